Background: an optimization exercise with open tools, aiming at small area, a short achievable clock period and few clock cycles per item. Do not read the settings as production practice.
RTL that was checked went through simulation tests only; none was proved equivalent to the original.
Runs are listed by start time; runs that overlapped did not see each other's results, and the first one shown may already differ from the original design.
The series may have gaps, and a smaller design here may also do less where the tests do not look.
Only the layout flow was run in run 3; the RTL was not checked for function there.
Power figures rest on the tool's default switching activity, not on a simulated workload.

[design.v]
package ptx_pkg;
    localparam int MODE_BITS      = 2;
    localparam int ANGLE_BITS     = 14;
    localparam int FACTOR_BITS    = 16;
    localparam int CFG_INDEX_BITS = 3;
    typedef enum logic [MODE_BITS-1:0] {
        MODE_ROTATE    = 2'd0,
        MODE_TRANSLATE = 2'd1,
        MODE_SCALE     = 2'd2,
        MODE_PASS      = 2'd3
    } ptx_mode_t;
    localparam logic [CFG_INDEX_BITS-1:0] REG_MODE     = 3'd0;
    localparam logic [CFG_INDEX_BITS-1:0] REG_PIVOT_X  = 3'd1;
    localparam logic [CFG_INDEX_BITS-1:0] REG_PIVOT_Y  = 3'd2;
    localparam logic [CFG_INDEX_BITS-1:0] REG_ANGLE    = 3'd3;
    localparam logic [CFG_INDEX_BITS-1:0] REG_OFFSET_X = 3'd4;
    localparam logic [CFG_INDEX_BITS-1:0] REG_OFFSET_Y = 3'd5;
    localparam logic [CFG_INDEX_BITS-1:0] REG_FACTOR_X = 3'd6;
    localparam logic [CFG_INDEX_BITS-1:0] REG_FACTOR_Y = 3'd7;
    typedef struct packed {
        logic      valid;
        logic [MODE_BITS-1:0] mode;
        logic      x_above;
        logic      x_below;
        logic      y_above;
        logic      y_below;
    } ptx_stage_ctrl_t;
    typedef enum logic [1:0] {
        TRIG_IDLE  = 2'd0,
        TRIG_ITER  = 2'd1,
        TRIG_ROUND = 2'd2
    } ptx_trig_state_t;
    localparam int ANG_FULL    = 5760;
    localparam int ANG_HALF    = 2880;
    localparam int ANG_QUARTER = 1440;
    localparam int ANGLE_SHIFT = 12;
    localparam int CORDIC_STAGES = 18;
    localparam int CORDIC_FRAC   = 30;
    localparam int ITER_BITS     = 5;
    localparam int XY_BITS       = 33;
    localparam int Z_BITS        = 28;
    localparam logic signed [XY_BITS-1:0] CORDIC_GAIN = 33'sd652032874;
endpackage
import ptx_pkg::*;
module ptx_trig #(
    parameter int TRIG_FRAC_BITS = 15
) (
    input  logic                                 aclk,
    input  logic                                 aresetn,
    input  logic                                 start,
    input  logic [ptx_pkg::ANGLE_BITS-1:0]       angle,
    output logic signed [TRIG_FRAC_BITS+1:0]     sine,
    output logic signed [TRIG_FRAC_BITS+1:0]     cosine,
    output logic                                 busy
);
    localparam int TW    = TRIG_FRAC_BITS + 2;
    localparam int SHIFT = CORDIC_FRAC - TRIG_FRAC_BITS;
    localparam int RW    = XY_BITS + 1;
    localparam logic signed [RW-1:0] ROUND_HALF =
        {{(RW-SHIFT){1'b0}}, 1'b1, {(SHIFT-1){1'b0}}};
    localparam logic signed [RW-1:0] ONE_R =
        {{(RW-TRIG_FRAC_BITS-1){1'b0}}, 1'b1, {TRIG_FRAC_BITS{1'b0}}};
    localparam logic signed [TW-1:0] ONE_T = {2'b01, {TRIG_FRAC_BITS{1'b0}}};
    ptx_pkg::ptx_trig_state_t state_reg, state_next;
    logic [ITER_BITS-1:0] iter_reg;
    logic signed [XY_BITS-1:0] x_reg, y_reg;
    logic signed [Z_BITS-1:0] z_reg;
    logic flip_reg;
    logic signed [TW-1:0] sine_reg, cosine_reg;
    logic do_step, do_round;
    logic signed [ANGLE_BITS:0] ang_wide, ang_mod, ang_half, ang_fold;
    logic fold_flip;
    logic signed [Z_BITS-1:0] z_load, z_step, atan_val;
    logic signed [XY_BITS-1:0] x_shift, y_shift, x_step, y_step;
    function automatic logic signed [TW-1:0] trig_round(input logic signed [XY_BITS-1:0] v,
                                                        input logic flip);
        logic signed [RW-1:0] w;
        logic signed [TW-1:0] r;
        w = ($signed({v[XY_BITS-1], v}) + ROUND_HALF) >>> SHIFT;
        if (w > ONE_R) begin
            r = ONE_T;
        end else if (w < -ONE_R) begin
            r = -ONE_T;
        end else begin
            r = w[TW-1:0];
        end
        if (flip) begin
            r = -r;
        end
        trig_round = r;
    endfunction
    always_comb begin
        ang_wide = {angle[ANGLE_BITS-1], angle};
        if (ang_wide < -ANG_FULL) begin
            ang_mod = (ANGLE_BITS+1)'(ang_wide + 2 * ANG_FULL);
        end else if (ang_wide < 0) begin
            ang_mod = (ANGLE_BITS+1)'(ang_wide + ANG_FULL);
        end else if (ang_wide >= ANG_FULL) begin
            ang_mod = (ANGLE_BITS+1)'(ang_wide - ANG_FULL);
        end else begin
            ang_mod = ang_wide;
        end
        if (ang_mod >= ANG_HALF) begin
            ang_half = (ANGLE_BITS+1)'(ang_mod - ANG_FULL);
        end else begin
            ang_half = ang_mod;
        end
        fold_flip = 1'b0;
        if (ang_half > ANG_QUARTER) begin
            ang_fold  = (ANGLE_BITS+1)'(ang_half - ANG_HALF);
            fold_flip = 1'b1;
        end else if (ang_half < -ANG_QUARTER) begin
            ang_fold  = (ANGLE_BITS+1)'(ang_half + ANG_HALF);
            fold_flip = 1'b1;
        end else begin
            ang_fold = ang_half;
        end
        z_load = {{(Z_BITS-ANGLE_BITS-1-ANGLE_SHIFT){ang_fold[ANGLE_BITS]}}, ang_fold,
                  {ANGLE_SHIFT{1'b0}}};
    end
    always_comb begin
        case (iter_reg)
            5'd0:    atan_val = Z_BITS'(2949120);
            5'd1:    atan_val = Z_BITS'(1740968);
            5'd2:    atan_val = Z_BITS'(919880);
            5'd3:    atan_val = Z_BITS'(466945);
            5'd4:    atan_val = Z_BITS'(234378);
            5'd5:    atan_val = Z_BITS'(117303);
            5'd6:    atan_val = Z_BITS'(58666);
            5'd7:    atan_val = Z_BITS'(29335);
            5'd8:    atan_val = Z_BITS'(14668);
            5'd9:    atan_val = Z_BITS'(7334);
            5'd10:   atan_val = Z_BITS'(3667);
            5'd11:   atan_val = Z_BITS'(1833);
            5'd12:   atan_val = Z_BITS'(917);
            5'd13:   atan_val = Z_BITS'(458);
            5'd14:   atan_val = Z_BITS'(229);
            5'd15:   atan_val = Z_BITS'(115);
            5'd16:   atan_val = Z_BITS'(57);
            5'd17:   atan_val = Z_BITS'(29);
            default: atan_val = '0;
        endcase
    end
    always_comb begin
        x_shift = x_reg >>> iter_reg;
        y_shift = y_reg >>> iter_reg;
        if (!z_reg[Z_BITS-1]) begin
            x_step = x_reg - y_shift;
            y_step = y_reg + x_shift;
            z_step = z_reg - atan_val;
        end else begin
            x_step = x_reg + y_shift;
            y_step = y_reg - x_shift;
            z_step = z_reg + atan_val;
        end
    end
    always_comb begin
        state_next = state_reg;
        case (state_reg)
            TRIG_IDLE: begin
                if (start) begin
                    state_next = TRIG_ITER;
                end
            end
            TRIG_ITER: begin
                if (start) begin
                    state_next = TRIG_ITER;
                end else if (iter_reg == ITER_BITS'(CORDIC_STAGES - 1)) begin
                    state_next = TRIG_ROUND;
                end
            end
            TRIG_ROUND: begin
                if (start) begin
                    state_next = TRIG_ITER;
                end else begin
                    state_next = TRIG_IDLE;
                end
            end
            default: state_next = TRIG_IDLE;
        endcase
    end
    always_comb begin
        busy     = 1'b1;
        do_step  = 1'b0;
        do_round = 1'b0;
        case (state_reg)
            TRIG_IDLE:  busy     = 1'b0;
            TRIG_ITER:  do_step  = 1'b1;
            TRIG_ROUND: do_round = 1'b1;
            default:    busy     = 1'b0;
        endcase
    end
    always_ff @(posedge aclk) begin
        if (!aresetn) begin
            state_reg  <= TRIG_IDLE;
            iter_reg   <= '0;
            sine_reg   <= '0;
            cosine_reg <= ONE_T;
        end else begin
            state_reg <= state_next;
            if (start) begin
                iter_reg <= '0;
            end else if (do_step) begin
                iter_reg <= iter_reg + ITER_BITS'(1);
            end
            if (do_round && !start) begin
                sine_reg   <= trig_round(y_reg, flip_reg);
                cosine_reg <= trig_round(x_reg, flip_reg);
            end
        end
    end
    always_ff @(posedge aclk) begin
        if (start) begin
            x_reg    <= CORDIC_GAIN;
            y_reg    <= '0;
            z_reg    <= z_load;
            flip_reg <= fold_flip;
        end else if (do_step) begin
            x_reg <= x_step;
            y_reg <= y_step;
            z_reg <= z_step;
        end
    end
    assign sine   = sine_reg;
    assign cosine = cosine_reg;
endmodule
import ptx_pkg::*;
module ptx_mul_stage #(
    parameter int COORD_BITS     = 24,
    parameter int TRIG_FRAC_BITS = 15
) (
    input  logic                                        aclk,
    input  logic                                        aresetn,
    input  logic                                        in_load,
    input  logic signed [COORD_BITS-1:0]                in_x,
    input  logic signed [COORD_BITS-1:0]                in_y,
    output logic                                        in_room,
    input  logic [ptx_pkg::MODE_BITS-1:0]                mode,
    input  logic signed [COORD_BITS-1:0]                pivot_x,
    input  logic signed [COORD_BITS-1:0]                pivot_y,
    input  logic signed [COORD_BITS-1:0]                offset_x,
    input  logic signed [COORD_BITS-1:0]                offset_y,
    input  logic signed [ptx_pkg::FACTOR_BITS-1:0]      factor_x,
    input  logic signed [ptx_pkg::FACTOR_BITS-1:0]      factor_y,
    input  logic signed [TRIG_FRAC_BITS+1:0]            sine,
    input  logic signed [TRIG_FRAC_BITS+1:0]            cosine,
    input  logic                                        out_room,
    output ptx_pkg::ptx_stage_ctrl_t                    prod_ctrl,
    output logic signed [COORD_BITS+TRIG_FRAC_BITS+2:0] rot_xc,
    output logic signed [COORD_BITS+TRIG_FRAC_BITS+2:0] rot_ys,
    output logic signed [COORD_BITS+TRIG_FRAC_BITS+2:0] rot_xs,
    output logic signed [COORD_BITS+TRIG_FRAC_BITS+2:0] rot_yc,
    output logic [COORD_BITS+ptx_pkg::FACTOR_BITS:0]    scl_x,
    output logic [COORD_BITS+ptx_pkg::FACTOR_BITS:0]    scl_y,
    output logic signed [COORD_BITS:0]                  trn_x,
    output logic signed [COORD_BITS:0]                  trn_y,
    output logic signed [COORD_BITS-1:0]                pass_x,
    output logic signed [COORD_BITS-1:0]                pass_y
);
    localparam int CB = COORD_BITS;
    localparam int PW = COORD_BITS + TRIG_FRAC_BITS + 3;
    localparam int AF = FACTOR_BITS + 1;
    localparam int SW = COORD_BITS + FACTOR_BITS + 1;
    logic a_valid_reg;
    logic signed [CB-1:0] a_x_reg, a_y_reg;
    ptx_pkg::ptx_stage_ctrl_t ctrl_reg, ctrl_next;
    logic b_room;
    logic signed [CB:0] dx, dy, sdx, sdy, sdx_neg, sdy_neg, trn_x_next, trn_y_next;
    logic [CB-1:0] mag_x, mag_y;
    logic signed [AF-1:0] fx_wide, fy_wide, fx_neg, fy_neg;
    logic [AF-1:0] fx_abs, fy_abs;
    logic signed [PW-1:0] rot_xc_next, rot_ys_next, rot_xs_next, rot_yc_next;
    logic [SW-1:0] scl_x_next, scl_y_next;
    logic signed [PW-1:0] rot_xc_reg, rot_ys_reg, rot_xs_reg, rot_yc_reg;
    logic [SW-1:0] scl_x_reg, scl_y_reg;
    logic signed [CB:0] trn_x_reg, trn_y_reg;
    logic signed [CB-1:0] pass_x_reg, pass_y_reg;
    assign b_room  = !ctrl_reg.valid || out_room;
    assign in_room = !a_valid_reg || b_room;
    always_comb begin
        dx  = {a_x_reg[CB-1], a_x_reg} - {pivot_x[CB-1], pivot_x};
        dy  = {a_y_reg[CB-1], a_y_reg} - {pivot_y[CB-1], pivot_y};
        sdx = -dx;
        sdy = -dy;
        sdx_neg = dx;
        sdy_neg = dy;
        mag_x = sdx[CB] ? sdx_neg[CB-1:0] : sdx[CB-1:0];
        mag_y = sdy[CB] ? sdy_neg[CB-1:0] : sdy[CB-1:0];
        fx_wide = {factor_x[FACTOR_BITS-1], factor_x};
        fy_wide = {factor_y[FACTOR_BITS-1], factor_y};
        fx_neg  = -fx_wide;
        fy_neg  = -fy_wide;
        fx_abs  = fx_wide[AF-1] ? fx_neg : fx_wide;
        fy_abs  = fy_wide[AF-1] ? fy_neg : fy_wide;
        rot_xc_next = dx * cosine;
        rot_ys_next = dy * sine;
        rot_xs_next = dx * sine;
        rot_yc_next = dy * cosine;
        scl_x_next  = mag_x * fx_abs;
        scl_y_next  = mag_y * fy_abs;
        trn_x_next  = {a_x_reg[CB-1], a_x_reg} + {offset_x[CB-1], offset_x};
        trn_y_next  = {a_y_reg[CB-1], a_y_reg} + {offset_y[CB-1], offset_y};
        ctrl_next.valid   = a_valid_reg;
        ctrl_next.mode    = mode;
        ctrl_next.x_above = a_x_reg > pivot_x;
        ctrl_next.x_below = a_x_reg < pivot_x;
        ctrl_next.y_above = a_y_reg > pivot_y;
        ctrl_next.y_below = a_y_reg < pivot_y;
    end
    always_ff @(posedge aclk) begin
        if (!aresetn) begin
            a_valid_reg <= 1'b0;
            ctrl_reg    <= '0;
        end else begin
            if (in_room) begin
                a_valid_reg <= in_load;
            end
            if (b_room) begin
                ctrl_reg <= ctrl_next;
            end
        end
    end
    always_ff @(posedge aclk) begin
        if (in_load) begin
            a_x_reg <= in_x;
            a_y_reg <= in_y;
        end
        if (b_room && a_valid_reg) begin
            rot_xc_reg <= rot_xc_next;
            rot_ys_reg <= rot_ys_next;
            rot_xs_reg <= rot_xs_next;
            rot_yc_reg <= rot_yc_next;
            scl_x_reg  <= scl_x_next;
            scl_y_reg  <= scl_y_next;
            trn_x_reg  <= trn_x_next;
            trn_y_reg  <= trn_y_next;
            pass_x_reg <= a_x_reg;
            pass_y_reg <= a_y_reg;
        end
    end
    assign prod_ctrl = ctrl_reg;
    assign rot_xc    = rot_xc_reg;
    assign rot_ys    = rot_ys_reg;
    assign rot_xs    = rot_xs_reg;
    assign rot_yc    = rot_yc_reg;
    assign scl_x     = scl_x_reg;
    assign scl_y     = scl_y_reg;
    assign trn_x     = trn_x_reg;
    assign trn_y     = trn_y_reg;
    assign pass_x    = pass_x_reg;
    assign pass_y    = pass_y_reg;
endmodule
import ptx_pkg::*;
module ptx_out_stage #(
    parameter int COORD_BITS     = 24,
    parameter int TRIG_FRAC_BITS = 15
) (
    input  logic                                        aclk,
    input  logic                                        aresetn,
    input  ptx_pkg::ptx_stage_ctrl_t                    prod_ctrl,
    input  logic signed [COORD_BITS+TRIG_FRAC_BITS+2:0] rot_xc,
    input  logic signed [COORD_BITS+TRIG_FRAC_BITS+2:0] rot_ys,
    input  logic signed [COORD_BITS+TRIG_FRAC_BITS+2:0] rot_xs,
    input  logic signed [COORD_BITS+TRIG_FRAC_BITS+2:0] rot_yc,
    input  logic [COORD_BITS+ptx_pkg::FACTOR_BITS:0]    scl_x,
    input  logic [COORD_BITS+ptx_pkg::FACTOR_BITS:0]    scl_y,
    input  logic signed [COORD_BITS:0]                  trn_x,
    input  logic signed [COORD_BITS:0]                  trn_y,
    input  logic signed [COORD_BITS-1:0]                pass_x,
    input  logic signed [COORD_BITS-1:0]                pass_y,
    input  logic signed [COORD_BITS-1:0]                pivot_x,
    input  logic signed [COORD_BITS-1:0]                pivot_y,
    output logic                                        out_room,
    output logic                                        m_valid,
    input  logic                                        m_ready,
    output logic signed [COORD_BITS-1:0]                m_out_x,
    output logic signed [COORD_BITS-1:0]                m_out_y,
    output logic                                        m_clipped
);
    localparam int CB = COORD_BITS;
    localparam int PW = COORD_BITS + TRIG_FRAC_BITS + 3;
    localparam int SW = COORD_BITS + FACTOR_BITS + 1;
    localparam int MW = SW - 7;
    localparam int WW = COORD_BITS + 12;
    localparam logic signed [PW:0] ROT_HALF =
        {{(PW+1-TRIG_FRAC_BITS){1'b0}}, 1'b1, {(TRIG_FRAC_BITS-1){1'b0}}};
    localparam logic [SW:0] SCL_HALF = (SW+1)'(128);
    localparam logic signed [WW-1:0] HI_W = {{(WW-CB+1){1'b0}}, {(CB-1){1'b1}}};
    localparam logic signed [WW-1:0] LO_W = ~HI_W;
    logic m_valid_reg;
    logic signed [CB-1:0] m_x_reg, m_y_reg;
    logic m_clip_reg;
    logic signed [PW:0] rsum_x, rsum_y, rshift_x, rshift_y;
    logic signed [WW-1:0] rot_x, rot_y, res_x, res_y;
    logic [CB:0] sat_x, sat_y;
    function automatic logic signed [WW-1:0] sext_coord(input logic signed [CB-1:0] v);
        sext_coord = {{(WW-CB){v[CB-1]}}, v};
    endfunction
    function automatic logic signed [WW-1:0] scale_axis(input logic signed [CB-1:0] p,
                                                        input logic [SW-1:0] prod,
                                                        input logic above,
                                                        input logic below);
        logic [SW:0] rounded;
        logic signed [WW-1:0] m;
        logic signed [WW-1:0] r;
        rounded = {1'b0, prod} + SCL_HALF;
        m = {{(WW-MW){1'b0}}, rounded[SW:8]};
        if (above) begin
            r = sext_coord(p) + m;
        end else if (below) begin
            r = sext_coord(p) - m;
        end else begin
            r = sext_coord(p);
        end
        scale_axis = r;
    endfunction
    function automatic logic [CB:0] sat_coord(input logic signed [WW-1:0] v);
        logic [CB:0] r;
        if (v > HI_W) begin
            r = {1'b1, HI_W[CB-1:0]};
        end else if (v < LO_W) begin
            r = {1'b1, LO_W[CB-1:0]};
        end else begin
            r = {1'b0, v[CB-1:0]};
        end
        sat_coord = r;
    endfunction
    assign out_room = !m_valid_reg || m_ready;
    always_comb begin
        rsum_x   = {rot_xc[PW-1], rot_xc} - {rot_ys[PW-1], rot_ys} + ROT_HALF;
        rsum_y   = {rot_xs[PW-1], rot_xs} + {rot_yc[PW-1], rot_yc} + ROT_HALF;
        rshift_x = rsum_x >>> TRIG_FRAC_BITS;
        rshift_y = rsum_y >>> TRIG_FRAC_BITS;
        rot_x    = rshift_x[WW-1:0] + sext_coord(pivot_x);
        rot_y    = rshift_y[WW-1:0] + sext_coord(pivot_y);
        case (prod_ctrl.mode)
            MODE_ROTATE: begin
                res_x = rot_x;
                res_y = rot_y;
            end
            MODE_TRANSLATE: begin
                res_x = {{(WW-CB-1){trn_x[CB]}}, trn_x};
                res_y = {{(WW-CB-1){trn_y[CB]}}, trn_y};
            end
            MODE_SCALE: begin
                res_x = scale_axis(pivot_x, scl_x, prod_ctrl.x_above, prod_ctrl.x_below);
                res_y = scale_axis(pivot_y, scl_y, prod_ctrl.y_above, prod_ctrl.y_below);
            end
            default: begin
                res_x = sext_coord(pass_x);
                res_y = sext_coord(pass_y);
            end
        endcase
        sat_x = sat_coord(res_x);
        sat_y = sat_coord(res_y);
    end
    always_ff @(posedge aclk) begin
        if (!aresetn) begin
            m_valid_reg <= 1'b0;
        end else if (out_room) begin
            m_valid_reg <= prod_ctrl.valid;
        end
    end
    always_ff @(posedge aclk) begin
        if (out_room && prod_ctrl.valid) begin
            m_x_reg    <= sat_x[CB-1:0];
            m_y_reg    <= sat_y[CB-1:0];
            m_clip_reg <= sat_x[CB] | sat_y[CB];
        end
    end
    assign m_valid   = m_valid_reg;
    assign m_out_x   = m_x_reg;
    assign m_out_y   = m_y_reg;
    assign m_clipped = m_clip_reg;
endmodule
import ptx_pkg::*;
module point_transform_2d_core #(
    parameter int COORD_BITS     = 24,
    parameter int TRIG_FRAC_BITS = 15
) (
    input  logic                                     aclk,
    input  logic                                     aresetn,
    input  logic                                     cfg_wr_en,
    input  logic [ptx_pkg::CFG_INDEX_BITS-1:0]       cfg_index,
    input  logic [((COORD_BITS > ptx_pkg::FACTOR_BITS) ? COORD_BITS
                   : ptx_pkg::FACTOR_BITS)-1:0]      cfg_wdata,
    input  logic                                     s_valid,
    output logic                                     s_ready,
    input  logic signed [COORD_BITS-1:0]             s_in_x,
    input  logic signed [COORD_BITS-1:0]             s_in_y,
    output logic                                     m_valid,
    input  logic                                     m_ready,
    output logic signed [COORD_BITS-1:0]             m_out_x,
    output logic signed [COORD_BITS-1:0]             m_out_y,
    output logic                                     m_clipped
);
    localparam int CB = COORD_BITS;
    localparam int TW = TRIG_FRAC_BITS + 2;
    localparam int PW = COORD_BITS + TRIG_FRAC_BITS + 3;
    localparam int SW = COORD_BITS + FACTOR_BITS + 1;
    logic [MODE_BITS-1:0] mode_reg;
    logic signed [CB-1:0] pivot_x_reg, pivot_y_reg, offset_x_reg, offset_y_reg;
    logic signed [FACTOR_BITS-1:0] factor_x_reg, factor_y_reg;
    logic angle_start, trig_busy, in_room, in_load, out_room;
    logic signed [TW-1:0] sine, cosine;
    ptx_pkg::ptx_stage_ctrl_t prod_ctrl;
    logic signed [PW-1:0] rot_xc, rot_ys, rot_xs, rot_yc;
    logic [SW-1:0] scl_x, scl_y;
    logic signed [CB:0] trn_x, trn_y;
    logic signed [CB-1:0] pass_x, pass_y;
    assign angle_start = cfg_wr_en && (cfg_index == REG_ANGLE);
    assign s_ready     = in_room && !trig_busy && !angle_start;
    assign in_load     = s_valid && s_ready;
    always_ff @(posedge aclk) begin
        if (!aresetn) begin
            mode_reg     <= MODE_ROTATE;
            pivot_x_reg  <= '0;
            pivot_y_reg  <= '0;
            offset_x_reg <= '0;
            offset_y_reg <= '0;
            factor_x_reg <= FACTOR_BITS'(256);
            factor_y_reg <= FACTOR_BITS'(256);
        end else if (cfg_wr_en) begin
            case (cfg_index)
                REG_MODE:     mode_reg     <= cfg_wdata[MODE_BITS-1:0];
                REG_PIVOT_X:  pivot_x_reg  <= cfg_wdata[CB-1:0];
                REG_PIVOT_Y:  pivot_y_reg  <= cfg_wdata[CB-1:0];
                REG_OFFSET_X: offset_x_reg <= cfg_wdata[CB-1:0];
                REG_OFFSET_Y: offset_y_reg <= cfg_wdata[CB-1:0];
                REG_FACTOR_X: factor_x_reg <= cfg_wdata[FACTOR_BITS-1:0];
                REG_FACTOR_Y: factor_y_reg <= cfg_wdata[FACTOR_BITS-1:0];
                default: ;
            endcase
        end
    end
    ptx_trig #(
        .TRIG_FRAC_BITS(TRIG_FRAC_BITS)
    ) u_trig (
        .aclk    (aclk),
        .aresetn (aresetn),
        .start   (angle_start),
        .angle   (cfg_wdata[ANGLE_BITS-1:0]),
        .sine    (sine),
        .cosine  (cosine),
        .busy    (trig_busy)
    );
    ptx_mul_stage #(
        .COORD_BITS     (COORD_BITS),
        .TRIG_FRAC_BITS (TRIG_FRAC_BITS)
    ) u_mul_stage (
        .aclk      (aclk),
        .aresetn   (aresetn),
        .in_load   (in_load),
        .in_x      (s_in_x),
        .in_y      (s_in_y),
        .in_room   (in_room),
        .mode      (mode_reg),
        .pivot_x   (pivot_x_reg),
        .pivot_y   (pivot_y_reg),
        .offset_x  (offset_x_reg),
        .offset_y  (offset_y_reg),
        .factor_x  (factor_x_reg),
        .factor_y  (factor_y_reg),
        .sine      (sine),
        .cosine    (cosine),
        .out_room  (out_room),
        .prod_ctrl (prod_ctrl),
        .rot_xc    (rot_xc),
        .rot_ys    (rot_ys),
        .rot_xs    (rot_xs),
        .rot_yc    (rot_yc),
        .scl_x     (scl_x),
        .scl_y     (scl_y),
        .trn_x     (trn_x),
        .trn_y     (trn_y),
        .pass_x    (pass_x),
        .pass_y    (pass_y)
    );
    ptx_out_stage #(
        .COORD_BITS     (COORD_BITS),
        .TRIG_FRAC_BITS (TRIG_FRAC_BITS)
    ) u_out_stage (
        .aclk      (aclk),
        .aresetn   (aresetn),
        .prod_ctrl (prod_ctrl),
        .rot_xc    (rot_xc),
        .rot_ys    (rot_ys),
        .rot_xs    (rot_xs),
        .rot_yc    (rot_yc),
        .scl_x     (scl_x),
        .scl_y     (scl_y),
        .trn_x     (trn_x),
        .trn_y     (trn_y),
        .pass_x    (pass_x),
        .pass_y    (pass_y),
        .pivot_x   (pivot_x_reg),
        .pivot_y   (pivot_y_reg),
        .out_room  (out_room),
        .m_valid   (m_valid),
        .m_ready   (m_ready),
        .m_out_x   (m_out_x),
        .m_out_y   (m_out_y),
        .m_clipped (m_clipped)
    );
endmodule
[run.sh]
#!/bin/bash
# synth_recipe.tcl (not shown) runs the flow's synth.tcl, then flattens the netlist and writes it again
# the make line also repeats each setting of config.mk as NAME=value (left out here)
make -C /OpenROAD-flow-scripts/flow DESIGN_CONFIG=/design/flow/config.mk WORK_HOME=/design/flow/orfs CLKGATE_MAP_FILE= SYNTH_SCRIPT=/design/flow/synth_recipe.tcl finish
[config.mk]
export PLATFORM = sky130hd
export DESIGN_NAME = point_transform_2d_core
export DESIGN_NICKNAME = point_transform_2d_core
export VERILOG_FILES = /design/flow/design.v
export SDC_FILE = /design/flow/constraint.sdc
export NUM_CORES = 4
export LEC_CHECK = 0
export CAP_MARGIN = 20
export CORE_MARGIN = 2
export CORE_UTILIZATION = 40
export SLEW_MARGIN = 20
[constraint.sdc]
create_clock -name core_clock -period 14.0 [get_ports {aclk}]
set_input_delay 2.8000 -clock core_clock [delete_from_list [all_inputs] [get_ports {aclk}]]
set_output_delay 2.8000 -clock core_clock [all_outputs]
set_load 0.01 [all_outputs]
==> impl_metrics.xml, run 1 <==
<?xml version="1.0" encoding="UTF-8"?>
<metrics>
  <group name="timing">
    <metric name="timing.clock.skew" unit="ns">0.134</metric>
    <metric name="max_slew_margin" unit="">0.178</metric>
    <metric name="fin_worst_hold_slack" unit="ns">0.469</metric>
    <metric name="timing.final.crit_share" unit="">0.957</metric>
    <metric name="final-max-slew-violation-count" unit="">0</metric>
    <metric name="finalWorstSetupSlack" unit="ns">0.596</metric>
    <metric name="max_slew.worst_pin.slew" unit="ns">1.23</metric>
    <metric name="fin_setup_tns" unit="ns">0</metric>
    <metric name="post-route-min-period" unit="ns">13.40</metric>
    <metric name="finalSetupViolations" unit="">0</metric>
    <metric name="max_freq" unit="MHz">74.6</metric>
    <metric name="timing_hold_violations_final" unit="">0</metric>
    <metric name="unrepaired_setup_endpoints_after_global_routing" unit="">no</metric>
  </group>
  <group name="floorplanning">
    <metric name="die_w" unit="µm">606</metric>
    <metric name="fp.dieArea" unit="µm²">367000</metric>
    <metric name="io_pins" unit="">131</metric>
    <metric name="core-area" unit="µm²">362000</metric>
    <metric name="initial_core_util" unit="">0.401</metric>
    <metric name="floorplan.die.height" unit="µm">606</metric>
    <metric name="placement_rows" unit="">221</metric>
  </group>
  <group name="clocking">
    <metric name="cts.sinks" unit="">728</metric>
    <metric name="cts.clk_slew.worst_paths" unit="ns">0.06</metric>
    <metric name="post_cts_buffers" unit="">0</metric>
    <metric name="htreeDepth" unit="">3</metric>
    <metric name="clkLatencyLatePin" unit="ns">0.91</metric>
    <metric name="cts.path.max_buffers" unit="">4</metric>
    <metric name="tritoncts.num_buffers" unit="">106</metric>
    <metric name="tritoncts" unit="">done</metric>
    <metric name="clockRootBuffer" unit="">clkbuf_16</metric>
  </group>
  <group name="routing">
    <metric name="initial_drt_pass_iterations" unit="">6</metric>
    <metric name="routed_wirelength" unit="mm">466</metric>
    <metric name="ant_nets" unit="">0</metric>
    <metric name="post_drt_wl_per_cell" unit="µm">22.1</metric>
    <metric name="per_cell_via_count_in_the_routed_design" unit="">5.42</metric>
    <metric name="vias" unit="">114000</metric>
    <metric name="drtIter0Drc" unit="">8820</metric>
    <metric name="remaining_drc_errors" unit="">0</metric>
  </group>
  <group name="power">
    <metric name="largest_voltage_drop_on_the_vdd_net" unit="mV">0.119</metric>
    <metric name="power_leakage" unit="nW">69.1</metric>
    <metric name="pwr_density_cell" unit="nW/µm²">94.0</metric>
    <metric name="total_power" unit="mW">14.7</metric>
  </group>
  <group name="global_route">
    <metric name="grt_antenna_before_repair" unit="">45</metric>
    <metric name="first_global_vias" unit="">116000</metric>
    <metric name="grt_first_pass_wirelength" unit="mm">715</metric>
    <metric name="grt_usage" unit="">0.256</metric>
    <metric name="grt-ovfl-total" unit="">0</metric>
    <metric name="grt_max_degree" unit="">149</metric>
  </group>
  <group name="final_layout">
    <metric name="final_layout_size_suffix_gt1_frac" unit="">0.0533</metric>
    <metric name="areaGrowthSynthToFinish" unit="%">7.76</metric>
    <metric name="design.final.nets" unit="">19800</metric>
    <metric name="most_frequent_standard_cell_in_the_layout_excluding_fill_and_tap_cells" unit="">inv_1</metric>
    <metric name="commonest_non_fill_non_tap_cells_in_the_layout" unit="">inv_1, fa_1, nand2_1</metric>
  </group>
  <group name="yosys">
    <metric name="ys_ff_latch" unit="">728</metric>
    <metric name="syn_avg_cell_area" unit="µm²">8.83</metric>
    <metric name="dominant_synthesized_flop_cell" unit="">edfxtp_1</metric>
    <metric name="synth_enable_flop_cells" unit="">448</metric>
    <metric name="postSynth.asyncResetShare" unit="">0</metric>
    <metric name="synth_seq_area_share" unit="">0.131</metric>
    <metric name="yosys_warnings" unit="">4</metric>
    <metric name="syn_area" unit="µm²">145000</metric>
    <metric name="synth_cell_types" unit="">98</metric>
    <metric name="post_synth_inst_count" unit="">16400</metric>
  </group>
  <group name="critical_path">
    <metric name="crit_path_end_kind" unit="">flip-flop</metric>
    <metric name="critical_path_arrival" unit="ns">13.99</metric>
    <metric name="critical_path.most_common_cell" unit="">fa_1</metric>
    <metric name="crit_required" unit="ns">14.59</metric>
    <metric name="worst-setup-path-type" unit="">flip-flop to flip-flop</metric>
    <metric name="critical-path-max-stage-delay" unit="ns">0.69</metric>
    <metric name="critical_path.max_fanout" unit="">8</metric>
    <metric name="cp_slowest_cell" unit="">o41ai_1</metric>
    <metric name="timing.critical_path.from_type" unit="">flip-flop</metric>
  </group>
  <group name="place">
    <metric name="finalWeightedCongestion" unit="">0.958</metric>
    <metric name="numPortBuffers" unit="">130</metric>
    <metric name="place_worst_setup_slack" unit="ns">0.556</metric>
    <metric name="detailedPlacementHpwl" unit="mm">366</metric>
  </group>
  <group name="worst_hold_path">
    <metric name="hold_path_class" unit="">flip-flop to flip-flop</metric>
  </group>
  <group name="run">
    <metric name="cap_viol_max_count" unit="">0</metric>
  </group>
  <group name="status">
    <metric name="status" unit="">finished clean</metric>
  </group>
</metrics>
[stage by stage]
| step | util | cells | instance area (µm²) |
|---|---|---|---|
| final | 0.432 | 21100 | 156000 |
| after global routing | 0.432 | 21100 | 156000 |
| after CTS | 0.432 | 21100 | 156000 |
| after detailed placement | 0.422 | 20900 | 153000 |
| after global placement | 0.422 | 20900 | 152000 |
| after floorplan | - | 16500 | 145000 |
[cell usage after synthesis (all sizes together), types with 53 or more instances]
master,number,area share
a31oi,91,0.0039
or2,54,0.0023
and2,666,0.029
a211oi,98,0.0051
or3,70,0.0030
clkbuf,680,0.018
mux2i,109,0.0075
buf,86,0.0024
a21oi,620,0.021
o211ai,55,0.0028
nand4,68,0.0029
o21a,132,0.0068
inv,2774,0.072
xor2,266,0.016
nand2,2232,0.058
a21o,189,0.0098
mux4,120,0.019
nand2b,182,0.0078
o21ai,504,0.017
a21boi,177,0.0092
fa,2331,0.32
edfxtp,448,0.093
and3,117,0.0050
nor2b,201,0.0087
nand3,207,0.0071
nor3,261,0.0096
xnor2,591,0.036
nor2,970,0.025
ha,1215,0.10
o31ai,53,0.0027
dfxtp,280,0.039
[path summary, 6_finish.rpt]
kind / from / end / slack (ns) / depth (start not counted)
worst max-delay path: pivot_x_reg[1]$_SDFFE_PN0P_ / u_mul_stage.scl_x_reg[40]$_DFFE_PP_ / 0.60 / 40
worst min-delay path: mode_reg[0]$_SDFFE_PN0P_ / u_mul_stage.ctrl_reg[4]$_SDFFE_PN0P_ / 0.47 / 2
worst max register to register: pivot_x_reg[1]$_SDFFE_PN0P_ / u_mul_stage.scl_x_reg[40]$_DFFE_PP_ / 0.60 / 40
worst min register to register: mode_reg[0]$_SDFFE_PN0P_ / u_mul_stage.ctrl_reg[4]$_SDFFE_PN0P_ / 0.47 / 2
[final cells by class]
type | instances | area, µm²
Inverter | 2776 | 10400
Clock inverter | 60 | 711
Multi-Input combinational cell | 12200 | 114000
Sequential cell | 728 | 19100
Fill cell | 35700 | 205000
Clock buffer | 133 | 2930
Timing Repair Buffer | 403 | 3370
Antenna cell | 20 | 50.0
Tap cell | 4794 | 6000
[what timing repair did]
item	in CTS	in global routing
hold buffers	0	0
gates resized for setup	0	3
setup endpoints to repair	0	2
[cell families after synthesis]
family / Yosys count / share of synthesized area
AOI/OAI and AO/OA: 2309 / 0.103
xor gates and xnor gates: 857 / 0.0522
adders and majority gates: 3546 / 0.427
buffers and inverters: 3542 / 0.0918
DFF: 728 / 0.131
muxes: 260 / 0.0286
other: 2 / 0.0000518
and+or+nand+nor: 5180 / 0.166
[critical path, delay by kind of cell (launching register included)]
family	cells	cell delay, ns
xor gates and xnor gates	2	0.45
buffers and inverters	7	0.65
muxes	1	0.35
and+or+nand+nor	3	0.93
DFF	1	0.45
adders and majority gates	8	3.96
AOI/OAI and AO/OA	19	6.33
[power breakdown]
group | leakage (nW) | switching [mW] | internal, mW
Clock | 1.76 | 1.16 | 1.69
Sequential | 6.53 | 0.418 | 2.68
Combinational | 60.8 | 5.46 | 3.28
[routing by layer]
| metal | wire length, µm | vias up | GRT usage |
|---|---|---|---|
| met5 | 122 | - | 0 |
| li1 | - | 52000 | - |
| met3 | 38400 | 801 | 0.0499 |
| met2 | 212000 | 3968 | 0.412 |
| met4 | 21100 | 18 | 0.101 |
| met1 | 194000 | 57700 | 0.338 |
Testbench counts, summed over its fixed seeds: cycles 16,072, items 14,130.
==> run 2, diff against run 1 <==
==> design.v (replaced) <==
package ptx_pkg;
    localparam int MODE_BITS      = 2;
    localparam int ANGLE_BITS     = 14;
    localparam int FACTOR_BITS    = 16;
    localparam int CFG_INDEX_BITS = 3;
    localparam logic [MODE_BITS-1:0] MODE_ROTATE    = 2'd0;
    localparam logic [MODE_BITS-1:0] MODE_TRANSLATE = 2'd1;
    localparam logic [MODE_BITS-1:0] MODE_SCALE     = 2'd2;
    localparam logic [MODE_BITS-1:0] MODE_PASS      = 2'd3;
    localparam logic [CFG_INDEX_BITS-1:0] REG_MODE     = 3'd0;
    localparam logic [CFG_INDEX_BITS-1:0] REG_PIVOT_X  = 3'd1;
    localparam logic [CFG_INDEX_BITS-1:0] REG_PIVOT_Y  = 3'd2;
    localparam logic [CFG_INDEX_BITS-1:0] REG_ANGLE    = 3'd3;
    localparam logic [CFG_INDEX_BITS-1:0] REG_OFFSET_X = 3'd4;
    localparam logic [CFG_INDEX_BITS-1:0] REG_OFFSET_Y = 3'd5;
    localparam logic [CFG_INDEX_BITS-1:0] REG_FACTOR_X = 3'd6;
    localparam logic [CFG_INDEX_BITS-1:0] REG_FACTOR_Y = 3'd7;
    localparam int ANG_FULL    = 5760;
    localparam int ANG_HALF    = 2880;
    localparam int ANG_QUARTER = 1440;
    localparam int ANGLE_SHIFT = 12;
    localparam int CORDIC_STAGES = 18;
    localparam int CORDIC_FRAC   = 30;
    localparam int ITER_BITS     = 5;
    localparam int XY_BITS       = 33;
    localparam int Z_BITS        = 28;
    localparam logic signed [XY_BITS-1:0] CORDIC_GAIN = 33'sd652032874;
    localparam int COEF_BITS  = 17;
    localparam int DIGITS     = 9;
    localparam int SUM_BITS   = 42;
endpackage
import ptx_pkg::*;
module ptx_trig (
    input  logic                                 aclk,
    input  logic                                 aresetn,
    input  logic                                 start,
    input  logic [ptx_pkg::ANGLE_BITS-1:0]       angle,
    output logic signed [16:0]                   sine,
    output logic signed [16:0]                   cosine,
    output logic                                 flip,
    output logic                                 busy
);
    localparam int TW    = 17;
    localparam int SHIFT = CORDIC_FRAC - 15;
    localparam int RW    = XY_BITS + 1;
    localparam logic signed [RW-1:0] ROUND_HALF =
        {{(RW-SHIFT){1'b0}}, 1'b1, {(SHIFT-1){1'b0}}};
    localparam logic signed [RW-1:0] ONE_R =
        {{(RW-15-1){1'b0}}, 1'b1, {15{1'b0}}};
    localparam logic signed [TW-1:0] ONE_T = {2'b01, {15{1'b0}}};
    localparam logic signed [XY_BITS-1:0] ONE_XY = XY_BITS'(1) <<< CORDIC_FRAC;
    logic active_reg;
    logic [ITER_BITS-1:0] iter_reg;
    logic [ANGLE_BITS-1:0] angle_reg;
    logic signed [TW-1:0] sine_reg, cosine_reg;
    logic signed [Z_BITS-1:0] z_first;
    logic signed [XY_BITS-1:0] x_reg, y_reg;
    logic signed [Z_BITS-1:0] z_reg;
    logic flip_reg;
    logic signed [ANGLE_BITS:0] ang_wide, ang_mod, ang_half, ang_fold;
    logic fold_flip;
    logic signed [Z_BITS-1:0] z_load, z_step, atan_val;
    logic signed [XY_BITS-1:0] x_shift, y_shift, x_step, y_step;
    function automatic logic signed [TW-1:0] trig_round(input logic signed [XY_BITS-1:0] v);
        logic signed [RW-1:0] w;
        logic signed [TW-1:0] r;
        w = ($signed({v[XY_BITS-1], v}) + ROUND_HALF) >>> SHIFT;
        if (w > ONE_R) begin
            r = ONE_T;
        end else if (w < -ONE_R) begin
            r = -ONE_T;
        end else begin
            r = w[TW-1:0];
        end
        trig_round = r;
    endfunction
    always_comb begin
        ang_wide = {angle_reg[ANGLE_BITS-1], angle_reg};
        if (ang_wide < -ANG_FULL) begin
            ang_mod = (ANGLE_BITS+1)'(ang_wide + 2 * ANG_FULL);
        end else if (ang_wide < 0) begin
            ang_mod = (ANGLE_BITS+1)'(ang_wide + ANG_FULL);
        end else if (ang_wide >= ANG_FULL) begin
            ang_mod = (ANGLE_BITS+1)'(ang_wide - ANG_FULL);
        end else begin
            ang_mod = ang_wide;
        end
        if (ang_mod >= ANG_HALF) begin
            ang_half = (ANGLE_BITS+1)'(ang_mod - ANG_FULL);
        end else begin
            ang_half = ang_mod;
        end
        fold_flip = 1'b0;
        if (ang_half > ANG_QUARTER) begin
            ang_fold  = (ANGLE_BITS+1)'(ang_half - ANG_HALF);
            fold_flip = 1'b1;
        end else if (ang_half < -ANG_QUARTER) begin
            ang_fold  = (ANGLE_BITS+1)'(ang_half + ANG_HALF);
            fold_flip = 1'b1;
        end else begin
            ang_fold = ang_half;
        end
        z_load = {{(Z_BITS-ANGLE_BITS-1-ANGLE_SHIFT){ang_fold[ANGLE_BITS]}}, ang_fold,
                  {ANGLE_SHIFT{1'b0}}};
        z_first = z_load[Z_BITS-1] ? z_load + Z_BITS'(2949120) : z_load - Z_BITS'(2949120);
    end
    always_comb begin
        case (iter_reg)
            5'd0:    atan_val = Z_BITS'(2949120);
            5'd1:    atan_val = Z_BITS'(1740968);
            5'd2:    atan_val = Z_BITS'(919880);
            5'd3:    atan_val = Z_BITS'(466945);
            5'd4:    atan_val = Z_BITS'(234378);
            5'd5:    atan_val = Z_BITS'(117303);
            5'd6:    atan_val = Z_BITS'(58666);
            5'd7:    atan_val = Z_BITS'(29335);
            5'd8:    atan_val = Z_BITS'(14668);
            5'd9:    atan_val = Z_BITS'(7334);
            5'd10:   atan_val = Z_BITS'(3667);
            5'd11:   atan_val = Z_BITS'(1833);
            5'd12:   atan_val = Z_BITS'(917);
            5'd13:   atan_val = Z_BITS'(458);
            5'd14:   atan_val = Z_BITS'(229);
            5'd15:   atan_val = Z_BITS'(115);
            5'd16:   atan_val = Z_BITS'(57);
            5'd17:   atan_val = Z_BITS'(29);
            default: atan_val = '0;
        endcase
    end
    always_comb begin
        x_shift = x_reg >>> iter_reg;
        y_shift = y_reg >>> iter_reg;
        if (!z_reg[Z_BITS-1]) begin
            x_step = x_reg - y_shift;
            y_step = y_reg + x_shift;
            z_step = z_reg - atan_val;
        end else begin
            x_step = x_reg + y_shift;
            y_step = y_reg - x_shift;
            z_step = z_reg + atan_val;
        end
    end
    always_ff @(posedge aclk) begin
        if (!aresetn) begin
            active_reg <= 1'b0;
            iter_reg   <= '0;
        end else if (start) begin
            active_reg <= 1'b1;
            iter_reg   <= '0;
        end else if (active_reg) begin
            iter_reg <= iter_reg + ITER_BITS'(1);
            if (iter_reg == ITER_BITS'(CORDIC_STAGES - 1)) begin
                active_reg <= 1'b0;
            end
        end
    end
    always_ff @(posedge aclk) begin
        if (start) begin
            angle_reg <= angle;
        end
    end
    always_ff @(posedge aclk) begin
        if (!aresetn) begin
            x_reg    <= ONE_XY;
            y_reg    <= '0;
            flip_reg <= 1'b0;
        end else if (active_reg) begin
            if (iter_reg == '0) begin
                x_reg    <= CORDIC_GAIN;
                y_reg    <= z_load[Z_BITS-1] ? -CORDIC_GAIN : CORDIC_GAIN;
                flip_reg <= fold_flip;
            end else begin
                x_reg <= x_step;
                y_reg <= y_step;
            end
        end
    end
    always_ff @(posedge aclk) begin
        if (active_reg) begin
            z_reg <= (iter_reg == '0) ? z_first : z_step;
        end
    end
    always_ff @(posedge aclk) begin
        sine_reg   <= trig_round(y_reg);
        cosine_reg <= trig_round(x_reg);
    end
    assign sine   = sine_reg;
    assign cosine = cosine_reg;
    assign flip   = flip_reg;
    assign busy   = active_reg;
endmodule
import ptx_pkg::*;
module ptx_mul_stage (
    input  logic                       aclk,
    input  logic                       aresetn,
    input  logic                       adv,
    input  logic                       in_load,
    input  logic signed [23:0]         in_x,
    input  logic signed [23:0]         in_y,
    input  logic signed [23:0]         px,       
    input  logic signed [23:0]         py,
    input  logic signed [24:0]         pd,       
    input  logic [3*DIGITS-1:0]        sel1,     
    input  logic [3*DIGITS-1:0]        sel2,
    input  logic [3*DIGITS-1:0]        sel3,
    input  logic signed [23:0]         bx,       
    input  logic signed [23:0]         by,
    input  logic                       scale,    
    output logic                       v2,
    output logic [SUM_BITS-1:0]        re_s,
    output logic [SUM_BITS-1:0]        re_c,
    output logic [SUM_BITS-1:0]        im_s,
    output logic [SUM_BITS-1:0]        im_c
);
    localparam int W = SUM_BITS;
    localparam logic [W-1:0] K26 = 42'h2aaac000000;    
    localparam logic [W-1:0] K25 = 42'h15556000000;    
    logic v0, v1;
    logic signed [23:0] x0, y0;
    logic signed [24:0] dx1, dy1;
    logic signed [25:0] w1;
    always_ff @(posedge aclk) begin
        if (!aresetn) begin
            v0 <= 1'b0;
            v1 <= 1'b0;
            v2 <= 1'b0;
        end else if (adv) begin
            v0 <= in_load;
            v1 <= v0;
            v2 <= v1;
        end
    end
    always_ff @(posedge aclk) begin
        if (adv) begin
            x0  <= in_x;
            y0  <= in_y;
            dx1 <= 25'(x0) - 25'(px);
            dy1 <= 25'(y0) - 25'(py);
            w1  <= 26'(x0) - 26'(y0) - 26'(pd);
        end
    end
    function automatic logic [W-1:0] pp_row(input logic [26:0] m, input int n,
                                            input logic [2:0] sel, input int j);
        logic [W-1:0] r;
        logic b;
        r = '0;
        for (int i = 0; i <= n; i++) begin
            b = ((sel[0] & m[i]) | (sel[1] & ((i == 0) ? 1'b0 : m[i-1]))) ^ sel[2];
            if (2*j + i < W) r[2*j + i] = (i == n) ? ~b : b;
        end
        pp_row = r;
    endfunction
    function automatic logic [2*W-1:0] csa(input logic [W-1:0] a, input logic [W-1:0] b,
                                           input logic [W-1:0] c);
        logic [W-1:0] s, cy;
        s  = a ^ b ^ c;
        cy = (a & b) | (a & c) | (b & c);
        csa = {cy[W-2:0], 1'b0, s};
    endfunction
    logic [26:0] mw, mx, my;
    logic [W-1:0] p1 [DIGITS], p2 [DIGITS], p3 [DIGITS];
    logic [W-1:0] n1, n2, n3, cx, cy_row;
    logic posx, posy;
    logic [W-1:0] a0, a1, a2, a3, a4, a5, b0, b1, b2, b3, c0, c1, d0, d1, k1s, k1c;
    logic [W-1:0] e0, e1, e2, e3, e4, e5, e6, e7, f0, f1, f2, f3, g0, g1, h0, h1;
    logic [W-1:0] i0, i1, j0, j1, rs, rc;
    logic [W-1:0] e8, e9, e10, e11, e12, e13, e14, e15, f4, f5, f6, f7, g2, g3, h2, h3;
    logic [W-1:0] i2, i3, j2, j3, is_, ic;
    always_comb begin
        mw = {w1[25], w1};
        mx = {{2{dx1[24]}}, dx1};
        my = {{2{dy1[24]}}, dy1};
        n1 = '0;
        n2 = '0;
        n3 = '0;
        for (int j = 0; j < DIGITS; j++) begin
            p1[j] = pp_row(mw, 26, sel1[3*j +: 3], j);
            p2[j] = pp_row(mx, 25, sel2[3*j +: 3], j);
            p3[j] = pp_row(my, 25, sel3[3*j +: 3], j);
            n1[2*j] = sel1[3*j+2];
            n2[2*j] = sel2[3*j+2];
            n3[2*j] = sel3[3*j+2];
        end
        posx = scale & ~dx1[24] & (|dx1);
        posy = scale & ~dy1[24] & (|dy1);
        if (scale) begin
            cx     = {{(W-32){bx[23]}}, bx, posx, {7{~posx}}};
            cy_row = {{(W-32){by[23]}}, by, posy, {7{~posy}}};
        end else begin
            cx     = {{(W-39){bx[23]}}, bx, 1'b1, 14'd0};
            cy_row = {{(W-39){by[23]}}, by, 1'b1, 14'd0};
        end
        {a1, a0} = csa(p1[0], p1[1], p1[2]);
        {a3, a2} = csa(p1[3], p1[4], p1[5]);
        {a5, a4} = csa(p1[6], p1[7], p1[8]);
        {b1, b0} = csa(a0, a1, a2);
        {b3, b2} = csa(a3, a4, a5);
        {c1, c0} = csa(b0, b1, b2);
        {d1, d0} = csa(c0, c1, b3);
        {k1c, k1s} = csa(d0, d1, n1 | K26);
        {e1, e0} = csa(p2[0], p2[1], p2[2]);
        {e3, e2} = csa(p2[3], p2[4], p2[5]);
        {e5, e4} = csa(p2[6], p2[7], p2[8]);
        {e7, e6} = csa(n2, K25, cx);
        {f1, f0} = csa(e0, e1, e2);
        {f3, f2} = csa(e3, e4, e5);
        {g1, g0} = csa(f0, f1, f2);
        {h1, h0} = csa(f3, e6, e7);
        {i1, i0} = csa(g0, g1, h0);
        {j1, j0} = csa(i0, i1, h1);
        {rc, rs} = csa(j0, j1, k1s);
        {e9, e8}   = csa(p3[0], p3[1], p3[2]);
        {e11, e10} = csa(p3[3], p3[4], p3[5]);
        {e13, e12} = csa(p3[6], p3[7], p3[8]);
        {e15, e14} = csa(n3, K25, cy_row);
        {f5, f4} = csa(e8, e9, e10);
        {f7, f6} = csa(e11, e12, e13);
        {g3, g2} = csa(f4, f5, f6);
        {h3, h2} = csa(f7, e14, e15);
        {i3, i2} = csa(g2, g3, h2);
        {j3, j2} = csa(i2, i3, h3);
        {ic, is_} = csa(j2, j3, k1s);
    end
    logic [W-1:0] re_s_n, re_c_n, im_s_n, im_c_n;
    always_comb begin
        {re_c_n, re_s_n} = csa(rs, rc, k1c);
        {im_c_n, im_s_n} = csa(is_, ic, k1c);
    end
    always_ff @(posedge aclk) begin
        if (adv) begin
            re_s <= re_s_n;
            re_c <= re_c_n;
            im_s <= im_s_n;
            im_c <= im_c_n;
        end
    end
endmodule
import ptx_pkg::*;
module ptx_out_stage (
    input  logic                  aclk,
    input  logic                  aresetn,
    input  logic                  v2,
    input  logic [SUM_BITS-1:0]   re_s,
    input  logic [SUM_BITS-1:0]   re_c,
    input  logic [SUM_BITS-1:0]   im_s,
    input  logic [SUM_BITS-1:0]   im_c,
    input  logic                  scale,
    output logic                  adv,
    output logic                  m_valid,
    input  logic                  m_ready,
    output logic signed [23:0]    m_out_x,
    output logic signed [23:0]    m_out_y,
    output logic                  m_clipped
);
    localparam int W = SUM_BITS;
    function automatic logic [24:0] sat_sel(input logic [W-1:0] s, input logic sc);
        logic ovf;
        logic [23:0] v;
        if (sc) begin
            ovf = !((&s[W-1:31]) || !(|s[W-1:31]));
            v   = s[31:8];
        end else begin
            ovf = !((&s[W-1:38]) || !(|s[W-1:38]));
            v   = s[38:15];
        end
        if (ovf) v = s[W-1] ? 24'h800000 : 24'h7fffff;
        sat_sel = {ovf, v};
    endfunction
    logic [W-1:0] re, im;
    logic [24:0] rx, ry;
    logic [48:0] res;
    assign re  = re_s + re_c;
    assign im  = im_s + im_c;
    assign rx  = sat_sel(re, scale);
    assign ry  = sat_sel(im, scale);
    assign res = {rx[24] | ry[24], ry[23:0], rx[23:0]};
    logic m_valid_reg, k_valid_reg, m_free;
    logic [48:0] m_reg, k_reg;
    assign adv    = !k_valid_reg;
    assign m_free = !m_valid_reg || m_ready;
    always_ff @(posedge aclk) begin
        if (!aresetn) begin
            m_valid_reg <= 1'b0;
            k_valid_reg <= 1'b0;
        end else if (k_valid_reg) begin
            if (m_free) begin
                m_valid_reg <= 1'b1;
                k_valid_reg <= 1'b0;
            end
        end else if (v2) begin
            if (m_free) begin
                m_valid_reg <= 1'b1;
            end else begin
                k_valid_reg <= 1'b1;
            end
        end else if (m_free) begin
            m_valid_reg <= 1'b0;
        end
    end
    always_ff @(posedge aclk) begin
        if (m_free) begin
            m_reg <= k_valid_reg ? k_reg : res;
        end
        if (!k_valid_reg) begin
            k_reg <= res;
        end
    end
    assign m_valid   = m_valid_reg;
    assign m_out_x   = m_reg[23:0];
    assign m_out_y   = m_reg[47:24];
    assign m_clipped = m_reg[48];
endmodule
import ptx_pkg::*;
module point_transform_2d_core #(
    parameter int COORD_BITS     = 24,
    parameter int TRIG_FRAC_BITS = 15
) (
    input  logic                                     aclk,
    input  logic                                     aresetn,
    input  logic                                     cfg_wr_en,
    input  logic [ptx_pkg::CFG_INDEX_BITS-1:0]       cfg_index,
    input  logic [((COORD_BITS > ptx_pkg::FACTOR_BITS) ? COORD_BITS
                   : ptx_pkg::FACTOR_BITS)-1:0]      cfg_wdata,
    input  logic                                     s_valid,
    output logic                                     s_ready,
    input  logic signed [COORD_BITS-1:0]             s_in_x,
    input  logic signed [COORD_BITS-1:0]             s_in_y,
    output logic                                     m_valid,
    input  logic                                     m_ready,
    output logic signed [COORD_BITS-1:0]             m_out_x,
    output logic signed [COORD_BITS-1:0]             m_out_y,
    output logic                                     m_clipped
);
    localparam int CB = COORD_BITS;
    logic [MODE_BITS-1:0] mode_reg;
    logic signed [CB-1:0] pivot_x_reg, pivot_y_reg, offset_x_reg, offset_y_reg;
    logic [FACTOR_BITS-1:0] factor_x_reg, factor_y_reg;
    logic angle_start, trig_busy, adv, in_load, v2, flip;
    logic signed [16:0] sine, cosine;
    logic [SUM_BITS-1:0] re_s, re_c, im_s, im_c;
    function automatic logic [FACTOR_BITS-1:0] abs_factor(input logic [FACTOR_BITS-1:0] f);
        abs_factor = f[FACTOR_BITS-1] ? FACTOR_BITS'(-f) : f;
    endfunction
    assign angle_start = cfg_wr_en && (cfg_index == REG_ANGLE);
    assign s_ready     = adv && !trig_busy;
    assign in_load     = s_valid && s_ready;
    always_ff @(posedge aclk) begin
        if (!aresetn) begin
            mode_reg     <= MODE_ROTATE;
            pivot_x_reg  <= '0;
            pivot_y_reg  <= '0;
            offset_x_reg <= '0;
            offset_y_reg <= '0;
            factor_x_reg <= FACTOR_BITS'(256);
            factor_y_reg <= FACTOR_BITS'(256);
        end else if (cfg_wr_en) begin
            case (cfg_index)
                REG_MODE:     mode_reg     <= cfg_wdata[MODE_BITS-1:0];
                REG_PIVOT_X:  pivot_x_reg  <= cfg_wdata[CB-1:0];
                REG_PIVOT_Y:  pivot_y_reg  <= cfg_wdata[CB-1:0];
                REG_OFFSET_X: offset_x_reg <= cfg_wdata[CB-1:0];
                REG_OFFSET_Y: offset_y_reg <= cfg_wdata[CB-1:0];
                REG_FACTOR_X: factor_x_reg <= cfg_wdata[FACTOR_BITS-1:0];
                REG_FACTOR_Y: factor_y_reg <= cfg_wdata[FACTOR_BITS-1:0];
                default: ;
            endcase
        end
    end
    ptx_trig u_trig (
        .aclk    (aclk),
        .aresetn (aresetn),
        .start   (angle_start),
        .angle   (cfg_wdata[ANGLE_BITS-1:0]),
        .sine    (sine),
        .cosine  (cosine),
        .flip    (flip),
        .busy    (trig_busy)
    );
    logic rot, scl, trn;
    logic signed [CB-1:0] px, py, bx, by;
    logic signed [COEF_BITS-1:0] a1, a2, a3;
    logic signed [COEF_BITS:0] cms, cps;
    logic nflip;
    logic [3*DIGITS-1:0] sel1_reg, sel2_reg, sel3_reg;
    logic signed [CB:0] pd_reg;
    function automatic logic [3*DIGITS-1:0] booth_sel(input logic [COEF_BITS-1:0] a,
                                                      input logic f);
        logic [COEF_BITS+1:0] e;
        logic [3*DIGITS-1:0] r;
        logic b2, b1, b0;
        e = {a[COEF_BITS-1], a, 1'b0};
        for (int j = 0; j < DIGITS; j++) begin
            b2 = e[2*j+2];
            b1 = e[2*j+1];
            b0 = e[2*j];
            r[3*j]   = b1 ^ b0;
            r[3*j+1] = (b2 & ~b1 & ~b0) | (~b2 & b1 & b0);
            r[3*j+2] = b2 ^ f;
        end
        booth_sel = r;
    endfunction
    always_comb begin
        rot = (mode_reg == MODE_ROTATE);
        scl = (mode_reg == MODE_SCALE);
        trn = (mode_reg == MODE_TRANSLATE);
        px  = trn ? ~offset_x_reg : pivot_x_reg;
        py  = trn ? ~offset_y_reg : pivot_y_reg;
        bx  = trn ? {CB{1'b1}} : pivot_x_reg;
        by  = trn ? {CB{1'b1}} : pivot_y_reg;
        cms = {cosine[16], cosine} - {sine[16], sine};
        cps = {cosine[16], cosine} + {sine[16], sine};
        a1  = rot ? sine : '0;
        a2  = rot ? cms[COEF_BITS-1:0] : scl ? {1'b0, abs_factor(factor_x_reg)} : COEF_BITS'(32768);
        a3  = rot ? cps[COEF_BITS-1:0] : scl ? {1'b0, abs_factor(factor_y_reg)} : COEF_BITS'(32768);
        nflip = rot & flip;
    end
    always_ff @(posedge aclk) begin
        sel1_reg <= booth_sel(a1, nflip);
        sel2_reg <= booth_sel(a2, nflip);
        sel3_reg <= booth_sel(a3, nflip);
        pd_reg   <= (CB+1)'(px) - (CB+1)'(py);
    end
    ptx_mul_stage u_mul_stage (
        .aclk    (aclk),
        .aresetn (aresetn),
        .adv     (adv),
        .in_load (in_load),
        .in_x    (s_in_x),
        .in_y    (s_in_y),
        .px      (px),
        .py      (py),
        .pd      (pd_reg),
        .sel1    (sel1_reg),
        .sel2    (sel2_reg),
        .sel3    (sel3_reg),
        .bx      (bx),
        .by      (by),
        .scale   (scl),
        .v2      (v2),
        .re_s    (re_s),
        .re_c    (re_c),
        .im_s    (im_s),
        .im_c    (im_c)
    );
    ptx_out_stage u_out_stage (
        .aclk      (aclk),
        .aresetn   (aresetn),
        .v2        (v2),
        .re_s      (re_s),
        .re_c      (re_c),
        .im_s      (im_s),
        .im_c      (im_c),
        .scale     (scl),
        .adv       (adv),
        .m_valid   (m_valid),
        .m_ready   (m_ready),
        .m_out_x   (m_out_x),
        .m_out_y   (m_out_y),
        .m_clipped (m_clipped)
    );
endmodule
--- a/config.mk
+++ b/config.mk
@@ -6,4 +6,5 @@
 export NUM_CORES = 4
 export LEC_CHECK = 0
+export ABC_CLOCK_PERIOD_IN_PS = 3000
 export CAP_MARGIN = 20
 export CORE_MARGIN = 2
==> run 2 against run 1 <==
Against the previous run:
- register-to-register slack improved by 5.3 ns
- flip-flop and latch count increased by 63
- core utilization increased by 0.27 points
- non-clock buffer count decreased by 163
- setup slack improved by 5.3 ns
- global-route usage increased by 0.46 points
- routed wire length decreased by 38%
- synthesized area decreased by 41%
- die area decreased by 41%
- count of clock-buffer cells in the layout decreased by 4
==> impl_metrics.xml, run 2 <==
<?xml version="1.0" encoding="UTF-8"?>
<metrics>
  <group name="yosys">
    <metric name="post_synth_most_frequent_cells" unit="">inv_1, nand2_1, fa_1</metric>
    <metric name="postSynth.asyncResetShare" unit="">0</metric>
    <metric name="synth_cell_types" unit="">100</metric>
    <metric name="synth_enable_flop_cells" unit="">375</metric>
    <metric name="yosys_warnings" unit="">7</metric>
    <metric name="ys_ff_latch" unit="">791</metric>
    <metric name="dominant_synthesized_flop_cell" unit="">dfxtp_1</metric>
    <metric name="synth_top_area_cell" unit="">fa_1</metric>
    <metric name="syn_avg_cell_area" unit="µm²">9.13</metric>
    <metric name="synth_top_cell_area_share" unit="">0.178</metric>
    <metric name="post_synth_inst_count" unit="">9396</metric>
    <metric name="synthMostInstantiatedCell" unit="">inv_1</metric>
    <metric name="synth_seq_area_share" unit="">0.228</metric>
    <metric name="syn_area" unit="µm²">85800</metric>
    <metric name="synth_area_leaders" unit="">fa_1, edfxtp_1, dfxtp_1</metric>
  </group>
  <group name="critical_path">
    <metric name="worst-setup-path-type" unit="">flip-flop to flip-flop</metric>
    <metric name="critical_path.max_fanout" unit="">12</metric>
    <metric name="critical_path_arrival" unit="ns">8.62</metric>
    <metric name="critical_path.most_common_cell" unit="">ha_1</metric>
    <metric name="rr_endpoint" unit="">u_trig.z_reg[25]$_DFFE_PP_</metric>
    <metric name="worstSetupStartpoint" unit="">u_trig.angle_reg[9]$_DFFE_PP_</metric>
    <metric name="timing.critical_path.from_type" unit="">flip-flop</metric>
    <metric name="critical-path-max-stage-delay" unit="ns">0.59</metric>
    <metric name="crit_required" unit="ns">14.49</metric>
    <metric name="worst_setup_path_endpoint" unit="">u_trig.z_reg[25]$_DFFE_PP_</metric>
    <metric name="cp_slowest_cell" unit="">edfxtp_1</metric>
    <metric name="ff2ff_setup_slack" unit="ns">5.87</metric>
    <metric name="crit_path_end_kind" unit="">flip-flop</metric>
    <metric name="worst-r2r-cell-count" unit="">31</metric>
    <metric name="reg2reg_from" unit="">u_trig.angle_reg[9]$_DFFE_PP_</metric>
  </group>
  <group name="global_route">
    <metric name="grt_antenna_before_repair" unit="">19</metric>
    <metric name="first_global_vias" unit="">68600</metric>
    <metric name="grt-ovfl-total" unit="">0</metric>
    <metric name="grt_max_degree" unit="">115</metric>
    <metric name="grt_usage" unit="">0.260</metric>
    <metric name="grt_first_pass_wirelength" unit="mm">432</metric>
  </group>
  <group name="clocking">
    <metric name="clockRootBuffer" unit="">clkbuf_16</metric>
    <metric name="tritoncts" unit="">done</metric>
    <metric name="clkLatencyLatePin" unit="ns">0.82</metric>
    <metric name="cts.sinks" unit="">791</metric>
    <metric name="post_cts_buffers" unit="">0</metric>
    <metric name="hold_buffers" unit="">0</metric>
    <metric name="cts.clk_slew.worst_paths" unit="ns">0.06</metric>
    <metric name="tritoncts.num_buffers" unit="">96</metric>
    <metric name="resized_gates_after_cts" unit="">0</metric>
    <metric name="cts.path.max_buffers" unit="">3</metric>
    <metric name="htreeDepth" unit="">3</metric>
  </group>
  <group name="routing">
    <metric name="remaining_drc_errors" unit="">0</metric>
    <metric name="drtIter0Drc" unit="">7679</metric>
    <metric name="post_drt_wl_per_cell" unit="µm">24.2</metric>
    <metric name="ant_nets" unit="">0</metric>
    <metric name="routed_wirelength" unit="mm">291</metric>
    <metric name="vias" unit="">69600</metric>
    <metric name="per_cell_via_count_in_the_routed_design" unit="">5.81</metric>
    <metric name="initial_drt_pass_iterations" unit="">7</metric>
  </group>
  <group name="final_layout">
    <metric name="commonest_non_fill_non_tap_cells_in_the_layout" unit="">inv_1, fa_1, nand2_1</metric>
    <metric name="design.final.nets" unit="">10500</metric>
    <metric name="fillers" unit="">20400</metric>
    <metric name="final_layout_size_suffix_gt1_frac" unit="">0.0560</metric>
    <metric name="areaGrowthSynthToFinish" unit="%">7.75</metric>
    <metric name="most_frequent_standard_cell_in_the_layout_excluding_fill_and_tap_cells" unit="">inv_1</metric>
  </group>
  <group name="floorplanning">
    <metric name="io_pins" unit="">131</metric>
    <metric name="placement_rows" unit="">169</metric>
    <metric name="initial_core_util" unit="">0.404</metric>
    <metric name="core-area" unit="µm²">213000</metric>
    <metric name="floorplan.die.height" unit="µm">467</metric>
    <metric name="fp.dieArea" unit="µm²">218000</metric>
    <metric name="die_w" unit="µm">467</metric>
  </group>
  <group name="place">
    <metric name="place_worst_setup_slack" unit="ns">5.93</metric>
    <metric name="detailedPlacementHpwl" unit="mm">221</metric>
    <metric name="numPortBuffers" unit="">130</metric>
    <metric name="finalWeightedCongestion" unit="">0.968</metric>
  </group>
  <group name="timing">
    <metric name="timing.final.crit_share" unit="">0.581</metric>
    <metric name="max_slew.worst_pin.slew" unit="ns">1.22</metric>
    <metric name="timing.clock.skew" unit="ns">0.0884</metric>
    <metric name="final-max-slew-violation-count" unit="">0</metric>
    <metric name="max_slew_margin" unit="">0.188</metric>
    <metric name="finalSetupViolations" unit="">0</metric>
    <metric name="max_freq" unit="MHz">123</metric>
    <metric name="fin_worst_hold_slack" unit="ns">0.460</metric>
    <metric name="timing_hold_violations_final" unit="">0</metric>
    <metric name="fin_setup_tns" unit="ns">0</metric>
    <metric name="post-route-min-period" unit="ns">8.13</metric>
    <metric name="finalWorstSetupSlack" unit="ns">5.87</metric>
    <metric name="unrepaired_setup_endpoints_after_global_routing" unit="">no</metric>
  </group>
  <group name="run">
    <metric name="cap_viol_max_count" unit="">0</metric>
  </group>
  <group name="worst_hold_path">
    <metric name="hold_path_class" unit="">flip-flop to flip-flop</metric>
  </group>
  <group name="status">
    <metric name="status" unit="">finished clean</metric>
  </group>
</metrics>
[run 2: changes by cell type in the layout (fill, tap and decap cells not counted), sizes merged, moves of 270 or more]
cell   delta
a21oi   -270
a22oi   +588
and2    -609
fa     -1567
ha      -630
inv    -1589
nand2  -1466
nor2    -512
[run 2: metrics by stage]
step                instance area (µm²)   util  instances
global route                      92400  0.435      12000
global placement                  88900  0.418      11800
CTS                               92300  0.435      12000
detailed placement                88900  0.418      11800
floorplan                         85800      -       9396
finish                            92400  0.435      12000
[run 2: cell families (layout without fill, tap and decap cells)]
group	after synthesis	in the layout	share of synthesized area
AOI/OAI and AO/OA	2179	2179	0.171
xor gates and xnor gates	1127	1127	0.115
adders and majority gates	1349	1349	0.264
buffers and inverters	1844	1605	0.0821
DFF	791	791	0.228
muxes	179	179	0.0366
other	0	6	0
and+or+nand+nor	1927	1927	0.103
[run 2: final cells by class]
cell class | count | area [µm²] | share of cell area
Multi-Input combinational cell | 6761 | 59200 | 0.641
Clock inverter | 53 | 633 | 0.00685
Tap cell | 2821 | 3530 | 0.0382
Antenna cell | 6 | 15.0 | 0.000162
Sequential cell | 791 | 19600 | 0.212
Timing Repair Buffer | 240 | 2160 | 0.0233
Inverter | 1183 | 4450 | 0.0481
Clock buffer | 129 | 2810 | 0.0304
[run 2: worst max-delay path: cells and delay by family, from the launching register on]
family,cells,cell delay [ns]
XOR/XNOR,2,0.67
AND/OR/NAND/NOR,6,1.02
flip-flops,1,0.59
buffers and inverters,2,0.25
AO/OA/AOI/OAI,16,3.97
multiplexers,1,0.30
adder cells (fa/ha/maj),4,1.03
[run 2: how the worst min path moves through the flow]
stage	slack (ns)	from	endpoint	cells after the start
2_1_floorplan	0.42	u_out_stage.k_reg[23]$_DFF_P_	u_out_stage.k_reg[23]$_DFF_P_	1
3_5_place_dp	0.44	u_out_stage.k_reg[23]$_DFF_P_	u_out_stage.k_reg[23]$_DFF_P_	1
4_1_cts	0.46	u_out_stage.k_reg[23]$_DFF_P_	u_out_stage.k_reg[23]$_DFF_P_	1
6_report	0.46	u_out_stage.k_reg[23]$_DFF_P_	u_out_stage.k_reg[23]$_DFF_P_	1
5_1_grt	0.49	u_out_stage.k_reg[24]$_DFF_P_	u_out_stage.k_reg[24]$_DFF_P_	2
3_3_place_gp	0.45	u_out_stage.k_reg[23]$_DFF_P_	u_out_stage.k_reg[23]$_DFF_P_	1
[run 2: routing by layer]
| layer | track usage | vias up | routed length (µm) |
|---|---|---|---|
| met5 | 0 | - | 126 |
| met1 | 0.342 | 34100 | 119000 |
| met3 | 0.0577 | 649 | 27400 |
| met2 | 0.410 | 3508 | 130000 |
| met4 | 0.115 | 18 | 14300 |
| li1 | - | 31300 | - |
Testbench counts for the RTL of run 2, summed over its fixed seeds: cycles 16,223, items 14,130.
Power of run 2 is left out: the tool's default activity adds up to more than one toggle a clock period on the data nets, which glitch-free logic cannot reach.
==> run 3: too many edits to list; what changed since run 2 <==
design.v: 561 -> 4057 lines; modules unchanged: 3
  ptx_mul_stage: edited, 145 -> 3641 lines, shown in part
==> module ptx_mul_stage, changes in run 3, first 41 of 3670 lines <==
@@ -22,6 +22,4 @@
 );
     localparam int W = SUM_BITS;
-    localparam logic [W-1:0] K26 = 42'h2aaac000000;    
-    localparam logic [W-1:0] K25 = 42'h15556000000;    
     logic v0, v1;
     logic signed [23:0] x0, y0;
@@ -48,46 +46,52 @@
         end
     end
-    function automatic logic [W-1:0] pp_row(input logic [26:0] m, input int n,
-                                            input logic [2:0] sel, input int j);
-        logic [W-1:0] r;
+    function automatic logic [26:0] pp_row(input logic [26:0] m, input int n,
+                                           input logic [2:0] sel);
+        logic [26:0] r;
         logic b;
         r = '0;
         for (int i = 0; i <= n; i++) begin
             b = ((sel[0] & m[i]) | (sel[1] & ((i == 0) ? 1'b0 : m[i-1]))) ^ sel[2];
-            if (2*j + i < W) r[2*j + i] = (i == n) ? ~b : b;
+            r[i] = (i == n) ? ~b : b;
         end
         pp_row = r;
     endfunction
-    function automatic logic [2*W-1:0] csa(input logic [W-1:0] a, input logic [W-1:0] b,
-                                           input logic [W-1:0] c);
-        logic [W-1:0] s, cy;
-        s  = a ^ b ^ c;
-        cy = (a & b) | (a & c) | (b & c);
-        csa = {cy[W-2:0], 1'b0, s};
-    endfunction
     logic [26:0] mw, mx, my;
-    logic [W-1:0] p1 [DIGITS], p2 [DIGITS], p3 [DIGITS];
-    logic [W-1:0] n1, n2, n3, cx, cy_row;
+    logic [26:0] mw_pp0, mw_pp1, mw_pp2, mw_pp3, mw_pp4, mw_pp5, mw_pp6, mw_pp7, mw_pp8;
+    logic [26:0] mx_pp0, mx_pp1, mx_pp2, mx_pp3, mx_pp4, mx_pp5, mx_pp6, mx_pp7, mx_pp8;
+    logic [26:0] my_pp0, my_pp1, my_pp2, my_pp3, my_pp4, my_pp5, my_pp6, my_pp7, my_pp8;
+    logic [W-1:0] cx, cy_row;
     logic posx, posy;
-    logic [W-1:0] a0, a1, a2, a3, a4, a5, b0, b1, b2, b3, c0, c1, d0, d1, k1s, k1c;
removed: run.sh
==> flow/run.sh (new file) <==
#!/bin/bash
# The standard layout (standard.sh: the standard synthesis and ORFS flow,
# unchanged constraints) with the setup repair asked to leave a margin, so
# that repair_timing also works on paths that already meet the clock.
set -euo pipefail
export SETUP_SLACK_MARGIN=9
bash standard.sh > standard.log 2>&1
==> standard.sh (new file) <==
#!/bin/bash
# synth_recipe.tcl (not shown) runs the flow's synth.tcl, then flattens the netlist and writes it again
# the make line also repeats each setting of config.mk as NAME=value (left out here)
make -C /OpenROAD-flow-scripts/flow DESIGN_CONFIG=/design/flow/config.mk WORK_HOME=/design/flow/orfs CLKGATE_MAP_FILE= SYNTH_SCRIPT=/design/flow/synth_recipe.tcl "${@:-finish}"
==> run 3 against run 2 <==
Against the previous run:
- global-route usage increased by 1.4 points
- synthesized area decreased by 3.7%
- register-to-register slack improved by 2.2 ns
- via count decreased by 1.3%
- non-clock buffer count increased by 352
- setup slack improved by 2.2 ns
- critical endpoint is now u_trig.x_reg[31]$_SDFFE_PN0P_
- largest cell class unchanged
- highest routed layer unchanged
==> impl_metrics.xml, run 3 <==
<?xml version="1.0" encoding="UTF-8"?>
<metrics>
  <group name="floorplanning">
    <metric name="die_w" unit="µm">458</metric>
    <metric name="io_pins" unit="">131</metric>
    <metric name="fp.dieArea" unit="µm²">210000</metric>
    <metric name="floorplan.die.height" unit="µm">458</metric>
    <metric name="core-area" unit="µm²">205000</metric>
    <metric name="placement_rows" unit="">166</metric>
    <metric name="initial_core_util" unit="">0.403</metric>
  </group>
  <group name="critical_path">
    <metric name="critical_path.most_common_cell" unit="">buf_6</metric>
    <metric name="cp_num_buf_inv" unit="">5</metric>
    <metric name="timing.critical_path.from_type" unit="">flip-flop</metric>
    <metric name="crit_required" unit="ns">14.58</metric>
    <metric name="critical_path.max_fanout" unit="">7</metric>
    <metric name="worst-setup-path-type" unit="">flip-flop to flip-flop</metric>
    <metric name="crit_family" unit="">compound AO/OA/AOI/OAI gates</metric>
    <metric name="crit_path_end_kind" unit="">flip-flop</metric>
    <metric name="cp_slowest_cell" unit="">mux4_2</metric>
    <metric name="critical-path-max-stage-delay" unit="ns">0.53</metric>
    <metric name="critical_path_arrival" unit="ns">6.49</metric>
  </group>
  <group name="global_route">
    <metric name="grt_usage" unit="">0.274</metric>
    <metric name="grt_first_pass_wirelength" unit="mm">437</metric>
    <metric name="grt_max_degree" unit="">121</metric>
    <metric name="grt-ovfl-total" unit="">0</metric>
    <metric name="first_global_vias" unit="">67300</metric>
    <metric name="grt_antenna_before_repair" unit="">13</metric>
  </group>
  <group name="routing">
    <metric name="vias" unit="">68700</metric>
    <metric name="routed_wirelength" unit="mm">297</metric>
    <metric name="ant_nets" unit="">0</metric>
    <metric name="drtIter0Drc" unit="">7754</metric>
    <metric name="remaining_drc_errors" unit="">0</metric>
    <metric name="initial_drt_pass_iterations" unit="">7</metric>
    <metric name="post_drt_wl_per_cell" unit="µm">25.2</metric>
    <metric name="per_cell_via_count_in_the_routed_design" unit="">5.83</metric>
  </group>
  <group name="final_layout">
    <metric name="design.final.nets" unit="">10300</metric>
    <metric name="final_standard_cell_count_with_taps_included_and_fillers_excluded" unit="">11800</metric>
    <metric name="commonest_non_fill_non_tap_cells_in_the_layout" unit="">inv_1, fa_1, nand2_1</metric>
    <metric name="final_layout_size_suffix_gt1_frac" unit="">0.115</metric>
    <metric name="most_frequent_standard_cell_in_the_layout_excluding_fill_and_tap_cells" unit="">inv_1</metric>
    <metric name="areaGrowthSynthToFinish" unit="%">13.8</metric>
  </group>
  <group name="place">
    <metric name="post-place-cells" unit="">11300</metric>
    <metric name="place_worst_setup_slack" unit="ns">7.45</metric>
    <metric name="numPortBuffers" unit="">130</metric>
    <metric name="detailedPlacementHpwl" unit="mm">218</metric>
    <metric name="finalWeightedCongestion" unit="">1.01</metric>
  </group>
  <group name="timing">
    <metric name="finalSetupViolations" unit="">0</metric>
    <metric name="timing_hold_violations_final" unit="">0</metric>
    <metric name="unrepaired_setup_endpoints_after_global_routing" unit="">yes</metric>
    <metric name="finalWorstSetupSlack" unit="ns">8.09</metric>
    <metric name="max_freq" unit="MHz">169</metric>
    <metric name="fin_worst_hold_slack" unit="ns">0.456</metric>
    <metric name="fin_setup_tns" unit="ns">0</metric>
    <metric name="post-route-min-period" unit="ns">5.91</metric>
    <metric name="timing.clock.skew" unit="ns">0.0665</metric>
    <metric name="final-max-slew-violation-count" unit="">0</metric>
    <metric name="timing.final.crit_share" unit="">0.422</metric>
    <metric name="max_slew_margin" unit="">0.172</metric>
    <metric name="max_slew.worst_pin.slew" unit="ns">1.23</metric>
  </group>
  <group name="yosys">
    <metric name="synth_seq_area_share" unit="">0.240</metric>
    <metric name="synth_top_cell_area_share" unit="">0.182</metric>
    <metric name="syn_avg_cell_area" unit="µm²">9.22</metric>
    <metric name="synth_cell_types" unit="">124</metric>
    <metric name="post_synth_most_frequent_cells" unit="">inv_1, fa_1, nand2_1</metric>
    <metric name="postSynth.asyncResetShare" unit="">0</metric>
    <metric name="post_synth_inst_count" unit="">8955</metric>
    <metric name="synth_top_area_cell" unit="">fa_1</metric>
    <metric name="synth_enable_flop_cells" unit="">382</metric>
    <metric name="yosys_warnings" unit="">4</metric>
    <metric name="dominant_synthesized_flop_cell" unit="">dfxtp_1</metric>
    <metric name="synthMostInstantiatedCell" unit="">inv_1</metric>
    <metric name="synth_area_leaders" unit="">fa_1, edfxtp_1, dfxtp_1</metric>
    <metric name="ys_ff_latch" unit="">798</metric>
    <metric name="syn_area" unit="µm²">82600</metric>
  </group>
  <group name="clocking">
    <metric name="tritoncts.num_buffers" unit="">93</metric>
    <metric name="cts.path.max_buffers" unit="">3</metric>
    <metric name="htreeDepth" unit="">3</metric>
    <metric name="tritoncts" unit="">done</metric>
    <metric name="clockRootBuffer" unit="">clkbuf_16</metric>
    <metric name="clkLatencyLatePin" unit="ns">0.76</metric>
    <metric name="cts.clk_slew.worst_paths" unit="ns">0.06</metric>
    <metric name="cts.sinks" unit="">798</metric>
  </group>
  <group name="worst_hold_path">
    <metric name="hold_path_class" unit="">flip-flop to flip-flop</metric>
  </group>
  <group name="run">
    <metric name="cap_viol_max_count" unit="">0</metric>
  </group>
  <group name="status">
    <metric name="status" unit="">finished clean</metric>
  </group>
</metrics>
run 3: worst register-to-register path, stage by stage (launching register included):
cell and delay, ns:
dfxtp_4 0.45, buf_12 0.14, buf_16 0.13, mux4_2 0.53, mux4_2 0.50, and2_4 0.18, a31oi_4 0.21, ha_2 0.23
o211a_1 0.19, and4_4 0.27, buf_6 0.11, nor2_4 0.03, xnor2_2 0.14, ha_1 0.31, a21o_1 0.20, a21oi_4 0.21
o22ai_4 0.10, nand2b_4 0.17, buf_6 0.12, buf_6 0.11, o211a_1 0.24, o21ai_2 0.20, a31oi_4 0.16, a21oi_4 0.21
o2111ai_1 0.17, a21oi_1 0.20, xor2_1 0.14, o21ai_0 0.08
run 3: stage by stage:
step	cell area [µm²]	utilization
6_report	94000	0.458
5_1_grt	94000	0.458
4_1_cts	92700	0.452
3_5_place_dp	86000	0.419
3_3_place_gp	86000	0.419
2_1_floorplan	82900	-
run 3: worst paths after layout:
check / end / slack (ns) / cells after the start / start
worst max-delay path: u_trig.x_reg[31]$_SDFFE_PN0P_ / 8.09 / 27 / u_trig.iter_reg[0]$_SDFFE_PP0P_
worst min-delay path: u_out_stage.k_reg[5]$_DFF_P_ / 0.46 / 1 / u_out_stage.k_reg[5]$_DFF_P_
worst max register to register: u_trig.x_reg[31]$_SDFFE_PN0P_ / 8.09 / 27 / u_trig.iter_reg[0]$_SDFFE_PP0P_
worst min register to register: u_out_stage.k_reg[5]$_DFF_P_ / 0.46 / 1 / u_out_stage.k_reg[5]$_DFF_P_
run 3: kinds of logic (layout without fill, tap and decap cells):
logic type	after synthesis	count (layout)	share of synthesized area
and+or+nand+nor	1901	1901	0.106
adders and majority gates	1211	1211	0.252
buffers and inverters	1639	1767	0.0765
muxes	166	166	0.0341
other	0	5	0
DFF	798	798	0.240
AOI/OAI and AO/OA	2090	2091	0.170
xor gates and xnor gates	1150	1150	0.122
run 3: routing by layer:
layer | track usage | routed length [µm] | up-vias
met5 | 0 | 46 | -
met4 | 0.135 | 16500 | 6
met3 | 0.0588 | 28800 | 770
met2 | 0.415 | 129000 | 3657
met1 | 0.372 | 123000 | 33700
li1 | - | - | 30500
run 3: repair_timing:
action,4_1_cts,5_1_grt
cloned,4,4
endpoints found under the setup margin,207,201
hold buffers,0,0
gates resized for setup,178,137
setup buffers,263,63
endpoints found under the hold margin,0,0
pin swaps,111,91
run 3: layout make-up:
type,count,area (µm²)
inverter,999,3800
multi-input combinational,6519,57900
fill,19300,111000
clock buffer,123,2650
tap,2688,3360
sequential,798,19800
antenna,5,12.5
timing repair buffer,592,5780
clock inverter,53,659
Power of run 3 is left out for the same reason.
==> run 4, diff against run 3 <==
--- a/design.v
+++ b/design.v
@@ -50,5 +50,5 @@
     localparam logic signed [TW-1:0] ONE_T = {2'b01, {15{1'b0}}};
     localparam logic signed [XY_BITS-1:0] ONE_XY = XY_BITS'(1) <<< CORDIC_FRAC;
-    logic active_reg;
+    logic active_reg, tail_reg;
     logic [ITER_BITS-1:0] iter_reg;
     logic [ANGLE_BITS-1:0] angle_reg;
@@ -58,7 +58,6 @@
     logic signed [Z_BITS-1:0] z_reg;
     logic flip_reg;
-    logic signed [ANGLE_BITS:0] ang_wide, ang_mod, ang_half, ang_fold;
     logic fold_flip;
-    logic signed [Z_BITS-1:0] z_load, z_step, atan_val;
+    logic signed [Z_BITS-1:0] z_step, atan_val;
     logic signed [XY_BITS-1:0] x_shift, y_shift, x_step, y_step;
     function automatic logic signed [TW-1:0] trig_round(input logic signed [XY_BITS-1:0] v);
@@ -75,33 +74,36 @@
         trig_round = r;
     endfunction
+    logic signed [ANGLE_BITS:0] ang_wide, ang_c;
+    logic [10:0] ang_ge, ang_eq;
+    logic ang_neg;
     always_comb begin
         ang_wide = {angle_reg[ANGLE_BITS-1], angle_reg};
-        if (ang_wide < -ANG_FULL) begin
-            ang_mod = (ANGLE_BITS+1)'(ang_wide + 2 * ANG_FULL);
-        end else if (ang_wide < 0) begin
-            ang_mod = (ANGLE_BITS+1)'(ang_wide + ANG_FULL);
-        end else if (ang_wide >= ANG_FULL) begin
-            ang_mod = (ANGLE_BITS+1)'(ang_wide - ANG_FULL);
-        end else begin
-            ang_mod = ang_wide;
-        end
-        if (ang_mod >= ANG_HALF) begin
-            ang_half = (ANGLE_BITS+1)'(ang_mod - ANG_FULL);
-        end else begin
-            ang_half = ang_mod;
+        for (int j = 0; j < 11; j++) begin
+            ang_ge[j] = ang_wide >= $signed((ANGLE_BITS+1)'(ANG_QUARTER * (j - 5)));
+            ang_eq[j] = ang_wide == $signed((ANGLE_BITS+1)'(ANG_QUARTER * (j - 5)));
         end
-        fold_flip = 1'b0;
-        if (ang_half > ANG_QUARTER) begin
-            ang_fold  = (ANGLE_BITS+1)'(ang_half - ANG_HALF);
-            fold_flip = 1'b1;
-        end else if (ang_half < -ANG_QUARTER) begin
-            ang_fold  = (ANGLE_BITS+1)'(ang_half + ANG_HALF);
-            fold_flip = 1'b1;
-        end else begin
-            ang_fold = ang_half;
+        ang_c     = $signed((ANGLE_BITS+1)'(-3 * ANG_HALF + 720));
+        fold_flip = 1'b1;
+        ang_neg   = 1'b0;
+        for (int j = 0; j < 11; j++) begin
+            if (ang_ge[j]) begin
+                if ((j - 5) % 2 == 0) begin
+                    ang_c     = $signed((ANGLE_BITS+1)'(ANG_HALF * ((j - 5) / 2) + 720));
+                    fold_flip = (((j - 5) / 2) % 2) != 0;
+                    ang_neg   = 1'b0;
+                end else if (ang_eq[j] && ((((j - 6) / 2) % 2) == 0)) begin
+                    ang_c     = $signed((ANGLE_BITS+1)'(ANG_HALF * ((j - 6) / 2) + 720));
+                    fold_flip = 1'b0;
+                    ang_neg   = 1'b0;
+                end else begin
+                    ang_c     = $signed((ANGLE_BITS+1)'(ANG_HALF * ((j - 4) / 2) - 720));
+                    fold_flip = ((((j - 4) / 2) % 2) != 0);
+                    ang_neg   = 1'b1;
+                end
+            end
         end
-        z_load = {{(Z_BITS-ANGLE_BITS-1-ANGLE_SHIFT){ang_fold[ANGLE_BITS]}}, ang_fold,
-                  {ANGLE_SHIFT{1'b0}}};
-        z_first = z_load[Z_BITS-1] ? z_load + Z_BITS'(2949120) : z_load - Z_BITS'(2949120);
+        z_first = {{(Z_BITS-ANGLE_BITS-1-ANGLE_SHIFT){1'b0}}, (ANGLE_BITS+1)'(ang_wide - ang_c),
+                   {ANGLE_SHIFT{1'b0}}};
+        z_first[Z_BITS-1:ANGLE_BITS+1+ANGLE_SHIFT] = {(Z_BITS-ANGLE_BITS-1-ANGLE_SHIFT){z_first[ANGLE_BITS+ANGLE_SHIFT]}};
     end
     always_comb begin
@@ -144,12 +146,17 @@
         if (!aresetn) begin
             active_reg <= 1'b0;
+            tail_reg   <= 1'b0;
             iter_reg   <= '0;
         end else if (start) begin
             active_reg <= 1'b1;
+            tail_reg   <= 1'b0;
             iter_reg   <= '0;
-        end else if (active_reg) begin
-            iter_reg <= iter_reg + ITER_BITS'(1);
-            if (iter_reg == ITER_BITS'(CORDIC_STAGES - 1)) begin
-                active_reg <= 1'b0;
+        end else begin
+            tail_reg <= active_reg && (iter_reg == ITER_BITS'(CORDIC_STAGES - 1));
+            if (active_reg) begin
+                iter_reg <= iter_reg + ITER_BITS'(1);
+                if (iter_reg == ITER_BITS'(CORDIC_STAGES - 1)) begin
+                    active_reg <= 1'b0;
+                end
             end
         end
@@ -168,5 +175,5 @@
             if (iter_reg == '0) begin
                 x_reg    <= CORDIC_GAIN;
-                y_reg    <= z_load[Z_BITS-1] ? -CORDIC_GAIN : CORDIC_GAIN;
+                y_reg    <= ang_neg ? -CORDIC_GAIN : CORDIC_GAIN;
                 flip_reg <= fold_flip;
             end else begin
@@ -182,11 +189,16 @@
     end
     always_ff @(posedge aclk) begin
-        sine_reg   <= trig_round(y_reg);
-        cosine_reg <= trig_round(x_reg);
+        if (!aresetn) begin
+            sine_reg   <= '0;
+            cosine_reg <= ONE_T;
+        end else begin
+            sine_reg   <= trig_round(y_reg);
+            cosine_reg <= trig_round(x_reg);
+        end
     end
     assign sine   = sine_reg;
     assign cosine = cosine_reg;
     assign flip   = flip_reg;
-    assign busy   = active_reg;
+    assign busy   = active_reg || tail_reg;
 endmodule
 import ptx_pkg::*;
@@ -200,5 +212,4 @@
     input  logic signed [23:0]         px,       
     input  logic signed [23:0]         py,
-    input  logic signed [24:0]         pd,       
     input  logic [3*DIGITS-1:0]        sel1,     
     input  logic [3*DIGITS-1:0]        sel2,
@@ -208,32 +219,31 @@
     input  logic                       scale,    
     output logic                       v2,
-    output logic [SUM_BITS-1:0]        re_s,
-    output logic [SUM_BITS-1:0]        re_c,
-    output logic [SUM_BITS-1:0]        im_s,
-    output logic [SUM_BITS-1:0]        im_c
+    output logic [SUM_BITS-9:0]        re_s,
+    output logic [SUM_BITS-9:0]        re_c,
+    output logic                       re_k,
+    output logic [SUM_BITS-9:0]        im_s,
+    output logic [SUM_BITS-9:0]        im_c,
+    output logic                       im_k
 );
     localparam int W = SUM_BITS;
-    logic v0, v1;
-    logic signed [23:0] x0, y0;
+    logic v1;
+    logic signed [24:0] pd;
     logic signed [24:0] dx1, dy1;
     logic signed [25:0] w1;
     always_ff @(posedge aclk) begin
         if (!aresetn) begin
-            v0 <= 1'b0;
             v1 <= 1'b0;
             v2 <= 1'b0;
         end else if (adv) begin
-            v0 <= in_load;
-            v1 <= v0;
+            v1 <= in_load;
             v2 <= v1;
         end
     end
+    assign pd = 25'(px) - 25'(py);
     always_ff @(posedge aclk) begin
         if (adv) begin
-            x0  <= in_x;
-            y0  <= in_y;
-            dx1 <= 25'(x0) - 25'(px);
-            dy1 <= 25'(y0) - 25'(py);
-            w1  <= 26'(x0) - 26'(y0) - 26'(pd);
+            dx1 <= 25'(in_x) - 25'(px);
+            dy1 <= 25'(in_y) - 25'(py);
+            w1  <= 26'(in_x) - 26'(in_y) - 26'(pd);
         end
     end
@@ -3823,10 +3833,16 @@
     assign im_a = {im_t670, im_t668, im_t666, im_t664, im_t662, im_t660, im_t658, im_t656, im_t654, im_t652, im_t650, im_t648, im_t646, im_t644, im_t642, im_t640, im_t638, im_t636, im_t634, im_t632, im_t630, im_t628, im_t626, im_t624, im_t622, im_t620, im_t618, im_t616, im_t614, im_t612, im_t610, im_t608, im_t606, im_t604, im_t602, im_t600, im_t598, im_t596, im_t594, im_t592, im_t590, im_t589};
     assign im_b = {im_t671, im_t669, im_t667, im_t665, im_t663, im_t661, im_t659, im_t657, im_t655, im_t653, im_t651, im_t649, im_t647, im_t645, im_t643, im_t641, im_t639, im_t637, im_t635, im_t633, im_t631, im_t629, im_t627, im_t625, im_t623, im_t621, im_t619, im_t617, im_t615, im_t613, im_t611, im_t609, im_t607, im_t605, im_t603, im_t601, im_t599, im_t597, im_t595, im_t593, im_t591, im_t505};
+    logic [7:0] re_lo, im_lo;
+    logic re_k_n, im_k_n;
+    assign {re_k_n, re_lo} = 9'(re_a[7:0]) + 9'(re_b[7:0]);
+    assign {im_k_n, im_lo} = 9'(im_a[7:0]) + 9'(im_b[7:0]);
     always_ff @(posedge aclk) begin
         if (adv) begin
-            re_s <= re_a;
-            re_c <= re_b;
-            im_s <= im_a;
-            im_c <= im_b;
+            re_s <= re_a[W-1:8];
+            re_c <= re_b[W-1:8];
+            re_k <= re_k_n;
+            im_s <= im_a[W-1:8];
+            im_c <= im_b[W-1:8];
+            im_k <= im_k_n;
         end
     end
@@ -3837,8 +3853,10 @@
     input  logic                  aresetn,
     input  logic                  v2,
-    input  logic [SUM_BITS-1:0]   re_s,
-    input  logic [SUM_BITS-1:0]   re_c,
-    input  logic [SUM_BITS-1:0]   im_s,
-    input  logic [SUM_BITS-1:0]   im_c,
+    input  logic [SUM_BITS-9:0]   re_s,
+    input  logic [SUM_BITS-9:0]   re_c,
+    input  logic                  re_k,
+    input  logic [SUM_BITS-9:0]   im_s,
+    input  logic [SUM_BITS-9:0]   im_c,
+    input  logic                  im_k,
     input  logic                  scale,
     output logic                  adv,
@@ -3849,14 +3867,14 @@
     output logic                  m_clipped
 );
-    localparam int W = SUM_BITS;
+    localparam int W = SUM_BITS - 8;    
     function automatic logic [24:0] sat_sel(input logic [W-1:0] s, input logic sc);
         logic ovf;
         logic [23:0] v;
         if (sc) begin
-            ovf = !((&s[W-1:31]) || !(|s[W-1:31]));
-            v   = s[31:8];
+            ovf = !((&s[W-1:23]) || !(|s[W-1:23]));
+            v   = s[23:0];
         end else begin
-            ovf = !((&s[W-1:38]) || !(|s[W-1:38]));
-            v   = s[38:15];
+            ovf = !((&s[W-1:30]) || !(|s[W-1:30]));
+            v   = s[30:7];
         end
         if (ovf) v = s[W-1] ? 24'h800000 : 24'h7fffff;
@@ -3866,6 +3884,6 @@
     logic [24:0] rx, ry;
     logic [48:0] res;
-    assign re  = re_s + re_c;
-    assign im  = im_s + im_c;
+    assign re  = re_s + re_c + W'(re_k);
+    assign im  = im_s + im_c + W'(im_k);
     assign rx  = sat_sel(re, scale);
     assign ry  = sat_sel(im, scale);
@@ -3934,5 +3952,6 @@
     logic angle_start, trig_busy, adv, in_load, v2, flip;
     logic signed [16:0] sine, cosine;
-    logic [SUM_BITS-1:0] re_s, re_c, im_s, im_c;
+    logic [SUM_BITS-9:0] re_s, re_c, im_s, im_c;
+    logic re_k, im_k;
     function automatic logic [FACTOR_BITS-1:0] abs_factor(input logic [FACTOR_BITS-1:0] f);
         abs_factor = f[FACTOR_BITS-1] ? FACTOR_BITS'(-f) : f;
@@ -3979,5 +3998,4 @@
     logic nflip;
     logic [3*DIGITS-1:0] sel1_reg, sel2_reg, sel3_reg;
-    logic signed [CB:0] pd_reg;
     function automatic logic [3*DIGITS-1:0] booth_sel(input logic [COEF_BITS-1:0] a,
                                                       input logic f);
@@ -4015,5 +4033,4 @@
         sel2_reg <= booth_sel(a2, nflip);
         sel3_reg <= booth_sel(a3, nflip);
-        pd_reg   <= (CB+1)'(px) - (CB+1)'(py);
     end
     ptx_mul_stage u_mul_stage (
@@ -4026,5 +4043,4 @@
         .px      (px),
         .py      (py),
-        .pd      (pd_reg),
         .sel1    (sel1_reg),
         .sel2    (sel2_reg),
@@ -4036,6 +4052,8 @@
         .re_s    (re_s),
         .re_c    (re_c),
+        .re_k    (re_k),
         .im_s    (im_s),
-        .im_c    (im_c)
+        .im_c    (im_c),
+        .im_k    (im_k)
     );
     ptx_out_stage u_out_stage (
@@ -4045,6 +4063,8 @@
         .re_s      (re_s),
         .re_c      (re_c),
+        .re_k      (re_k),
         .im_s      (im_s),
         .im_c      (im_c),
+        .im_k      (im_k),
         .scale     (scl),
         .adv       (adv),
==> run.sh (new file) <==
#!/bin/bash
# synth_recipe.tcl (not shown) runs the flow's synth.tcl, then flattens the netlist and writes it again
# the make line also repeats each setting of config.mk as NAME=value (left out here)
make -C /OpenROAD-flow-scripts/flow DESIGN_CONFIG=/design/flow/config.mk WORK_HOME=/design/flow/orfs CLKGATE_MAP_FILE= SYNTH_SCRIPT=/design/flow/synth_recipe.tcl finish
removed: flow/run.sh
removed: standard.sh
==> run 4 against run 3 <==
Against the previous run:
- still clean on timing, DRC and antenna
- count of clock-buffer cells in the layout decreased by 9
- final area decreased by 8.4%
- global-route usage grew 0.70 points
- first-iteration DRC count down 4.7%
- fmax is 23% lower
- critical path type unchanged
==> impl_metrics.xml, run 4 <==
<?xml version="1.0" encoding="UTF-8"?>
<metrics>
  <group name="critical_path">
    <metric name="worst-r2r-cell-count" unit="">20</metric>
    <metric name="worst-setup-path-type" unit="">flip-flop to flip-flop</metric>
    <metric name="worst_setup_path_endpoint" unit="">u_trig.y_reg[31]$_SDFFE_PN0P_</metric>
    <metric name="worstSetupStartpoint" unit="">u_trig.iter_reg[1]$_SDFFE_PP0P_</metric>
    <metric name="timing.critical_path.from_type" unit="">flip-flop</metric>
    <metric name="crit_path_end_kind" unit="">flip-flop</metric>
    <metric name="ff2ff_setup_slack" unit="ns">6.28</metric>
    <metric name="crit_required" unit="ns">14.69</metric>
    <metric name="reg2reg_from" unit="">u_trig.iter_reg[1]$_SDFFE_PP0P_</metric>
    <metric name="critical_path_arrival" unit="ns">8.41</metric>
    <metric name="rr_endpoint" unit="">u_trig.y_reg[31]$_SDFFE_PN0P_</metric>
    <metric name="critical_path.max_fanout" unit="">57</metric>
  </group>
  <group name="global_route">
    <metric name="grt_usage" unit="">0.281</metric>
    <metric name="grt-ovfl-total" unit="">0</metric>
    <metric name="grt_antenna_before_repair" unit="">17</metric>
    <metric name="first_global_vias" unit="">66800</metric>
    <metric name="grt_first_pass_wirelength" unit="mm">433</metric>
    <metric name="grt_max_degree" unit="">105</metric>
  </group>
  <group name="final_layout">
    <metric name="footprint_of_the_flip_flops_and_latches" unit="µm²">17000</metric>
    <metric name="final_core_utilization" unit="">0.432</metric>
    <metric name="most_frequent_standard_cell_in_the_layout_excluding_fill_and_tap_cells" unit="">inv_1</metric>
    <metric name="fillers" unit="">19300</metric>
    <metric name="design.final.nets" unit="">9883</metric>
    <metric name="areaGrowthSynthToFinish" unit="%">7.71</metric>
    <metric name="commonest_non_fill_non_tap_cells_in_the_layout" unit="">inv_1, fa_1, nand2_1</metric>
    <metric name="multi_input_area" unit="µm²">56500</metric>
    <metric name="final_layout_size_suffix_gt1_frac" unit="">0.0598</metric>
  </group>
  <group name="yosys">
    <metric name="syn_avg_cell_area" unit="µm²">8.97</metric>
    <metric name="syn_area" unit="µm²">79900</metric>
    <metric name="synth_enable_flop_cells" unit="">305</metric>
    <metric name="ys_ff_latch" unit="">696</metric>
    <metric name="synthMostInstantiatedCell" unit="">inv_1</metric>
    <metric name="synth_seq_area_share" unit="">0.213</metric>
    <metric name="post_synth_most_frequent_cells" unit="">inv_1, fa_1, nand2_1</metric>
    <metric name="synth_cell_types" unit="">97</metric>
    <metric name="synth_top_area_cell" unit="">fa_1</metric>
    <metric name="synth_top_cell_area_share" unit="">0.195</metric>
    <metric name="dominant_synthesized_flop_cell" unit="">dfxtp_1</metric>
    <metric name="postSynth.asyncResetShare" unit="">0</metric>
    <metric name="synth_area_leaders" unit="">fa_1, edfxtp_1, dfxtp_1</metric>
    <metric name="yosys_warnings" unit="">4</metric>
    <metric name="post_synth_inst_count" unit="">8913</metric>
  </group>
  <group name="place">
    <metric name="finalWeightedCongestion" unit="">0.970</metric>
    <metric name="detailedPlacementHpwl" unit="mm">220</metric>
    <metric name="place_worst_setup_slack" unit="ns">6.14</metric>
    <metric name="numPortBuffers" unit="">130</metric>
  </group>
  <group name="floorplanning">
    <metric name="initial_core_util" unit="">0.401</metric>
    <metric name="placement_rows" unit="">164</metric>
    <metric name="floorplan.die.height" unit="µm">451</metric>
    <metric name="die_w" unit="µm">451</metric>
    <metric name="io_pins" unit="">131</metric>
    <metric name="fp.dieArea" unit="µm²">203000</metric>
    <metric name="core-area" unit="µm²">199000</metric>
  </group>
  <group name="routing">
    <metric name="ant_nets" unit="">0</metric>
    <metric name="per_cell_via_count_in_the_routed_design" unit="">5.88</metric>
    <metric name="remaining_drc_errors" unit="">0</metric>
    <metric name="routed_wirelength" unit="mm">291</metric>
    <metric name="initial_drt_pass_iterations" unit="">7</metric>
    <metric name="vias" unit="">66700</metric>
    <metric name="post_drt_wl_per_cell" unit="µm">25.7</metric>
    <metric name="drtIter0Drc" unit="">7388</metric>
  </group>
  <group name="clocking">
    <metric name="clockRootBuffer" unit="">clkbuf_16</metric>
    <metric name="resized_gates_after_cts" unit="">0</metric>
    <metric name="hold_buffers" unit="">0</metric>
    <metric name="clkLatencyLatePin" unit="ns">0.77</metric>
    <metric name="tritoncts.num_buffers" unit="">84</metric>
    <metric name="cts.path.max_buffers" unit="">3</metric>
    <metric name="cts.clk_slew.worst_paths" unit="ns">0.06</metric>
    <metric name="cts.sinks" unit="">696</metric>
    <metric name="post_cts_buffers" unit="">0</metric>
    <metric name="htreeDepth" unit="">3</metric>
    <metric name="tritoncts" unit="">done</metric>
  </group>
  <group name="timing">
    <metric name="finalWorstSetupSlack" unit="ns">6.28</metric>
    <metric name="final-max-slew-violation-count" unit="">0</metric>
    <metric name="max_slew_margin" unit="">0.141</metric>
    <metric name="unrepaired_setup_endpoints_after_global_routing" unit="">no</metric>
    <metric name="fin_worst_hold_slack" unit="ns">0.453</metric>
    <metric name="max_freq" unit="MHz">130</metric>
    <metric name="timing.clock.skew" unit="ns">0.0654</metric>
    <metric name="fin_setup_tns" unit="ns">0</metric>
    <metric name="timing.final.crit_share" unit="">0.552</metric>
    <metric name="finalSetupViolations" unit="">0</metric>
    <metric name="post-route-min-period" unit="ns">7.72</metric>
    <metric name="max_slew.worst_pin.slew" unit="ns">1.29</metric>
    <metric name="timing_hold_violations_final" unit="">0</metric>
  </group>
  <group name="run">
    <metric name="cap_viol_max_count" unit="">0</metric>
  </group>
  <group name="worst_hold_path">
    <metric name="hold_path_class" unit="">flip-flop to flip-flop</metric>
  </group>
  <group name="status">
    <metric name="status" unit="">finished clean</metric>
  </group>
</metrics>
run 4: changes by cell type after synthesis, sizes merged, moves of 34 or more:
cell    before   now
a21oi      361   540
a21boi     144    16
edfxtp     382   305
xnor2      667   591
nor2       491   417
xor2       482   539
inv        995  1041
ha         460   422
nor3       126    89
a21o        78   112
run 4: per-stage QoR:
stage	instances	instance area [µm²]
2_1_floorplan	8913	79900
4_1_cts	11300	86100
3_5_place_dp	11200	83100
6_report	11300	86100
5_1_grt	11300	86100
3_3_place_gp	11200	83100
run 4: logic make-up after synthesis:
kind of cell,count (synthesis),share of synthesized area
muxes,215,0.0411
buffers and inverters,1717,0.0818
xor gates and xnor gates,1130,0.124
DFF,696,0.213
AOI/OAI and AO/OA,2154,0.176
adders and majority gates,1200,0.261
and+or+nand+nor,1801,0.104
run 4: layout make-up:
type,instances,area share
Multi-Input combinational cell,6500,0.656
Sequential cell,696,0.198
Inverter,1045,0.0457
Tap cell,2656,0.0386
Timing Repair Buffer,276,0.0278
Clock buffer,114,0.0278
Clock inverter,42,0.00639
Antenna cell,7,0.000203
run 4: worst min-delay path by stage:
stage	from	end	slack [ns]	depth (start not counted)
after detailed placement	u_out_stage.k_reg[23]$_DFF_P_	u_out_stage.k_reg[23]$_DFF_P_	0.44	1
after CTS	offset_y_reg[0]$_SDFFE_PN0P_	offset_y_reg[0]$_SDFFE_PN0P_	0.45	2
final	offset_x_reg[2]$_SDFFE_PN0P_	offset_x_reg[2]$_SDFFE_PN0P_	0.45	2
after global placement	u_out_stage.k_reg[23]$_DFF_P_	u_out_stage.k_reg[23]$_DFF_P_	0.44	1
after floorplan	u_out_stage.k_reg[47]$_DFF_P_	u_out_stage.k_reg[47]$_DFF_P_	0.42	2
after global routing	offset_x_reg[4]$_SDFFE_PN0P_	offset_x_reg[4]$_SDFFE_PN0P_	0.47	2
run 4: routing by layer:
layer | part of all wire | wire length (µm) | up-vias | track usage
met2 | 0.45 | 131000 | 3414 | 0.447
met1 | 0.39 | 114000 | 32900 | 0.355
met4 | 0.072 | 20900 | 10 | 0.164
met3 | 0.087 | 25300 | 798 | 0.0564
li1 | - | - | 29600 | -
met5 | 0.00025 | 74 | - | 0
run 4: worst max-delay path, stage by stage (launching register included):
cell and delay [ns]:
dfxtp_4 0.76, buf_4 0.78, mux4_2 0.63, mux2_2 0.33, a2111oi_1 0.83, nand3_1 0.44, nor3_1 0.49, a31oi_1 0.17
xor2_1 0.20, ha_1 0.27, a21o_1 0.19, a21o_1 0.16, a21o_1 0.18, a21o_1 0.20, a21o_1 0.19, a22o_1 0.21
a311o_1 0.32, o311ai_0 0.16, o21ai_0 0.23, or4b_2 0.63, a31oi_1 0.17
Testbench counts for the RTL of run 4, summed over its fixed seeds: cycles 16,072, items 14,130.
Power of run 4 is left out for the same reason.
==> run 5, diff against run 4 <==
--- a/design.v
+++ b/design.v
@@ -50,5 +50,6 @@
     localparam logic signed [TW-1:0] ONE_T = {2'b01, {15{1'b0}}};
     localparam logic signed [XY_BITS-1:0] ONE_XY = XY_BITS'(1) <<< CORDIC_FRAC;
-    logic active_reg, tail_reg;
+    logic active_reg, ph_reg;
+    logic signed [XY_BITS-1:0] xs_reg, ys_reg;
     logic [ITER_BITS-1:0] iter_reg;
     logic [ANGLE_BITS-1:0] angle_reg;
@@ -131,6 +132,6 @@
     end
     always_comb begin
-        x_shift = x_reg >>> iter_reg;
-        y_shift = y_reg >>> iter_reg;
+        x_shift = xs_reg;
+        y_shift = ys_reg;
         if (!z_reg[Z_BITS-1]) begin
             x_step = x_reg - y_shift;
@@ -143,18 +144,25 @@
         end
     end
+    logic last_step, do_step;
+    assign do_step   = active_reg && (iter_reg != '0) && ph_reg;
+    assign last_step = do_step && (iter_reg == ITER_BITS'(CORDIC_STAGES - 1));
     always_ff @(posedge aclk) begin
         if (!aresetn) begin
             active_reg <= 1'b0;
-            tail_reg   <= 1'b0;
+            ph_reg     <= 1'b0;
             iter_reg   <= '0;
         end else if (start) begin
             active_reg <= 1'b1;
-            tail_reg   <= 1'b0;
+            ph_reg     <= 1'b0;
             iter_reg   <= '0;
         end else begin
-            tail_reg <= active_reg && (iter_reg == ITER_BITS'(CORDIC_STAGES - 1));
             if (active_reg) begin
-                iter_reg <= iter_reg + ITER_BITS'(1);
-                if (iter_reg == ITER_BITS'(CORDIC_STAGES - 1)) begin
+                if (iter_reg == '0 || ph_reg) begin
+                    iter_reg <= iter_reg + ITER_BITS'(1);
+                    ph_reg   <= 1'b0;
+                end else begin
+                    ph_reg   <= 1'b1;
+                end
+                if (last_step) begin
                     active_reg <= 1'b0;
                 end
@@ -163,4 +171,10 @@
     end
     always_ff @(posedge aclk) begin
+        if (!ph_reg) begin
+            xs_reg <= x_reg >>> iter_reg;
+            ys_reg <= y_reg >>> iter_reg;
+        end
+    end
+    always_ff @(posedge aclk) begin
         if (start) begin
             angle_reg <= angle;
@@ -177,5 +191,5 @@
                 y_reg    <= ang_neg ? -CORDIC_GAIN : CORDIC_GAIN;
                 flip_reg <= fold_flip;
-            end else begin
+            end else if (ph_reg) begin
                 x_reg <= x_step;
                 y_reg <= y_step;
@@ -184,6 +198,8 @@
     end
     always_ff @(posedge aclk) begin
-        if (active_reg) begin
-            z_reg <= (iter_reg == '0) ? z_first : z_step;
+        if (active_reg && iter_reg == '0) begin
+            z_reg <= z_first;
+        end else if (do_step) begin
+            z_reg <= z_step;
         end
     end
@@ -200,5 +216,5 @@
     assign cosine = cosine_reg;
     assign flip   = flip_reg;
-    assign busy   = active_reg || tail_reg;
+    assign busy   = active_reg;
 endmodule
 import ptx_pkg::*;
@@ -212,4 +228,5 @@
     input  logic signed [23:0]         px,       
     input  logic signed [23:0]         py,
+    input  logic signed [24:0]         pd,       
     input  logic [3*DIGITS-1:0]        sel1,     
     input  logic [3*DIGITS-1:0]        sel2,
@@ -227,23 +244,26 @@
 );
     localparam int W = SUM_BITS;
-    logic v1;
-    logic signed [24:0] pd;
+    logic v0, v1;
+    logic signed [23:0] x0, y0;
     logic signed [24:0] dx1, dy1;
     logic signed [25:0] w1;
     always_ff @(posedge aclk) begin
         if (!aresetn) begin
+            v0 <= 1'b0;
             v1 <= 1'b0;
             v2 <= 1'b0;
         end else if (adv) begin
-            v1 <= in_load;
+            v0 <= in_load;
+            v1 <= v0;
             v2 <= v1;
         end
     end
-    assign pd = 25'(px) - 25'(py);
     always_ff @(posedge aclk) begin
         if (adv) begin
-            dx1 <= 25'(in_x) - 25'(px);
-            dy1 <= 25'(in_y) - 25'(py);
-            w1  <= 26'(in_x) - 26'(in_y) - 26'(pd);
+            x0  <= in_x;
+            y0  <= in_y;
+            dx1 <= 25'(x0) - 25'(px);
+            dy1 <= 25'(y0) - 25'(py);
+            w1  <= 26'(x0) - 26'(y0) - 26'(pd);
         end
     end
@@ -3998,4 +4018,5 @@
     logic nflip;
     logic [3*DIGITS-1:0] sel1_reg, sel2_reg, sel3_reg;
+    logic signed [CB:0] pd_reg;
     function automatic logic [3*DIGITS-1:0] booth_sel(input logic [COEF_BITS-1:0] a,
                                                       input logic f);
@@ -4033,4 +4054,5 @@
         sel2_reg <= booth_sel(a2, nflip);
         sel3_reg <= booth_sel(a3, nflip);
+        pd_reg   <= (CB+1)'(px) - (CB+1)'(py);
     end
     ptx_mul_stage u_mul_stage (
@@ -4043,4 +4065,5 @@
         .px      (px),
         .py      (py),
+        .pd      (pd_reg),
         .sel1    (sel1_reg),
         .sel2    (sel2_reg),
==> flow/run.sh (new file) <==
#!/bin/bash
# The standard layout (standard.sh: the standard synthesis and ORFS flow,
# unchanged constraints) with the setup repair asked to leave a margin, so
# that repair_timing also works on paths that already meet the clock.
set -euo pipefail
export SETUP_SLACK_MARGIN=9.6
bash standard.sh > standard.log 2>&1
==> standard.sh (new file) <==
#!/bin/bash
# synth_recipe.tcl (not shown) runs the flow's synth.tcl, then flattens the netlist and writes it again
# the make line also repeats each setting of config.mk as NAME=value (left out here)
make -C /OpenROAD-flow-scripts/flow DESIGN_CONFIG=/design/flow/config.mk WORK_HOME=/design/flow/orfs CLKGATE_MAP_FILE= SYNTH_SCRIPT=/design/flow/synth_recipe.tcl "${@:-finish}"
--- a/config.mk
+++ b/config.mk
@@ -9,4 +9,4 @@
 export CAP_MARGIN = 20
 export CORE_MARGIN = 2
-export CORE_UTILIZATION = 40
+export CORE_UTILIZATION = 60
 export SLEW_MARGIN = 20
removed: run.sh
==> run 5 against run 4 <==
Against the previous run:
- still clean on timing, DRC and antenna
- cell count shrank 1.5%
- register-to-register slack better by 2.9 ns
- sequential share of layout area grew 1.9 points
- synthesized area increased by 4.4%
- critical path type unchanged
- largest cell class unchanged
- highest routed layer unchanged
==> impl_metrics.xml, run 5 <==
<?xml version="1.0" encoding="UTF-8"?>
<metrics>
  <group name="timing">
    <metric name="finalSetupViolations" unit="">0</metric>
    <metric name="timing.clock.skew" unit="ns">0.0542</metric>
    <metric name="post-route-min-period" unit="ns">4.83</metric>
    <metric name="unrepaired_setup_endpoints_after_global_routing" unit="">yes</metric>
    <metric name="max_slew_margin" unit="">0.205</metric>
    <metric name="max_slew.worst_pin.slew" unit="ns">1.18</metric>
    <metric name="timing_hold_violations_final" unit="">0</metric>
    <metric name="final-max-slew-violation-count" unit="">0</metric>
    <metric name="fin_setup_tns" unit="ns">0</metric>
    <metric name="timing.final.crit_share" unit="">0.345</metric>
    <metric name="max_freq" unit="MHz">207</metric>
  </group>
  <group name="floorplanning">
    <metric name="die_w" unit="µm">377</metric>
    <metric name="io_pins" unit="">131</metric>
    <metric name="core-area" unit="µm²">138000</metric>
    <metric name="fp.dieArea" unit="µm²">142000</metric>
    <metric name="initial_core_util" unit="">0.605</metric>
    <metric name="floorplan.die.height" unit="µm">377</metric>
    <metric name="placement_rows" unit="">136</metric>
  </group>
  <group name="yosys">
    <metric name="synth_area_leaders" unit="">fa_1, edfxtp_1, dfxtp_1</metric>
    <metric name="yosys_warnings" unit="">4</metric>
    <metric name="synth_top_cell_area_share" unit="">0.181</metric>
    <metric name="post_synth_inst_count" unit="">9233</metric>
    <metric name="post_synth_most_frequent_cells" unit="">inv_1, nand2_1, fa_1</metric>
    <metric name="synth_enable_flop_cells" unit="">407</metric>
    <metric name="syn_area" unit="µm²">83400</metric>
    <metric name="synth_top_area_cell" unit="">fa_1</metric>
    <metric name="dominant_synthesized_flop_cell" unit="">dfxtp_1</metric>
    <metric name="ys_ff_latch" unit="">836</metric>
    <metric name="postSynth.asyncResetShare" unit="">0</metric>
    <metric name="synth_seq_area_share" unit="">0.249</metric>
    <metric name="synthMostInstantiatedCell" unit="">inv_1</metric>
    <metric name="syn_avg_cell_area" unit="µm²">9.04</metric>
    <metric name="synth_cell_types" unit="">100</metric>
  </group>
  <group name="global_route">
    <metric name="grt-ovfl-total" unit="">0</metric>
    <metric name="first_global_vias" unit="">69000</metric>
    <metric name="grt_first_pass_wirelength" unit="mm">434</metric>
    <metric name="grt_usage" unit="">0.407</metric>
    <metric name="grt_antenna_before_repair" unit="">14</metric>
    <metric name="grt_max_degree" unit="">107</metric>
  </group>
  <group name="final_layout">
    <metric name="footprint_of_the_flip_flops_and_latches" unit="µm²">20900</metric>
    <metric name="fillers" unit="">10700</metric>
    <metric name="most_frequent_standard_cell_in_the_layout_excluding_fill_and_tap_cells" unit="">inv_1</metric>
    <metric name="final_layout_size_suffix_gt1_frac" unit="">0.170</metric>
    <metric name="multi_input_area" unit="µm²">59100</metric>
    <metric name="design.final.nets" unit="">10600</metric>
    <metric name="commonest_non_fill_non_tap_cells_in_the_layout" unit="">inv_1, nand2_1, xnor2_1</metric>
    <metric name="areaGrowthSynthToFinish" unit="%">15.3</metric>
  </group>
  <group name="routing">
    <metric name="drtIter0Drc" unit="">9084</metric>
    <metric name="remaining_drc_errors" unit="">0</metric>
    <metric name="vias" unit="">72000</metric>
    <metric name="per_cell_via_count_in_the_routed_design" unit="">6.45</metric>
    <metric name="routed_wirelength" unit="mm">297</metric>
    <metric name="initial_drt_pass_iterations" unit="">10</metric>
    <metric name="post_drt_wl_per_cell" unit="µm">26.6</metric>
    <metric name="ant_nets" unit="">0</metric>
  </group>
  <group name="clocking">
    <metric name="tritoncts.num_buffers" unit="">93</metric>
    <metric name="clkLatencyLatePin" unit="ns">0.76</metric>
    <metric name="clockRootBuffer" unit="">clkbuf_16</metric>
    <metric name="cts.clk_slew.worst_paths" unit="ns">0.06</metric>
    <metric name="hold_buffers" unit="">0</metric>
    <metric name="tritoncts" unit="">done</metric>
    <metric name="htreeDepth" unit="">3</metric>
    <metric name="cts.path.max_buffers" unit="">3</metric>
    <metric name="cts.sinks" unit="">836</metric>
  </group>
  <group name="place">
    <metric name="numPortBuffers" unit="">130</metric>
    <metric name="finalWeightedCongestion" unit="">0.999</metric>
    <metric name="detailedPlacementHpwl" unit="mm">212</metric>
  </group>
  <group name="critical_path">
    <metric name="crit_path_end_kind" unit="">flip-flop</metric>
    <metric name="crit_required" unit="ns">14.49</metric>
    <metric name="critical_path.max_fanout" unit="">5</metric>
    <metric name="ff2ff_setup_slack" unit="ns">9.17</metric>
    <metric name="timing.critical_path.from_type" unit="">flip-flop</metric>
    <metric name="critical_path_arrival" unit="ns">5.32</metric>
    <metric name="worst-setup-path-type" unit="">flip-flop to flip-flop</metric>
  </group>
  <group name="run">
    <metric name="cap_viol_max_count" unit="">0</metric>
  </group>
  <group name="status">
    <metric name="status" unit="">finished clean</metric>
  </group>
  <group name="worst_hold_path">
    <metric name="hold_path_class" unit="">flip-flop to flip-flop</metric>
  </group>
</metrics>
==> run 5: cell count changes after synthesis, sizes merged, moves of 20 or more <==
cell,change
a21oi,+26
buf,-28
clkbuf,+27
dfxtp,+38
edfxtp,+102
fa,-23
ha,+26
mux4,-53
nand2,+104
nor2,+30
nor3,+20
==> run 5: logic make-up (layout without fill, tap and decap cells) <==
kind of cell | count (synthesis) | count (layout) | share of synthesized area
fa+ha+maj | 1203 | 1203 | 0.248
mux | 150 | 150 | 0.0234
other cells | 0 | 2 | 0
buf+inv | 1711 | 1848 | 0.0774
compound gates | 2225 | 2225 | 0.175
flops | 836 | 836 | 0.249
xor+xnor | 1135 | 1135 | 0.119
simple gates | 1973 | 1975 | 0.107
==> run 5: final timing paths <==
check                                 from                              to  cells after the start
max          u_mul_stage.dx1[22]$_DFFE_PN_  u_mul_stage.re_c[22]$_DFFE_PN_                     14
min          offset_x_reg[20]$_SDFFE_PN0P_   offset_x_reg[20]$_SDFFE_PN0P_                      2
min reg2reg  offset_x_reg[20]$_SDFFE_PN0P_   offset_x_reg[20]$_SDFFE_PN0P_                      2
max reg2reg  u_mul_stage.dx1[22]$_DFFE_PN_  u_mul_stage.re_c[22]$_DFFE_PN_                     14
==> run 5: critical path: stages, from the launching register on <==
cell	delay, ns
edfxtp_1	0.52
buf_6	0.21
a22oi_2	0.20
xor2_1	0.14
fa_2	0.39
inv_2	0.12
ha_4	0.15
inv_1	0.05
fa_2	0.35
fa_2	0.42
fa_1	0.51
inv_1	0.05
fa_2	0.46
fa_2	0.58
fa_2	0.42
==> run 5: metrics by stage <==
stage                     utilization  setup WS, ns  hold WS [ns]  instance area (µm²)  std cells
final                           0.698          9.17         0.452                96200      11200
after floorplan                     -          9.58         0.406                83600       9233
after global routing            0.698          9.12         0.469                96200      11200
after detailed placement        0.620          7.86         0.444                85400      10600
after CTS                       0.679          9.32         0.452                93600      11100
after global placement          0.620          8.04         0.440                85400      10600
==> run 5: cell type report <==
class	instances	area share
Timing Repair inverter	2	0.000130
Inverter	1040	0.0412
Sequential cell	836	0.217
Multi-Input combinational cell	6688	0.615
Tap cell	1794	0.0233
Clock inverter	50	0.00541
Clock buffer	125	0.0284
Antenna cell	2	0.0000520
Timing Repair Buffer	631	0.0693
==> run 5: timing repair <==
| action | in CTS | in global routing |
|---|---|---|
| endpoints found under the hold margin | 0 | 0 |
| gates cloned | 15 | 4 |
| setup buffers | 286 | 80 |
| setup endpoints to repair | 399 | 401 |
| resized for setup | 665 | 505 |
| pin swaps | 191 | 276 |
==> run 5: layer usage <==
layer / wire length, µm / vias up / global-route usage / part of all wire
met4: 18100 / 24 / 0.193 / 0.061
met2: 125000 / 4567 / 0.594 / 0.42
met1: 112000 / 34900 / 0.533 / 0.38
li1: - / 31400 / - / -
met5: 230 / - / 0.00377 / 0.00077
met3: 41300 / 1113 / 0.152 / 0.14
Testbench counts for the RTL of run 5, summed over its fixed seeds: cycles 16,920, items 14,130.
Power of run 5 is left out for the same reason.
==> run 6, diff against run 5 <==
--- a/flow/run.sh
+++ b/flow/run.sh
@@ -4,4 +4,4 @@
 # that repair_timing also works on paths that already meet the clock.
 set -euo pipefail
-export SETUP_SLACK_MARGIN=9.6
+export SETUP_SLACK_MARGIN=9.0
 bash standard.sh > standard.log 2>&1
==> run 6 against run 5 <==
Against the previous run:
- non-clock buffer count down 208
- cell count decreased by 1.9%
- global-route usage fell by 1.6 points
- fmax fell by 3.0%
- flip-flop and latch count is the same
- setup slack worse by 0.15 ns
- core utilization is 3.9 points lower
- first-iteration DRC count increased by 3.0%
- count of clock-buffer cells in the layout up 4
- clock skew fell by 0.015 ns
==> impl_metrics.xml, run 6 <==
<?xml version="1.0" encoding="UTF-8"?>
<metrics>
  <group name="status">
    <metric name="status" unit="">finished clean</metric>
  </group>
  <group name="yosys">
    <metric name="dominant_synthesized_flop_cell" unit="">dfxtp_1</metric>
    <metric name="synthMostInstantiatedCell" unit="">inv_1</metric>
    <metric name="synth_top_cell_area_share" unit="">0.181</metric>
    <metric name="synth_seq_area_share" unit="">0.249</metric>
    <metric name="synth_top_area_cell" unit="">fa_1</metric>
    <metric name="post_synth_inst_count" unit="">9233</metric>
    <metric name="post_synth_most_frequent_cells" unit="">inv_1, nand2_1, fa_1</metric>
    <metric name="syn_area" unit="µm²">83400</metric>
    <metric name="synth_enable_flop_cells" unit="">407</metric>
    <metric name="synth_area_leaders" unit="">fa_1, edfxtp_1, dfxtp_1</metric>
    <metric name="synth_cell_types" unit="">100</metric>
    <metric name="yosys_warnings" unit="">4</metric>
    <metric name="syn_avg_cell_area" unit="µm²">9.04</metric>
    <metric name="postSynth.asyncResetShare" unit="">0</metric>
    <metric name="ys_ff_latch" unit="">836</metric>
  </group>
  <group name="critical_path">
    <metric name="timing.critical_path.from_type" unit="">flip-flop</metric>
    <metric name="critical_path.max_fanout" unit="">17</metric>
    <metric name="worstSetupStartpoint" unit="">u_mul_stage.w1[18]$_DFFE_PN_</metric>
    <metric name="worst_setup_path_endpoint" unit="">u_mul_stage.im_c[12]$_DFFE_PN_</metric>
    <metric name="worst-r2r-cell-count" unit="">11</metric>
    <metric name="crit_required" unit="ns">14.44</metric>
    <metric name="reg2reg_from" unit="">u_mul_stage.w1[18]$_DFFE_PN_</metric>
    <metric name="critical_path_arrival" unit="ns">5.42</metric>
    <metric name="rr_endpoint" unit="">u_mul_stage.im_c[12]$_DFFE_PN_</metric>
    <metric name="ff2ff_setup_slack" unit="ns">9.02</metric>
    <metric name="worst-setup-path-type" unit="">flip-flop to flip-flop</metric>
    <metric name="crit_path_end_kind" unit="">flip-flop</metric>
  </group>
  <group name="timing">
    <metric name="max_slew.worst_pin.slew" unit="ns">1.23</metric>
    <metric name="finalSetupViolations" unit="">0</metric>
    <metric name="timing_hold_violations_final" unit="">0</metric>
    <metric name="max_slew_margin" unit="">0.170</metric>
    <metric name="timing.final.crit_share" unit="">0.356</metric>
    <metric name="final-max-slew-violation-count" unit="">0</metric>
    <metric name="post-route-min-period" unit="ns">4.98</metric>
    <metric name="max_freq" unit="MHz">201</metric>
    <metric name="timing.clock.skew" unit="ns">0.0394</metric>
    <metric name="unrepaired_setup_endpoints_after_global_routing" unit="">yes</metric>
    <metric name="fin_setup_tns" unit="ns">0</metric>
  </group>
  <group name="clocking">
    <metric name="tritoncts" unit="">done</metric>
    <metric name="clkLatencyLatePin" unit="ns">0.74</metric>
    <metric name="clockRootBuffer" unit="">clkbuf_16</metric>
    <metric name="tritoncts.num_buffers" unit="">93</metric>
    <metric name="cts.sinks" unit="">836</metric>
    <metric name="hold_buffers" unit="">0</metric>
    <metric name="cts.clk_slew.worst_paths" unit="ns">0.07</metric>
    <metric name="htreeDepth" unit="">3</metric>
    <metric name="cts.path.max_buffers" unit="">3</metric>
  </group>
  <group name="final_layout">
    <metric name="areaGrowthSynthToFinish" unit="%">8.82</metric>
    <metric name="most_frequent_standard_cell_in_the_layout_excluding_fill_and_tap_cells" unit="">inv_1</metric>
    <metric name="final_standard_cell_count_with_taps_included_and_fillers_excluded" unit="">11000</metric>
    <metric name="fillers" unit="">11300</metric>
    <metric name="design.final.nets" unit="">10400</metric>
    <metric name="commonest_non_fill_non_tap_cells_in_the_layout" unit="">inv_1, nand2_1, fa_1</metric>
    <metric name="final_layout_size_suffix_gt1_frac" unit="">0.0737</metric>
  </group>
  <group name="global_route">
    <metric name="groute.layer.met3.usage" unit="">0.134</metric>
    <metric name="first_global_vias" unit="">66200</metric>
    <metric name="grtUsageMet2" unit="">0.578</metric>
    <metric name="grt-ovfl-total" unit="">0</metric>
    <metric name="grt_max_degree" unit="">95</metric>
    <metric name="grt.met1_usage" unit="">0.534</metric>
    <metric name="grt_antenna_before_repair" unit="">18</metric>
    <metric name="grt_first_pass_wirelength" unit="mm">418</metric>
    <metric name="globalRoute.busiestLayer" unit="">met2</metric>
    <metric name="grt_usage" unit="">0.391</metric>
  </group>
  <group name="routing">
    <metric name="ant_nets" unit="">0</metric>
    <metric name="initial_drt_pass_iterations" unit="">7</metric>
    <metric name="per_cell_via_count_in_the_routed_design" unit="">6.37</metric>
    <metric name="drtIter0Drc" unit="">9354</metric>
    <metric name="remaining_drc_errors" unit="">0</metric>
    <metric name="routed_wirelength" unit="mm">282</metric>
    <metric name="post_drt_wl_per_cell" unit="µm">25.7</metric>
    <metric name="vias" unit="">69900</metric>
  </group>
  <group name="floorplanning">
    <metric name="fp.dieArea" unit="µm²">142000</metric>
    <metric name="die_w" unit="µm">377</metric>
    <metric name="core-area" unit="µm²">138000</metric>
    <metric name="io_pins" unit="">131</metric>
    <metric name="initial_core_util" unit="">0.605</metric>
    <metric name="floorplan.die.height" unit="µm">377</metric>
    <metric name="placement_rows" unit="">136</metric>
  </group>
  <group name="run">
    <metric name="cap_viol_max_count" unit="">0</metric>
  </group>
  <group name="worst_hold_path">
    <metric name="hold_path_class" unit="">flip-flop to flip-flop</metric>
    <metric name="whs_path_depth" unit="">2</metric>
  </group>
  <group name="place">
    <metric name="numPortBuffers" unit="">130</metric>
    <metric name="detailedPlacementHpwl" unit="mm">211</metric>
    <metric name="finalWeightedCongestion" unit="">1.00</metric>
    <metric name="post-place-cells" unit="">10600</metric>
  </group>
</metrics>
[run 6: cell counts after synthesis]
Identical to the previous run, type by type.
[run 6: worst min-delay path by stage]
stage                                   from                       endpoint  slack (ns)
4_1_cts         offset_x_reg[6]$_SDFFE_PN0P_   offset_x_reg[6]$_SDFFE_PN0P_        0.45
5_1_grt        offset_x_reg[23]$_SDFFE_PN0P_  offset_x_reg[23]$_SDFFE_PN0P_        0.47
3_3_place_gp   offset_x_reg[15]$_SDFFE_PN0P_  offset_x_reg[15]$_SDFFE_PN0P_        0.44
6_report        offset_x_reg[6]$_SDFFE_PN0P_   offset_x_reg[6]$_SDFFE_PN0P_        0.45
2_1_floorplan  u_trig.x_reg[32]$_SDFFE_PN0P_    u_trig.xs_reg[32]$_DFFE_PN_        0.41
3_5_place_dp   offset_x_reg[17]$_SDFFE_PN0P_  offset_x_reg[17]$_SDFFE_PN0P_        0.44
[run 6: cells by family (layout without fill, tap and decap cells)]
family / after synthesis / after routing / share of synthesized area
simple gates: 1973 / 1973 / 0.107
buf+inv: 1711 / 1641 / 0.0774
compound gates: 2225 / 2225 / 0.175
flops: 836 / 836 / 0.249
mux: 150 / 150 / 0.0234
xor+xnor: 1135 / 1135 / 0.119
fa+ha+maj: 1203 / 1203 / 0.248
other cells: 0 / 3 / 0
[run 6: per-layer routing]
| metal | up-vias | part of all wire |
|---|---|---|
| met5 | - | 0.0013 |
| met4 | 32 | 0.043 |
| met3 | 813 | 0.13 |
| met2 | 4165 | 0.42 |
| met1 | 33900 | 0.40 |
| li1 | 31000 | - |
[run 6: final cells by class]
cell class	count	area, µm²	share of cell area
Timing Repair inverter	2	10.0	0.000110
Clock inverter	47	566	0.00623
Multi-Input combinational cell	6686	56400	0.621
Clock buffer	129	2760	0.0304
Tap cell	1794	2240	0.0247
Timing Repair Buffer	423	4000	0.0440
Inverter	1040	3930	0.0433
Sequential cell	836	20900	0.230
Antenna cell	3	7.51	0.0000827
[run 6: metrics by stage]
stage | cell area (µm²) | hold WS (ns) | worst slack [ns] | utilization
2_1_floorplan | 83400 | 0.406 | 9.33 | -
3_3_place_gp | 85400 | 0.440 | 7.90 | 0.619
3_5_place_dp | 85400 | 0.444 | 7.85 | 0.619
4_1_cts | 89700 | 0.453 | 8.96 | 0.651
5_1_grt | 90800 | 0.469 | 8.89 | 0.659
6_report | 90800 | 0.453 | 9.02 | 0.659
[run 6: worst max-delay path, cell delays in order, from the launching register on]
cell and delay (ns):
edfxtp_1 0.93, a22oi_1 0.22, xnor2_1 0.19, ha_1 0.37, fa_1 0.37, inv_1 0.08, fa_1 0.43, fa_1 0.46
fa_1 0.50, inv_1 0.10, fa_1 0.55, fa_1 0.47
[run 6: what timing repair did]
action,CTS,global route
pin swaps,0,1
endpoints found under the hold margin,0,0
endpoints found under the setup margin,154,150
cloned,2,1
gates resized for setup,31,53
setup buffers,95,80
Power of run 6 is left out for the same reason.
==> run 7, diff against run 6 <==
--- a/flow/run.sh
+++ b/flow/run.sh
@@ -4,4 +4,4 @@
 # that repair_timing also works on paths that already meet the clock.
 set -euo pipefail
-export SETUP_SLACK_MARGIN=9.0
+export SETUP_SLACK_MARGIN=8.5
 bash standard.sh > standard.log 2>&1
==> run 7 against run 6 <==
Against the previous run:
- sequential share of layout area increased by 0.35 points
- count of clock-buffer cells in the layout unchanged
- setup slack got worse by 0.47 ns
- critical path depth increased by 1
- via count decreased by 1.0%
- synthesized area unchanged
- flip-flop and latch count unchanged
- global-route usage decreased by 0.29 points
- fmax decreased by 8.6%
- register-to-register slack got worse by 0.47 ns
- core utilization decreased by 1.1 points
- critical path type unchanged
==> impl_metrics.xml, run 7 <==
<?xml version="1.0" encoding="UTF-8"?>
<metrics>
  <group name="yosys">
    <metric name="synth_seq_area_share" unit="">0.249</metric>
    <metric name="syn_area" unit="µm²">83400</metric>
    <metric name="ys_ff_latch" unit="">836</metric>
    <metric name="synth_area_leaders" unit="">fa_1, edfxtp_1, dfxtp_1</metric>
    <metric name="post_synth_inst_count" unit="">9233</metric>
    <metric name="postSynth.asyncResetShare" unit="">0</metric>
    <metric name="syn_avg_cell_area" unit="µm²">9.04</metric>
    <metric name="yosys_warnings" unit="">4</metric>
    <metric name="synth_top_area_cell" unit="">fa_1</metric>
    <metric name="synthMostInstantiatedCell" unit="">inv_1</metric>
    <metric name="dominant_synthesized_flop_cell" unit="">dfxtp_1</metric>
    <metric name="post_synth_most_frequent_cells" unit="">inv_1, nand2_1, fa_1</metric>
    <metric name="synth_enable_flop_cells" unit="">407</metric>
    <metric name="synth_cell_types" unit="">100</metric>
    <metric name="synth_top_cell_area_share" unit="">0.181</metric>
  </group>
  <group name="final_layout">
    <metric name="footprint_of_the_flip_flops_and_latches" unit="µm²">20800</metric>
    <metric name="multi_input_area" unit="µm²">56300</metric>
    <metric name="fillers" unit="">11500</metric>
    <metric name="commonest_non_fill_non_tap_cells_in_the_layout" unit="">inv_1, nand2_1, fa_1</metric>
    <metric name="areaGrowthSynthToFinish" unit="%">7.04</metric>
    <metric name="most_frequent_standard_cell_in_the_layout_excluding_fill_and_tap_cells" unit="">inv_1</metric>
    <metric name="final_layout_size_suffix_gt1_frac" unit="">0.0573</metric>
    <metric name="design.final.nets" unit="">10200</metric>
  </group>
  <group name="critical_path">
    <metric name="critical-path-max-stage-delay" unit="ns">0.99</metric>
    <metric name="worstPathCellList" unit="">inv_2 -&gt; xnor2_1 -&gt; fa_1 -&gt; inv_1 -&gt; fa_1 -&gt; fa_1 -&gt; inv_1 -&gt; fa_1 -&gt; inv_1 -&gt; fa_1 -&gt; fa_1 -&gt; fa_1</metric>
    <metric name="critical_path.max_fanout" unit="">17</metric>
    <metric name="critical_path_arrival" unit="ns">5.92</metric>
    <metric name="timing.critical_path.from_type" unit="">flip-flop</metric>
    <metric name="crit_path_end_kind" unit="">flip-flop</metric>
    <metric name="cp_slowest_cell" unit="">dfxtp_1</metric>
    <metric name="worst-setup-path-type" unit="">flip-flop to flip-flop</metric>
    <metric name="crit_required" unit="ns">14.47</metric>
    <metric name="critical_path.most_common_cell" unit="">fa_1</metric>
    <metric name="ff2ff_setup_slack" unit="ns">8.55</metric>
  </group>
  <group name="floorplanning">
    <metric name="die_w" unit="µm">377</metric>
    <metric name="floorplan.die.height" unit="µm">377</metric>
    <metric name="placement_rows" unit="">136</metric>
    <metric name="core-area" unit="µm²">138000</metric>
    <metric name="fp.dieArea" unit="µm²">142000</metric>
    <metric name="io_pins" unit="">131</metric>
    <metric name="initial_core_util" unit="">0.605</metric>
  </group>
  <group name="place">
    <metric name="detailedPlacementHpwl" unit="mm">211</metric>
    <metric name="finalWeightedCongestion" unit="">1.00</metric>
    <metric name="numPortBuffers" unit="">130</metric>
  </group>
  <group name="clocking">
    <metric name="tritoncts.num_buffers" unit="">93</metric>
    <metric name="cts.path.max_buffers" unit="">3</metric>
    <metric name="cts.sinks" unit="">836</metric>
    <metric name="clkLatencyLatePin" unit="ns">0.74</metric>
    <metric name="cts.clk_slew.worst_paths" unit="ns">0.06</metric>
    <metric name="clockRootBuffer" unit="">clkbuf_16</metric>
    <metric name="htreeDepth" unit="">3</metric>
    <metric name="tritoncts" unit="">done</metric>
  </group>
  <group name="global_route">
    <metric name="grt-ovfl-total" unit="">0</metric>
    <metric name="first_global_vias" unit="">65500</metric>
    <metric name="grt_first_pass_wirelength" unit="mm">415</metric>
    <metric name="grt_usage" unit="">0.388</metric>
    <metric name="grt_max_degree" unit="">95</metric>
    <metric name="grt_antenna_before_repair" unit="">13</metric>
  </group>
  <group name="routing">
    <metric name="vias" unit="">69200</metric>
    <metric name="ant_nets" unit="">0</metric>
    <metric name="per_cell_via_count_in_the_routed_design" unit="">6.38</metric>
    <metric name="remaining_drc_errors" unit="">0</metric>
    <metric name="routed_wirelength" unit="mm">279</metric>
    <metric name="post_drt_wl_per_cell" unit="µm">25.7</metric>
    <metric name="initial_drt_pass_iterations" unit="">7</metric>
    <metric name="drtIter0Drc" unit="">9041</metric>
  </group>
  <group name="timing">
    <metric name="post-route-min-period" unit="ns">5.45</metric>
    <metric name="max_slew_margin" unit="">0.163</metric>
    <metric name="final-max-slew-violation-count" unit="">0</metric>
    <metric name="timing_hold_violations_final" unit="">0</metric>
    <metric name="finalSetupViolations" unit="">0</metric>
    <metric name="timing.clock.skew" unit="ns">0.0402</metric>
    <metric name="max_slew.worst_pin.slew" unit="ns">1.26</metric>
    <metric name="max_freq" unit="MHz">183</metric>
    <metric name="unrepaired_setup_endpoints_after_global_routing" unit="">yes</metric>
    <metric name="fin_setup_tns" unit="ns">0</metric>
    <metric name="timing.final.crit_share" unit="">0.389</metric>
  </group>
  <group name="status">
    <metric name="status" unit="">finished clean</metric>
  </group>
  <group name="worst_hold_path">
    <metric name="hold_path_class" unit="">flip-flop to flip-flop</metric>
  </group>
  <group name="run">
    <metric name="cap_viol_max_count" unit="">0</metric>
  </group>
</metrics>
run 7: per-stage QoR:
stage / cells / util / hold WS [ns] / instance area, µm² / setup slack (ns)
4_1_cts: 10800 / 0.644 / 0.453 / 88700 / 8.49
3_5_place_dp: 10600 / 0.619 / 0.444 / 85400 / 7.85
6_report: 10800 / 0.648 / 0.452 / 89300 / 8.55
2_1_floorplan: 9233 / - / 0.406 / 83400 / 9.33
5_1_grt: 10800 / 0.648 / 0.469 / 89300 / 8.40
3_3_place_gp: 10600 / 0.619 / 0.440 / 85400 / 7.90
run 7: area by class of cell:
| cell class | count | share of cell area |
|---|---|---|
| antenna | 6 | 0.000168 |
| clock buffer | 129 | 0.0309 |
| clock inverter | 47 | 0.00633 |
| inverter | 1040 | 0.0440 |
| multi-input combinational | 6686 | 0.630 |
| sequential | 836 | 0.233 |
| tap | 1794 | 0.0251 |
| timing repair buffer | 303 | 0.0302 |
| timing repair inverter | 2 | 0.000112 |
run 7: cells by family after synthesis:
kind of cell             count (synthesis)  synth area share
AND/OR/NAND/NOR                       1973             0.107
XOR/XNOR                              1135             0.119
buffers and inverters                 1711            0.0774
flip-flops                             836             0.249
adder cells (fa/ha/maj)               1203             0.248
multiplexers                           150            0.0234
AO/OA/AOI/OAI                         2225             0.175
run 7: final timing paths:
path | from | end | cells past startpoint
worst max-delay path | sel2_reg[23]$_DFF_P_ | u_mul_stage.re_c[19]$_DFFE_PN_ | 12
worst min-delay path | offset_x_reg[6]$_SDFFE_PN0P_ | offset_x_reg[6]$_SDFFE_PN0P_ | 2
worst max register to register | sel2_reg[23]$_DFF_P_ | u_mul_stage.re_c[19]$_DFFE_PN_ | 12
worst min register to register | offset_x_reg[6]$_SDFFE_PN0P_ | offset_x_reg[6]$_SDFFE_PN0P_ | 2
run 7: repair_timing:
action,4_1_cts,5_1_grt
resized for setup,2,13
hold buffers,0,0
pin swaps,0,0
setup buffers,0,55
gates cloned,1,1
endpoints found under the setup margin,9,41
run 7: layer usage:
| layer | share of wire | GRT usage |
|---|---|---|
| met1 | 0.40 | 0.530 |
| met2 | 0.43 | 0.574 |
| met3 | 0.13 | 0.133 |
| met4 | 0.041 | 0.132 |
| met5 | 0.00091 | 0.00720 |
run 7: worst max-delay path, delay by kind of cell, from the launching register on:
| family | cells | cell delay [ns] |
|---|---|---|
| adders and majority gates | 7 | 3.12 |
| xor gates and xnor gates | 1 | 0.30 |
| buffers and inverters | 4 | 0.77 |
| DFF | 1 | 0.99 |
Power of run 7 is left out for the same reason.
==> run 8, diff against run 7 <==
--- a/flow/run.sh
+++ b/flow/run.sh
@@ -4,4 +4,4 @@
 # that repair_timing also works on paths that already meet the clock.
 set -euo pipefail
-export SETUP_SLACK_MARGIN=8.5
+export SETUP_SLACK_MARGIN=8.0
 bash standard.sh > standard.log 2>&1
==> run 8 against run 7 <==
Against the previous run:
- still clean on timing, DRC and antenna
- final area decreased by 0.58%
- setup slack got worse by 0.26 ns
- core utilization decreased by 0.38 points
- die area unchanged
- flip-flop and latch count unchanged
- routed wire length decreased by 0.24%
- sequential share of layout area increased by 0.14 points
- hold slack improved by 0.0014 ns
- clock skew about the same
- global-route usage about the same
- largest cell class unchanged
==> impl_metrics.xml, run 8 <==
<?xml version="1.0" encoding="UTF-8"?>
<metrics>
  <group name="timing">
    <metric name="timing.final.crit_share" unit="">0.408</metric>
    <metric name="post-route-min-period" unit="ns">5.71</metric>
    <metric name="max_freq" unit="MHz">175</metric>
    <metric name="fin_setup_tns" unit="ns">0</metric>
    <metric name="max_slew.worst_pin.slew" unit="ns">1.29</metric>
    <metric name="finalSetupViolations" unit="">0</metric>
    <metric name="final-max-slew-violation-count" unit="">0</metric>
    <metric name="timing.clock.skew" unit="ns">0.0403</metric>
    <metric name="timing_hold_violations_final" unit="">0</metric>
    <metric name="max_slew_margin" unit="">0.140</metric>
    <metric name="unrepaired_setup_endpoints_after_global_routing" unit="">yes</metric>
  </group>
  <group name="final_layout">
    <metric name="fillers" unit="">11500</metric>
    <metric name="design.final.nets" unit="">10200</metric>
    <metric name="multi_input_area" unit="µm²">56200</metric>
    <metric name="final_layout_size_suffix_gt1_frac" unit="">0.0506</metric>
    <metric name="footprint_of_the_flip_flops_and_latches" unit="µm²">20800</metric>
    <metric name="commonest_non_fill_non_tap_cells_in_the_layout" unit="">inv_1, nand2_1, fa_1</metric>
    <metric name="most_frequent_standard_cell_in_the_layout_excluding_fill_and_tap_cells" unit="">inv_1</metric>
    <metric name="areaGrowthSynthToFinish" unit="%">6.42</metric>
  </group>
  <group name="yosys">
    <metric name="synth_seq_area_share" unit="">0.249</metric>
    <metric name="synth_top_cell_area_share" unit="">0.181</metric>
    <metric name="dominant_synthesized_flop_cell" unit="">dfxtp_1</metric>
    <metric name="post_synth_most_frequent_cells" unit="">inv_1, nand2_1, fa_1</metric>
    <metric name="synth_area_leaders" unit="">fa_1, edfxtp_1, dfxtp_1</metric>
    <metric name="postSynth.asyncResetShare" unit="">0</metric>
    <metric name="post_synth_inst_count" unit="">9233</metric>
    <metric name="synth_comb_area_leader" unit="">adder cells</metric>
    <metric name="syn_area" unit="µm²">83400</metric>
    <metric name="synth_top_area_cell" unit="">fa_1</metric>
    <metric name="synth_enable_flop_cells" unit="">407</metric>
    <metric name="synthMuxAreaShare" unit="">0.0234</metric>
    <metric name="synth_cell_types" unit="">100</metric>
    <metric name="synth-xor-area-share" unit="">0.119</metric>
    <metric name="synthAdderAreaFrac" unit="">0.248</metric>
    <metric name="fraction_of_the_mapped_netlist_area_in_compound_gates" unit="">0.175</metric>
    <metric name="syn_avg_cell_area" unit="µm²">9.04</metric>
    <metric name="yosys_warnings" unit="">4</metric>
    <metric name="synth_simple_gate_area_frac" unit="">0.107</metric>
    <metric name="synthMostInstantiatedCell" unit="">inv_1</metric>
    <metric name="ys_ff_latch" unit="">836</metric>
  </group>
  <group name="critical_path">
    <metric name="critical_path.max_fanout" unit="">57</metric>
    <metric name="critical_path_arrival" unit="ns">6.17</metric>
    <metric name="crit_path_end_kind" unit="">flip-flop</metric>
    <metric name="timing.critical_path.from_type" unit="">flip-flop</metric>
    <metric name="reg2reg_from" unit="">mode_reg[0]$_SDFFE_PN0P_</metric>
    <metric name="crit_required" unit="ns">14.46</metric>
    <metric name="worstSetupStartpoint" unit="">mode_reg[0]$_SDFFE_PN0P_</metric>
    <metric name="worst-setup-path-type" unit="">flip-flop to flip-flop</metric>
  </group>
  <group name="floorplanning">
    <metric name="die_w" unit="µm">377</metric>
    <metric name="initial_core_util" unit="">0.605</metric>
    <metric name="fp.dieArea" unit="µm²">142000</metric>
    <metric name="floorplan.die.height" unit="µm">377</metric>
    <metric name="placement_rows" unit="">136</metric>
    <metric name="core-area" unit="µm²">138000</metric>
    <metric name="io_pins" unit="">131</metric>
  </group>
  <group name="worst_hold_path">
    <metric name="holdCritStartpoint" unit="">offset_x_reg[6]$_SDFFE_PN0P_</metric>
    <metric name="hold_path_class" unit="">flip-flop to flip-flop</metric>
  </group>
  <group name="routing">
    <metric name="per_cell_via_count_in_the_routed_design" unit="">6.39</metric>
    <metric name="remaining_drc_errors" unit="">0</metric>
    <metric name="post_drt_wl_per_cell" unit="µm">25.8</metric>
    <metric name="ant_nets" unit="">0</metric>
    <metric name="vias" unit="">68900</metric>
    <metric name="routed_wirelength" unit="mm">278</metric>
    <metric name="initial_drt_pass_iterations" unit="">9</metric>
    <metric name="drtIter0Drc" unit="">9362</metric>
  </group>
  <group name="clocking">
    <metric name="post_cts_buffers" unit="">0</metric>
    <metric name="clockRootBuffer" unit="">clkbuf_16</metric>
    <metric name="cts.sinks" unit="">836</metric>
    <metric name="clkLatencyLatePin" unit="ns">0.74</metric>
    <metric name="cts.clk_slew.worst_paths" unit="ns">0.06</metric>
    <metric name="cts.path.max_buffers" unit="">3</metric>
    <metric name="tritoncts.num_buffers" unit="">93</metric>
    <metric name="htreeDepth" unit="">3</metric>
    <metric name="hold_buffers" unit="">0</metric>
    <metric name="resized_gates_after_cts" unit="">0</metric>
    <metric name="tritoncts" unit="">done</metric>
  </group>
  <group name="global_route">
    <metric name="grt_usage" unit="">0.387</metric>
    <metric name="grt_first_pass_wirelength" unit="mm">414</metric>
    <metric name="first_global_vias" unit="">65500</metric>
    <metric name="grt_antenna_before_repair" unit="">13</metric>
    <metric name="grt-ovfl-total" unit="">0</metric>
    <metric name="grt_max_degree" unit="">95</metric>
  </group>
  <group name="run">
    <metric name="cap_viol_max_count" unit="">0</metric>
  </group>
  <group name="status">
    <metric name="status" unit="">finished clean</metric>
  </group>
  <group name="place">
    <metric name="detailedPlacementHpwl" unit="mm">211</metric>
    <metric name="finalWeightedCongestion" unit="">1.00</metric>
    <metric name="numPortBuffers" unit="">130</metric>
  </group>
</metrics>
run 8: cell counts after synthesis:
No cell type changed its count.
run 8: area by class of cell:
cell class,instances,area share
Tap cell,1794,0.0253
Timing Repair inverter,1,0.0000564
Clock inverter,47,0.00637
Antenna cell,3,0.0000846
Inverter,1040,0.0442
Clock buffer,129,0.0310
Sequential cell,836,0.235
Multi-Input combinational cell,6686,0.633
Timing Repair Buffer,248,0.0249
run 8: worst max-delay path: stages, from the launching register on:
cell	delay, ns
dfxtp_4	0.69
clkinvlp_4	0.50
nand2_2	0.43
nor2_1	0.20
o21ai_0	0.41
nand2_1	0.40
inv_1	0.25
fa_1	0.44
fa_1	0.50
inv_1	0.05
fa_1	0.48
inv_1	0.04
ha_1	0.27
nor2b_1	0.13
o21ai_0	0.15
nand2b_1	0.07
a21oi_1	0.14
nor2b_1	0.06
o21ai_0	0.16
nand2b_1	0.07
run 8: metal layers:
| layer | vias to the layer above | global-route usage | part of all wire | wire, µm |
|---|---|---|---|---|
| met2 | 3898 | 0.573 | 0.43 | 119000 |
| met5 | - | 0.00720 | 0.00084 | 235 |
| met1 | 33600 | 0.530 | 0.40 | 111000 |
| met4 | 20 | 0.131 | 0.040 | 11200 |
| met3 | 711 | 0.133 | 0.13 | 37100 |
| li1 | 30600 | - | - | - |
run 8: worst paths after layout:
| check | end | slack (ns) | cells after the start |
|---|---|---|---|
| min | offset_x_reg[6]$_SDFFE_PN0P_ | 0.45 | 2 |
| max reg2reg | u_mul_stage.re_k$_DFFE_PN_ | 8.29 | 19 |
| min reg2reg | offset_x_reg[6]$_SDFFE_PN0P_ | 0.45 | 2 |
| max | u_mul_stage.re_k$_DFFE_PN_ | 8.29 | 19 |
run 8: logic make-up (layout without fill, tap and decap cells):
logic type,count (synthesis),in the layout
compound gates,2225,2225
fa+ha+maj,1203,1203
xor+xnor,1135,1135
flops,836,836
buf+inv,1711,1465
other cells,0,3
simple gates,1973,1973
mux,150,150
run 8: stage by stage:
| step | cells | instance area [µm²] | hold WS, ns | utilization | setup WS [ns] |
|---|---|---|---|---|---|
| 3_5_place_dp | 10600 | 85400 | 0.444 | 0.619 | 7.85 |
| 3_3_place_gp | 10600 | 85400 | 0.440 | 0.619 | 7.90 |
| 5_1_grt | 10800 | 88800 | 0.469 | 0.644 | 7.90 |
| 6_report | 10800 | 88800 | 0.454 | 0.644 | 8.29 |
| 4_1_cts | 10800 | 88700 | 0.453 | 0.644 | 8.01 |
| 2_1_floorplan | 9233 | 83400 | 0.406 | - | 9.33 |
Power of run 8 is left out for the same reason.
==> run 9, diff against run 8 <==
--- a/flow/run.sh
+++ b/flow/run.sh
@@ -4,4 +4,4 @@
 # that repair_timing also works on paths that already meet the clock.
 set -euo pipefail
-export SETUP_SLACK_MARGIN=8.0
+export SETUP_SLACK_MARGIN=9.3
 bash standard.sh > standard.log 2>&1
==> run 9 against run 8 <==
Against the previous run:
- still clean
- register-to-register slack better by 0.90 ns
- synthesized area unchanged
- critical path depth decreased by 4
- hold slack worse by 0.0026 ns
- die area unchanged
- global-route usage up 0.59 points
- first-iteration DRC count down 0.76%
- sequential share of layout area is 1.0 points lower
- final area rose by 4.7%
- highest routed layer unchanged
==> impl_metrics.xml, run 9 <==
<?xml version="1.0" encoding="UTF-8"?>
<metrics>
  <group name="clocking">
    <metric name="cts.sinks" unit="">836</metric>
    <metric name="cts.path.max_buffers" unit="">3</metric>
    <metric name="tritoncts.num_buffers" unit="">93</metric>
    <metric name="cts.clk_slew.worst_paths" unit="ns">0.06</metric>
    <metric name="tritoncts" unit="">done</metric>
    <metric name="htreeDepth" unit="">3</metric>
    <metric name="clkLatencyLatePin" unit="ns">0.74</metric>
    <metric name="clockRootBuffer" unit="">clkbuf_16</metric>
  </group>
  <group name="yosys">
    <metric name="synth_area_leaders" unit="">fa_1, edfxtp_1, dfxtp_1</metric>
    <metric name="postSynth.asyncResetShare" unit="">0</metric>
    <metric name="post_synth_most_frequent_cells" unit="">inv_1, nand2_1, fa_1</metric>
    <metric name="syn_avg_cell_area" unit="µm²">9.04</metric>
    <metric name="synth_cell_types" unit="">100</metric>
    <metric name="ys_ff_latch" unit="">836</metric>
    <metric name="synth_top_cell_area_share" unit="">0.181</metric>
    <metric name="synth_enable_flop_cells" unit="">407</metric>
    <metric name="synth_seq_area_share" unit="">0.249</metric>
    <metric name="dominant_synthesized_flop_cell" unit="">dfxtp_1</metric>
    <metric name="synth_top_area_cell" unit="">fa_1</metric>
    <metric name="syn_area" unit="µm²">83400</metric>
    <metric name="post_synth_inst_count" unit="">9233</metric>
    <metric name="synthMostInstantiatedCell" unit="">inv_1</metric>
    <metric name="yosys_warnings" unit="">4</metric>
  </group>
  <group name="timing">
    <metric name="timing.final.crit_share" unit="">0.344</metric>
    <metric name="max_slew.worst_pin.slew" unit="ns">1.20</metric>
    <metric name="max_freq" unit="MHz">208</metric>
    <metric name="post-route-min-period" unit="ns">4.82</metric>
    <metric name="max_slew_margin" unit="">0.195</metric>
    <metric name="finalSetupViolations" unit="">0</metric>
    <metric name="fin_setup_tns" unit="ns">0</metric>
    <metric name="timing_hold_violations_final" unit="">0</metric>
    <metric name="final-max-slew-violation-count" unit="">0</metric>
    <metric name="timing.clock.skew" unit="ns">0.0408</metric>
    <metric name="unrepaired_setup_endpoints_after_global_routing" unit="">yes</metric>
  </group>
  <group name="critical_path">
    <metric name="crit_required" unit="ns">14.47</metric>
    <metric name="critical-path-max-stage-delay" unit="ns">0.57</metric>
    <metric name="critical_path_arrival" unit="ns">5.28</metric>
    <metric name="worstPathCellList" unit="">buf_4 -&gt; buf_6 -&gt; buf_12 -&gt; a22oi_2 -&gt; xor2_2 -&gt; fa_1 -&gt; inv_1 -&gt; fa_1 -&gt; inv_1 -&gt; fa_2 -&gt; fa_1 -&gt; inv_1 -&gt; fa_2 -&gt; fa_2 -&gt; fa_1</metric>
    <metric name="worst-setup-path-type" unit="">flip-flop to flip-flop</metric>
    <metric name="crit_path_end_kind" unit="">flip-flop</metric>
    <metric name="critical_path.max_fanout" unit="">5</metric>
    <metric name="critical_path.most_common_cell" unit="">fa_1</metric>
    <metric name="cp_slowest_cell" unit="">fa_2</metric>
    <metric name="timing.critical_path.from_type" unit="">flip-flop</metric>
  </group>
  <group name="floorplanning">
    <metric name="die_w" unit="µm">377</metric>
    <metric name="core-area" unit="µm²">138000</metric>
    <metric name="fp.dieArea" unit="µm²">142000</metric>
    <metric name="floorplan.die.height" unit="µm">377</metric>
    <metric name="initial_core_util" unit="">0.605</metric>
    <metric name="placement_rows" unit="">136</metric>
    <metric name="io_pins" unit="">131</metric>
  </group>
  <group name="global_route">
    <metric name="grt_max_degree" unit="">95</metric>
    <metric name="grt.met1_usage" unit="">0.533</metric>
    <metric name="grt_first_pass_wirelength" unit="mm">421</metric>
    <metric name="grt-ovfl-total" unit="">0</metric>
    <metric name="groute.layer.met3.usage" unit="">0.140</metric>
    <metric name="first_global_vias" unit="">66800</metric>
    <metric name="grt_usage" unit="">0.393</metric>
    <metric name="grt_antenna_before_repair" unit="">11</metric>
    <metric name="grtUsageMet2" unit="">0.581</metric>
    <metric name="globalRoute.busiestLayer" unit="">met2</metric>
  </group>
  <group name="routing">
    <metric name="per_cell_via_count_in_the_routed_design" unit="">6.38</metric>
    <metric name="post_drt_wl_per_cell" unit="µm">25.8</metric>
    <metric name="initial_drt_pass_iterations" unit="">8</metric>
    <metric name="drtIter0Drc" unit="">9291</metric>
    <metric name="routed_wirelength" unit="mm">286</metric>
    <metric name="vias" unit="">70700</metric>
    <metric name="ant_nets" unit="">0</metric>
    <metric name="remaining_drc_errors" unit="">0</metric>
  </group>
  <group name="final_layout">
    <metric name="layout.cell_area.non_filler" unit="µm²">93000</metric>
    <metric name="footprint_of_the_flip_flops_and_latches" unit="µm²">20900</metric>
    <metric name="final_layout_size_suffix_gt1_frac" unit="">0.105</metric>
    <metric name="areaGrowthSynthToFinish" unit="%">11.4</metric>
    <metric name="fillers" unit="">11000</metric>
    <metric name="most_frequent_standard_cell_in_the_layout_excluding_fill_and_tap_cells" unit="">inv_1</metric>
    <metric name="design.final.nets" unit="">10500</metric>
    <metric name="multi_input_area" unit="µm²">57200</metric>
    <metric name="commonest_non_fill_non_tap_cells_in_the_layout" unit="">inv_1, nand2_1, fa_1</metric>
  </group>
  <group name="status">
    <metric name="status" unit="">finished clean</metric>
  </group>
  <group name="place">
    <metric name="finalWeightedCongestion" unit="">1.00</metric>
    <metric name="detailedPlacementHpwl" unit="mm">211</metric>
    <metric name="placement.cell_area" unit="µm²">85400</metric>
    <metric name="numPortBuffers" unit="">130</metric>
  </group>
  <group name="worst_hold_path">
    <metric name="hold_path_class" unit="">flip-flop to flip-flop</metric>
  </group>
  <group name="run">
    <metric name="cap_viol_max_count" unit="">0</metric>
  </group>
</metrics>
==> run 9: cell counts after synthesis <==
No cell type changed its count.
==> run 9: worst max-delay path: cells and delay by family (launching register included) <==
kind            cells  cell delay (ns)
buf+inv             6             0.66
flops               1             0.51
fa+ha+maj           7             2.93
compound gates      1             0.24
xor+xnor            1             0.18
==> run 9: cell families after synthesis <==
kind of cell | after synthesis | synth area share
flops | 836 | 0.249
simple gates | 1973 | 0.107
mux | 150 | 0.0234
xor+xnor | 1135 | 0.119
buf+inv | 1711 | 0.0774
fa+ha+maj | 1203 | 0.248
compound gates | 2225 | 0.175
==> run 9: layer usage <==
layer  routed length [µm]  up-vias
met3                39000      844
met4                12500       18
li1                     -    31200
met2               122000     4213
met5                  226        -
met1               112000    34400
==> run 9: worst paths after layout <==
kind | start | slack [ns] | depth (start not counted) | to
max | u_mul_stage.dx1[21]$_DFFE_PN_ | 9.18 | 15 | u_mul_stage.re_c[26]$_DFFE_PN_
min | offset_x_reg[6]$_SDFFE_PN0P_ | 0.45 | 2 | offset_x_reg[6]$_SDFFE_PN0P_
max reg2reg | u_mul_stage.dx1[21]$_DFFE_PN_ | 9.18 | 15 | u_mul_stage.re_c[26]$_DFFE_PN_
min reg2reg | offset_x_reg[6]$_SDFFE_PN0P_ | 0.45 | 2 | offset_x_reg[6]$_SDFFE_PN0P_
==> run 9: what timing repair did <==
| item | in CTS | in global routing |
|---|---|---|
| pin swaps | 1 | 69 |
| endpoints found under the setup margin | 269 | 263 |
| endpoints found under the hold margin | 0 | 0 |
| cloned | 2 | 6 |
| gates resized for setup | 87 | 288 |
| setup buffers | 219 | 69 |
| hold buffers | 0 | 0 |
==> run 9: stage by stage <==
| stage | setup slack, ns | instances | utilization | hold WS (ns) |
|---|---|---|---|---|
| 3_3_place_gp | 7.90 | 10600 | 0.619 | 0.440 |
| 5_1_grt | 9.07 | 11100 | 0.675 | 0.469 |
| 6_report | 9.18 | 11100 | 0.675 | 0.451 |
| 2_1_floorplan | 9.33 | 9233 | - | 0.406 |
| 3_5_place_dp | 7.85 | 10600 | 0.619 | 0.444 |
| 4_1_cts | 9.10 | 11000 | 0.661 | 0.453 |
==> run 9: final cells by class <==
| type | count | area share |
|---|---|---|
| Antenna cell | 2 | 0.0000538 |
| Timing Repair Buffer | 541 | 0.0578 |
| Inverter | 1040 | 0.0424 |
| Multi-Input combinational cell | 6686 | 0.615 |
| Tap cell | 1794 | 0.0241 |
| Timing Repair inverter | 2 | 0.000108 |
| Clock buffer | 129 | 0.0296 |
| Clock inverter | 47 | 0.00608 |
| Sequential cell | 836 | 0.225 |
Power of run 9 is left out for the same reason.
==> run 10, diff against run 9 <==
--- a/flow/run.sh
+++ b/flow/run.sh
@@ -4,4 +4,4 @@
 # that repair_timing also works on paths that already meet the clock.
 set -euo pipefail
-export SETUP_SLACK_MARGIN=9.3
+export SETUP_SLACK_MARGIN=9.0
 bash standard.sh > standard.log 2>&1
--- a/config.mk
+++ b/config.mk
@@ -9,4 +9,4 @@
 export CAP_MARGIN = 20
 export CORE_MARGIN = 2
-export CORE_UTILIZATION = 60
+export CORE_UTILIZATION = 66
 export SLEW_MARGIN = 20
==> run 10 against run 9 <==
Against the previous run:
- cell count shrank 2.4%
- global-route usage up 2.5 points
- fmax down 4.2%
- flip-flop and latch count unchanged
- hold slack got worse by 0.00093 ns
- synthesized cell count did not move
- synthesized area unchanged
- die area shrank 9.0%
- non-clock buffer count fell by 125
- core utilization up 4.5 points
- critical path type unchanged
- highest routed layer unchanged
==> impl_metrics.xml, run 10 <==
<?xml version="1.0" encoding="UTF-8"?>
<metrics>
  <group name="status">
    <metric name="status" unit="">finished clean</metric>
  </group>
  <group name="floorplanning">
    <metric name="placement_rows" unit="">130</metric>
    <metric name="core-area" unit="µm²">126000</metric>
    <metric name="die_w" unit="µm">360</metric>
    <metric name="fp.dieArea" unit="µm²">129000</metric>
    <metric name="io_pins" unit="">131</metric>
    <metric name="floorplan.die.height" unit="µm">360</metric>
    <metric name="initial_core_util" unit="">0.664</metric>
  </group>
  <group name="critical_path">
    <metric name="worst-setup-path-type" unit="">flip-flop to flip-flop</metric>
    <metric name="critical_path_arrival" unit="ns">5.50</metric>
    <metric name="critical_path.max_fanout" unit="">17</metric>
    <metric name="timing.critical_path.from_type" unit="">flip-flop</metric>
    <metric name="crit_path_end_kind" unit="">flip-flop</metric>
    <metric name="crit_required" unit="ns">14.47</metric>
  </group>
  <group name="yosys">
    <metric name="synth_cell_types" unit="">100</metric>
    <metric name="ys_ff_latch" unit="">836</metric>
    <metric name="post_synth_inst_count" unit="">9233</metric>
    <metric name="post_synth_most_frequent_cells" unit="">inv_1, nand2_1, fa_1</metric>
    <metric name="yosys_warnings" unit="">4</metric>
    <metric name="synthMostInstantiatedCell" unit="">inv_1</metric>
    <metric name="synth_enable_flop_cells" unit="">407</metric>
    <metric name="syn_avg_cell_area" unit="µm²">9.04</metric>
    <metric name="postSynth.asyncResetShare" unit="">0</metric>
    <metric name="synth_top_cell_area_share" unit="">0.181</metric>
    <metric name="synth_top_area_cell" unit="">fa_1</metric>
    <metric name="synth_area_leaders" unit="">fa_1, edfxtp_1, dfxtp_1</metric>
    <metric name="syn_area" unit="µm²">83400</metric>
    <metric name="dominant_synthesized_flop_cell" unit="">dfxtp_1</metric>
    <metric name="synth_seq_area_share" unit="">0.249</metric>
  </group>
  <group name="clocking">
    <metric name="cts.path.max_buffers" unit="">3</metric>
    <metric name="hold_buffers" unit="">0</metric>
    <metric name="tritoncts.num_buffers" unit="">95</metric>
    <metric name="cts.sinks" unit="">836</metric>
    <metric name="clkLatencyLatePin" unit="ns">0.75</metric>
    <metric name="tritoncts" unit="">done</metric>
    <metric name="htreeDepth" unit="">3</metric>
    <metric name="clockRootBuffer" unit="">clkbuf_16</metric>
    <metric name="cts.clk_slew.worst_paths" unit="ns">0.06</metric>
  </group>
  <group name="routing">
    <metric name="remaining_drc_errors" unit="">0</metric>
    <metric name="per_cell_via_count_in_the_routed_design" unit="">6.52</metric>
    <metric name="ant_nets" unit="">0</metric>
    <metric name="drtIter0Drc" unit="">9810</metric>
    <metric name="vias" unit="">70500</metric>
    <metric name="initial_drt_pass_iterations" unit="">10</metric>
    <metric name="post_drt_wl_per_cell" unit="µm">25.6</metric>
    <metric name="routed_wirelength" unit="mm">277</metric>
  </group>
  <group name="final_layout">
    <metric name="final_layout_size_suffix_gt1_frac" unit="">0.0716</metric>
    <metric name="most_frequent_standard_cell_in_the_layout_excluding_fill_and_tap_cells" unit="">inv_1</metric>
    <metric name="commonest_non_fill_non_tap_cells_in_the_layout" unit="">inv_1, nand2_1, fa_1</metric>
    <metric name="areaGrowthSynthToFinish" unit="%">8.24</metric>
    <metric name="design.final.nets" unit="">10400</metric>
  </group>
  <group name="timing">
    <metric name="final-max-slew-violation-count" unit="">0</metric>
    <metric name="finalSetupViolations" unit="">0</metric>
    <metric name="max_slew.worst_pin.slew" unit="ns">1.15</metric>
    <metric name="max_slew_margin" unit="">0.233</metric>
    <metric name="timing.clock.skew" unit="ns">0.0365</metric>
    <metric name="post-route-min-period" unit="ns">5.03</metric>
    <metric name="unrepaired_setup_endpoints_after_global_routing" unit="">no</metric>
    <metric name="max_freq" unit="MHz">199</metric>
    <metric name="timing.final.crit_share" unit="">0.359</metric>
    <metric name="timing_hold_violations_final" unit="">0</metric>
    <metric name="fin_setup_tns" unit="ns">0</metric>
  </group>
  <group name="global_route">
    <metric name="grt_usage" unit="">0.418</metric>
    <metric name="grt-ovfl-total" unit="">0</metric>
    <metric name="first_global_vias" unit="">67500</metric>
    <metric name="grt_first_pass_wirelength" unit="mm">411</metric>
    <metric name="grt_antenna_before_repair" unit="">13</metric>
    <metric name="grt_max_degree" unit="">105</metric>
  </group>
  <group name="run">
    <metric name="cap_viol_max_count" unit="">0</metric>
  </group>
  <group name="place">
    <metric name="detailedPlacementHpwl" unit="mm">206</metric>
    <metric name="numPortBuffers" unit="">130</metric>
    <metric name="finalWeightedCongestion" unit="">1.02</metric>
  </group>
  <group name="worst_hold_path">
    <metric name="hold_path_class" unit="">flip-flop to flip-flop</metric>
  </group>
</metrics>
[run 10: critical path, stage by stage (launching register included)]
cell,delay (ns)
edfxtp_1,1.00
a22oi_1,0.23
xnor2_1,0.18
ha_1,0.35
fa_1,0.48
fa_1,0.39
inv_1,0.09
fa_1,0.43
fa_1,0.50
inv_1,0.11
fa_1,0.55
fa_1,0.43
[run 10: what timing repair did]
action,CTS,global route
pin swaps,0,4
setup buffers,111,69
gates resized for setup,38,45
endpoints found under the setup margin,124,189
[run 10: final cells by class]
class	count	area [µm²]
well taps	1650	2060
fillers	9533	35300
clock buffers	128	2760
clock inverters	48	503
inverters	1040	3920
multi-input cells	6686	56400
diodes	2	5.00
flip-flops and latches	836	20900
repair buffers	416	3790
[run 10: worst paths after layout]
check,start,end,slack [ns],cells after the start
setup reg to reg,u_mul_stage.w1[16]$_DFFE_PN_,u_mul_stage.im_c[10]$_DFFE_PN_,8.97,11
hold / removal,offset_x_reg[9]$_SDFFE_PN0P_,offset_x_reg[9]$_SDFFE_PN0P_,0.45,2
setup / recovery,u_mul_stage.w1[16]$_DFFE_PN_,u_mul_stage.im_c[10]$_DFFE_PN_,8.97,11
hold reg to reg,offset_x_reg[9]$_SDFFE_PN0P_,offset_x_reg[9]$_SDFFE_PN0P_,0.45,2
[run 10: stage by stage]
step           cell area, µm²  hold WS, ns  instances  worst slack [ns]   util
2_1_floorplan           83400        0.406       9233              9.33      -
3_3_place_gp            85100        0.441      10400              7.89  0.678
3_5_place_dp            85100        0.444      10400              7.95  0.678
4_1_cts                 89500        0.452      10700              9.00  0.713
5_1_grt                 90300        0.472      10800              8.98  0.719
6_report                90300        0.450      10800              8.97  0.719
[run 10: cells by family (layout without fill, tap and decap cells)]
kind of cell / count (synthesis) / after routing / share of synthesized area
flops: 836 / 836 / 0.249
simple gates: 1973 / 1973 / 0.107
mux: 150 / 150 / 0.0234
buf+inv: 1711 / 1632 / 0.0774
other cells: 0 / 2 / 0
xor+xnor: 1135 / 1135 / 0.119
fa+ha+maj: 1203 / 1203 / 0.248
compound gates: 2225 / 2225 / 0.175
[run 10: layer usage]
layer / share of wire / vias to the layer above / GRT usage
li1: - / 31000 / -
met2: 0.42 / 4519 / 0.614
met1: 0.38 / 33900 / 0.545
met4: 0.053 / 14 / 0.174
met3: 0.15 / 1037 / 0.174
met5: 0.00034 / - / 0
Power of run 10 is left out for the same reason.
==> run 11, diff against run 10 <==
--- a/flow/run.sh
+++ b/flow/run.sh
@@ -4,4 +4,4 @@
 # that repair_timing also works on paths that already meet the clock.
 set -euo pipefail
-export SETUP_SLACK_MARGIN=9.0
+export SETUP_SLACK_MARGIN=9.45
 bash standard.sh > standard.log 2>&1
--- a/config.mk
+++ b/config.mk
@@ -9,4 +9,4 @@
 export CAP_MARGIN = 20
 export CORE_MARGIN = 2
-export CORE_UTILIZATION = 66
+export CORE_UTILIZATION = 60
 export SLEW_MARGIN = 20
==> run 11 against run 10 <==
Against the previous run:
- still clean on timing, DRC and antenna
- routed wire length grew 6.5%
- via count grew 0.98%
- hold slack better by 0.0040 ns
- global-route usage is 1.6 points lower
- count of clock-buffer cells in the layout fell by 2
- flip-flop and latch count is the same
==> impl_metrics.xml, run 11 <==
<?xml version="1.0" encoding="UTF-8"?>
<metrics>
  <group name="floorplanning">
    <metric name="floorplan.die.height" unit="µm">377</metric>
    <metric name="io_pins" unit="">131</metric>
    <metric name="die_w" unit="µm">377</metric>
    <metric name="core-area" unit="µm²">138000</metric>
    <metric name="placement_rows" unit="">136</metric>
    <metric name="fp.dieArea" unit="µm²">142000</metric>
    <metric name="initial_core_util" unit="">0.605</metric>
  </group>
  <group name="place">
    <metric name="numPortBuffers" unit="">130</metric>
    <metric name="finalWeightedCongestion" unit="">1.01</metric>
    <metric name="detailedPlacementHpwl" unit="mm">210</metric>
  </group>
  <group name="clocking">
    <metric name="htreeDepth" unit="">3</metric>
    <metric name="tritoncts" unit="">done</metric>
    <metric name="cts.sinks" unit="">836</metric>
    <metric name="clockRootBuffer" unit="">clkbuf_16</metric>
    <metric name="tritoncts.num_buffers" unit="">96</metric>
    <metric name="clkLatencyLatePin" unit="ns">0.75</metric>
    <metric name="cts.clk_slew.worst_paths" unit="ns">0.07</metric>
    <metric name="hold_buffers" unit="">0</metric>
    <metric name="cts.path.max_buffers" unit="">3</metric>
  </group>
  <group name="global_route">
    <metric name="first_global_vias" unit="">67800</metric>
    <metric name="grt-ovfl-total" unit="">0</metric>
    <metric name="grt_max_degree" unit="">141</metric>
    <metric name="grtUsageMet2" unit="">0.590</metric>
    <metric name="grt_usage" unit="">0.402</metric>
    <metric name="grt_first_pass_wirelength" unit="mm">429</metric>
    <metric name="grt.met1_usage" unit="">0.538</metric>
    <metric name="globalRoute.busiestLayer" unit="">met2</metric>
    <metric name="groute.layer.met3.usage" unit="">0.149</metric>
    <metric name="grt_antenna_before_repair" unit="">9</metric>
  </group>
  <group name="critical_path">
    <metric name="timing.critical_path.from_type" unit="">flip-flop</metric>
    <metric name="crit_required" unit="ns">14.44</metric>
    <metric name="cp_num_buf_inv" unit="">2</metric>
    <metric name="crit_path_end_kind" unit="">flip-flop</metric>
    <metric name="rr_endpoint" unit="">u_mul_stage.im_c[11]$_DFFE_PN_</metric>
    <metric name="critical_path.most_common_cell" unit="">fa_2</metric>
    <metric name="cp_slowest_cell" unit="">edfxtp_1</metric>
    <metric name="ff2ff_setup_slack" unit="ns">9.23</metric>
    <metric name="worstPathCellList" unit="">buf_4 -&gt; a22oi_2 -&gt; xor2_1 -&gt; fa_1 -&gt; fa_2 -&gt; fa_2 -&gt; fa_1 -&gt; inv_1 -&gt; fa_2 -&gt; fa_1 -&gt; fa_2</metric>
    <metric name="critical_path.max_fanout" unit="">8</metric>
    <metric name="reg2reg_from" unit="">u_mul_stage.dy1[11]$_DFFE_PN_</metric>
    <metric name="worst-r2r-cell-count" unit="">11</metric>
    <metric name="depth_of_the_critical_timing_path_with_buffers_and_inverters_included" unit="">11</metric>
    <metric name="critical_path_arrival" unit="ns">5.21</metric>
    <metric name="worstSetupStartpoint" unit="">u_mul_stage.dy1[11]$_DFFE_PN_</metric>
    <metric name="critical-path-max-stage-delay" unit="ns">0.56</metric>
    <metric name="crit_family" unit="">adder cells</metric>
    <metric name="worst-setup-path-type" unit="">flip-flop to flip-flop</metric>
    <metric name="worst_setup_path_endpoint" unit="">u_mul_stage.im_c[11]$_DFFE_PN_</metric>
  </group>
  <group name="routing">
    <metric name="post_drt_wl_per_cell" unit="µm">26.5</metric>
    <metric name="vias" unit="">71200</metric>
    <metric name="initial_drt_pass_iterations" unit="">9</metric>
    <metric name="per_cell_via_count_in_the_routed_design" unit="">6.39</metric>
    <metric name="remaining_drc_errors" unit="">0</metric>
    <metric name="routed_wirelength" unit="mm">295</metric>
    <metric name="ant_nets" unit="">0</metric>
    <metric name="drtIter0Drc" unit="">8990</metric>
  </group>
  <group name="timing">
    <metric name="timing.final.crit_share" unit="">0.340</metric>
    <metric name="timing_hold_violations_final" unit="">0</metric>
    <metric name="timing.clock.skew" unit="ns">0.0464</metric>
    <metric name="post-route-min-period" unit="ns">4.77</metric>
    <metric name="fin_setup_tns" unit="ns">0</metric>
    <metric name="max_slew.worst_pin.slew" unit="ns">1.17</metric>
    <metric name="finalSetupViolations" unit="">0</metric>
    <metric name="unrepaired_setup_endpoints_after_global_routing" unit="">yes</metric>
    <metric name="max_slew_margin" unit="">0.211</metric>
    <metric name="max_freq" unit="MHz">210</metric>
    <metric name="final-max-slew-violation-count" unit="">0</metric>
  </group>
  <group name="final_layout">
    <metric name="design.final.nets" unit="">10500</metric>
    <metric name="final_layout_size_suffix_gt1_frac" unit="">0.146</metric>
    <metric name="n_antenna_cell" unit="">0</metric>
    <metric name="commonest_non_fill_non_tap_cells_in_the_layout" unit="">inv_1, nand2_1, xnor2_1</metric>
    <metric name="most_frequent_standard_cell_in_the_layout_excluding_fill_and_tap_cells" unit="">inv_1</metric>
    <metric name="fillers" unit="">10800</metric>
    <metric name="areaGrowthSynthToFinish" unit="%">13.8</metric>
  </group>
  <group name="yosys">
    <metric name="synthMostInstantiatedCell" unit="">inv_1</metric>
    <metric name="post_synth_most_frequent_cells" unit="">inv_1, nand2_1, fa_1</metric>
    <metric name="synth_top_area_cell" unit="">fa_1</metric>
    <metric name="yosys_warnings" unit="">4</metric>
    <metric name="synth_top_cell_area_share" unit="">0.181</metric>
    <metric name="post_synth_inst_count" unit="">9233</metric>
    <metric name="syn_area" unit="µm²">83400</metric>
    <metric name="postSynth.asyncResetShare" unit="">0</metric>
    <metric name="synth_seq_area_share" unit="">0.249</metric>
    <metric name="ys_ff_latch" unit="">836</metric>
    <metric name="syn_avg_cell_area" unit="µm²">9.04</metric>
    <metric name="synth_cell_types" unit="">100</metric>
    <metric name="synth_enable_flop_cells" unit="">407</metric>
    <metric name="dominant_synthesized_flop_cell" unit="">dfxtp_1</metric>
    <metric name="synth_area_leaders" unit="">fa_1, edfxtp_1, dfxtp_1</metric>
  </group>
  <group name="status">
    <metric name="status" unit="">finished clean</metric>
  </group>
  <group name="run">
    <metric name="cap_viol_max_count" unit="">0</metric>
  </group>
  <group name="worst_hold_path">
    <metric name="hold_path_class" unit="">flip-flop to flip-flop</metric>
  </group>
</metrics>
[run 11: cell families (layout without fill, tap and decap cells)]
| kind of cell | count (synthesis) | count (layout) | share of synthesized area |
|---|---|---|---|
| AOI/OAI and AO/OA | 2225 | 2225 | 0.175 |
| and+or+nand+nor | 1973 | 1975 | 0.107 |
| buffers and inverters | 1711 | 1814 | 0.0774 |
| adders and majority gates | 1203 | 1203 | 0.248 |
| xor gates and xnor gates | 1135 | 1135 | 0.119 |
| DFF | 836 | 836 | 0.249 |
| muxes | 150 | 150 | 0.0234 |
[run 11: worst min path at each step]
stage	from	end	slack (ns)	depth (start not counted)
6_report	offset_x_reg[19]$_SDFFE_PN0P_	offset_x_reg[19]$_SDFFE_PN0P_	0.45	2
5_1_grt	offset_x_reg[9]$_SDFFE_PN0P_	offset_x_reg[9]$_SDFFE_PN0P_	0.47	2
4_1_cts	offset_x_reg[9]$_SDFFE_PN0P_	offset_x_reg[9]$_SDFFE_PN0P_	0.45	2
3_5_place_dp	offset_x_reg[9]$_SDFFE_PN0P_	offset_x_reg[9]$_SDFFE_PN0P_	0.44	2
3_3_place_gp	offset_x_reg[9]$_SDFFE_PN0P_	offset_x_reg[9]$_SDFFE_PN0P_	0.44	2
2_1_floorplan	u_trig.x_reg[32]$_SDFFE_PN0P_	u_trig.xs_reg[32]$_DFFE_PN_	0.41	0
[run 11: cell type report]
class	instances	area, µm²	share of cell area
Clock buffer	126	2700	0.0285
Clock inverter	55	584	0.00615
Inverter	1040	3960	0.0417
Multi-Input combinational cell	6688	58500	0.616
Sequential cell	836	20900	0.220
Tap cell	1794	2240	0.0236
Timing Repair Buffer	593	6120	0.0645
[run 11: layer usage]
| metal | wire length (µm) | vias up |
|---|---|---|
| li1 | - | 31400 |
| met1 | 114000 | 34500 |
| met2 | 124000 | 4275 |
| met3 | 40900 | 982 |
| met4 | 15600 | 10 |
| met5 | 63 | - |
[run 11: what timing repair did]
action                                  4_1_cts  5_1_grt
gates cloned                                  2        9
gates resized for setup                     302      546
endpoints found under the setup margin      299      273
setup buffers                               230      109
pin swaps                                    78      256
[run 11: tightest hold or removal path, delay by kind of cell, from the launching register on]
kind	cells	cell delay, ns
flip-flops	1	0.31
AND/OR/NAND/NOR	1	0.05
AO/OA/AOI/OAI	1	0.05
[run 11: metrics by stage]
stage          setup WS [ns]  std cells  utilization  hold WS (ns)  area [µm²]
2_1_floorplan           9.45       9233            -         0.406       83500
3_3_place_gp            7.78      10600        0.619         0.440       85400
3_5_place_dp            7.80      10600        0.619         0.444       85400
4_1_cts                 9.23      11000        0.667         0.452       92000
5_1_grt                 9.19      11100        0.689         0.467       95000
6_report                9.23      11100        0.689         0.454       95000
Power of run 11 is left out for the same reason.

[port drivers added, routing unchanged]
The results above use ideal ports. As a check the final layouts listed here were re-extracted and re-timed, cells and wires unchanged.
Step 1: set_driving_cell puts a clkbuf_16 on aclk and a buf_2 on each other input, an assumption about the parent block.
Step 2 times the ports against the registers' clock, not the clock port: input delays grow and output delays shrink by t, the midpoint of the rising clock arrivals with the driver on.
Slacks: ideal / step 1 / step 2; pairs: ideal / step 1.
run	shift t [ns]	slack for setup (ns)	latest minus earliest clock arrival (ns)	cell pins on the clock port's net
run 1	0.942	0.596 / 0.596 / 0.596	0.134 / 0.134	1
run 2	0.860	5.868 / 5.868 / 5.868	0.092 / 0.092	1
run 3	0.814	8.093 / 8.093 / 8.093	0.067 / 0.066	1
run 4	0.818	6.279 / 6.279 / 6.060	0.065 / 0.065	1
run 5	0.816	9.167 / 9.167 / 9.050	0.057 / 0.056	1
run 6	0.804	9.019 / 9.019 / 8.540	0.040 / 0.040	1
run 7	0.804	8.549 / 8.549 / 8.193	0.041 / 0.040	1
run 8	0.806	8.286 / 8.286 / 7.875	0.040 / 0.040	1
run 9	0.804	9.184 / 9.184 / 8.742	0.040 / 0.041	1
run 10	0.811	8.971 / 8.971 / 8.473	0.036 / 0.037	1
run 11	0.816	9.235 / 9.235 / 8.839	0.047 / 0.047	1
After both steps every run listed still meets setup and hold. The setup slack of run 10, which loses most, moves by 0.000 ns with the drivers and by -0.498 ns with both steps.
